Context: an optimization exercise on an open-source flow, tuned for small area, a short achievable clock period and few clock cycles. The choices shown serve that exercise and are no tape-out recipe.
The RTL was checked by simulation tests, not by an equivalence proof against the original design.
Runs are listed by start time; runs that overlapped did not see each other's results, and the first one shown may already differ from the original design.
Not every run is shown, and edits may drop behaviour that the tests do not exercise.

==> design/flow/design.v <==
package ptf_pkg;
   localparam int COORD_W   = 24;
   localparam int IDX_W     = 16;
   localparam int FRAC_BITS = 8;
   localparam int DEV_W     = 28;
   localparam int DIV_W     = 5;
   typedef enum logic [1:0] {
      CMD_MOVE  = 2'd0,
      CMD_LINE  = 2'd1,
      CMD_CUBIC = 2'd2,
      CMD_CLOSE = 2'd3
   } cmd_type;
   typedef logic signed [COORD_W-1:0] coord_type;
   typedef logic [IDX_W-1:0] idx_type;
   typedef struct packed {
      cmd_type   cmd;
      logic      new_path;
      coord_type p0_x;
      coord_type p0_y;
      coord_type p1_x;
      coord_type p1_y;
      coord_type p2_x;
      coord_type p2_y;
   } req_item_type;
   typedef struct packed {
      logic      vertex_valid;
      idx_type   vertex_index;
      coord_type vertex_x;
      coord_type vertex_y;
      logic      tri_valid;
      idx_type   tri_first;
      idx_type   tri_prev;
      idx_type   tri_curr;
      logic      dropped;
      logic      last;
   } rsp_item_type;
   typedef struct packed {
      logic [1:0] fill;
      logic       head_valid;
   } front_status_type;
   typedef enum logic [3:0] {
      ST_IDLE,
      ST_EMIT,
      ST_DEV1,
      ST_DEV2,
      ST_SEG1,
      ST_SEG2,
      ST_WGT1,
      ST_WGT2,
      ST_MUL,
      ST_PREP,
      ST_DIV,
      ST_PT
   } back_state_type;
endpackage
module ptf_front (
   input  logic             clock,
   input  logic             reset,
   input  logic             req_valid,
   output logic             req_ready,
   input  logic [1:0]       req_type,
   input  logic             req_new_path,
   input  ptf_pkg::coord_type        req_p0_x,
   input  ptf_pkg::coord_type        req_p0_y,
   input  ptf_pkg::coord_type        req_p1_x,
   input  ptf_pkg::coord_type        req_p1_y,
   input  ptf_pkg::coord_type        req_p2_x,
   input  ptf_pkg::coord_type        req_p2_y,
   input  logic             pop,
   output ptf_pkg::req_item_type     head,
   output ptf_pkg::front_status_type status
);
   ptf_pkg::req_item_type q0_ff, q1_ff;
   logic       wr_ptr_ff, wr_ptr_in;
   logic       rd_ptr_ff, rd_ptr_in;
   logic [1:0] fill_ff, fill_in;
   logic       push;
   logic       do_pop;
   ptf_pkg::req_item_type item;
   always_comb begin
      item.cmd      = ptf_pkg::cmd_type'(req_type);
      item.new_path = req_new_path;
      item.p0_x     = req_p0_x;
      item.p0_y     = req_p0_y;
      item.p1_x     = req_p1_x;
      item.p1_y     = req_p1_y;
      item.p2_x     = req_p2_x;
      item.p2_y     = req_p2_y;
   end
   assign req_ready = (fill_ff != 2'd2);
   assign push      = req_valid && req_ready;
   assign do_pop    = pop && (fill_ff != 2'd0);
   always_comb begin
      wr_ptr_in = push ? ~wr_ptr_ff : wr_ptr_ff;
      rd_ptr_in = do_pop ? ~rd_ptr_ff : rd_ptr_ff;
      fill_in   = fill_ff + {1'b0, push} - {1'b0, do_pop};
   end
   always_ff @(posedge clock) begin
      if (reset) begin
         wr_ptr_ff <= 1'b0;
         rd_ptr_ff <= 1'b0;
         fill_ff   <= 2'd0;
      end else begin
         wr_ptr_ff <= wr_ptr_in;
         rd_ptr_ff <= rd_ptr_in;
         fill_ff   <= fill_in;
      end
   end
   always_ff @(posedge clock) begin
      if (push) begin
         if (wr_ptr_ff) q1_ff <= item;
         else           q0_ff <= item;
      end
   end
   assign head              = rd_ptr_ff ? q1_ff : q0_ff;
   assign status.fill       = fill_ff;
   assign status.head_valid = (fill_ff != 2'd0);
endmodule
module ptf_back #(
   parameter int MAX_SEGMENTS = 64,
   parameter int VERTEX_LIMIT = 65536
) (
   input  logic         clock,
   input  logic         reset,
   input  logic         head_valid,
   input  ptf_pkg::req_item_type head,
   output logic         pop,
   output logic         rsp_valid,
   input  logic         rsp_ready,
   output logic         rsp_vertex_valid,
   output ptf_pkg::idx_type      rsp_vertex_index,
   output ptf_pkg::coord_type    rsp_vertex_x,
   output ptf_pkg::coord_type    rsp_vertex_y,
   output logic         rsp_tri_valid,
   output ptf_pkg::idx_type      rsp_tri_first,
   output ptf_pkg::idx_type      rsp_tri_prev,
   output ptf_pkg::idx_type      rsp_tri_curr,
   output logic         rsp_dropped,
   output logic         rsp_last
);
   localparam int SEG_W = $clog2(MAX_SEGMENTS + 1);
   localparam int W_W   = 3 * SEG_W;
   localparam int WK_W  = W_W + 2;
   localparam int ACC_W = W_W + ptf_pkg::COORD_W + 3;
   localparam int CNT_W = $clog2(VERTEX_LIMIT + 1);
   ptf_pkg::back_state_type state_ff, state_in;
   ptf_pkg::req_item_type   cur_ff, cur_in;
   ptf_pkg::rsp_item_type   rsp_ff, rsp_in;
   logic           rsp_valid_ff, rsp_valid_in;
   logic [CNT_W-1:0] cnt_ff, cnt_in;
   logic             first_ok_ff, first_ok_in;
   logic [CNT_W-1:0] first_ff, first_in;
   logic             prev_ok_ff, prev_ok_in;
   logic [CNT_W-1:0] prev_ff, prev_in;
   ptf_pkg::coord_type        pen_x_ff, pen_x_in;
   ptf_pkg::coord_type        pen_y_ff, pen_y_in;
   logic [3:0][ptf_pkg::DEV_W-3:0] dev_ff;
   logic [3:0][ptf_pkg::DEV_W-3:0] dev_in;
   logic [SEG_W-1:0] n_ff, n_in;
   logic [SEG_W-1:0] s_ff, s_in;
   logic [2*SEG_W-1:0] nn_ff, nn_in;
   logic [W_W-1:0]   d_ff, d_in;
   logic [2*SEG_W-1:0] mm_ff, mm_in;
   logic [2*SEG_W-1:0] ss_ff, ss_in;
   logic [3:0][WK_W-1:0] w_ff;
   logic [3:0][WK_W-1:0] w_in;
   logic [1:0]       k_ff, k_in;
   logic signed [ACC_W-1:0] acc_x_ff, acc_x_in;
   logic signed [ACC_W-1:0] acc_y_ff, acc_y_in;
   logic [W_W-1:0]   rem_x_ff, rem_x_in;
   logic [W_W-1:0]   rem_y_ff, rem_y_in;
   logic [ptf_pkg::COORD_W-1:0] low_x_ff, low_x_in;
   logic [ptf_pkg::COORD_W-1:0] low_y_ff, low_y_in;
   logic [ptf_pkg::DIV_W-1:0] div_cnt_ff, div_cnt_in;
   logic             out_free;
   logic             full;
   ptf_pkg::coord_type        pt_x, pt_y;
   ptf_pkg::rsp_item_type     vtx;
   logic [3:0][ptf_pkg::DEV_W-2:0] dt;
   logic [ptf_pkg::DEV_W-1:0] dev_sum;
   logic [ptf_pkg::DEV_W-1:0] dev_sh;
   logic [SEG_W-1:0] m_val;
   ptf_pkg::coord_type        cx, cy;
   logic signed [WK_W+ptf_pkg::COORD_W:0] prod_x, prod_y;
   logic signed [ACC_W-1:0] dvd_x, dvd_y;
   logic [W_W:0]     t_x, t_y;
   logic             ge_x, ge_y;
   assign full = (cnt_ff >= CNT_W'(VERTEX_LIMIT));
   always_comb begin
      pt_x = (state_ff == ptf_pkg::ST_PT) ? ptf_pkg::coord_type'({~low_x_ff[ptf_pkg::COORD_W-1], low_x_ff[ptf_pkg::COORD_W-2:0]})
                                 : cur_ff.p0_x;
      pt_y = (state_ff == ptf_pkg::ST_PT) ? ptf_pkg::coord_type'({~low_y_ff[ptf_pkg::COORD_W-1], low_y_ff[ptf_pkg::COORD_W-2:0]})
                                 : cur_ff.p0_y;
      vtx = '0;
      if (full) begin
         vtx.dropped = 1'b1;
      end else begin
         vtx.vertex_valid = 1'b1;
         vtx.vertex_index = ptf_pkg::IDX_W'(cnt_ff);
         vtx.vertex_x     = pt_x;
         vtx.vertex_y     = pt_y;
         if (prev_ok_ff && first_ok_ff) begin
            vtx.tri_valid = 1'b1;
            vtx.tri_first = ptf_pkg::IDX_W'(first_ff);
            vtx.tri_prev  = ptf_pkg::IDX_W'(prev_ff);
            vtx.tri_curr  = ptf_pkg::IDX_W'(cnt_ff);
         end
      end
   end
   always_comb begin
      dt[0] = ((ptf_pkg::DEV_W-1)'(cur_ff.p0_x) <<< 1) - (ptf_pkg::DEV_W-1)'(pen_x_ff) - (ptf_pkg::DEV_W-1)'(cur_ff.p2_x);
      dt[1] = ((ptf_pkg::DEV_W-1)'(cur_ff.p0_y) <<< 1) - (ptf_pkg::DEV_W-1)'(pen_y_ff) - (ptf_pkg::DEV_W-1)'(cur_ff.p2_y);
      dt[2] = ((ptf_pkg::DEV_W-1)'(cur_ff.p1_x) <<< 1) - (ptf_pkg::DEV_W-1)'(pen_x_ff) - (ptf_pkg::DEV_W-1)'(cur_ff.p2_x);
      dt[3] = ((ptf_pkg::DEV_W-1)'(cur_ff.p1_y) <<< 1) - (ptf_pkg::DEV_W-1)'(pen_y_ff) - (ptf_pkg::DEV_W-1)'(cur_ff.p2_y);
      dev_sum = ptf_pkg::DEV_W'(dev_ff[0]) + ptf_pkg::DEV_W'(dev_ff[1]) + ptf_pkg::DEV_W'(dev_ff[2]) + ptf_pkg::DEV_W'(dev_ff[3]);
      dev_sh  = dev_sum >> (ptf_pkg::FRAC_BITS - 2);
      m_val   = n_ff - s_ff;
      unique case (k_ff)
         2'd0: begin cx = pen_x_ff;    cy = pen_y_ff;    end
         2'd1: begin cx = cur_ff.p0_x; cy = cur_ff.p0_y; end
         2'd2: begin cx = cur_ff.p1_x; cy = cur_ff.p1_y; end
         default: begin cx = cur_ff.p2_x; cy = cur_ff.p2_y; end
      endcase
      prod_x = $signed({1'b0, w_ff[k_ff]}) * cx;
      prod_y = $signed({1'b0, w_ff[k_ff]}) * cy;
      dvd_x = acc_x_ff + ACC_W'(d_ff >> 1) + (ACC_W'(d_ff) << (ptf_pkg::COORD_W - 1));
      dvd_y = acc_y_ff + ACC_W'(d_ff >> 1) + (ACC_W'(d_ff) << (ptf_pkg::COORD_W - 1));
      t_x   = {rem_x_ff, low_x_ff[ptf_pkg::COORD_W-1]};
      t_y   = {rem_y_ff, low_y_ff[ptf_pkg::COORD_W-1]};
      ge_x  = (t_x >= {1'b0, d_ff});
      ge_y  = (t_y >= {1'b0, d_ff});
   end
   always_comb begin
      state_in    = state_ff;
      cur_in      = cur_ff;
      rsp_in      = rsp_ff;
      cnt_in      = cnt_ff;
      first_ok_in = first_ok_ff;
      first_in    = first_ff;
      prev_ok_in  = prev_ok_ff;
      prev_in     = prev_ff;
      pen_x_in    = pen_x_ff;
      pen_y_in    = pen_y_ff;
      dev_in      = dev_ff;
      n_in        = n_ff;
      s_in        = s_ff;
      nn_in       = nn_ff;
      d_in        = d_ff;
      mm_in       = mm_ff;
      ss_in       = ss_ff;
      w_in        = w_ff;
      k_in        = k_ff;
      acc_x_in    = acc_x_ff;
      acc_y_in    = acc_y_ff;
      rem_x_in    = rem_x_ff;
      rem_y_in    = rem_y_ff;
      low_x_in    = low_x_ff;
      low_y_in    = low_y_ff;
      div_cnt_in  = div_cnt_ff;
      pop         = 1'b0;
      out_free    = !rsp_valid_ff || rsp_ready;
      rsp_valid_in = rsp_valid_ff && !rsp_ready;
      unique case (state_ff)
         ptf_pkg::ST_IDLE: begin
            if (head_valid) begin
               pop    = 1'b1;
               cur_in = head;
               if (head.new_path) begin
                  first_ok_in = 1'b0;
                  prev_ok_in  = 1'b0;
                  pen_x_in    = '0;
                  pen_y_in    = '0;
               end
               state_in = (head.cmd == ptf_pkg::CMD_CUBIC) ? ptf_pkg::ST_DEV1 : ptf_pkg::ST_EMIT;
            end
         end
         ptf_pkg::ST_EMIT: begin
            if (out_free) begin
               rsp_valid_in = 1'b1;
               state_in     = ptf_pkg::ST_IDLE;
               unique case (cur_ff.cmd)
                  ptf_pkg::CMD_MOVE: begin
                     rsp_in = '0;
                     if (full) begin
                        rsp_in.dropped = 1'b1;
                        first_ok_in    = 1'b0;
                     end else begin
                        rsp_in.vertex_valid = 1'b1;
                        rsp_in.vertex_index = ptf_pkg::IDX_W'(cnt_ff);
                        rsp_in.vertex_x     = cur_ff.p0_x;
                        rsp_in.vertex_y     = cur_ff.p0_y;
                        first_ok_in         = 1'b1;
                        first_in            = cnt_ff;
                        cnt_in              = cnt_ff + 1'b1;
                     end
                     prev_ok_in = 1'b0;
                     pen_x_in   = cur_ff.p0_x;
                     pen_y_in   = cur_ff.p0_y;
                  end
                  ptf_pkg::CMD_LINE: begin
                     rsp_in = vtx;
                     if (!full) begin
                        prev_ok_in = 1'b1;
                        prev_in    = cnt_ff;
                        cnt_in     = cnt_ff + 1'b1;
                        pen_x_in   = cur_ff.p0_x;
                        pen_y_in   = cur_ff.p0_y;
                     end
                  end
                  default: begin
                     rsp_in = '0;
                     if (prev_ok_ff && first_ok_ff && (prev_ff != first_ff)) begin
                        rsp_in.tri_valid = 1'b1;
                        rsp_in.tri_first = ptf_pkg::IDX_W'(first_ff);
                        rsp_in.tri_prev  = ptf_pkg::IDX_W'(prev_ff);
                        rsp_in.tri_curr  = ptf_pkg::IDX_W'(first_ff);
                     end
                     prev_ok_in = 1'b0;
                  end
               endcase
               rsp_in.last = 1'b1;
            end
         end
         ptf_pkg::ST_DEV1: begin
            for (int i = 0; i < 4; i++) begin
               dev_in[i] = dt[i][ptf_pkg::DEV_W-2] ? (ptf_pkg::DEV_W-2)'(-dt[i]) : (ptf_pkg::DEV_W-2)'(dt[i]);
            end
            state_in = ptf_pkg::ST_DEV2;
         end
         ptf_pkg::ST_DEV2: begin
            priority if (dev_sh >= ptf_pkg::DEV_W'(MAX_SEGMENTS)) begin
               n_in = SEG_W'(MAX_SEGMENTS);
            end else if (dev_sh == '0) begin
               n_in = SEG_W'(2);
            end else begin
               n_in = SEG_W'(dev_sh) + 1'b1;
            end
            state_in = ptf_pkg::ST_SEG1;
         end
         ptf_pkg::ST_SEG1: begin
            nn_in    = n_ff * n_ff;
            state_in = ptf_pkg::ST_SEG2;
         end
         ptf_pkg::ST_SEG2: begin
            d_in     = W_W'(nn_ff * n_ff);
            s_in     = SEG_W'(1);
            state_in = ptf_pkg::ST_WGT1;
         end
         ptf_pkg::ST_WGT1: begin
            mm_in    = m_val * m_val;
            ss_in    = s_ff * s_ff;
            state_in = ptf_pkg::ST_WGT2;
         end
         ptf_pkg::ST_WGT2: begin
            w_in[0]  = WK_W'(mm_ff * m_val);
            w_in[1]  = (WK_W'(mm_ff * s_ff) << 1) + WK_W'(mm_ff * s_ff);
            w_in[2]  = (WK_W'(ss_ff * m_val) << 1) + WK_W'(ss_ff * m_val);
            w_in[3]  = WK_W'(ss_ff * s_ff);
            k_in     = 2'd0;
            state_in = ptf_pkg::ST_MUL;
         end
         ptf_pkg::ST_MUL: begin
            acc_x_in = ((k_ff == 2'd0) ? ACC_W'(0) : acc_x_ff) + ACC_W'(prod_x);
            acc_y_in = ((k_ff == 2'd0) ? ACC_W'(0) : acc_y_ff) + ACC_W'(prod_y);
            k_in     = k_ff + 1'b1;
            if (k_ff == 2'd3) begin
               state_in = ptf_pkg::ST_PREP;
            end
         end
         ptf_pkg::ST_PREP: begin
            rem_x_in   = dvd_x[W_W+ptf_pkg::COORD_W-1:ptf_pkg::COORD_W];
            rem_y_in   = dvd_y[W_W+ptf_pkg::COORD_W-1:ptf_pkg::COORD_W];
            low_x_in   = dvd_x[ptf_pkg::COORD_W-1:0];
            low_y_in   = dvd_y[ptf_pkg::COORD_W-1:0];
            div_cnt_in = '0;
            state_in   = ptf_pkg::ST_DIV;
         end
         ptf_pkg::ST_DIV: begin
            rem_x_in   = ge_x ? W_W'(t_x - {1'b0, d_ff}) : W_W'(t_x);
            rem_y_in   = ge_y ? W_W'(t_y - {1'b0, d_ff}) : W_W'(t_y);
            low_x_in   = {low_x_ff[ptf_pkg::COORD_W-2:0], ge_x};
            low_y_in   = {low_y_ff[ptf_pkg::COORD_W-2:0], ge_y};
            div_cnt_in = div_cnt_ff + 1'b1;
            if (div_cnt_ff == ptf_pkg::DIV_W'(ptf_pkg::COORD_W - 1)) begin
               state_in = ptf_pkg::ST_PT;
            end
         end
         ptf_pkg::ST_PT: begin
            if (out_free) begin
               rsp_valid_in = 1'b1;
               rsp_in       = vtx;
               rsp_in.last  = full || (s_ff == n_ff);
               if (!full) begin
                  prev_ok_in = 1'b1;
                  prev_in    = cnt_ff;
                  cnt_in     = cnt_ff + 1'b1;
               end
               if (full || (s_ff == n_ff)) begin
                  pen_x_in = cur_ff.p2_x;
                  pen_y_in = cur_ff.p2_y;
                  state_in = ptf_pkg::ST_IDLE;
               end else begin
                  s_in     = s_ff + 1'b1;
                  state_in = ptf_pkg::ST_WGT1;
               end
            end
         end
         default: begin
            state_in = ptf_pkg::ST_IDLE;
         end
      endcase
   end
   always_ff @(posedge clock) begin
      if (reset) begin
         state_ff     <= ptf_pkg::ST_IDLE;
         rsp_valid_ff <= 1'b0;
         cnt_ff       <= '0;
         first_ok_ff  <= 1'b0;
         prev_ok_ff   <= 1'b0;
         pen_x_ff     <= '0;
         pen_y_ff     <= '0;
      end else begin
         state_ff     <= state_in;
         rsp_valid_ff <= rsp_valid_in;
         cnt_ff       <= cnt_in;
         first_ok_ff  <= first_ok_in;
         prev_ok_ff   <= prev_ok_in;
         pen_x_ff     <= pen_x_in;
         pen_y_ff     <= pen_y_in;
      end
   end
   always_ff @(posedge clock) begin
      cur_ff     <= cur_in;
      rsp_ff     <= rsp_in;
      first_ff   <= first_in;
      prev_ff    <= prev_in;
      dev_ff     <= dev_in;
      n_ff       <= n_in;
      s_ff       <= s_in;
      nn_ff      <= nn_in;
      d_ff       <= d_in;
      mm_ff      <= mm_in;
      ss_ff      <= ss_in;
      w_ff       <= w_in;
      k_ff       <= k_in;
      acc_x_ff   <= acc_x_in;
      acc_y_ff   <= acc_y_in;
      rem_x_ff   <= rem_x_in;
      rem_y_ff   <= rem_y_in;
      low_x_ff   <= low_x_in;
      low_y_ff   <= low_y_in;
      div_cnt_ff <= div_cnt_in;
   end
   assign rsp_valid        = rsp_valid_ff;
   assign rsp_vertex_valid = rsp_ff.vertex_valid;
   assign rsp_vertex_index = rsp_ff.vertex_index;
   assign rsp_vertex_x     = rsp_ff.vertex_x;
   assign rsp_vertex_y     = rsp_ff.vertex_y;
   assign rsp_tri_valid    = rsp_ff.tri_valid;
   assign rsp_tri_first    = rsp_ff.tri_first;
   assign rsp_tri_prev     = rsp_ff.tri_prev;
   assign rsp_tri_curr     = rsp_ff.tri_curr;
   assign rsp_dropped      = rsp_ff.dropped;
   assign rsp_last         = rsp_ff.last;
endmodule
module path_fan_tessellator_core #(
   parameter int MAX_SEGMENTS = 64,
   parameter int VERTEX_LIMIT = 65536
) (
   input  logic      clock,
   input  logic      reset,
   input  logic         req_valid,
   output logic         req_ready,
   input  logic [1:0]   req_type,
   input  logic         req_new_path,
   input  logic [23:0]  req_p0_x,
   input  logic [23:0]  req_p0_y,
   input  logic [23:0]  req_p1_x,
   input  logic [23:0]  req_p1_y,
   input  logic [23:0]  req_p2_x,
   input  logic [23:0]  req_p2_y,
   output logic         rsp_valid,
   input  logic         rsp_ready,
   output logic         rsp_vertex_valid,
   output logic [15:0]  rsp_vertex_index,
   output logic [23:0]  rsp_vertex_x,
   output logic [23:0]  rsp_vertex_y,
   output logic         rsp_tri_valid,
   output logic [15:0]  rsp_tri_first,
   output logic [15:0]  rsp_tri_prev,
   output logic [15:0]  rsp_tri_curr,
   output logic         rsp_dropped,
   output logic         rsp_last
);
   ptf_pkg::req_item_type     head;
   ptf_pkg::front_status_type front_status;
   logic             pop;
   ptf_front u_front (
      .clock  (clock),
      .reset  (reset),
      .req_valid    (req_valid),
      .req_ready    (req_ready),
      .req_type     (req_type),
      .req_new_path (req_new_path),
      .req_p0_x     (req_p0_x),
      .req_p0_y     (req_p0_y),
      .req_p1_x     (req_p1_x),
      .req_p1_y     (req_p1_y),
      .req_p2_x     (req_p2_x),
      .req_p2_y     (req_p2_y),
      .pop    (pop),
      .head   (head),
      .status (front_status)
   );
   ptf_back #(
      .MAX_SEGMENTS (MAX_SEGMENTS),
      .VERTEX_LIMIT (VERTEX_LIMIT)
   ) u_back (
      .clock      (clock),
      .reset      (reset),
      .head_valid (front_status.head_valid),
      .head       (head),
      .pop        (pop),
      .rsp_valid        (rsp_valid),
      .rsp_ready        (rsp_ready),
      .rsp_vertex_valid (rsp_vertex_valid),
      .rsp_vertex_index (rsp_vertex_index),
      .rsp_vertex_x     (rsp_vertex_x),
      .rsp_vertex_y     (rsp_vertex_y),
      .rsp_tri_valid    (rsp_tri_valid),
      .rsp_tri_first    (rsp_tri_first),
      .rsp_tri_prev     (rsp_tri_prev),
      .rsp_tri_curr     (rsp_tri_curr),
      .rsp_dropped      (rsp_dropped),
      .rsp_last         (rsp_last)
   );
endmodule
==> design/flow/run.sh <==
#!/bin/bash
# synth_recipe.tcl (not shown) runs the flow's synth.tcl, then flattens the netlist and writes it again
# the make line also repeats each setting of config.mk as NAME=value (left out here)
make -C /OpenROAD-flow-scripts/flow DESIGN_CONFIG=/design/flow/config.mk WORK_HOME=/design/flow/orfs CLKGATE_MAP_FILE= SYNTH_SCRIPT=/design/flow/synth_recipe.tcl finish
==> design/flow/config.mk <==
export PLATFORM = sky130hd
export DESIGN_NAME = path_fan_tessellator_core
export DESIGN_NICKNAME = path_fan_tessellator_core
export VERILOG_FILES = /design/flow/design.v
export SDC_FILE = /design/flow/constraint.sdc
export NUM_CORES = 4
export LEC_CHECK = 0
export CAP_MARGIN = 20
export CORE_MARGIN = 2
export CORE_UTILIZATION = 40
export PLACE_DENSITY = 0.6
export SLEW_MARGIN = 20
==> design/flow/constraint.sdc <==
create_clock -name core_clock -period 12.0 [get_ports {clock}]
set_input_delay 2.4000 -clock core_clock [delete_from_list [all_inputs] [get_ports {clock}]]
set_output_delay 2.4000 -clock core_clock [all_outputs]
set_load 0.01 [all_outputs]
==> out/qor.txt, run 1 <==
GPL Wtd Cong -> 0.988
RR Startpoint -> u_back.k_ff[1]
max-cap violations -> 0
Final Cell Area -> 129000 um^2
Via-to-Cell Ratio -> 5.52
Clock Latency Late Sink -> 0.86 ns
WL final -> 397 mm
end-of-flow core utilization -> 44.4%
Seq/Total Area, Yosys -> 28.1%
post_cts resized -> 0
clock slew at reported path FFs -> 0.06 ns
ys flop type -> edfxtp_1
Final ANT Viol Nets -> 0
first drt pass iteration count -> 8
Pins Over Slew Limit -> 0
GR Overflow Total -> 0
top-area cell type share of the netlist area -> 26.8%
clock root buffer -> clkbuf_16
critical path capture point type -> register
critical path required time -> 12.56 ns
CTS Hold Buffers Added -> 0
Largest stage delay, worst path -> 0.85 ns
via count -> 87174
Final Setup Violations -> 0
crit path from -> u_back.k_ff[1]
Slew Limit Headroom -> 17.9%
area of the multi-input gates -> 75700 um^2
minimum clock period -> 10.49 ns
most frequent cell on the critical path -> fa_1
Post-synth ARST share -> 0%
Synth Instances -> 11630
top cell type by total area after synthesis -> edfxtp_1
CTS tree -> done
crit path kind -> reg2reg
CTS Sinks -> 1119
vias in the first global route -> 90220
post-CTS setup buffers -> 0
FMAX -> 95.3 MHz
crit-path max FO -> 57
Die Ht -> 545 um
largest net degree at the start of global routing -> 132
DRC errors left -> 0
starting density of the core -> 40.2%
Post-DP Area -> 125000 um^2
Synth Register Bits -> 1119
# IOs -> 269
Syn. warnings -> 2
Seq. cell area -> 32800 um^2
htree depth -> 4
row cnt -> 198
arrival time worst endpoint -> 11.06 ns
Reg2Reg Setup Slack -> 1.51 ns
Die ar. -> 297000 um^2
DRT iter0 DRCs -> 7585
RSZ-0062 raised after global routing -> no
routed length per instance -> 25.2 um
synth unique cells -> 104
Layout fillers -> 27678
clock buffer depth -> 4
synthesized area -> 117000 um^2
Hold/Removal Path Class -> reg2reg
initial antenna violation count -> 48
layout overhead on the synthesized area -> 10.5%
crit path launch type -> register
share of cells above drive strength 1 -> 6.39%
Final Net Count -> 14372
post-DP HPWL -> 313 mm
Setup TNS Final -> 0 ns
DIE WIDTH -> 545 um
Clock Skew -> 0.0701 ns
first-pass GRT wire length -> 589 mm
Tot GR Track Use -> 26.9%
critical path's slowest cell -> mux2i_2
port buffer count -> 268
commonest cells after routing, fill and taps aside -> inv_1, fa_1, nand2_1, edfxtp_1, nor2_1
final hold violations -> 0
core area -> 291000 um^2
period utilization -> 87.4%
synth top area cells -> edfxtp_1, fa_1, ha_1
Post-synth EDFFs -> 1043
worst-margin pin slew -> 1.22 ns
Hold Path Origin -> u_back.cnt_ff[16]
status -> complete, no violations
most common cell after layout, fill and taps aside -> inv_1
Mapped Avg Cell Area -> 10.1 um^2
cts bufs inserted -> 141
final cells by class:
class / instances / share of cell area [%]
Clock inverter: 66 / 0.500
Multi-Input combinational cell: 8172 / 58.6
Timing Repair Buffer: 450 / 3.18
Antenna cell: 14 / 0.0271
Inverter: 1907 / 5.54
Clock buffer: 174 / 2.95
Sequential cell: 1119 / 25.4
Tap cell: 3900 / 3.78
worst paths after layout:
check	end	depth (start not counted)
setup / recovery	u_back.acc_y_ff[44]	28
hold / removal	u_back.cnt_ff[16]	2
setup reg to reg	u_back.acc_y_ff[44]	28
hold reg to reg	u_back.cnt_ff[16]	2
layer usage:
layer | vias to the layer above | global-route usage (%) | share of wire (%)
met5 | - | 0 | 0.051
met4 | 32 | 15.4 | 6.8
met3 | 951 | 5.34 | 8.2
met2 | 3591 | 42.5 | 45
met1 | 44138 | 34.6 | 40
li1 | 38462 | - | -
synthesized netlist by cell type (29+ instances only):
master    count
inv_1      1904
fa_1       1459
nand2_1    1048
edfxtp_1   1043
nor2_1     1035
ha_1        971
a21oi_1     478
clkbuf_1    428
xnor2_1     376
and2_1      285
o21ai_0     254
xor2_1      233
nor2b_1     208
a21o_1      202
mux2_2      180
o21a_1      108
nand2b_1    104
a211oi_1    100
nor3_1       99
nand3_1      91
dfxtp_1      76
o21bai_1     75
a31oi_1      65
a22o_1       64
a22oi_1      55
and3_1       51
mux2i_1      51
a222oi_1     49
nand4_1      46
or2_2        45
or3_1        42
nor4_1       31
o31ai_1      30
o211ai_1     29
kinds of logic (layout without fill, tap and decap cells):
family                   after synthesis  in the layout  share of synthesized area [%]
AND/OR/NAND/NOR                     3146           3146                           12.3
adder cells (fa/ha/maj)             2431           2431                           35.4
buffers and inverters               2358           2597                           7.59
AO/OA/AOI/OAI                       1734           1734                           9.90
flip-flops                          1119           1119                           28.1
XOR/XNOR                             609            609                           4.56
multiplexers                         231            231                           2.17
other                                  2             35                        0.00643
critical path: cells and delay by family (launching register included):
| family | cells | cell delay [ns] |
|---|---|---|
| fa+ha+maj | 9 | 4.23 |
| compound gates | 10 | 3.08 |
| buf+inv | 5 | 1.15 |
| mux | 1 | 0.85 |
| flops | 1 | 0.47 |
| simple gates | 2 | 0.34 |
| xor+xnor | 1 | 0.07 |
per-stage QoR:
step	cells	hold WS (ns)	worst slack [ns]
final	15802	0.506	1.51
after global routing	15792	0.540	1.02
after CTS	15787	0.499	1.68
after detailed placement	15547	0.487	1.69
after global placement	15547	0.469	1.87
after floorplan	11649	0.424	2.75
state kept, by name, summed over array words and instances, names as in the netlist, 13 cells and up:
name	cells
u_back.ss_ff	13
u_back.prev_ff	17
u_back.dev_ff	104
u_back.rsp_ff	116
u_back.cur_ff	146
u_back.rem_x_ff	21
u_back.rem_y_ff	21
u_back.mm_ff	13
u_back.first_ff	17
u_front.q1_ff	147
u_back.low_y_ff	24
u_back.low_x_ff	24
u_back.pen_x_ff	24
u_front.q0_ff	147
u_back.cnt_ff	17
u_back.pen_y_ff	24
u_back.w_ff	88
u_back.acc_y_ff	45
u_back.d_ff	21
u_back.acc_x_ff	45
u_back.nn_ff	13
Testbench counts, summed over its fixed seeds: cycles 628,055.
Power of run 1 is not shown: default switching activity piles up to over one toggle a cycle in this logic, so the estimate is an artifact.
==> inputs of run 2 (changes only) <==
==> design/flow/design.v (replaced) <==
package ptf_pkg;
   localparam int COORD_W = 24;
   localparam int IDX_W   = 16;
   localparam int DIG_W   = 6;                     
   localparam int MR_W    = COORD_W + 3 * DIG_W;   
   localparam int C_W     = 30;                    
   localparam logic [1:0] CMD_MOVE  = 2'd0;
   localparam logic [1:0] CMD_LINE  = 2'd1;
   localparam logic [1:0] CMD_CUBIC = 2'd2;
   localparam logic [1:0] CMD_CLOSE = 2'd3;
   localparam logic [2:0] ST_IDLE  = 3'd0;
   localparam logic [2:0] ST_PRE   = 3'd1;
   localparam logic [2:0] ST_DIV   = 3'd2;
   localparam logic [2:0] ST_PT    = 3'd3;
   localparam logic [2:0] ST_FLUSH = 3'd4;
endpackage
module ptf_mr_add (
   input  logic [ptf_pkg::MR_W-1:0] a,
   input  logic [ptf_pkg::MR_W-1:0] b,
   input  logic [6:0]               n,
   output logic [ptf_pkg::MR_W-1:0] y
);
   localparam int DW = ptf_pkg::DIG_W;
   logic [DW:0] t0, t1, t2;
   logic        c0, c1, c2;
   always_comb begin
      t0 = {1'b0, a[DW-1:0]} + {1'b0, b[DW-1:0]};
      c0 = (t0 >= n);
      t1 = {1'b0, a[2*DW-1:DW]} + {1'b0, b[2*DW-1:DW]} + {{DW{1'b0}}, c0};
      c1 = (t1 >= n);
      t2 = {1'b0, a[3*DW-1:2*DW]} + {1'b0, b[3*DW-1:2*DW]} + {{DW{1'b0}}, c1};
      c2 = (t2 >= n);
      y[DW-1:0]      = c0 ? DW'(t0 - n) : t0[DW-1:0];
      y[2*DW-1:DW]   = c1 ? DW'(t1 - n) : t1[DW-1:0];
      y[3*DW-1:2*DW] = c2 ? DW'(t2 - n) : t2[DW-1:0];
      y[ptf_pkg::MR_W-1:3*DW] = a[ptf_pkg::MR_W-1:3*DW] + b[ptf_pkg::MR_W-1:3*DW]
                              + {{(ptf_pkg::COORD_W-1){1'b0}}, c2};
   end
endmodule
module ptf_div_stage (
   input  logic [ptf_pkg::DIG_W-1:0] r,
   input  logic [2:0]                in,
   input  logic [6:0]                n,
   output logic [ptf_pkg::DIG_W-1:0] r_out,
   output logic [1:0]                d
);
   logic [7:0] v;
   always_comb begin
      v = {1'b0, r, 1'b0} + {5'd0, in};
      if (v >= {n, 1'b0}) begin
         d     = 2'd2;
         r_out = ptf_pkg::DIG_W'(v - {n, 1'b0});
      end else if (v >= {1'b0, n}) begin
         d     = 2'd1;
         r_out = ptf_pkg::DIG_W'(v - {1'b0, n});
      end else begin
         d     = 2'd0;
         r_out = v[ptf_pkg::DIG_W-1:0];
      end
   end
endmodule
module ptf_axis (
   input  logic                        clock,
   input  logic                        reset,
   input  logic [23:0]                 a,
   input  logic [23:0]                 b,
   input  logic [23:0]                 e,
   input  logic                        zero_pen,   
   input  logic                        ld_pen,
   input  logic [23:0]                 pen_in,
   input  logic                        pre,
   input  logic                        div,
   input  logic                        step,
   input  logic [6:0]                  n,
   input  logic [4:0]                  sel,        
   output logic [23:0]                 fq,
   output logic [ptf_pkg::C_W+1:0]     mag,
   output logic [12:0]                 dev_a,
   output logic [12:0]                 dev_b
);
   localparam int CW = ptf_pkg::C_W;
   localparam int DW = ptf_pkg::DIG_W;
   localparam int MW = ptf_pkg::MR_W;
   logic [MW-1:0] f_ff, r1_ff, r2_ff, r3_ff;
   logic [MW-1:0] f_add, r1_add, r2_add;
   logic [5:0]    sb_ff;    
   logic signed [CW-1:0] p, ax, bx, ex, c1, c2, c3, g, h;
   logic [CW+3:0] c1m, c2m, c3m;
   assign fq = f_ff[MW-1:3*DW];
   always_comb begin
      p  = zero_pen ? '0 : CW'($signed(fq));
      ax = CW'($signed(a));
      bx = CW'($signed(b));
      ex = CW'($signed(e));
      c1 = 3 * (ax - p);
      c2 = 3 * (p - 2 * ax + bx);
      c3 = ex - p + 3 * (ax - bx);
      g  = 2 * ax - p - ex;
      h  = 2 * bx - p - ex;
      mag = {2'b00, c1 ^ {CW{c1[CW-1]}}}
          | {1'b0, c2 ^ {CW{c2[CW-1]}}, 1'b0}
          | {c3 ^ {CW{c3[CW-1]}}, 2'b00};
      c1m = {{4{c1[CW-1]}}, c1} << 2;
      c2m = {{4{c2[CW-1]}}, c2} << 2;
      c3m = {{4{c3[CW-1]}}, c3} << 2;
   end
   function automatic logic [12:0] sat_abs(input logic signed [CW-1:0] v);
      logic signed [CW-1:0] m;
      m = v[CW-1] ? -v : v;
      if (m >= 4096) sat_abs = 13'd4096;
      else           sat_abs = m[12:0];
   endfunction
   assign dev_a = sat_abs(g);
   assign dev_b = sat_abs(h);
   ptf_mr_add u_f  (.a(f_ff),  .b(r1_ff), .n(n), .y(f_add));
   ptf_mr_add u_r1 (.a(r1_ff), .b(r2_ff), .n(n), .y(r1_add));
   ptf_mr_add u_r2 (.a(r2_ff), .b(r3_ff), .n(n), .y(r2_add));
   logic [DW-1:0] s1_r, s2_r, s3_r, sa_r, t2_r, t3_r, u2_r, u3_r;
   logic [1:0]    s1_d, s2_d, s3_d, sa_d, t2_d, t3_d, u2_d, u3_d;
   ptf_div_stage u_s1 (.r(r1_ff[DW-1:0]),      .in({2'b0, sb_ff[5]}),                 .n(n), .r_out(s1_r), .d(s1_d));
   ptf_div_stage u_s2 (.r(r1_ff[2*DW-1:DW]),   .in({1'b0, s1_d} + {2'b0, sb_ff[2]}),  .n(n), .r_out(s2_r), .d(s2_d));
   ptf_div_stage u_s3 (.r(r1_ff[3*DW-1:2*DW]), .in({1'b0, s2_d} + {2'b0, sb_ff[0]}),  .n(n), .r_out(s3_r), .d(s3_d));
   ptf_div_stage u_sa (.r(r3_ff[DW-1:0]),      .in({2'b0, sb_ff[4]} + {2'b0, sb_ff[3]}), .n(n), .r_out(sa_r), .d(sa_d));
   ptf_div_stage u_t2 (.r(r2_ff[2*DW-1:DW]),   .in({1'b0, sa_d} + {2'b0, sb_ff[1]}),  .n(n), .r_out(t2_r), .d(t2_d));
   ptf_div_stage u_t3 (.r(r2_ff[3*DW-1:2*DW]), .in({1'b0, t2_d}),                     .n(n), .r_out(t3_r), .d(t3_d));
   ptf_div_stage u_u2 (.r(r3_ff[2*DW-1:DW]),   .in({1'b0, sa_d}),                     .n(n), .r_out(u2_r), .d(u2_d));
   ptf_div_stage u_u3 (.r(r3_ff[3*DW-1:2*DW]), .in({1'b0, u2_d}),                     .n(n), .r_out(u3_r), .d(u3_d));
   function automatic logic [23:0] q_shift(input logic [23:0] q, input logic [1:0] d);
      q_shift = {q[22:0] + {22'd0, d[1]}, d[0]};
   endfunction
   logic s1n, s2n, s3n;
   logic [DW-1:0] nm1, nm2;
   logic [MW-1:0] r1_pre, r2_pre, r3_pre;
   logic [DW-1:0] bias_hi, bias_lo;
   always_comb begin
      s1n = c1[CW-1];
      s2n = c2[CW-1];
      s3n = c3[CW-1];
      nm1 = DW'(n - 7'd1);
      nm2 = DW'(n - 7'd2);
      r1_pre[DW-1:0] = s3n ? nm1 : '0;
      unique case ({s3n, s2n})
         2'b00:   r1_pre[2*DW-1:DW] = '0;
         2'b11:   r1_pre[2*DW-1:DW] = nm2;
         default: r1_pre[2*DW-1:DW] = nm1;
      endcase
      unique case ({s3n | s2n, s1n})
         2'b00:   begin r1_pre[3*DW-1:2*DW] = '0;  r1_pre[MW-1:3*DW] = '0; end
         2'b11:   begin r1_pre[3*DW-1:2*DW] = nm2; r1_pre[MW-1:3*DW] = '1; end
         default: begin r1_pre[3*DW-1:2*DW] = nm1; r1_pre[MW-1:3*DW] = '1; end
      endcase
      r3_pre[DW-1:0] = s3n ? nm2 : '0;
      r2_pre[DW-1:0] = s3n ? nm2 : '0;
      unique case ({s3n, s2n})
         2'b00:   r2_pre[2*DW-1:DW] = '0;
         2'b11:   r2_pre[2*DW-1:DW] = nm2;
         default: r2_pre[2*DW-1:DW] = nm1;
      endcase
      r2_pre[3*DW-1:2*DW] = (s3n | s2n) ? nm1 : '0;
      r2_pre[MW-1:3*DW]   = (s3n | s2n) ? '1 : '0;
      r3_pre[2*DW-1:DW]   = s3n ? nm1 : '0;
      r3_pre[3*DW-1:2*DW] = s3n ? nm1 : '0;
      r3_pre[MW-1:3*DW]   = s3n ? '1 : '0;
      bias_hi = n[0] ? DW'(n >> 1) : DW'(n >> 1);
      bias_lo = n[0] ? DW'(n >> 1) : '0;
   end
   always_ff @(posedge clock) begin
      if (pre || div) begin
         sb_ff <= {c3m[sel + 5'd2], c3m[sel + 5'd1], c3m[sel], c2m[sel + 5'd2], c2m[sel + 5'd1],
                   c1m[sel + 5'd2]};
      end
      if (reset) begin
         f_ff[MW-1:3*DW] <= '0;
      end else if (ld_pen) begin
         f_ff[MW-1:3*DW] <= pen_in;
      end else if (step) begin
         f_ff <= f_add;
      end
      if (pre) begin
         f_ff[3*DW-1:0] <= {bias_hi, bias_lo, bias_lo};
         r1_ff <= r1_pre;
         r2_ff <= r2_pre;
         r3_ff <= r3_pre;
      end else if (div) begin
         r1_ff <= {q_shift(r1_ff[MW-1:3*DW], s3_d), s3_r, s2_r, s1_r};
         r2_ff <= {q_shift(r2_ff[MW-1:3*DW], t3_d), t3_r, t2_r, sa_r};
         r3_ff <= {q_shift(r3_ff[MW-1:3*DW], u3_d), u3_r, u2_r, sa_r};
      end else if (step) begin
         r1_ff <= r1_add;
         r2_ff <= r2_add;
      end
   end
endmodule
module path_fan_tessellator_core #(
   parameter int MAX_SEGMENTS = 64,
   parameter int VERTEX_LIMIT = 65536
) (
   input  logic      clock,
   input  logic      reset,
   input  logic         req_valid,
   output logic         req_ready,
   input  logic [1:0]   req_type,
   input  logic         req_new_path,
   input  logic [23:0]  req_p0_x,
   input  logic [23:0]  req_p0_y,
   input  logic [23:0]  req_p1_x,
   input  logic [23:0]  req_p1_y,
   input  logic [23:0]  req_p2_x,
   input  logic [23:0]  req_p2_y,
   output logic         rsp_valid,
   input  logic         rsp_ready,
   output logic         rsp_vertex_valid,
   output logic [15:0]  rsp_vertex_index,
   output logic [23:0]  rsp_vertex_x,
   output logic [23:0]  rsp_vertex_y,
   output logic         rsp_tri_valid,
   output logic [15:0]  rsp_tri_first,
   output logic [15:0]  rsp_tri_prev,
   output logic [15:0]  rsp_tri_curr,
   output logic         rsp_dropped,
   output logic         rsp_last
);
   logic [2:0]  state_ff, state_in;
   logic [16:0] last_ff, last_in;      
   logic [15:0] first_ff, first_in;
   logic        first_ok_ff, first_ok_in;
   logic        prev_ok_ff, prev_ok_in;
   logic [6:0]  n_ff, n_in;
   logic [6:0]  rem_ff, rem_in;
   logic [4:0]  j_ff, j_in;
   logic [5:0]  k_ff, k_in;
   logic        rv_ff, rv_in;
   logic        vv_ff, vv_in, tv_ff, tv_in, dr_ff, dr_in, la_ff, la_in, cl_ff, cl_in;
   logic        full, out_free, beat, fok, pok;
   logic        zero_pen, ld_pen, pre, div, step;
   logic [23:0] pen_x, pen_y, fq_x, fq_y;
   logic [4:0]  sel;
   logic [ptf_pkg::C_W+1:0] mag_x, mag_y, mag;
   logic [12:0] dxa, dxb, dya, dyb;
   logic [14:0] dev;
   assign full     = (last_ff == 17'h0FFFF);
   assign out_free = !rv_ff || rsp_ready;
   assign fok      = first_ok_ff && !req_new_path;
   assign pok      = prev_ok_ff && !req_new_path;
   ptf_axis u_x (
      .clock (clock), .reset(reset), .a(req_p0_x), .b(req_p1_x), .e(req_p2_x),
      .zero_pen(zero_pen), .ld_pen(ld_pen), .pen_in(pen_x), .pre(pre), .div(div), .step(step),
      .n(n_ff), .sel(sel), .fq(fq_x), .mag(mag_x), .dev_a(dxa), .dev_b(dxb)
   );
   ptf_axis u_y (
      .clock (clock), .reset(reset), .a(req_p0_y), .b(req_p1_y), .e(req_p2_y),
      .zero_pen(zero_pen), .ld_pen(ld_pen), .pen_in(pen_y), .pre(pre), .div(div), .step(step),
      .n(n_ff), .sel(sel), .fq(fq_y), .mag(mag_y), .dev_a(dya), .dev_b(dyb)
   );
   assign mag = mag_x | mag_y;
   assign dev = 15'(dxa) + 15'(dxb) + 15'(dya) + 15'(dyb);
   always_comb begin
      j_in = 5'd1;
      for (int i = 0; i < ptf_pkg::C_W + 2; i++) begin
         if (mag[i]) j_in = 5'(i + 1);
      end
   end
   always_comb begin
      if (dev >= 15'(63 * 64)) n_in = 7'd64;
      else if (dev < 15'd64)   n_in = 7'd2;
      else                     n_in = 7'(dev >> 6) + 7'd1;
   end
   always_comb begin
      state_in    = state_ff;
      last_in     = last_ff;
      first_in    = first_ff;
      first_ok_in = first_ok_ff;
      prev_ok_in  = prev_ok_ff;
      rem_in      = rem_ff;
      k_in        = k_ff;
      rv_in       = rv_ff && !rsp_ready;
      vv_in       = vv_ff;
      tv_in       = tv_ff;
      dr_in       = dr_ff;
      la_in       = la_ff;
      cl_in       = cl_ff;
      beat        = 1'b0;
      req_ready   = 1'b0;
      zero_pen    = 1'b0;
      ld_pen      = 1'b0;
      pen_x       = fq_x;
      pen_y       = fq_y;
      pre         = 1'b0;
      div         = 1'b0;
      step        = 1'b0;
      sel         = 5'(k_ff - 6'd2);
      unique case (state_ff)
         ptf_pkg::ST_IDLE: begin
            zero_pen  = req_new_path;
            req_ready = out_free && (req_type != ptf_pkg::CMD_CUBIC);
            if (req_valid && out_free) begin
               first_ok_in = fok;
               prev_ok_in  = pok;
               ld_pen      = 1'b1;
               pen_x       = req_new_path ? '0 : fq_x;
               pen_y       = req_new_path ? '0 : fq_y;
               if (req_type == ptf_pkg::CMD_CUBIC) begin
                  state_in = ptf_pkg::ST_PRE;
               end else begin
                  beat  = 1'b1;
                  la_in = 1'b1;
                  cl_in = 1'b0;
                  vv_in = 1'b0;
                  tv_in = 1'b0;
                  dr_in = 1'b0;
                  unique case (req_type)
                     ptf_pkg::CMD_MOVE: begin
                        prev_ok_in = 1'b0;
                        pen_x      = req_p0_x;
                        pen_y      = req_p0_y;
                        if (full) begin
                           dr_in       = 1'b1;
                           first_ok_in = 1'b0;
                        end else begin
                           vv_in       = 1'b1;
                           first_ok_in = 1'b1;
                           first_in    = 16'(last_ff + 17'd1);
                           last_in     = last_ff + 17'd1;
                        end
                     end
                     ptf_pkg::CMD_LINE: begin
                        if (full) begin
                           dr_in = 1'b1;
                        end else begin
                           vv_in      = 1'b1;
                           tv_in      = fok && pok;
                           prev_ok_in = 1'b1;
                           last_in    = last_ff + 17'd1;
                           pen_x      = req_p0_x;
                           pen_y      = req_p0_y;
                        end
                     end
                     default: begin
                        cl_in      = 1'b1;
                        tv_in      = fok && pok && (last_ff[15:0] != first_ff);
                        prev_ok_in = 1'b0;
                     end
                  endcase
               end
            end
         end
         ptf_pkg::ST_PRE: begin
            pre      = 1'b1;
            sel      = j_ff - 5'd1;
            k_in     = {1'b0, j_ff};
            state_in = ptf_pkg::ST_DIV;
         end
         ptf_pkg::ST_DIV: begin
            div  = 1'b1;
            k_in = k_ff - 6'd1;
            if (k_ff == 6'd1) begin
               rem_in   = n_ff;
               state_in = ptf_pkg::ST_PT;
            end
         end
         ptf_pkg::ST_FLUSH: begin
            step   = 1'b1;
            rem_in = rem_ff - 7'd1;
            if (rem_ff == 7'd1) begin
               state_in = ptf_pkg::ST_IDLE;
            end
         end
         default: begin
            if (out_free) begin
               beat  = 1'b1;
               req_ready = (rem_ff == n_ff);
               cl_in = 1'b0;
               vv_in = 1'b0;
               tv_in = 1'b0;
               dr_in = 1'b0;
               if (full) begin
                  dr_in    = 1'b1;
                  state_in = ptf_pkg::ST_FLUSH;
               end else begin
                  step       = 1'b1;
                  rem_in     = rem_ff - 7'd1;
                  vv_in      = 1'b1;
                  tv_in      = first_ok_ff && prev_ok_ff;
                  prev_ok_in = 1'b1;
                  last_in    = last_ff + 17'd1;
               end
               la_in = full || (rem_ff == 7'd1);
               if (!full && (rem_ff == 7'd1)) begin
                  state_in = ptf_pkg::ST_IDLE;
               end
            end
         end
      endcase
      if (beat) rv_in = 1'b1;
   end
   always_ff @(posedge clock) begin
      if (reset) begin
         state_ff    <= ptf_pkg::ST_IDLE;
         last_ff     <= 17'h1FFFF;
         first_ok_ff <= 1'b0;
         prev_ok_ff  <= 1'b0;
         rv_ff       <= 1'b0;
      end else begin
         state_ff    <= state_in;
         last_ff     <= last_in;
         first_ok_ff <= first_ok_in;
         prev_ok_ff  <= prev_ok_in;
         rv_ff       <= rv_in;
      end
   end
   always_ff @(posedge clock) begin
      first_ff <= first_in;
      rem_ff   <= rem_in;
      k_ff     <= k_in;
      vv_ff    <= vv_in;
      tv_ff    <= tv_in;
      dr_ff    <= dr_in;
      la_ff    <= la_in;
      cl_ff    <= cl_in;
      if (state_ff == ptf_pkg::ST_IDLE) begin
         n_ff <= n_in;
         j_ff <= j_in;
      end
   end
   assign rsp_valid        = rv_ff;
   assign rsp_vertex_valid = vv_ff;
   assign rsp_vertex_index = last_ff[15:0];
   assign rsp_vertex_x     = fq_x;
   assign rsp_vertex_y     = fq_y;
   assign rsp_tri_valid    = tv_ff;
   assign rsp_tri_first    = first_ff;
   assign rsp_tri_prev     = cl_ff ? last_ff[15:0] : last_ff[15:0] - 16'd1;
   assign rsp_tri_curr     = cl_ff ? first_ff : last_ff[15:0];
   assign rsp_dropped      = dr_ff;
   assign rsp_last         = la_ff;
endmodule
==> out/qor.txt, run 2 <==
Post-synth ARST share -> 0% (unchanged)
synth top area cells -> ha_1, edfxtp_1, fa_1 (was edfxtp_1, fa_1, ha_1)
Largest stage delay, worst path -> 0.51 ns (was 0.85 ns)
top cell type by total area after synthesis -> ha_1 (was edfxtp_1)
row cnt -> 168 (was 198)
starting density of the core -> 40.3% (was 40.2%)
clock buffer depth -> 3 (was 4)
Die Ht -> 464 um (was 545 um)
GR Overflow Total -> 0 (unchanged)
# IOs -> 269 (unchanged)
Via-to-Cell Ratio -> 5.79 (was 5.52)
cts bufs inserted -> 57 (was 141)
clock slew at reported path FFs -> 0.06 ns (about the same)
Synth Instances -> 10270 (was 11630)
dpl cells -> 13421 (was 15547)
Final Net Count -> 12454 (was 14372)
initial antenna violation count -> 5 (was 48)
most common cell after layout, fill and taps aside -> ha_1 (was inv_1)
layout overhead on the synthesized area -> 12.5% (was 10.5%)
largest net degree at the start of global routing -> 150 (was 132)
CTS Sinks -> 417 (was 1119)
core area -> 210000 um^2 (was 291000 um^2)
minimum clock period -> 11.46 ns (was 10.49 ns)
top-area cell type share of the netlist area -> 18.4% (was 26.8%)
first drt pass iteration count -> 6 (was 8)
via count -> 78368 (was 87174)
Hold Path Origin -> last_ff[16] (was u_back.cnt_ff[16])
share of cells above drive strength 1 -> 8.30% (was 6.39%)
clock root buffer -> clkbuf_16 (unchanged)
post-DP HPWL -> 239 mm (was 313 mm)
Post-synth EDFFs -> 346 (was 1043)
GPL Wtd Cong -> 0.963 (was 0.988)
critical path capture point type -> register (unchanged)
Clock Latency Late Sink -> 0.73 ns (was 0.86 ns)
crit path launch type -> input pin (was register)
status -> complete, no violations (unchanged)
Levels on crit path -> 42 (was 28)
Mapped Avg Cell Area -> 8.25 um^2 (was 10.1 um^2)
Syn. warnings -> 4 (was 2)
Synth Register Bits -> 417 (was 1119)
crit path from -> req_new_path (was u_back.k_ff[1])
ys flop type -> edfxtp_1 (unchanged)
critical path's slowest cell -> fa_1 (was mux2i_2)
FF-to-FF path depth -> 50 (was 28)
diode count -> 0 (was 14)
DRT iter0 DRCs -> 6213 (was 7585)
crit-path max FO -> 19 (was 57)
worst-margin pin slew -> 1.16 ns (was 1.22 ns)
max-cap violations -> 0 (unchanged)
Hold/Removal Path Class -> reg2reg (unchanged)
first-pass GRT wire length -> 449 mm (was 589 mm)
hold depth -> 1 (was 2)
period utilization -> 95.5% (was 87.4%)
RR Startpoint -> u_x.r2_ff[0] (was u_back.k_ff[1])
post-route insts no fill -> 13528 (was 15802)
Pins Over Slew Limit -> 0 (unchanged)
Final ANT Viol Nets -> 0 (unchanged)
Clock Skew -> 0.0755 ns (was 0.0701 ns)
Tot GR Track Use -> 26.2% (was 26.9%)
routed length per instance -> 21.6 um (was 25.2 um)
vias in the first global route -> 77373 (was 90220)
WL final -> 292 mm (was 397 mm)
Slew Limit Headroom -> 21.7% (was 17.9%)
CTS Hold Buffers Added -> 0 (unchanged)
RSZ-0062 raised after global routing -> no (unchanged)
crit path kind -> in2reg (was reg2reg)
critical path's top delay family -> compound AO/OA/AOI/OAI gates (was adder cells)
DIE WIDTH -> 464 um (was 545 um)
FMAX -> 87.2 MHz (was 95.3 MHz)
synthesized area -> 84700 um^2 (was 117000 um^2)
arrival time worst endpoint -> 12.04 ns (was 11.06 ns)
commonest cells after routing, fill and taps aside -> ha_1, a21oi_1, inv_1, nand2_1, xnor2_1 (was inv_1, fa_1, nand2_1, edfxtp_1, nor2_1)
Setup TNS Final -> 0 ns (unchanged)
Final Setup Violations -> 0 (unchanged)
Seq/Total Area, Yosys -> 13.9% (was 28.1%)
Layout fillers -> 20714 (was 27678)
DRC errors left -> 0 (unchanged)
count leader, synth -> ha_1 (was inv_1)
critical path required time -> 12.58 ns (was 12.56 ns)
Die ar. -> 215000 um^2 (was 297000 um^2)
Post-synth top cells -> ha_1, a21oi_1, inv_1 (was inv_1, fa_1, nand2_1)
synth unique cells -> 118 (was 104)
WP buf/inv -> 6 (was 5)
port buffer count -> 268 (unchanged)
htree depth -> 2 (was 4)
CTS tree -> done (unchanged)
final hold violations -> 0 (unchanged)
-- run 2: cell count changes in the layout (fill, tap and decap cells not counted), moves of 322 or more --
cell,previous run,this run
a21oi_1,472,842
inv_1,1902,827
fa_1,1459,354
nor2_1,1030,691
xnor2_1,374,765
o21ai_0,237,559
edfxtp_1,1043,346
-- run 2: what timing repair did --
action                     CTS  global route
setup endpoints to repair    0            31
resized for setup            0            29
hold endpoints to repair     0             0
setup buffers                0             2
-- run 2: stage by stage --
stage                     area, um^2  util, %  hold slack, ns  worst slack (ns)
after global routing           95300     45.4           0.509            0.0202
after global placement         93200     44.4           0.443            -0.355
after floorplan                85200        -           0.435            -0.269
after detailed placement       93200     44.4           0.452            -0.424
final                          95300     45.4           0.465             0.538
after CTS                      95100     45.3           0.467             0.228
-- run 2: path summary, 6_finish.rpt --
check,to,slack (ns)
worst min-delay path,last_ff[16],0.46
worst min register to register,last_ff[16],0.46
worst max register to register,u_x.r2_ff[38],0.65
worst max-delay path,n_ff[2],0.54
-- run 2: area by class of cell --
class                   count  area (um^2)  share of cell area [%]
flip-flops and latches    417        11800                    12.4
repair buffers            716         6170                    6.47
inverters                 860         3260                    3.43
multi-input cells        8625        68600                    72.0
clock buffers              79         1600                    1.68
well taps                2805         3510                    3.68
clock inverters            26          318                   0.334
-- run 2: layer usage --
metal	track usage (%)	up-vias	part of all wire (%)
li1	-	37625	-
met1	35.6	37923	45
met2	43.1	2394	46
met3	2.92	422	6.0
met4	9.02	4	3.6
met5	0	-	0.0092
-- run 2: cells by family after synthesis --
logic type      synth area share, %
compound gates                 22.1
buf+inv                        5.82
mux                            2.58
simple gates                   15.4
flops                          13.9
fa+ha+maj                      27.4
xor+xnor                       12.8
Testbench counts for the RTL of run 2, summed over its fixed seeds: cycles 28,686.
Power of run 2 is left out for the same reason.
==> inputs of run 3 (changes only) <==
==> design/flow/design.v (replaced) <==
package ptf_pkg;
   localparam int COORD_W = 24;
   localparam int IDX_W   = 16;
   localparam int DIG_W   = 6;                     
   localparam int MR_W    = COORD_W + 3 * DIG_W;   
   localparam int C_W     = 30;                    
   localparam logic [1:0] CMD_MOVE  = 2'd0;
   localparam logic [1:0] CMD_LINE  = 2'd1;
   localparam logic [1:0] CMD_CUBIC = 2'd2;
   localparam logic [1:0] CMD_CLOSE = 2'd3;
   localparam logic [2:0] ST_IDLE  = 3'd0;    
   localparam logic [2:0] ST_NSEG  = 3'd1;    
   localparam logic [2:0] ST_PRE   = 3'd2;    
   localparam logic [2:0] ST_DIV   = 3'd3;    
   localparam logic [2:0] ST_PT    = 3'd4;    
   localparam logic [2:0] ST_FLUSH = 3'd5;    
endpackage
module ptf_qadd (
   input  logic [23:0] a,
   input  logic [23:0] b,
   input  logic        ci,
   output logic [23:0] y
);
   logic [23:0] g, p, gg, pp, gn, pn;
   logic [24:0] c;
   always_comb begin
      g  = a & b;
      p  = a ^ b;
      gg = g;
      pp = p;
      for (int s = 1; s < 24; s = s * 2) begin
         gn = gg;
         pn = pp;
         for (int i = s; i < 24; i++) begin
            gn[i] = gg[i] | (pp[i] & gg[i-s]);
            pn[i] = pp[i] & pp[i-s];
         end
         gg = gn;
         pp = pn;
      end
      c[0] = ci;
      for (int i = 0; i < 24; i++) begin
         c[i+1] = gg[i] | (pp[i] & ci);
      end
      y = p ^ c[23:0];
   end
endmodule
module ptf_mr_add #(
   parameter bit CORR_CARRY = 1'b1
) (
   input  logic [ptf_pkg::MR_W-1:0] a,
   input  logic [ptf_pkg::MR_W-1:0] b,
   input  logic [5:0]               kc,
   output logic [ptf_pkg::MR_W-1:0] y
);
   localparam int DW = ptf_pkg::DIG_W;
   logic [2:0][DW:0]   t0;          
   logic [2:0][DW-1:0] t1;          
   logic [2:0]         k0, k1;      
   logic [2:0][DW-1:0] r0, r1;
   logic               c0, c1, c2;
   always_comb begin
      for (int i = 0; i < 3; i++) begin
         t0[i] = {1'b0, a[i*DW +: DW]} + {1'b0, b[i*DW +: DW]};
         t1[i] = t0[i][DW-1:0] + 1'b1;
         k0[i] = t0[i][DW];
         k1[i] = t0[i][DW] || (&t0[i][DW-1:0]);
         if (CORR_CARRY) begin
            r0[i] = k0[i] ? t0[i][DW-1:0] + kc : t0[i][DW-1:0];
            r1[i] = k1[i] ? t1[i] + kc : t1[i];
         end else begin
            r0[i] = k0[i] ? t0[i][DW-1:0] : t0[i][DW-1:0] + kc;
            r1[i] = k1[i] ? t1[i] : t1[i] + kc;
         end
      end
      c0 = k0[0];
      c1 = c0 ? k1[1] : k0[1];
      c2 = c1 ? k1[2] : k0[2];
      y[DW-1:0]      = r0[0];
      y[2*DW-1:DW]   = c0 ? r1[1] : r0[1];
      y[3*DW-1:2*DW] = c1 ? r1[2] : r0[2];
   end
   ptf_qadd u_q (
      .a  (a[ptf_pkg::MR_W-1:3*DW]),
      .b  (b[ptf_pkg::MR_W-1:3*DW]),
      .ci (c2),
      .y  (y[ptf_pkg::MR_W-1:3*DW])
   );
endmodule
module ptf_div_stage (
   input  logic [ptf_pkg::DIG_W-1:0] r,
   input  logic [2:0]                in,
   input  logic [6:0]                n,
   output logic [ptf_pkg::DIG_W-1:0] r_out,
   output logic [1:0]                d
);
   logic [7:0] v;
   logic [8:0] m1, m2;
   always_comb begin
      v  = {1'b0, r, 1'b0} + {5'd0, in};
      m1 = {1'b0, v} - {2'b0, n};
      m2 = {1'b0, v} - {1'b0, n, 1'b0};
      if (!m2[8]) begin
         d     = 2'd2;
         r_out = m2[ptf_pkg::DIG_W-1:0];
      end else if (!m1[8]) begin
         d     = 2'd1;
         r_out = m1[ptf_pkg::DIG_W-1:0];
      end else begin
         d     = 2'd0;
         r_out = v[ptf_pkg::DIG_W-1:0];
      end
   end
endmodule
module ptf_axis (
   input  logic                        clock,
   input  logic                        reset,
   input  logic                        cap,        
   input  logic [23:0]                 pa,
   input  logic [23:0]                 pb,
   input  logic [23:0]                 pe,
   input  logic                        zero_pen,   
   input  logic                        ld_pen,
   input  logic [23:0]                 pen_in,
   input  logic                        ld_dev,     
   input  logic                        nseg,       
   input  logic                        pre,
   input  logic                        fetch,
   input  logic                        lv1,
   input  logic                        lv2,
   input  logic                        lv3,
   input  logic                        bias,       
   input  logic                        step,
   input  logic [6:0]                  n,
   input  logic [6:0]                  n_new,      
   input  logic [4:0]                  sel,        
   input  logic [31:0]                 hsel,       
   output logic [23:0]                 fq,
   output logic [23:0]                 a_out,
   output logic [31:0]                 mag,
   output logic [1:0][12:0]            dev_m,      
   output logic [1:0]                  dev_s,
   output logic                        dev_o       
);
   localparam int DW = ptf_pkg::DIG_W;
   localparam int MW = ptf_pkg::MR_W;
   localparam int XW = 44;
   logic [71:0]   op_ff;    
   logic [MW-1:0] f_ff, r1_ff, r2_ff, r3_ff;
   logic [MW-1:0] f_add, r1_add, r2_add;
   logic [5:0]    sb_ff;    
   logic [1:0]    dd1_ff, dda_ff, dd2_ff, ddt_ff, ddu_ff;
   logic signed [23:0] a, b, e, p, pz;
   logic signed [26:0] g, h;             
   logic signed [26:0] c1;               
   logic signed [27:0] c2, c3;           
   logic [82:0]   cst;                   
   logic signed [26:0] c1s;
   logic signed [27:0] c2s, c3s;
   logic [XW-1:0] c1x, c2x, c3x;
   assign a     = op_ff[71:48];
   assign b     = op_ff[47:24];
   assign e     = op_ff[23:0];
   assign fq    = f_ff[MW-1:3*DW];
   assign a_out = a;
   always_comb begin
      p   = fq;
      pz  = zero_pen ? '0 : fq;
      g   = 27'(a) + 27'(a) - 27'(pz) - 27'(e);
      h   = 27'(b) + 27'(b) - 27'(pz) - 27'(e);
      c1  = 27'(a) + 27'(a) + 27'(a) - 27'(p) - 27'(p) - 27'(p);
      c2  = 28'(b) + 28'(b) + 28'(b) + 28'(p) + 28'(p) + 28'(p) - (28'(a) <<< 2) - (28'(a) <<< 1);
      c3  = 28'(e) - 28'(p) + 28'(a) + (28'(a) <<< 1) - 28'(b) - (28'(b) <<< 1);
      cst = {f_ff[10:0], op_ff};
      c1s = cst[82:56];
      c2s = cst[55:28];
      c3s = cst[27:0];
      mag = {5'd0, c1s ^ {27{c1s[26]}}}
          | {3'd0, c2s ^ {28{c2s[27]}}, 1'b0}
          | {2'd0, c3s ^ {28{c3s[27]}}, 2'b00};
      c1x = {{(XW-31){c1s[26]}}, c1s, 4'b0};
      c2x = {{(XW-32){c2s[27]}}, c2s, 4'b0};
      c3x = {{(XW-32){c3s[27]}}, c3s, 4'b0};
   end
   logic signed [26:0] gh [2];
   always_comb begin
      gh[0] = r1_ff[26:0];
      gh[1] = r2_ff[26:0];
      dev_o = 1'b0;
      for (int k = 0; k < 2; k++) begin
         dev_s[k] = gh[k][26];
         dev_m[k] = gh[k][12:0] ^ {13{gh[k][26]}};
         if (gh[k][26:12] != {15{gh[k][26]}}) dev_o = 1'b1;
      end
   end
   logic [DW-1:0] k_off;
   assign k_off = DW'(7'd64 - n);
   ptf_mr_add #(.CORR_CARRY(1'b1)) u_f  (.a(f_ff),  .b(r1_ff), .kc(k_off),    .y(f_add));
   ptf_mr_add #(.CORR_CARRY(1'b0)) u_r1 (.a(r1_ff), .b(r2_ff), .kc(DW'(n)),   .y(r1_add));
   ptf_mr_add #(.CORR_CARRY(1'b1)) u_r2 (.a(r2_ff), .b(r3_ff), .kc(k_off),    .y(r2_add));
   logic [DW-1:0] s1_r, s2_r, s3_r, sa_r, t2_r, t3_r, u2_r, u3_r;
   logic [1:0]    s1_d, s2_d, s3_d, sa_d, t2_d, t3_d, u2_d, u3_d;
   ptf_div_stage u_s1 (.r(r1_ff[DW-1:0]),      .in({2'b0, sb_ff[5]}),                  .n(n), .r_out(s1_r), .d(s1_d));
   ptf_div_stage u_s2 (.r(r1_ff[2*DW-1:DW]),   .in({1'b0, dd1_ff} + {2'b0, sb_ff[2]}), .n(n), .r_out(s2_r), .d(s2_d));
   ptf_div_stage u_s3 (.r(r1_ff[3*DW-1:2*DW]), .in({1'b0, dd2_ff} + {2'b0, sb_ff[0]}), .n(n), .r_out(s3_r), .d(s3_d));
   ptf_div_stage u_sa (.r(r3_ff[DW-1:0]),      .in({2'b0, sb_ff[4]} + {2'b0, sb_ff[3]}), .n(n), .r_out(sa_r), .d(sa_d));
   ptf_div_stage u_t2 (.r(r2_ff[2*DW-1:DW]),   .in({1'b0, dda_ff} + {2'b0, sb_ff[1]}), .n(n), .r_out(t2_r), .d(t2_d));
   ptf_div_stage u_t3 (.r(r2_ff[3*DW-1:2*DW]), .in({1'b0, ddt_ff}),                    .n(n), .r_out(t3_r), .d(t3_d));
   ptf_div_stage u_u2 (.r(r3_ff[2*DW-1:DW]),   .in({1'b0, dda_ff}),                    .n(n), .r_out(u2_r), .d(u2_d));
   ptf_div_stage u_u3 (.r(r3_ff[3*DW-1:2*DW]), .in({1'b0, ddu_ff}),                    .n(n), .r_out(u3_r), .d(u3_d));
   logic [22:0] q1i, q2i, q3i;
   assign q1i = r1_ff[MW-2:3*DW] + 23'd1;
   assign q2i = r2_ff[MW-2:3*DW] + 23'd1;
   assign q3i = r3_ff[MW-2:3*DW] + 23'd1;
   logic s1n, s2n, s3n;
   logic [DW-1:0] nm1, nm2;
   logic [MW-1:0] r1_pre, r2_pre, r3_pre;
   logic [DW-1:0] bias_hi, bias_lo;
   always_comb begin
      s1n = c1s[26];
      s2n = c2s[27];
      s3n = c3s[27];
      nm1 = DW'(n_new - 7'd1);
      nm2 = DW'(n_new - 7'd2);
      r1_pre[DW-1:0] = s3n ? nm1 : '0;
      unique case ({s3n, s2n})
         2'b00:   r1_pre[2*DW-1:DW] = '0;
         2'b11:   r1_pre[2*DW-1:DW] = nm2;
         default: r1_pre[2*DW-1:DW] = nm1;
      endcase
      unique case ({s3n | s2n, s1n})
         2'b00:   begin r1_pre[3*DW-1:2*DW] = '0;  r1_pre[MW-1:3*DW] = '0; end
         2'b11:   begin r1_pre[3*DW-1:2*DW] = nm2; r1_pre[MW-1:3*DW] = '1; end
         default: begin r1_pre[3*DW-1:2*DW] = nm1; r1_pre[MW-1:3*DW] = '1; end
      endcase
      r3_pre[DW-1:0] = s3n ? nm2 : '0;
      r2_pre[DW-1:0] = s3n ? nm2 : '0;
      unique case ({s3n, s2n})
         2'b00:   r2_pre[2*DW-1:DW] = '0;
         2'b11:   r2_pre[2*DW-1:DW] = nm2;
         default: r2_pre[2*DW-1:DW] = nm1;
      endcase
      r2_pre[3*DW-1:2*DW] = (s3n | s2n) ? nm1 : '0;
      r2_pre[MW-1:3*DW]   = (s3n | s2n) ? '1 : '0;
      r3_pre[2*DW-1:DW]   = s3n ? nm1 : '0;
      r3_pre[3*DW-1:2*DW] = s3n ? nm1 : '0;
      r3_pre[MW-1:3*DW]   = s3n ? '1 : '0;
      bias_hi = DW'(n >> 1) + k_off;
      bias_lo = (n[0] ? DW'(n >> 1) : '0) + k_off;
   end
   always_ff @(posedge clock) begin
      dd1_ff <= s1_d;
      dda_ff <= sa_d;
      dd2_ff <= s2_d;
      ddt_ff <= t2_d;
      ddu_ff <= u2_d;
      if (pre) begin
         sb_ff <= {|(hsel & c3x[35:4]), |(hsel & c3x[34:3]), |(hsel & c3x[33:2]),
                   |(hsel & c2x[36:5]), |(hsel & c2x[35:4]), |(hsel & c1x[37:6])};
      end else if (fetch) begin
         sb_ff <= {c3x[sel + 5'd2], c3x[sel + 5'd1], c3x[sel], c2x[sel + 5'd3], c2x[sel + 5'd2],
                   c1x[sel + 5'd4]};
      end
      if (cap) begin
         op_ff <= {pa, pb, pe};
      end else if (nseg) begin
         op_ff <= {c1[15:0], c2, c3};
      end
      if (reset) begin
         f_ff[MW-1:3*DW] <= '0;
      end else if (ld_pen) begin
         f_ff[MW-1:3*DW] <= pen_in;
      end else if (step) begin
         f_ff[MW-1:3*DW] <= f_add[MW-1:3*DW];
      end
      if (nseg) begin
         f_ff[10:0] <= c1[26:16];
      end else if (bias) begin
         f_ff[3*DW-1:0] <= {bias_hi, bias_lo, bias_lo};
      end else if (step) begin
         f_ff[3*DW-1:0] <= f_add[3*DW-1:0];
      end
      if (ld_dev) begin
         r1_ff[26:0] <= g;
         r2_ff[26:0] <= h;
      end else if (pre) begin
         r1_ff <= r1_pre;
         r2_ff <= r2_pre;
         r3_ff <= r3_pre;
      end else if (step) begin
         r1_ff <= r1_add;
         r2_ff <= r2_add;
      end else begin
         if (lv1) begin
            r1_ff[DW-1:0] <= s1_r;
            r2_ff[DW-1:0] <= sa_r;
            r3_ff[DW-1:0] <= sa_r;
         end
         if (lv2) begin
            r1_ff[2*DW-1:DW] <= s2_r;
            r2_ff[2*DW-1:DW] <= t2_r;
            r3_ff[2*DW-1:DW] <= u2_r;
         end
         if (bias) begin
            r2_ff[DW-1:0]    <= r2_ff[DW-1:0] + k_off;
            r2_ff[2*DW-1:DW] <= r2_ff[2*DW-1:DW] + k_off;
         end
         if (lv3) begin
            r1_ff[3*DW-1:2*DW] <= s3_r;
            r2_ff[3*DW-1:2*DW] <= bias ? t3_r + k_off : t3_r;
            r3_ff[3*DW-1:2*DW] <= u3_r;
            r1_ff[MW-1:3*DW]   <= {s3_d[1] ? q1i : r1_ff[MW-2:3*DW], s3_d[0]};
            r2_ff[MW-1:3*DW]   <= {t3_d[1] ? q2i : r2_ff[MW-2:3*DW], t3_d[0]};
            r3_ff[MW-1:3*DW]   <= {u3_d[1] ? q3i : r3_ff[MW-2:3*DW], u3_d[0]};
         end
      end
   end
endmodule
module path_fan_tessellator_core #(
   parameter int MAX_SEGMENTS = 64,
   parameter int VERTEX_LIMIT = 65536
) (
   input  logic      clock,
   input  logic      reset,
   input  logic         req_valid,
   output logic         req_ready,
   input  logic [1:0]   req_type,
   input  logic         req_new_path,
   input  logic [23:0]  req_p0_x,
   input  logic [23:0]  req_p0_y,
   input  logic [23:0]  req_p1_x,
   input  logic [23:0]  req_p1_y,
   input  logic [23:0]  req_p2_x,
   input  logic [23:0]  req_p2_y,
   output logic         rsp_valid,
   input  logic         rsp_ready,
   output logic         rsp_vertex_valid,
   output logic [15:0]  rsp_vertex_index,
   output logic [23:0]  rsp_vertex_x,
   output logic [23:0]  rsp_vertex_y,
   output logic         rsp_tri_valid,
   output logic [15:0]  rsp_tri_first,
   output logic [15:0]  rsp_tri_prev,
   output logic [15:0]  rsp_tri_curr,
   output logic         rsp_dropped,
   output logic         rsp_last
);
   logic        cv_ff;
   logic [1:0]  ct_ff;
   logic        cn_ff;
   logic        take, done;
   logic [2:0]  state_ff, state_in;
   logic [16:0] last_ff, last_in;      
   logic [15:0] lm1_ff, lm1_in;        
   logic [15:0] first_ff, first_in;
   logic        first_ok_ff, first_ok_in;
   logic        prev_ok_ff, prev_ok_in;
   logic [6:0]  n_ff, n_in;
   logic [6:0]  rem_ff, rem_in;
   logic [4:0]  j_ff, j_in;
   logic [5:0]  i_ff, i_in;
   logic        rv_ff, rv_in;
   logic        vv_ff, vv_in, tv_ff, tv_in, dr_ff, dr_in, la_ff, la_in, cl_ff, cl_in;
   logic        full, out_free, beat, fok, pok, store;
   logic        ld_pen, ld_dev, nseg, pre, fetch, lv1, lv2, lv3, bias, step;
   logic [23:0] pen_x, pen_y, fq_x, fq_y, a_x, a_y;
   logic [4:0]  sel;
   logic [31:0] mag_x, mag_y, mag;
   logic [1:0][12:0] dm_x, dm_y;
   logic [1:0]  ds_x, ds_y;
   logic        do_x, do_y;
   logic [14:0] dev, dev_ff;
   logic        ovf_ff;
   logic [31:0] hsel;
   assign full     = (last_ff == 17'h0FFFF);
   assign out_free = !rv_ff || rsp_ready;
   assign fok      = first_ok_ff && !cn_ff;
   assign pok      = prev_ok_ff && !cn_ff;
   assign req_ready = !cv_ff
                   || ((state_ff == ptf_pkg::ST_IDLE) && (ct_ff != ptf_pkg::CMD_CUBIC) && !rv_ff);
   assign take      = req_valid && req_ready;
   always_ff @(posedge clock) begin
      if (reset) begin
         cv_ff <= 1'b0;
      end else if (take) begin
         cv_ff <= 1'b1;
      end else if (done) begin
         cv_ff <= 1'b0;
      end
      if (take) begin
         ct_ff <= req_type;
         cn_ff <= req_new_path;
      end
   end
   ptf_axis u_x (
      .clock(clock), .reset(reset), .cap(take), .pa(req_p0_x), .pb(req_p1_x), .pe(req_p2_x),
      .zero_pen(cn_ff), .ld_pen(ld_pen), .pen_in(pen_x), .ld_dev(ld_dev), .nseg(nseg),
      .pre(pre), .fetch(fetch), .lv1(lv1), .lv2(lv2), .lv3(lv3), .bias(bias), .step(step),
      .n(n_ff), .n_new(n_in), .sel(sel), .hsel(hsel), .fq(fq_x), .a_out(a_x), .mag(mag_x),
      .dev_m(dm_x), .dev_s(ds_x), .dev_o(do_x)
   );
   ptf_axis u_y (
      .clock(clock), .reset(reset), .cap(take), .pa(req_p0_y), .pb(req_p1_y), .pe(req_p2_y),
      .zero_pen(cn_ff), .ld_pen(ld_pen), .pen_in(pen_y), .ld_dev(ld_dev), .nseg(nseg),
      .pre(pre), .fetch(fetch), .lv1(lv1), .lv2(lv2), .lv3(lv3), .bias(bias), .step(step),
      .n(n_ff), .n_new(n_in), .sel(sel), .hsel(hsel), .fq(fq_y), .a_out(a_y), .mag(mag_y),
      .dev_m(dm_y), .dev_s(ds_y), .dev_o(do_y)
   );
   assign mag = mag_x | mag_y;
   assign dev = 15'(dm_x[0]) + 15'(dm_x[1]) + 15'(dm_y[0]) + 15'(dm_y[1])
              + 15'(ds_x[0]) + 15'(ds_x[1]) + 15'(ds_y[0]) + 15'(ds_y[1]);
   always_comb begin
      j_in = 5'd1;
      for (int k = 0; k < 32; k++) begin
         if (mag[k]) j_in = 5'(k + 1);
      end
      for (int k = 1; k < 32; k++) begin
         hsel[k] = mag[k] && !(|(mag >> (k + 1)));
      end
      hsel[0] = !(|mag[31:1]);
   end
   always_comb begin
      if (ovf_ff || (dev_ff >= 15'(63 * 64))) n_in = 7'd64;
      else if (dev_ff < 15'd64)              n_in = 7'd2;
      else                                   n_in = 7'(dev_ff >> 6) + 7'd1;
   end
   always_comb begin
      state_in    = state_ff;
      last_in     = last_ff;
      lm1_in      = lm1_ff;
      first_in    = first_ff;
      first_ok_in = first_ok_ff;
      prev_ok_in  = prev_ok_ff;
      rem_in      = rem_ff;
      i_in        = i_ff;
      rv_in       = rv_ff && !rsp_ready;
      vv_in       = vv_ff;
      tv_in       = tv_ff;
      dr_in       = dr_ff;
      la_in       = la_ff;
      cl_in       = cl_ff;
      beat        = 1'b0;
      store       = 1'b0;
      done        = 1'b0;
      ld_pen      = 1'b0;
      ld_dev      = 1'b0;
      pen_x       = fq_x;
      pen_y       = fq_y;
      nseg        = 1'b0;
      pre         = 1'b0;
      fetch       = 1'b0;
      lv1         = 1'b0;
      lv2         = 1'b0;
      lv3         = 1'b0;
      bias        = 1'b0;
      step        = 1'b0;
      sel         = 5'(j_ff - 5'(i_ff));
      unique case (state_ff)
         ptf_pkg::ST_IDLE: begin
            if (cv_ff && out_free) begin
               first_ok_in = fok;
               prev_ok_in  = pok;
               ld_pen      = 1'b1;
               pen_x       = cn_ff ? '0 : fq_x;
               pen_y       = cn_ff ? '0 : fq_y;
               if (ct_ff == ptf_pkg::CMD_CUBIC) begin
                  ld_dev   = 1'b1;
                  state_in = ptf_pkg::ST_NSEG;
               end else begin
                  beat  = 1'b1;
                  done  = 1'b1;
                  la_in = 1'b1;
                  cl_in = 1'b0;
                  vv_in = 1'b0;
                  tv_in = 1'b0;
                  dr_in = 1'b0;
                  unique case (ct_ff)
                     ptf_pkg::CMD_MOVE: begin
                        prev_ok_in = 1'b0;
                        pen_x      = a_x;
                        pen_y      = a_y;
                        if (full) begin
                           dr_in       = 1'b1;
                           first_ok_in = 1'b0;
                        end else begin
                           vv_in       = 1'b1;
                           first_ok_in = 1'b1;
                           first_in    = 16'(last_ff + 17'd1);
                           store       = 1'b1;
                        end
                     end
                     ptf_pkg::CMD_LINE: begin
                        if (full) begin
                           dr_in = 1'b1;
                        end else begin
                           vv_in      = 1'b1;
                           tv_in      = fok && pok;
                           prev_ok_in = 1'b1;
                           store      = 1'b1;
                           pen_x      = a_x;
                           pen_y      = a_y;
                        end
                     end
                     default: begin
                        cl_in      = 1'b1;
                        tv_in      = fok && pok && (last_ff[15:0] != first_ff);
                        prev_ok_in = 1'b0;
                     end
                  endcase
               end
            end
         end
         ptf_pkg::ST_NSEG: begin
            nseg     = 1'b1;
            state_in = ptf_pkg::ST_PRE;
         end
         ptf_pkg::ST_PRE: begin
            pre      = 1'b1;
            i_in     = '0;
            state_in = ptf_pkg::ST_DIV;
         end
         ptf_pkg::ST_DIV: begin
            fetch = 1'b1;
            lv1   = (i_ff < {1'b0, j_ff});
            lv2   = (i_ff != 6'd0) && (i_ff <= {1'b0, j_ff});
            lv3   = (i_ff >= 6'd2);
            i_in  = i_ff + 6'd1;
            if (i_ff == {1'b0, j_ff} + 6'd1) begin
               done     = 1'b1;
               bias     = 1'b1;
               rem_in   = n_ff;
               state_in = ptf_pkg::ST_PT;
            end
         end
         ptf_pkg::ST_FLUSH: begin
            step   = 1'b1;
            rem_in = rem_ff - 7'd1;
            if (rem_ff == 7'd1) begin
               state_in = ptf_pkg::ST_IDLE;
            end
         end
         default: begin
            if (out_free) begin
               beat  = 1'b1;
               cl_in = 1'b0;
               vv_in = 1'b0;
               tv_in = 1'b0;
               dr_in = 1'b0;
               la_in = full || (rem_ff == 7'd1);
               if (full) begin
                  dr_in    = 1'b1;
                  state_in = ptf_pkg::ST_FLUSH;
               end else begin
                  step       = 1'b1;
                  rem_in     = rem_ff - 7'd1;
                  vv_in      = 1'b1;
                  tv_in      = first_ok_ff && prev_ok_ff;
                  prev_ok_in = 1'b1;
                  store      = 1'b1;
                  if (rem_ff == 7'd1) begin
                     state_in = ptf_pkg::ST_IDLE;
                  end
               end
            end
         end
      endcase
      if (beat) rv_in = 1'b1;
      if (store) begin
         last_in = last_ff + 17'd1;
         lm1_in  = last_ff[15:0];
      end
   end
   always_ff @(posedge clock) begin
      if (reset) begin
         state_ff    <= ptf_pkg::ST_IDLE;
         last_ff     <= 17'h1FFFF;
         first_ok_ff <= 1'b0;
         prev_ok_ff  <= 1'b0;
         rv_ff       <= 1'b0;
      end else begin
         state_ff    <= state_in;
         last_ff     <= last_in;
         first_ok_ff <= first_ok_in;
         prev_ok_ff  <= prev_ok_in;
         rv_ff       <= rv_in;
      end
   end
   always_ff @(posedge clock) begin
      lm1_ff   <= lm1_in;
      first_ff <= first_in;
      rem_ff   <= rem_in;
      i_ff     <= i_in;
      vv_ff    <= vv_in;
      tv_ff    <= tv_in;
      dr_ff    <= dr_in;
      la_ff    <= la_in;
      cl_ff    <= cl_in;
      if (state_ff == ptf_pkg::ST_NSEG) begin
         dev_ff <= dev;
         ovf_ff <= do_x || do_y;
      end
      if (state_ff == ptf_pkg::ST_PRE) begin
         n_ff <= n_in;
         j_ff <= j_in;
      end
   end
   assign rsp_valid        = rv_ff;
   assign rsp_vertex_valid = vv_ff;
   assign rsp_vertex_index = last_ff[15:0];
   assign rsp_vertex_x     = fq_x;
   assign rsp_vertex_y     = fq_y;
   assign rsp_tri_valid    = tv_ff;
   assign rsp_tri_first    = first_ff;
   assign rsp_tri_prev     = cl_ff ? last_ff[15:0] : lm1_ff;
   assign rsp_tri_curr     = cl_ff ? first_ff : last_ff[15:0];
   assign rsp_dropped      = dr_ff;
   assign rsp_last         = la_ff;
endmodule
==> out/qor.txt, run 3 <==
commonest cells after routing, fill and taps aside -> ha_1, inv_1, a21oi_1, nor2_1, xnor2_1 (was ha_1, a21oi_1, inv_1, nand2_1, xnor2_1)
share of cells above drive strength 1 -> 5.70% (was 8.30%)
largest net degree at the start of global routing -> 69 (was 150)
first drt pass iteration count -> 10 (was 6)
Clock Skew -> 0.0490 ns (was 0.0755 ns)
Via-to-Cell Ratio -> 6.03 (was 5.79)
arrival time worst endpoint -> 8.91 ns (was 12.04 ns)
DIE WIDTH -> 507 um (was 464 um)
clock slew at reported path FFs -> 0.06 ns (about the same)
hold depth -> 1 (unchanged)
Tot GR Track Use -> 30.6% (was 26.2%)
pre-CTS setup slack -> 3.78 ns (was -0.424 ns)
crit path launch type -> register (was input pin)
Post-synth EDFFs -> 525 (was 346)
cts bufs inserted -> 85 (was 57)
CTS tree -> done (unchanged)
top cell type by total area after synthesis -> ha_1 (unchanged)
WP buf/inv -> 5 (was 6)
Final WS setup -> 3.57 ns (was 0.538 ns)
post-DP HPWL -> 315 mm (was 239 mm)
Reg2Reg Setup Slack -> 3.57 ns (was 0.65 ns)
Final Net Count -> 14021 (was 12454)
Clock Latency Late Sink -> 0.79 ns (was 0.73 ns)
Hold Path Origin -> last_ff[16] (unchanged)
post_cts resized -> 0 (unchanged)
critical path's top delay family -> compound AO/OA/AOI/OAI gates (unchanged)
Final Setup Violations -> 0 (unchanged)
synthesized area -> 101000 um^2 (was 84700 um^2)
htree depth -> 3 (was 2)
synth unique cells -> 130 (was 118)
Setup TNS Final -> 0 ns (unchanged)
CTS Sinks -> 617 (was 417)
Post-synth top cells -> ha_1, inv_1, a21oi_1 (was ha_1, a21oi_1, inv_1)
starting density of the core -> 40.2% (was 40.3%)
count leader, synth -> ha_1 (unchanged)
Slew Limit Headroom -> 17.8% (was 21.7%)
RR Startpoint -> u_y.op_ff[49] (was u_x.r2_ff[0])
largest registers -> u_x.op_ff (72), u_y.op_ff (72)
port buffer count -> 268 (unchanged)
core area -> 252000 um^2 (was 210000 um^2)
Synth Register Bits -> 617 (was 417)
crit-path max FO -> 13 (was 19)
Die ar. -> 257000 um^2 (was 215000 um^2)
GPL Wtd Cong -> 0.999 (was 0.963)
Critical R2R Capture -> u_y.op_ff[25] (was u_x.r2_ff[38])
Synth Instances -> 11879 (was 10270)
RSZ-0062 raised after global routing -> no (unchanged)
Hold/Removal Path Class -> reg2reg (unchanged)
minimum clock period -> 8.43 ns (was 11.46 ns)
DRT iter0 DRCs -> 9879 (was 6213)
critical path capture point type -> register (unchanged)
post-CTS setup buffers -> 0 (unchanged)
FMAX -> 119 MHz (was 87.2 MHz)
most common cell after layout, fill and taps aside -> ha_1 (unchanged)
Die Ht -> 507 um (was 464 um)
GR Overflow Total -> 0 (unchanged)
top-area cell type share of the netlist area -> 17.0% (was 18.4%)
via count -> 93171 (was 78368)
# IOs -> 269 (unchanged)
layout overhead on the synthesized area -> 9.81% (was 12.5%)
Largest stage delay, worst path -> 0.85 ns (was 0.51 ns)
worst-margin pin slew -> 1.23 ns (was 1.16 ns)
clock root buffer -> clkbuf_16 (unchanged)
Mapped Avg Cell Area -> 8.52 um^2 (was 8.25 um^2)
row cnt -> 184 (was 168)
Pins Over Slew Limit -> 0 (unchanged)
ys flop type -> edfxtp_1 (unchanged)
Seq/Total Area, Yosys -> 17.4% (was 13.9%)
DRC errors left -> 0 (unchanged)
Layout fillers -> 24528 (was 20714)
CTS Hold Buffers Added -> 0 (unchanged)
critical path required time -> 12.48 ns (was 12.58 ns)
Post-synth ARST share -> 0% (unchanged)
critical path's slowest cell -> edfxtp_1 (was fa_1)
routed length per instance -> 26.2 um (was 21.6 um)
vias in the first global route -> 91089 (was 77373)
final hold violations -> 0 (unchanged)
FF-to-FF path depth -> 33 (was 50)
initial antenna violation count -> 15 (was 5)
first-pass GRT wire length -> 592 mm (was 449 mm)
max-cap violations -> 0 (unchanged)
WL final -> 405 mm (was 292 mm)
Final ANT Viol Nets -> 0 (unchanged)
crit path kind -> reg2reg (was in2reg)
most frequent cell on the critical path -> a21oi_1
period utilization -> 70.2% (was 95.5%)
status -> complete, no violations (unchanged)
Hold Path End -> last_ff[16] (unchanged)
Syn. warnings -> 7 (was 4)
clock buffer depth -> 3 (unchanged)
synth top area cells -> ha_1, edfxtp_1, fa_1 (unchanged)
run 3: changes by cell type in the layout (fill, tap and decap cells not counted), moves of 124 or more:
cell	before	now
buf_4	439	203
ha_1	1248	1372
inv_1	827	1215
edfxtp_1	346	525
nor2_1	691	851
a21oi_1	842	1083
run 3: how the worst max path moves through the flow:
stage / startpoint / end / slack (ns) / cells after the start
floorplan: u_x.op_ff[27] / u_x.op_ff[55] / 4.68 / 30
global placement: u_y.op_ff[49] / u_y.op_ff[25] / 3.70 / 33
detailed placement: u_y.op_ff[49] / u_y.op_ff[25] / 3.78 / 33
CTS: u_y.op_ff[49] / u_y.op_ff[25] / 3.71 / 33
global route: u_y.op_ff[49] / u_y.op_ff[25] / 2.97 / 33
finish: u_y.op_ff[49] / u_y.op_ff[25] / 3.57 / 33
run 3: layout make-up:
cell class | count | area, um^2 | share of cell area [%]
Antenna cell | 15 | 37.5 | 0.0338
Multi-Input combinational cell | 9623 | 77400 | 69.6
Clock inverter | 57 | 835 | 0.751
Sequential cell | 617 | 17600 | 15.8
Inverter | 1227 | 4610 | 4.15
Tap cell | 3348 | 4190 | 3.77
Clock buffer | 102 | 2270 | 2.04
Timing Repair Buffer | 472 | 4210 | 3.78
run 3: per-layer routing:
| metal | vias to the layer above | wire length (um) | global-route usage (%) |
|---|---|---|---|
| met3 | 971 | 37200 | 5.72 |
| met1 | 45291 | 172000 | 41.4 |
| met2 | 4478 | 173000 | 46.5 |
| met5 | - | 152 | 0.130 |
| li1 | 42413 | - | - |
| met4 | 18 | 23300 | 15.5 |
run 3: per-stage QoR:
| step | hold slack (ns) | cells | utilization (%) | cell area [um^2] |
|---|---|---|---|---|
| floorplan | 0.430 | 11879 | - | 101000 |
| global placement | 0.443 | 15286 | 42.9 | 108000 |
| detailed placement | 0.454 | 15287 | 42.9 | 108000 |
| CTS | 0.468 | 15446 | 44.2 | 111000 |
| global route | 0.506 | 15448 | 44.2 | 111000 |
| finish | 0.470 | 15461 | 44.2 | 111000 |
run 3: logic make-up after synthesis:
family	after synthesis	share of synthesized area, %
muxes	237	3.57
AOI/OAI and AO/OA	3259	20.7
adders and majority gates	1844	26.3
buffers and inverters	1639	6.38
DFF	617	17.4
and+or+nand+nor	2921	13.8
xor gates and xnor gates	1362	11.8
run 3: worst register-to-register path: cells and delay by family (launching register included):
kind                       cells  cell delay, ns
AOI/OAI and AO/OA             19            3.94
xor gates and xnor gates       2            0.29
DFF                            1            0.85
and+or+nand+nor                2            0.14
adders and majority gates      5            2.43
buffers and inverters          5            0.49
Testbench counts for the RTL of run 3, summed over its fixed seeds: cycles 30,875.
Power of run 3 is left out for the same reason.
==> inputs of run 4 (changes only) <==
--- a/design/flow/design.v
+++ b/design/flow/design.v
@@ -16,12 +16,14 @@
    localparam logic [2:0] ST_FLUSH = 3'd5;    
 endpackage
-module ptf_qadd (
-   input  logic [23:0] a,
-   input  logic [23:0] b,
-   input  logic        ci,
-   output logic [23:0] y
+module ptf_add #(
+   parameter int W = 24
+) (
+   input  logic [W-1:0] a,
+   input  logic [W-1:0] b,
+   input  logic         ci,
+   output logic [W-1:0] y
 );
-   logic [23:0] g, p, gg, pp, gn, pn;
-   logic [24:0] c;
+   logic [W-1:0] g, p, gg, pp, gn, pn;
+   logic [W:0]   c;
    always_comb begin
       g  = a & b;
@@ -29,8 +31,8 @@
       gg = g;
       pp = p;
-      for (int s = 1; s < 24; s = s * 2) begin
+      for (int s = 1; s < W; s = s * 2) begin
          gn = gg;
          pn = pp;
-         for (int i = s; i < 24; i++) begin
+         for (int i = s; i < W; i++) begin
             gn[i] = gg[i] | (pp[i] & gg[i-s]);
             pn[i] = pp[i] & pp[i-s];
@@ -40,10 +42,25 @@
       end
       c[0] = ci;
-      for (int i = 0; i < 24; i++) begin
+      for (int i = 0; i < W; i++) begin
          c[i+1] = gg[i] | (pp[i] & ci);
       end
-      y = p ^ c[23:0];
+      y = p ^ c[W-1:0];
    end
 endmodule
+module ptf_csa #(
+   parameter int W = 24
+) (
+   input  logic [W-1:0] a,
+   input  logic [W-1:0] b,
+   input  logic [W-1:0] c,
+   input  logic         ci,
+   output logic [W-1:0] s,
+   output logic [W-1:0] k
+);
+   logic [W-1:0] m;
+   assign s = a ^ b ^ c;
+   assign m = (a & b) | (a & c) | (b & c);
+   assign k = {m[W-2:0], ci};
+endmodule
 module ptf_mr_add #(
    parameter bit CORR_CARRY = 1'b1
@@ -81,5 +98,5 @@
       y[3*DW-1:2*DW] = c1 ? r1[2] : r0[2];
    end
-   ptf_qadd u_q (
+   ptf_add #(.W(ptf_pkg::COORD_W)) u_q (
       .a  (a[ptf_pkg::MR_W-1:3*DW]),
       .b  (b[ptf_pkg::MR_W-1:3*DW]),
@@ -164,12 +181,47 @@
    assign fq    = f_ff[MW-1:3*DW];
    assign a_out = a;
+   logic [26:0] ga2, gpz, ge, hb2, gs, gk, hs, hk;
+   logic [27:0] xa, xa2, xa4, xb, xb2, xe, xp, xp2;
+   logic [27:0] k1s, k1c, k1s2, k1c2;
+   logic [27:0] k2s, k2c, k2t, k2u, k2s2, k2c2, k2s3, k2c3;
+   logic [27:0] k3s, k3c, k3t, k3u, k3s2, k3c2, k3s3, k3c3;
+   logic [27:0] c1w, c2w, c3w;
    always_comb begin
       p   = fq;
       pz  = zero_pen ? '0 : fq;
-      g   = 27'(a) + 27'(a) - 27'(pz) - 27'(e);
-      h   = 27'(b) + 27'(b) - 27'(pz) - 27'(e);
-      c1  = 27'(a) + 27'(a) + 27'(a) - 27'(p) - 27'(p) - 27'(p);
-      c2  = 28'(b) + 28'(b) + 28'(b) + 28'(p) + 28'(p) + 28'(p) - (28'(a) <<< 2) - (28'(a) <<< 1);
-      c3  = 28'(e) - 28'(p) + 28'(a) + (28'(a) <<< 1) - 28'(b) - (28'(b) <<< 1);
+      ga2 = {{2{a[23]}}, a, 1'b0};
+      hb2 = {{2{b[23]}}, b, 1'b0};
+      gpz = ~{{3{pz[23]}}, pz};
+      ge  = ~{{3{e[23]}}, e};
+      xa  = {{4{a[23]}}, a};
+      xa2 = {{3{a[23]}}, a, 1'b0};
+      xa4 = {{2{a[23]}}, a, 2'b0};
+      xb  = {{4{b[23]}}, b};
+      xb2 = {{3{b[23]}}, b, 1'b0};
+      xe  = {{4{e[23]}}, e};
+      xp  = {{4{p[23]}}, p};
+      xp2 = {{3{p[23]}}, p, 1'b0};
+   end
+   ptf_csa #(27) u_gc (.a(ga2), .b(gpz), .c(ge), .ci(1'b1), .s(gs), .k(gk));
+   ptf_add #(27) u_ga (.a(gs), .b(gk), .ci(1'b1), .y(g));
+   ptf_csa #(27) u_hc (.a(hb2), .b(gpz), .c(ge), .ci(1'b1), .s(hs), .k(hk));
+   ptf_add #(27) u_ha (.a(hs), .b(hk), .ci(1'b1), .y(h));
+   ptf_csa #(28) u_1a (.a(xa), .b(xa2), .c(~xp), .ci(1'b1), .s(k1s), .k(k1c));
+   ptf_csa #(28) u_1b (.a(k1s), .b(k1c), .c(~xp2), .ci(1'b0), .s(k1s2), .k(k1c2));
+   ptf_add #(28) u_1s (.a(k1s2), .b(k1c2), .ci(1'b1), .y(c1w));
+   ptf_csa #(28) u_2a (.a(xb), .b(xb2), .c(xp), .ci(1'b1), .s(k2s), .k(k2c));
+   ptf_csa #(28) u_2b (.a(xp2), .b(~xa2), .c(~xa4), .ci(1'b1), .s(k2t), .k(k2u));
+   ptf_csa #(28) u_2c (.a(k2s), .b(k2c), .c(k2t), .ci(1'b0), .s(k2s2), .k(k2c2));
+   ptf_csa #(28) u_2d (.a(k2s2), .b(k2c2), .c(k2u), .ci(1'b0), .s(k2s3), .k(k2c3));
+   ptf_add #(28) u_2s (.a(k2s3), .b(k2c3), .ci(1'b0), .y(c2w));
+   ptf_csa #(28) u_3a (.a(xe), .b(xa), .c(xa2), .ci(1'b1), .s(k3s), .k(k3c));
+   ptf_csa #(28) u_3b (.a(~xp), .b(~xb), .c(~xb2), .ci(1'b1), .s(k3t), .k(k3u));
+   ptf_csa #(28) u_3c (.a(k3s), .b(k3c), .c(k3t), .ci(1'b0), .s(k3s2), .k(k3c2));
+   ptf_csa #(28) u_3d (.a(k3s2), .b(k3c2), .c(k3u), .ci(1'b0), .s(k3s3), .k(k3c3));
+   ptf_add #(28) u_3s (.a(k3s3), .b(k3c3), .ci(1'b1), .y(c3w));
+   assign c1 = c1w[26:0];
+   assign c2 = c2w;
+   assign c3 = c3w;
+   always_comb begin
       cst = {f_ff[10:0], op_ff};
       c1s = cst[82:56];
@@ -408,6 +460,10 @@
    );
    assign mag = mag_x | mag_y;
-   assign dev = 15'(dm_x[0]) + 15'(dm_x[1]) + 15'(dm_y[0]) + 15'(dm_y[1])
-              + 15'(ds_x[0]) + 15'(ds_x[1]) + 15'(ds_y[0]) + 15'(ds_y[1]);
+   logic [14:0] dv_s1, dv_k1, dv_s2, dv_k2, dv_s3, dv_k3;
+   ptf_csa #(15) u_dv1 (.a(15'(dm_x[0])), .b(15'(dm_x[1])), .c(15'(dm_y[0])), .ci(ds_x[0]),
+                        .s(dv_s1), .k(dv_k1));
+   ptf_csa #(15) u_dv2 (.a(dv_s1), .b(dv_k1), .c(15'(dm_y[1])), .ci(ds_x[1]), .s(dv_s2), .k(dv_k2));
+   ptf_csa #(15) u_dv3 (.a(dv_s2), .b(dv_k2), .c({14'd0, ds_y[0]}), .ci(1'b0), .s(dv_s3), .k(dv_k3));
+   ptf_add #(15) u_dva (.a(dv_s3), .b(dv_k3), .ci(ds_y[1]), .y(dev));
    always_comb begin
       j_in = 5'd1;
==> out/qor.txt, run 4 <==
status -> complete, no violations (unchanged)
Reg2Reg Setup Slack -> 5.24 ns (was 3.57 ns)
DRC errors left -> 0 (unchanged)
Layout fillers -> 22349 (was 24528)
Clock Latency Late Sink -> 0.79 ns (about the same)
M1 WL -> 153 mm (was 172 mm)
Critical R2R Capture -> u_x.op_ff[54] (was u_y.op_ff[25])
initial antenna violation count -> 15 (unchanged)
post-route insts no fill -> 13750 (was 15461)
row cnt -> 176 (was 184)
htree depth -> 3 (unchanged)
first drt pass iteration count -> 9 (was 10)
Hold Path End -> first_ok_ff (was last_ff[16])
hold depth -> 2 (was 1)
WL final -> 368 mm (was 405 mm)
clock root buffer -> clkbuf_16 (unchanged)
post-CTS setup buffers -> 0 (unchanged)
crit path kind -> reg2reg (unchanged)
CTS tree -> done (unchanged)
final hold violations -> 0 (unchanged)
metal3 WL -> 36.3 mm (was 37.2 mm)
hold_ws -> 0.483 ns (was 0.470 ns)
GPL Wtd Cong -> 1.00 (was 0.999)
Final Setup Violations -> 0 (unchanged)
most common cell after layout, fill and taps aside -> inv_1 (was ha_1)
core area -> 230000 um^2 (was 252000 um^2)
Pins Over Slew Limit -> 0 (unchanged)
CTS Sinks -> 617 (unchanged)
met2 WL -> 159 mm (was 173 mm)
Tot GR Track Use -> 30.5% (was 30.6%)
top cell type by total area after synthesis -> edfxtp_1 (was ha_1)
Syn. warnings -> 10 (was 7)
Seq. cell area -> 17600 um^2 (unchanged)
period utilization -> 56.3% (was 70.2%)
worst-margin pin slew -> 1.24 ns (was 1.23 ns)
FF-to-FF path depth -> 19 (was 33)
Hold Path Origin -> first_ok_ff (was last_ff[16])
Synth Register Bits -> 617 (unchanged)
Setup TNS Final -> 0 ns (unchanged)
Final WS setup -> 5.24 ns (was 3.57 ns)
port buffer count -> 268 (unchanged)
largest registers -> u_x.op_ff (72), u_y.op_ff (72) (unchanged)
DRT iter0 DRCs -> 8872 (was 9879)
Clock Skew -> 0.0450 ns (was 0.0490 ns)
minimum clock period -> 6.76 ns (was 8.43 ns)
post-DP HPWL -> 287 mm (was 315 mm)
largest net degree at the start of global routing -> 120 (was 69)
crit path launch type -> register (unchanged)
layout overhead on the synthesized area -> 10.1% (was 9.81%)
critical path required time -> 12.52 ns (was 12.48 ns)
Cell Chain, Critical Path -> buf_4 > inv_1 > fa_1 > fa_1 > fa_1 > inv_1 > ha_1 > a21oi_1 > o21ai_0 > a21oi_1 > o21bai_1 > a21o_1 > o21ai_0 > a211oi_1 > o41ai_1 > a21oi_1 > a21oi_1 > xor2_1 > o21ai_0
Final ANT Viol Nets -> 0 (unchanged)
Via-to-Cell Ratio -> 6.06 (was 6.03)
pre-CTS setup slack -> 5.49 ns (was 3.78 ns)
count leader, synth -> inv_1 (was ha_1)
dpl cells -> 13582 (was 15287)
synth unique cells -> 126 (was 130)
Slew Limit Headroom -> 16.2% (was 17.8%)
share of cells above drive strength 1 -> 5.66% (was 5.70%)
RSZ-0062 raised after global routing -> no (unchanged)
most frequent cell on the critical path -> a21oi_1 (unchanged)
area of the multi-input gates -> 68700 um^2 (was 77400 um^2)
Hold/Removal Path Class -> reg2reg (unchanged)
Post-synth EDFFs -> 525 (unchanged)
ys flop type -> edfxtp_1 (unchanged)
critical path capture point type -> register (unchanged)
Final Net Count -> 12458 (was 14021)
synth top area cells -> edfxtp_1, ha_1, fa_1 (was ha_1, edfxtp_1, fa_1)
Synth Instances -> 10524 (was 11879)
arrival time worst endpoint -> 7.28 ns (was 8.91 ns)
synthesized area -> 92600 um^2 (was 101000 um^2)
via count -> 83291 (was 93171)
max-cap violations -> 0 (unchanged)
post_cts resized -> 0 (unchanged)
Die Ht -> 485 um (was 507 um)
crit-path max FO -> 37 (was 13)
Highest Signal Layer -> met5 (unchanged)
CTS Hold Buffers Added -> 0 (unchanged)
GR Overflow Total -> 0 (unchanged)
RR Startpoint -> u_x.op_ff[27] (was u_y.op_ff[49])
starting density of the core -> 40.2% (about the same)
cts bufs inserted -> 85 (unchanged)
Seq/Total Area, Yosys -> 19.0% (was 17.4%)
critical path's slowest cell -> o41ai_1 (was edfxtp_1)
clock slew at reported path FFs -> 0.07 ns (was 0.06 ns)
commonest cells after routing, fill and taps aside -> inv_1, ha_1, a21oi_1, nor2_1, nand2_1 (was ha_1, inv_1, a21oi_1, nor2_1, xnor2_1)
clock buffer depth -> 3 (unchanged)
first-pass GRT wire length -> 539 mm (was 592 mm)
FMAX -> 148 MHz (was 119 MHz)
DIE WIDTH -> 485 um (was 507 um)
Mapped Avg Cell Area -> 8.80 um^2 (was 8.52 um^2)
routed length per instance -> 26.8 um (was 26.2 um)
top-area cell type share of the netlist area -> 17.0% (about the same)
# IOs -> 269 (unchanged)
Largest stage delay, worst path -> 0.94 ns (was 0.85 ns)
Die ar. -> 235000 um^2 (was 257000 um^2)
Post-synth ARST share -> 0% (unchanged)
Post-synth top cells -> inv_1, ha_1, a21oi_1 (was ha_1, inv_1, a21oi_1)
vias in the first global route -> 81460 (was 91089)
==> run 4: changes by cell type after synthesis, moves of 83 or more <==
cell     before   now
nand2_1     751   654
nor2_1      857   734
xnor2_1     831   625
fa_1        470   607
ha_1       1374  1056
o21ai_0     599   507
a21oi_1    1088   864
a21o_1      368   285
==> run 4: routing by layer <==
layer / GRT usage (%) / vias up
met1: 41.0 / 40802
met3: 6.49 / 915
li1: - / 37284
met5: 0.204 / -
met2: 46.7 / 4286
met4: 14.6 / 4
==> run 4: cells by family after synthesis <==
logic type | Yosys count | synth area share [%]
buffers and inverters | 1659 | 7.08
xor gates and xnor gates | 1160 | 11.0
muxes | 239 | 3.92
and+or+nand+nor | 2496 | 12.9
AOI/OAI and AO/OA | 2690 | 18.7
DFF | 617 | 19.0
adders and majority gates | 1663 | 27.4
==> run 4: metrics by stage <==
stage	util (%)	instance area (um^2)
2_1_floorplan	-	92600
3_3_place_gp	42.9	98800
3_5_place_dp	42.9	98800
4_1_cts	44.3	102000
5_1_grt	44.3	102000
6_report	44.3	102000
==> run 4: how the worst max path moves through the flow <==
stage | start | end | slack (ns) | depth (start not counted)
2_1_floorplan | n_ff[1] | u_y.r2_ff[17] | 5.01 | 23
3_3_place_gp | u_x.op_ff[27] | u_x.op_ff[51] | 5.59 | 20
3_5_place_dp | u_x.op_ff[27] | u_x.op_ff[54] | 5.49 | 19
4_1_cts | u_x.op_ff[27] | u_x.op_ff[54] | 5.46 | 19
5_1_grt | u_x.op_ff[27] | u_x.op_ff[54] | 4.98 | 19
6_report | u_x.op_ff[27] | u_x.op_ff[54] | 5.24 | 19
==> run 4: final cells by class <==
cell class / instances / share of cell area, %
diodes: 8 / 0.0196
clock buffers: 102 / 2.26
clock inverters: 57 / 0.802
inverters: 1242 / 4.58
multi-input cells: 8248 / 67.3
flip-flops and latches: 617 / 17.3
well taps: 3026 / 3.71
repair buffers: 450 / 4.02
==> run 4: worst max-delay path: cells and delay by family, from the launching register on <==
kind,cells,cell delay [ns]
AOI/OAI and AO/OA,11,2.95
adders and majority gates,4,2.05
buffers and inverters,3,0.93
DFF,1,0.32
xor gates and xnor gates,1,0.21
Testbench counts for the RTL of run 4, summed over its fixed seeds: cycles 30,875.
Power of run 4 is left out for the same reason.
==> inputs of run 5 (changes only) <==
--- a/design/flow/design.v
+++ b/design/flow/design.v
@@ -34,7 +34,9 @@
          gn = gg;
          pn = pp;
-         for (int i = s; i < W; i++) begin
-            gn[i] = gg[i] | (pp[i] & gg[i-s]);
-            pn[i] = pp[i] & pp[i-s];
+         for (int i = 0; i < W; i++) begin
+            if ((i / s) % 2 == 1) begin
+               gn[i] = gg[i] | (pp[i] & gg[(i / s) * s - 1]);
+               pn[i] = pp[i] & pp[(i / s) * s - 1];
+            end
          end
          gg = gn;
@@ -75,6 +77,6 @@
    logic [2:0][DW-1:0] t1;          
    logic [2:0]         k0, k1;      
-   logic [2:0][DW-1:0] r0, r1;
-   logic               c0, c1, c2;
+   logic [2:0]         ci, co;      
+   logic [2:0][DW-1:0] r;
    always_comb begin
       for (int i = 0; i < 3; i++) begin
@@ -83,23 +85,21 @@
          k0[i] = t0[i][DW];
          k1[i] = t0[i][DW] || (&t0[i][DW-1:0]);
-         if (CORR_CARRY) begin
-            r0[i] = k0[i] ? t0[i][DW-1:0] + kc : t0[i][DW-1:0];
-            r1[i] = k1[i] ? t1[i] + kc : t1[i];
-         end else begin
-            r0[i] = k0[i] ? t0[i][DW-1:0] : t0[i][DW-1:0] + kc;
-            r1[i] = k1[i] ? t1[i] : t1[i] + kc;
-         end
       end
-      c0 = k0[0];
-      c1 = c0 ? k1[1] : k0[1];
-      c2 = c1 ? k1[2] : k0[2];
-      y[DW-1:0]      = r0[0];
-      y[2*DW-1:DW]   = c0 ? r1[1] : r0[1];
-      y[3*DW-1:2*DW] = c1 ? r1[2] : r0[2];
+      ci[0] = 1'b0;
+      co[0] = k0[0];
+      ci[1] = co[0];
+      co[1] = ci[1] ? k1[1] : k0[1];
+      ci[2] = co[1];
+      co[2] = ci[2] ? k1[2] : k0[2];
+      for (int i = 0; i < 3; i++) begin
+         r[i] = ci[i] ? t1[i] : t0[i][DW-1:0];
+         if (co[i] == CORR_CARRY) r[i] = r[i] + kc;
+         y[i*DW +: DW] = r[i];
+      end
    end
    ptf_add #(.W(ptf_pkg::COORD_W)) u_q (
       .a  (a[ptf_pkg::MR_W-1:3*DW]),
       .b  (b[ptf_pkg::MR_W-1:3*DW]),
-      .ci (c2),
+      .ci (co[2]),
       .y  (y[ptf_pkg::MR_W-1:3*DW])
    );
@@ -108,5 +108,5 @@
    input  logic [ptf_pkg::DIG_W-1:0] r,
    input  logic [2:0]                in,
-   input  logic [6:0]                n,
+   input  logic [7:0]                nn,       
    output logic [ptf_pkg::DIG_W-1:0] r_out,
    output logic [1:0]                d
@@ -116,6 +116,6 @@
    always_comb begin
       v  = {1'b0, r, 1'b0} + {5'd0, in};
-      m1 = {1'b0, v} - {2'b0, n};
-      m2 = {1'b0, v} - {1'b0, n, 1'b0};
+      m1 = {1'b0, v} + {nn[7], nn};
+      m2 = {1'b0, v} + {nn, 1'b0};
       if (!m2[8]) begin
          d     = 2'd2;
@@ -149,4 +149,6 @@
    input  logic                        bias,       
    input  logic                        step,
+   input  logic                        gate,       
+   input  logic                        ofree,      
    input  logic [6:0]                  n,
    input  logic [6:0]                  n_new,      
@@ -182,8 +184,7 @@
    assign a_out = a;
    logic [26:0] ga2, gpz, ge, hb2, gs, gk, hs, hk;
-   logic [27:0] xa, xa2, xa4, xb, xb2, xe, xp, xp2;
-   logic [27:0] k1s, k1c, k1s2, k1c2;
-   logic [27:0] k2s, k2c, k2t, k2u, k2s2, k2c2, k2s3, k2c3;
-   logic [27:0] k3s, k3c, k3t, k3u, k3s2, k3c2, k3s3, k3c3;
+   logic [24:0] uw, vw, ww;
+   logic [27:0] xu, xu2, xv, xv2, xw;
+   logic [27:0] k2s, k2c, k2s2, k2c2, k3s, k3c;
    logic [27:0] c1w, c2w, c3w;
    always_comb begin
@@ -194,12 +195,9 @@
       gpz = ~{{3{pz[23]}}, pz};
       ge  = ~{{3{e[23]}}, e};
-      xa  = {{4{a[23]}}, a};
-      xa2 = {{3{a[23]}}, a, 1'b0};
-      xa4 = {{2{a[23]}}, a, 2'b0};
-      xb  = {{4{b[23]}}, b};
-      xb2 = {{3{b[23]}}, b, 1'b0};
-      xe  = {{4{e[23]}}, e};
-      xp  = {{4{p[23]}}, p};
-      xp2 = {{3{p[23]}}, p, 1'b0};
+      xu  = {{3{r3_ff[24]}}, r3_ff[24:0]};
+      xu2 = {{2{r3_ff[24]}}, r3_ff[24:0], 1'b0};
+      xv  = {{3{op_ff[49]}}, op_ff[49:25]};
+      xv2 = {{2{op_ff[49]}}, op_ff[49:25], 1'b0};
+      xw  = {{3{op_ff[24]}}, op_ff[24:0]};
    end
    ptf_csa #(27) u_gc (.a(ga2), .b(gpz), .c(ge), .ci(1'b1), .s(gs), .k(gk));
@@ -207,17 +205,20 @@
    ptf_csa #(27) u_hc (.a(hb2), .b(gpz), .c(ge), .ci(1'b1), .s(hs), .k(hk));
    ptf_add #(27) u_ha (.a(hs), .b(hk), .ci(1'b1), .y(h));
-   ptf_csa #(28) u_1a (.a(xa), .b(xa2), .c(~xp), .ci(1'b1), .s(k1s), .k(k1c));
-   ptf_csa #(28) u_1b (.a(k1s), .b(k1c), .c(~xp2), .ci(1'b0), .s(k1s2), .k(k1c2));
-   ptf_add #(28) u_1s (.a(k1s2), .b(k1c2), .ci(1'b1), .y(c1w));
-   ptf_csa #(28) u_2a (.a(xb), .b(xb2), .c(xp), .ci(1'b1), .s(k2s), .k(k2c));
-   ptf_csa #(28) u_2b (.a(xp2), .b(~xa2), .c(~xa4), .ci(1'b1), .s(k2t), .k(k2u));
-   ptf_csa #(28) u_2c (.a(k2s), .b(k2c), .c(k2t), .ci(1'b0), .s(k2s2), .k(k2c2));
-   ptf_csa #(28) u_2d (.a(k2s2), .b(k2c2), .c(k2u), .ci(1'b0), .s(k2s3), .k(k2c3));
-   ptf_add #(28) u_2s (.a(k2s3), .b(k2c3), .ci(1'b0), .y(c2w));
-   ptf_csa #(28) u_3a (.a(xe), .b(xa), .c(xa2), .ci(1'b1), .s(k3s), .k(k3c));
-   ptf_csa #(28) u_3b (.a(~xp), .b(~xb), .c(~xb2), .ci(1'b1), .s(k3t), .k(k3u));
-   ptf_csa #(28) u_3c (.a(k3s), .b(k3c), .c(k3t), .ci(1'b0), .s(k3s2), .k(k3c2));
-   ptf_csa #(28) u_3d (.a(k3s2), .b(k3c2), .c(k3u), .ci(1'b0), .s(k3s3), .k(k3c3));
-   ptf_add #(28) u_3s (.a(k3s3), .b(k3c3), .ci(1'b1), .y(c3w));
+   logic [24:0] ea, eb, ee, npz, na, nb;
+   assign ea  = {a[23], a};
+   assign eb  = {b[23], b};
+   assign ee  = {e[23], e};
+   assign npz = ~{pz[23], pz};
+   assign na  = ~{a[23], a};
+   assign nb  = ~{b[23], b};
+   ptf_add #(25) u_ua (.a(ea), .b(npz), .ci(1'b1), .y(uw));
+   ptf_add #(25) u_va (.a(eb), .b(na),  .ci(1'b1), .y(vw));
+   ptf_add #(25) u_wa (.a(ee), .b(nb),  .ci(1'b1), .y(ww));
+   ptf_add #(28) u_1s (.a(xu), .b(xu2), .ci(1'b0), .y(c1w));
+   ptf_csa #(28) u_2a (.a(xv), .b(xv2), .c(~xu), .ci(1'b1), .s(k2s), .k(k2c));
+   ptf_csa #(28) u_2b (.a(k2s), .b(k2c), .c(~xu2), .ci(1'b0), .s(k2s2), .k(k2c2));
+   ptf_add #(28) u_2s (.a(k2s2), .b(k2c2), .ci(1'b1), .y(c2w));
+   ptf_csa #(28) u_3a (.a(xu), .b(xw), .c(~xv2), .ci(1'b0), .s(k3s), .k(k3c));
+   ptf_add #(28) u_3s (.a(k3s), .b(k3c), .ci(1'b1), .y(c3w));
    assign c1 = c1w[26:0];
    assign c2 = c2w;
@@ -247,5 +248,11 @@
    end
    logic [DW-1:0] k_off;
-   assign k_off = DW'(7'd64 - n);
+   logic [7:0]    nn_ff;
+   always_ff @(posedge clock) begin
+      if (pre) begin
+         k_off <= DW'(7'd64 - n_new);
+         nn_ff <= 8'd0 - {1'b0, n_new};
+      end
+   end
    ptf_mr_add #(.CORR_CARRY(1'b1)) u_f  (.a(f_ff),  .b(r1_ff), .kc(k_off),    .y(f_add));
    ptf_mr_add #(.CORR_CARRY(1'b0)) u_r1 (.a(r1_ff), .b(r2_ff), .kc(DW'(n)),   .y(r1_add));
@@ -253,12 +260,12 @@
    logic [DW-1:0] s1_r, s2_r, s3_r, sa_r, t2_r, t3_r, u2_r, u3_r;
    logic [1:0]    s1_d, s2_d, s3_d, sa_d, t2_d, t3_d, u2_d, u3_d;
-   ptf_div_stage u_s1 (.r(r1_ff[DW-1:0]),      .in({2'b0, sb_ff[5]}),                  .n(n), .r_out(s1_r), .d(s1_d));
-   ptf_div_stage u_s2 (.r(r1_ff[2*DW-1:DW]),   .in({1'b0, dd1_ff} + {2'b0, sb_ff[2]}), .n(n), .r_out(s2_r), .d(s2_d));
-   ptf_div_stage u_s3 (.r(r1_ff[3*DW-1:2*DW]), .in({1'b0, dd2_ff} + {2'b0, sb_ff[0]}), .n(n), .r_out(s3_r), .d(s3_d));
-   ptf_div_stage u_sa (.r(r3_ff[DW-1:0]),      .in({2'b0, sb_ff[4]} + {2'b0, sb_ff[3]}), .n(n), .r_out(sa_r), .d(sa_d));
-   ptf_div_stage u_t2 (.r(r2_ff[2*DW-1:DW]),   .in({1'b0, dda_ff} + {2'b0, sb_ff[1]}), .n(n), .r_out(t2_r), .d(t2_d));
-   ptf_div_stage u_t3 (.r(r2_ff[3*DW-1:2*DW]), .in({1'b0, ddt_ff}),                    .n(n), .r_out(t3_r), .d(t3_d));
-   ptf_div_stage u_u2 (.r(r3_ff[2*DW-1:DW]),   .in({1'b0, dda_ff}),                    .n(n), .r_out(u2_r), .d(u2_d));
-   ptf_div_stage u_u3 (.r(r3_ff[3*DW-1:2*DW]), .in({1'b0, ddu_ff}),                    .n(n), .r_out(u3_r), .d(u3_d));
+   ptf_div_stage u_s1 (.r(r1_ff[DW-1:0]),      .in({2'b0, sb_ff[5]}),                  .nn(nn_ff), .r_out(s1_r), .d(s1_d));
+   ptf_div_stage u_s2 (.r(r1_ff[2*DW-1:DW]),   .in({1'b0, dd1_ff} + {2'b0, sb_ff[2]}), .nn(nn_ff), .r_out(s2_r), .d(s2_d));
+   ptf_div_stage u_s3 (.r(r1_ff[3*DW-1:2*DW]), .in({1'b0, dd2_ff} + {2'b0, sb_ff[0]}), .nn(nn_ff), .r_out(s3_r), .d(s3_d));
+   ptf_div_stage u_sa (.r(r3_ff[DW-1:0]),      .in({2'b0, sb_ff[4]} + {2'b0, sb_ff[3]}), .nn(nn_ff), .r_out(sa_r), .d(sa_d));
+   ptf_div_stage u_t2 (.r(r2_ff[2*DW-1:DW]),   .in({1'b0, dda_ff} + {2'b0, sb_ff[1]}), .nn(nn_ff), .r_out(t2_r), .d(t2_d));
+   ptf_div_stage u_t3 (.r(r2_ff[3*DW-1:2*DW]), .in({1'b0, ddt_ff}),                    .nn(nn_ff), .r_out(t3_r), .d(t3_d));
+   ptf_div_stage u_u2 (.r(r3_ff[2*DW-1:DW]),   .in({1'b0, dda_ff}),                    .nn(nn_ff), .r_out(u2_r), .d(u2_d));
+   ptf_div_stage u_u3 (.r(r3_ff[3*DW-1:2*DW]), .in({1'b0, ddu_ff}),                    .nn(nn_ff), .r_out(u3_r), .d(u3_d));
    logic [22:0] q1i, q2i, q3i;
    assign q1i = r1_ff[MW-2:3*DW] + 23'd1;
@@ -314,15 +321,17 @@
                    c1x[sel + 5'd4]};
       end
-      if (cap) begin
-         op_ff <= {pa, pb, pe};
-      end else if (nseg) begin
-         op_ff <= {c1[15:0], c2, c3};
+      if (cap || (ld_dev && ofree) || nseg) begin
+         if (nseg)        op_ff <= {c1[15:0], c2, c3};
+         else if (ld_dev) op_ff <= {op_ff[71:50], vw, ww};
+         else             op_ff <= {pa, pb, pe};
       end
       if (reset) begin
          f_ff[MW-1:3*DW] <= '0;
-      end else if (ld_pen) begin
-         f_ff[MW-1:3*DW] <= pen_in;
-      end else if (step) begin
-         f_ff[MW-1:3*DW] <= f_add[MW-1:3*DW];
+      end else if (!gate || ofree) begin
+         if (ld_pen) begin
+            f_ff[MW-1:3*DW] <= pen_in;
+         end else if (step) begin
+            f_ff[MW-1:3*DW] <= f_add[MW-1:3*DW];
+         end
       end
       if (nseg) begin
@@ -330,10 +339,12 @@
       end else if (bias) begin
          f_ff[3*DW-1:0] <= {bias_hi, bias_lo, bias_lo};
-      end else if (step) begin
+      end else if (step && (!gate || ofree)) begin
          f_ff[3*DW-1:0] <= f_add[3*DW-1:0];
       end
+      if (!gate || ofree) begin
       if (ld_dev) begin
          r1_ff[26:0] <= g;
          r2_ff[26:0] <= h;
+         r3_ff[24:0] <= uw;
       end else if (pre) begin
          r1_ff <= r1_pre;
@@ -367,4 +378,5 @@
          end
       end
+      end
    end
 endmodule
@@ -414,5 +426,5 @@
    logic        rv_ff, rv_in;
    logic        vv_ff, vv_in, tv_ff, tv_in, dr_ff, dr_in, la_ff, la_in, cl_ff, cl_in;
-   logic        full, out_free, beat, fok, pok, store;
+   logic        full, out_free, beat, fok, pok, store, gate, adv;
    logic        ld_pen, ld_dev, nseg, pre, fetch, lv1, lv2, lv3, bias, step;
    logic [23:0] pen_x, pen_y, fq_x, fq_y, a_x, a_y;
@@ -428,4 +440,6 @@
    assign out_free = !rv_ff || rsp_ready;
    assign fok      = first_ok_ff && !cn_ff;
+   assign gate     = (state_ff == ptf_pkg::ST_IDLE) || (state_ff == ptf_pkg::ST_PT);
+   assign adv      = !gate || out_free;
    assign pok      = prev_ok_ff && !cn_ff;
    assign req_ready = !cv_ff
@@ -437,5 +451,5 @@
       end else if (take) begin
          cv_ff <= 1'b1;
-      end else if (done) begin
+      end else if (done && adv) begin
          cv_ff <= 1'b0;
       end
@@ -448,5 +462,5 @@
       .clock(clock), .reset(reset), .cap(take), .pa(req_p0_x), .pb(req_p1_x), .pe(req_p2_x),
       .zero_pen(cn_ff), .ld_pen(ld_pen), .pen_in(pen_x), .ld_dev(ld_dev), .nseg(nseg),
-      .pre(pre), .fetch(fetch), .lv1(lv1), .lv2(lv2), .lv3(lv3), .bias(bias), .step(step),
+      .pre(pre), .fetch(fetch), .lv1(lv1), .lv2(lv2), .lv3(lv3), .bias(bias), .step(step), .gate(gate), .ofree(out_free),
       .n(n_ff), .n_new(n_in), .sel(sel), .hsel(hsel), .fq(fq_x), .a_out(a_x), .mag(mag_x),
       .dev_m(dm_x), .dev_s(ds_x), .dev_o(do_x)
@@ -455,5 +469,5 @@
       .clock(clock), .reset(reset), .cap(take), .pa(req_p0_y), .pb(req_p1_y), .pe(req_p2_y),
       .zero_pen(cn_ff), .ld_pen(ld_pen), .pen_in(pen_y), .ld_dev(ld_dev), .nseg(nseg),
-      .pre(pre), .fetch(fetch), .lv1(lv1), .lv2(lv2), .lv3(lv3), .bias(bias), .step(step),
+      .pre(pre), .fetch(fetch), .lv1(lv1), .lv2(lv2), .lv3(lv3), .bias(bias), .step(step), .gate(gate), .ofree(out_free),
       .n(n_ff), .n_new(n_in), .sel(sel), .hsel(hsel), .fq(fq_y), .a_out(a_y), .mag(mag_y),
       .dev_m(dm_y), .dev_s(ds_y), .dev_o(do_y)
@@ -514,5 +528,5 @@
       unique case (state_ff)
          ptf_pkg::ST_IDLE: begin
-            if (cv_ff && out_free) begin
+            if (cv_ff) begin
                first_ok_in = fok;
                prev_ok_in  = pok;
@@ -597,5 +611,5 @@
          end
          default: begin
-            if (out_free) begin
+            begin
                beat  = 1'b1;
                cl_in = 1'b0;
@@ -621,5 +635,5 @@
          end
       endcase
-      if (beat) rv_in = 1'b1;
+      if (beat && adv) rv_in = 1'b1;
       if (store) begin
          last_in = last_ff + 17'd1;
@@ -635,21 +649,25 @@
          rv_ff       <= 1'b0;
       end else begin
-         state_ff    <= state_in;
-         last_ff     <= last_in;
-         first_ok_ff <= first_ok_in;
-         prev_ok_ff  <= prev_ok_in;
          rv_ff       <= rv_in;
+         if (adv) begin
+            state_ff    <= state_in;
+            last_ff     <= last_in;
+            first_ok_ff <= first_ok_in;
+            prev_ok_ff  <= prev_ok_in;
+         end
       end
    end
    always_ff @(posedge clock) begin
-      lm1_ff   <= lm1_in;
-      first_ff <= first_in;
-      rem_ff   <= rem_in;
-      i_ff     <= i_in;
-      vv_ff    <= vv_in;
-      tv_ff    <= tv_in;
-      dr_ff    <= dr_in;
-      la_ff    <= la_in;
-      cl_ff    <= cl_in;
+      if (adv) begin
+         lm1_ff   <= lm1_in;
+         first_ff <= first_in;
+         rem_ff   <= rem_in;
+         i_ff     <= i_in;
+         vv_ff    <= vv_in;
+         tv_ff    <= tv_in;
+         dr_ff    <= dr_in;
+         la_ff    <= la_in;
+         cl_ff    <= cl_in;
+      end
       if (state_ff == ptf_pkg::ST_NSEG) begin
          dev_ff <= dev;
==> out/qor.txt, run 5 <==
status -> complete, no violations (unchanged)
via count -> 84217 (was 83291)
CTS tree -> done (unchanged)
synthesized area -> 88800 um^2 (was 92600 um^2)
Hold Path Origin -> first_ok_ff (unchanged)
GPL Wtd Cong -> 1.04 (was 1.00)
WL final -> 421 mm (was 368 mm)
Clock Latency Late Sink -> 0.77 ns (was 0.79 ns)
RSZ-0062 raised after global routing -> no (unchanged)
routed length per instance -> 31.9 um (was 26.8 um)
hold depth -> 2 (unchanged)
Synth Register Bits -> 624 (was 617)
Setup TNS Final -> 0 ns (unchanged)
arrival time worst endpoint -> 6.28 ns (was 7.28 ns)
worst-margin pin slew -> 1.27 ns (was 1.24 ns)
CTS Hold Buffers Added -> 0 (unchanged)
minimum clock period -> 6.04 ns (was 6.76 ns)
core area -> 220000 um^2 (was 230000 um^2)
share of cells above drive strength 1 -> 6.47% (was 5.66%)
DRT iter0 DRCs -> 11195 (was 8872)
Final Net Count -> 11833 (was 12458)
Synth Instances -> 9996 (was 10524)
crit-path max FO -> 38 (was 37)
Hold/Removal Path Class -> reg2reg (unchanged)
synth top area cells -> edfxtp_1, ha_1, fa_1 (unchanged)
Clock Skew -> 0.0369 ns (was 0.0450 ns)
row cnt -> 172 (was 176)
Slew Limit Headroom -> 14.5% (was 16.2%)
DIE WIDTH -> 475 um (was 485 um)
Final ANT Viol Nets -> 0 (unchanged)
Hold Path End -> first_ok_ff (unchanged)
critical path required time -> 12.24 ns (was 12.52 ns)
post-DP HPWL -> 331 mm (was 287 mm)
most common cell after layout, fill and taps aside -> ha_1 (was inv_1)
Critical R2R Capture -> u_x.f_ff[8] (was u_x.op_ff[54])
commonest cells after routing, fill and taps aside -> ha_1, a21oi_1, xnor2_1, inv_1, nand2_1 (was inv_1, ha_1, a21oi_1, nor2_1, nand2_1)
first-pass GRT wire length -> 589 mm (was 539 mm)
crit path from -> last_ff[0] (was u_x.op_ff[27])
count leader, synth -> ha_1 (was inv_1)
largest net degree at the start of global routing -> 115 (was 120)
FMAX -> 166 MHz (was 148 MHz)
post_cts resized -> 0 (unchanged)
clock buffer depth -> 3 (unchanged)
initial antenna violation count -> 34 (was 15)
Post-synth ARST share -> 0% (unchanged)
Tot GR Track Use -> 36.3% (was 30.5%)
# IOs -> 269 (unchanged)
GR Overflow Total -> 0 (unchanged)
Final Setup Violations -> 0 (unchanged)
first drt pass iteration count -> 9 (unchanged)
Syn. warnings -> 11 (was 10)
Pins Over Slew Limit -> 0 (unchanged)
post-CTS setup buffers -> 0 (unchanged)
port buffer count -> 268 (unchanged)
synth unique cells -> 117 (was 126)
clock root buffer -> clkbuf_16 (unchanged)
Post-synth top cells -> ha_1, a21oi_1, xnor2_1 (was inv_1, ha_1, a21oi_1)
starting density of the core -> 40.3% (was 40.2%)
Post-synth EDFFs -> 532 (was 525)
top-area cell type share of the netlist area -> 18.0% (was 17.0%)
DRC errors left -> 0 (unchanged)
ys flop type -> edfxtp_1 (unchanged)
Via-to-Cell Ratio -> 6.37 (was 6.06)
critical path capture point type -> register (unchanged)
crit path launch type -> register (unchanged)
RR Startpoint -> last_ff[0] (was u_x.op_ff[27])
vias in the first global route -> 79865 (was 81460)
CTS Sinks -> 624 (was 617)
top cell type by total area after synthesis -> edfxtp_1 (unchanged)
crit path kind -> reg2reg (unchanged)
htree depth -> 3 (unchanged)
Reg2Reg Setup Slack -> 5.96 ns (was 5.24 ns)
FF-to-FF path depth -> 14 (was 19)
Mapped Avg Cell Area -> 8.88 um^2 (was 8.80 um^2)
Die ar. -> 226000 um^2 (was 235000 um^2)
period utilization -> 50.3% (was 56.3%)
clock slew at reported path FFs -> 0.06 ns (was 0.07 ns)
max-cap violations -> 0 (unchanged)
layout overhead on the synthesized area -> 10.7% (was 10.1%)
cts bufs inserted -> 88 (was 85)
final hold violations -> 0 (unchanged)
Seq/Total Area, Yosys -> 20.1% (was 19.0%)
largest registers -> u_x.op_ff (72), u_y.op_ff (72) (unchanged)
Die Ht -> 475 um (was 485 um)
[run 5: how the worst max path moves through the flow]
stage               cells after the start  slack, ns       endpoint
CTS                                    14       6.11    u_x.f_ff[6]
global route                           14       5.88    u_x.f_ff[7]
floorplan                              20       3.85  u_y.r2_ff[17]
finish                                 14       5.96    u_x.f_ff[8]
detailed placement                      7       5.72    u_y.f_ff[9]
global placement                        7       5.44    u_y.f_ff[9]
[run 5: cell type report]
class	count	area, um^2
multi-input cells	8238	66700
clock buffers	117	2440
flip-flops and latches	624	17800
diodes	18	45.0
fillers	21537	122000
clock inverters	45	472
repair buffers	489	4390
inverters	730	2750
well taps	2958	3700
[run 5: cells by family after synthesis]
| logic type | synth area share, % |
|---|---|
| AO/OA/AOI/OAI | 20.4 |
| AND/OR/NAND/NOR | 13.0 |
| adder cells (fa/ha/maj) | 24.4 |
| XOR/XNOR | 12.5 |
| buffers and inverters | 5.19 |
| flip-flops | 20.1 |
| multiplexers | 4.50 |
[run 5: per-stage QoR]
step                      utilization, %  hold slack (ns)  cells  cell area (um^2)  setup slack (ns)
after floorplan                        -            0.430   9996             88800              3.85
after global placement              43.3            0.464  13039             95300              5.44
after detailed placement            43.3            0.475  13039             95300              5.72
after CTS                           44.6            0.487  13201             98200              6.11
after global routing                44.6            0.513  13204             98200              5.88
final                               44.6            0.483  13219             98300              5.96
[run 5: layer usage]
metal	share of wire, %	vias up	global-route usage [%]
li1	-	36646	-
met1	40	41243	48.7
met2	41	5216	52.9
met3	12	1094	8.41
met4	7.2	18	22.0
met5	0.027	-	0
[run 5: critical path, cell delays in order (launching register included)]
cell,delay [ns]
dfxtp_1,0.51
ha_1,0.29
and3_1,0.24
and3_1,0.33
nand2_1,0.13
nor2_1,0.28
and3_1,0.27
and3_1,0.19
ha_1,0.56
nand2_1,0.22
nand2_4,0.52
nor2_1,0.09
buf_4,0.23
nor2_1,0.73
nand2_1,0.89
Testbench counts for the RTL of run 5, summed over its fixed seeds: cycles 30,875.
Power of run 5 is left out for the same reason.
==> inputs of run 6 (changes only) <==
==> design/flow/flow/run.sh (new file) <==
#!/bin/bash
# Layout flow: the standard layout (standard synthesis, floorplan, place,
# CTS, routing) with the timing repair steps asked to leave 7 ns of setup slack
# at the design's 12 ns clock instead of the default margin. The clock, the
# constraints and the synthesis are unchanged. The make output goes to
# flow_make.log; ORFS keeps each step's log under orfs/logs/.
set -euo pipefail
cd "$(dirname "$0")/.."
bash standard.sh SETUP_SLACK_MARGIN=7 finish > flow_make.log 2>&1
==> design/flow/standard.sh (new file) <==
#!/bin/bash
# synth_recipe.tcl (not shown) runs the flow's synth.tcl, then flattens the netlist and writes it again
# the make line also repeats each setting of config.mk as NAME=value (left out here)
make -C /OpenROAD-flow-scripts/flow DESIGN_CONFIG=/design/flow/config.mk WORK_HOME=/design/flow/orfs CLKGATE_MAP_FILE= SYNTH_SCRIPT=/design/flow/synth_recipe.tcl "${@:-finish}"
removed: design/flow/run.sh
==> out/qor.txt, run 6 <==
status -> complete, no violations (unchanged)
initial antenna violation count -> 47 (was 34)
crit path launch type -> register (unchanged)
arrival time worst endpoint -> 5.51 ns (was 6.28 ns)
FMAX -> 199 MHz (was 166 MHz)
Layout fillers -> 21235 (was 21537)
critical path's top delay family -> compound AO/OA/AOI/OAI gates (was simple AND/OR/NAND/NOR gates)
clock root buffer -> clkbuf_16 (unchanged)
largest registers -> u_x.op_ff (72), u_y.op_ff (72) (unchanged)
first drt pass iteration count -> 8 (was 9)
Clock Skew -> 0.0391 ns (was 0.0369 ns)
CTS Sinks -> 624 (unchanged)
Tot GR Track Use -> 36.4% (was 36.3%)
critical path required time -> 12.49 ns (was 12.24 ns)
final hold violations -> 0 (unchanged)
CTS tree -> done (unchanged)
crit-path max FO -> 7 (was 38)
row cnt -> 172 (unchanged)
first-pass GRT wire length -> 589 mm (about the same)
Seq/Total Area, Yosys -> 20.1% (unchanged)
share of cells above drive strength 1 -> 9.80% (was 6.47%)
Cell Chain, Critical Path -> buf_12 > xnor2_4 > fa_1 > inv_1 > fa_1 > inv_1 > fa_2 > inv_2 > ha_4 > and3b_1 > o21a_1 > o21a_1 > o21a_1 > o21a_1 > o21a_1 > o211a_1 > o21a_1 > o21ai_2 > nor2b_2 > xnor2_1 (was ha_1 > and3_1 > and3_1 > nand2_1 > nor2_1 > and3_1 > and3_1 > ha_1 > nand2_1 > nand2_4 > nor2_1 > buf_4 > nor2_1 > nand2_1)
Setup TNS Final -> 0 ns (unchanged)
pre-CTS setup slack -> 6.32 ns (was 5.72 ns)
htree depth -> 3 (unchanged)
Final Net Count -> 11964 (was 11833)
layout overhead on the synthesized area -> 13.6% (was 10.7%)
commonest cells after routing, fill and taps aside -> ha_1, a21oi_1, xnor2_1, inv_1, nand2_1 (unchanged)
DRT iter0 DRCs -> 10791 (was 11195)
Simple-Gate Fraction of Synth Area -> 13.0% (unchanged)
critical path capture point type -> register (unchanged)
Final WS setup -> 6.98 ns (was 5.96 ns)
Via-to-Cell Ratio -> 6.33 (was 6.37)
Pins Over Slew Limit -> 0 (unchanged)
clock buffer depth -> 3 (unchanged)
xor and xnor area share after synthesis -> 12.5% (unchanged)
RR Startpoint -> u_x.r1_ff[26] (was last_ff[0])
worst-margin pin slew -> 1.15 ns (was 1.27 ns)
Post-synth EDFFs -> 532 (unchanged)
Syn. warnings -> 11 (unchanged)
WL final -> 424 mm (was 421 mm)
ys flop type -> edfxtp_1 (unchanged)
critical path's slowest cell -> fa_1 (was nand2_1)
Clock Latency Late Sink -> 0.77 ns (about the same)
CTS Hold Buffers Added -> 0 (unchanged)
synth unique cells -> 117 (unchanged)
crit path kind -> reg2reg (unchanged)
Adder-Cell Fraction of Synth Area -> 24.4% (unchanged)
max-cap violations -> 0 (unchanged)
area of the multi-input gates -> 68000 um^2 (was 66700 um^2)
Post-DP Area -> 96100 um^2 (was 95300 um^2)
core area -> 220000 um^2 (unchanged)
# IOs -> 269 (unchanged)
Die ar. -> 226000 um^2 (unchanged)
most common cell after layout, fill and taps aside -> ha_1 (unchanged)
synthesized area -> 88800 um^2 (unchanged)
Die Ht -> 475 um (unchanged)
GPL Wtd Cong -> 1.05 (was 1.04)
Final ANT Viol Nets -> 0 (unchanged)
Seq. cell area -> 17800 um^2 (unchanged)
port buffer count -> 268 (unchanged)
WP buf/inv -> 4 (was 1)
top-area cell type share of the netlist area -> 18.0% (unchanged)
cts bufs inserted -> 90 (was 88)
Slew Limit Headroom -> 22.7% (was 14.5%)
mux cell area share after synthesis -> 4.50% (unchanged)
Post-synth top cells -> ha_1, a21oi_1, xnor2_1 (unchanged)
count leader, synth -> ha_1 (unchanged)
starting density of the core -> 40.3% (unchanged)
clock slew at reported path FFs -> 0.06 ns (about the same)
post-synthesis compound-gate area fraction -> 20.4% (unchanged)
Final Cell Area -> 101000 um^2 (was 98300 um^2)
post-DP HPWL -> 330 mm (was 331 mm)
Hold/Removal Path Class -> reg2reg (unchanged)
vias in the first global route -> 79770 (was 79865)
Largest stage delay, worst path -> 0.53 ns (was 0.89 ns)
largest net degree at the start of global routing -> 138 (was 115)
Post-synth ARST share -> 0% (unchanged)
DRC errors left -> 0 (unchanged)
via count -> 84585 (was 84217)
Final Setup Violations -> 0 (unchanged)
RSZ-0062 raised after global routing -> yes (was no)
Hold Path Origin -> last_ff[16] (was first_ok_ff)
largest family of logic cells by synthesized area -> adder cells (unchanged)
top cell type by total area after synthesis -> edfxtp_1 (unchanged)
Synth Instances -> 9996 (unchanged)
most frequent cell on the critical path -> o21a_1 (was and3_1)
synth top area cells -> edfxtp_1, ha_1, fa_1 (unchanged)
crit path from -> u_x.r1_ff[26] (was last_ff[0])
period utilization -> 41.9% (was 50.3%)
GR Overflow Total -> 0 (unchanged)
routed length per instance -> 31.7 um (was 31.9 um)
minimum clock period -> 5.02 ns (was 6.04 ns)
Mapped Avg Cell Area -> 8.88 um^2 (unchanged)
Synth Register Bits -> 624 (unchanged)
DIE WIDTH -> 475 um (unchanged)
[run 6: cell type report]
type	count	area share, %
multi-input cells	8239	67.4
flip-flops and latches	624	17.7
repair buffers	617	5.55
well taps	2958	3.67
inverters	730	2.73
clock buffers	106	2.37
clock inverters	59	0.541
diodes	24	0.0595
[run 6: tightest hold or removal path: stages, from the launching register on]
cell and delay (ns):
dfxtp_1 0.32, o21ai_0 0.08, nand2_1 0.06
[run 6: stage by stage]
step                      hold WS [ns]  std cells  util, %
after floorplan                  0.430       9996        -
after global placement           0.472      13028     43.6
after detailed placement         0.476      13029     43.7
after CTS                        0.498      13217     45.1
after global routing             0.532      13345     45.8
final                            0.499      13357     45.8
[run 6: cells by family (layout without fill, tap and decap cells)]
logic type	Yosys count	in the layout
adders and majority gates	1511	1511
AOI/OAI and AO/OA	2803	2803
DFF	624	624
xor gates and xnor gates	1262	1262
buffers and inverters	1134	1512
and+or+nand+nor	2388	2389
muxes	274	274
other	0	24
[run 6: final timing paths]
kind,end,slack (ns),cells after the start
min,last_ff[16],0.50,2
max reg2reg,dev_ff[12],6.98,20
max,dev_ff[12],6.98,20
min reg2reg,last_ff[16],0.50,2
[run 6: what timing repair did]
item | CTS | global route
hold endpoints to repair | 0 | 0
setup buffers | 23 | 110
pin swaps | 2 | 16
endpoints found under the setup margin | 179 | 331
cloned | 0 | 6
gates resized for setup | 35 | 77
[run 6: layer usage]
layer	track usage, %	up-vias	wire length [um]
li1	-	36949	-
met1	49.0	41412	171000
met2	51.8	5055	171000
met5	0	-	134
met3	9.72	1149	51300
met4	21.6	20	31100
Power of run 6 is left out for the same reason.
==> inputs of run 7 (changes only) <==
--- a/design/flow/config.mk
+++ b/design/flow/config.mk
@@ -8,5 +8,5 @@
 export CAP_MARGIN = 20
 export CORE_MARGIN = 2
-export CORE_UTILIZATION = 40
-export PLACE_DENSITY = 0.6
+export CORE_UTILIZATION = 60
+export PLACE_DENSITY = 0.72
 export SLEW_MARGIN = 20
==> out/qor.txt, run 7 <==
status -> complete, no violations (unchanged)
final hold violations -> 0 (unchanged)
period utilization -> 41.6% (was 41.9%)
Final Net Count -> 11918 (was 11964)
crit path launch type -> register (unchanged)
most common cell after layout, fill and taps aside -> ha_1 (unchanged)
post-DP HPWL -> 302 mm (was 330 mm)
vias in the first global route -> 80271 (was 79770)
Adder-Cell Fraction of Synth Area -> 24.4% (unchanged)
critical path required time -> 12.45 ns (was 12.49 ns)
RSZ-0062 raised after global routing -> yes (unchanged)
CTS tree -> done (unchanged)
count leader, synth -> ha_1 (unchanged)
Seq/Total Area, Yosys -> 20.1% (unchanged)
initial antenna violation count -> 42 (was 47)
port buffer count -> 268 (unchanged)
Via-to-Cell Ratio -> 7.03 (was 6.33)
crit path kind -> reg2reg (unchanged)
hold_ws -> 0.519 ns (was 0.499 ns)
top-area cell type share of the netlist area -> 18.0% (unchanged)
DIE WIDTH -> 389 um (was 475 um)
DRT iter0 DRCs -> 12863 (was 10791)
FMAX -> 200 MHz (was 199 MHz)
Post-synth ARST share -> 0% (unchanged)
synth unique cells -> 117 (unchanged)
met1 Resource Use GR -> 64.8% (was 49.0%)
synth top area cells -> edfxtp_1, ha_1, fa_1 (unchanged)
critical path capture point type -> register (unchanged)
first drt pass iteration count -> 10 (was 8)
Simple-Gate Fraction of Synth Area -> 13.0% (unchanged)
row cnt -> 141 (was 172)
Die ar. -> 151000 um^2 (was 226000 um^2)
met3 GRT Util -> 18.8% (was 9.72%)
Layout fillers -> 12039 (was 21235)
ys flop type -> edfxtp_1 (unchanged)
Post-synth EDFFs -> 532 (unchanged)
GR Overflow Total -> 0 (unchanged)
share of cells above drive strength 1 -> 9.50% (was 9.80%)
via count -> 86266 (was 84585)
minimum clock period -> 4.99 ns (was 5.02 ns)
cts bufs inserted -> 83 (was 90)
WL final -> 395 mm (was 424 mm)
core area -> 147000 um^2 (was 220000 um^2)
largest net degree at the start of global routing -> 106 (was 138)
Setup TNS Final -> 0 ns (unchanged)
Final ANT Viol Nets -> 0 (unchanged)
Pins Over Slew Limit -> 0 (unchanged)
mux cell area share after synthesis -> 4.50% (unchanged)
Tot GR Track Use -> 50.6% (was 36.4%)
Synth Instances -> 9996 (unchanged)
Cell Chain, Critical Path -> buf_4 > xor2_1 > nor4_1 > nand3_1 > nor3_4 > nand3_4 > nor3_2 > nand2_1 > a21oi_4 > a222oi_1 > and3_1 > a31oi_1 (was buf_12 > xnor2_4 > fa_1 > inv_1 > fa_1 > inv_1 > fa_2 > inv_2 > ha_4 > and3b_1 > o21a_1 > o21a_1 > o21a_1 > o21a_1 > o21a_1 > o211a_1 > o21a_1 > o21ai_2 > nor2b_2 > xnor2_1)
htree depth -> 3 (unchanged)
critical path's slowest cell -> edfxtp_1 (was fa_1)
GPL Wtd Cong -> 1.09 (was 1.05)
worst-margin pin slew -> 1.33 ns (was 1.15 ns)
Synth Register Bits -> 624 (unchanged)
max-cap violations -> 0 (unchanged)
Mapped Avg Cell Area -> 8.88 um^2 (unchanged)
largest registers -> u_x.op_ff (72), u_y.op_ff (72) (unchanged)
Die Ht -> 389 um (was 475 um)
first-pass GRT wire length -> 555 mm (was 589 mm)
clock buffer depth -> 3 (unchanged)
layout overhead on the synthesized area -> 11.7% (was 13.6%)
Hold/Removal Path Class -> reg2reg (unchanged)
post-synthesis compound-gate area fraction -> 20.4% (unchanged)
largest family of logic cells by synthesized area -> adder cells (unchanged)
synthesized area -> 88800 um^2 (unchanged)
CTS Hold Buffers Added -> 0 (unchanged)
Clock Latency Late Sink -> 0.74 ns (was 0.77 ns)
# IOs -> 269 (unchanged)
Largest stage delay, worst path -> 0.56 ns (was 0.53 ns)
top cell type by total area after synthesis -> edfxtp_1 (unchanged)
M2 GR Usage -> 70.2% (was 51.8%)
clock root buffer -> clkbuf_16 (unchanged)
Post-synth top cells -> ha_1, a21oi_1, xnor2_1 (unchanged)
arrival time worst endpoint -> 5.44 ns (was 5.51 ns)
Final Setup Violations -> 0 (unchanged)
clock slew at reported path FFs -> 0.07 ns (was 0.06 ns)
Clock Skew -> 0.0521 ns (was 0.0391 ns)
Slew Limit Headroom -> 10.7% (was 22.7%)
CTS Sinks -> 624 (unchanged)
Syn. warnings -> 11 (unchanged)
crit-path max FO -> 27 (was 7)
xor and xnor area share after synthesis -> 12.5% (unchanged)
commonest cells after routing, fill and taps aside -> ha_1, a21oi_1, xnor2_1, inv_1, nand2_1 (unchanged)
DRC errors left -> 0 (unchanged)
routed length per instance -> 32.2 um (was 31.7 um)
starting density of the core -> 60.3% (was 40.3%)
most used routing layer -> met2 (unchanged)
[run 7: through the flow]
stage	cells	worst slack (ns)	util, %	area [um^2]
global route	12256	6.80	67.3	99100
global placement	11976	6.40	64.2	94600
finish	12279	7.01	67.3	99200
detailed placement	11976	6.19	64.2	94600
floorplan	9996	4.25	-	89800
CTS	12162	6.98	66.5	97900
[run 7: timing repair]
| action | 4_1_cts | 5_1_grt |
|---|---|---|
| setup buffers | 31 | 90 |
| pin swaps | 5 | 23 |
| endpoints found under the hold margin | 0 | 0 |
| gates resized for setup | 39 | 89 |
| cloned | 1 | 3 |
| endpoints found under the setup margin | 370 | 382 |
[run 7: critical path, delay by kind of cell (launching register included)]
kind	cells	cell delay (ns)
DFF	1	0.56
xor gates and xnor gates	1	0.15
AOI/OAI and AO/OA	3	1.03
buffers and inverters	1	0.51
and+or+nand+nor	7	2.42
[run 7: worst paths after layout]
path | from | slack, ns | cells after the start | end
setup / recovery | u_x.f_ff[10] | 7.01 | 12 | u_y.sb_ff[5]
hold / removal | first_ok_ff | 0.52 | 2 | first_ok_ff
setup reg to reg | u_x.f_ff[10] | 7.01 | 12 | u_y.sb_ff[5]
hold reg to reg | first_ok_ff | 0.52 | 2 | first_ok_ff
[run 7: final cells by class]
type / count / area (um^2) / share of cell area (%)
Clock buffer: 106 / 2270 / 2.28
Sequential cell: 624 / 17800 / 18.0
Clock inverter: 48 / 584 / 0.589
Multi-Input combinational cell: 8240 / 68000 / 68.6
Tap cell: 1930 / 2410 / 2.44
Inverter: 730 / 2770 / 2.79
Timing Repair Buffer: 577 / 5220 / 5.26
Antenna cell: 24 / 60.1 / 0.0606
[run 7: cell families after synthesis]
family | after synthesis
AOI/OAI and AO/OA | 2803
xor gates and xnor gates | 1262
adders and majority gates | 1511
buffers and inverters | 1134
DFF | 624
muxes | 274
and+or+nand+nor | 2388
[run 7: metal layers]
metal / up-vias / wire length, um / share of wire (%)
met5: - / 242 / 0.061
met2: 6591 / 156000 / 39
li1: 36834 / - / -
met1: 41167 / 142000 / 36
met3: 1638 / 63100 / 16
met4: 36 / 34500 / 8.7
Power of run 7 is left out for the same reason.
==> inputs of run 8 (changes only) <==
--- a/design/flow/design.v
+++ b/design/flow/design.v
@@ -318,6 +318,5 @@
                    |(hsel & c2x[36:5]), |(hsel & c2x[35:4]), |(hsel & c1x[37:6])};
       end else if (fetch) begin
-         sb_ff <= {c3x[sel + 5'd2], c3x[sel + 5'd1], c3x[sel], c2x[sel + 5'd3], c2x[sel + 5'd2],
-                   c1x[sel + 5'd4]};
+         sb_ff <= {sb_ff[4], sb_ff[3], c3x[sel], sb_ff[1], c2x[sel + 5'd2], c1x[sel + 5'd4]};
       end
       if (cap || (ld_dev && ofree) || nseg) begin
--- a/design/flow/config.mk
+++ b/design/flow/config.mk
@@ -8,5 +8,5 @@
 export CAP_MARGIN = 20
 export CORE_MARGIN = 2
-export CORE_UTILIZATION = 60
-export PLACE_DENSITY = 0.72
+export CORE_UTILIZATION = 40
+export PLACE_DENSITY = 0.6
 export SLEW_MARGIN = 20
==> out/qor.txt, run 8 <==
final hold violations -> 0 (unchanged)
Layout fillers -> 20903 (was 12039)
critical path's slowest cell -> dfxtp_1 (was edfxtp_1)
row cnt -> 170 (was 141)
crit path kind -> reg2reg (unchanged)
hold depth -> 2 (unchanged)
core area -> 215000 um^2 (was 147000 um^2)
Post-DP Area -> 93300 um^2 (was 94600 um^2)
layout overhead on the synthesized area -> 14.1% (was 11.7%)
clock buffer depth -> 3 (unchanged)
htree depth -> 3 (unchanged)
critical path required time -> 12.49 ns (was 12.45 ns)
routed length per instance -> 30.3 um (was 32.2 um)
top cell type by total area after synthesis -> edfxtp_1 (unchanged)
cts bufs inserted -> 86 (was 83)
RSZ-0062 raised after global routing -> yes (unchanged)
top-area cell type share of the netlist area -> 18.5% (was 18.0%)
Clock Skew -> 0.0335 ns (was 0.0521 ns)
WL final -> 394 mm (was 395 mm)
Largest stage delay, worst path -> 0.39 ns (was 0.56 ns)
Setup TNS Final -> 0 ns (unchanged)
Post-synth EDFFs -> 532 (unchanged)
hold_ws -> 0.486 ns (was 0.519 ns)
# IOs -> 269 (unchanged)
CTS Hold Buffers Added -> 0 (unchanged)
crit-path max FO -> 45 (was 27)
GR Overflow Total -> 0 (unchanged)
Via-to-Cell Ratio -> 6.27 (was 7.03)
DRT iter0 DRCs -> 10308 (was 12863)
dpl cells -> 12609 (was 11976)
Post-synth ARST share -> 0% (unchanged)
Cell Chain, Critical Path -> ha_1 > and3_1 > and3_1 > and3_1 > and3_1 > and3_1 > and3_1 > and3_1 > ha_4 > a21oi_4 > buf_8 > buf_12 > nor2_2 > nand2_4 > buf_8 > o21ai_0 > or3_1 (was buf_4 > xor2_1 > nor4_1 > nand3_1 > nor3_4 > nand3_4 > nor3_2 > nand2_1 > a21oi_4 > a222oi_1 > and3_1 > a31oi_1)
worst-margin pin slew -> 1.23 ns (was 1.33 ns)
first-pass GRT wire length -> 551 mm (was 555 mm)
DIE WIDTH -> 469 um (was 389 um)
Mapped Avg Cell Area -> 8.91 um^2 (was 8.88 um^2)
status -> complete, no violations (unchanged)
CTS Sinks -> 624 (unchanged)
Die Ht -> 469 um (was 389 um)
GPL Wtd Cong -> 1.01 (was 1.09)
largest registers -> u_x.op_ff (72), u_y.op_ff (72) (unchanged)
area of the multi-input gates -> 65800 um^2 (was 68000 um^2)
post-DP HPWL -> 300 mm (was 302 mm)
via count -> 81518 (was 86266)
clock slew at reported path FFs -> 0.06 ns (was 0.07 ns)
port buffer count -> 268 (unchanged)
ys flop type -> edfxtp_1 (unchanged)
commonest cells after routing, fill and taps aside -> ha_1, a21oi_1, inv_1, xnor2_1, nand2_1 (was ha_1, a21oi_1, xnor2_1, inv_1, nand2_1)
FMAX -> 202 MHz (was 200 MHz)
first drt pass iteration count -> 7 (was 10)
Die ar. -> 220000 um^2 (was 151000 um^2)
CTS tree -> done (unchanged)
Critical R2R Capture -> u_x.r2_ff[25] (was u_y.sb_ff[5])
Final Net Count -> 11720 (was 11918)
critical path capture point type -> register (unchanged)
synthesized area -> 86500 um^2 (was 88800 um^2)
Hold/Removal Path Class -> reg2reg (unchanged)
minimum clock period -> 4.94 ns (was 4.99 ns)
arrival time worst endpoint -> 5.43 ns (was 5.44 ns)
Pins Over Slew Limit -> 0 (unchanged)
Tot GR Track Use -> 34.6% (was 50.6%)
Syn. warnings -> 11 (unchanged)
starting density of the core -> 40.3% (was 60.3%)
Final ANT Viol Nets -> 0 (unchanged)
count leader, synth -> ha_1 (unchanged)
initial antenna violation count -> 38 (was 42)
Hold Path End -> first_ok_ff (unchanged)
synth unique cells -> 119 (was 117)
Synth Instances -> 9710 (was 9996)
FF-to-FF path depth -> 17 (was 12)
share of cells above drive strength 1 -> 9.67% (was 9.50%)
Slew Limit Headroom -> 17.6% (was 10.7%)
vias in the first global route -> 76608 (was 80271)
Seq/Total Area, Yosys -> 20.6% (was 20.1%)
largest net degree at the start of global routing -> 141 (was 106)
crit path launch type -> register (unchanged)
RR Startpoint -> last_ff[0] (was u_x.f_ff[10])
Synth Register Bits -> 624 (unchanged)
synth top area cells -> edfxtp_1, ha_1, fa_1 (unchanged)
post-route insts no fill -> 12995 (was 12279)
max-cap violations -> 0 (unchanged)
clock root buffer -> clkbuf_16 (unchanged)
Final Cell Area -> 98700 um^2 (was 99200 um^2)
Reg2Reg Setup Slack -> 7.06 ns (was 7.01 ns)
Seq. cell area -> 17800 um^2 (about the same)
Post-synth top cells -> ha_1, a21oi_1, xnor2_1 (unchanged)
Clock Latency Late Sink -> 0.77 ns (was 0.74 ns)
most common cell after layout, fill and taps aside -> ha_1 (unchanged)
Final Setup Violations -> 0 (unchanged)
most frequent cell on the critical path -> and3_1
DRC errors left -> 0 (unchanged)
Hold Path Origin -> first_ok_ff (unchanged)
period utilization -> 41.2% (was 41.6%)
run 8: cell count changes after synthesis, moves of 17 or more:
cell / before / now
and3_1: 107 / 124
xnor2_1: 802 / 731
a21oi_1: 849 / 812
xor2_1: 459 / 484
clkbuf_1: 277 / 259
o21ai_1: 15 / 43
nor2_1: 643 / 592
o21ai_0: 535 / 467
mux4_2: 94 / 46
nand2_1: 646 / 594
run 8: per-stage QoR:
| stage | setup WS (ns) | util (%) |
|---|---|---|
| 6_report | 7.06 | 46.0 |
| 5_1_grt | 6.82 | 45.9 |
| 4_1_cts | 6.96 | 45.2 |
| 3_5_place_dp | 6.01 | 43.4 |
| 3_3_place_gp | 6.09 | 43.4 |
| 2_1_floorplan | 3.92 | - |
run 8: kinds of logic (layout without fill, tap and decap cells):
| logic type | count (synthesis) | count (layout) | synth area share (%) |
|---|---|---|---|
| mux | 232 | 232 | 3.45 |
| compound gates | 2686 | 2687 | 20.1 |
| simple gates | 2319 | 2319 | 13.2 |
| xor+xnor | 1221 | 1221 | 12.4 |
| other cells | 0 | 26 | 0 |
| flops | 624 | 624 | 20.6 |
| buf+inv | 1120 | 1540 | 5.20 |
| fa+ha+maj | 1508 | 1508 | 25.0 |
run 8: layout make-up:
type	instances	area share (%)
multi-input cells	7967	66.6
flip-flops and latches	624	18.0
repair buffers	647	6.07
well taps	2838	3.60
inverters	735	2.82
clock buffers	122	2.43
clock inverters	36	0.324
diodes	26	0.0659
run 8: worst max path at each step:
stage / start / end / slack (ns) / depth (start not counted)
global route: u_x.r2_ff[0] / u_x.r2_ff[17] / 6.82 / 20
finish: last_ff[0] / u_x.r2_ff[25] / 7.06 / 17
floorplan: u_x.k_off[1] / u_x.r2_ff[17] / 3.92 / 21
global placement: last_ff[0] / u_x.r2_ff[25] / 6.09 / 17
detailed placement: last_ff[0] / u_x.r2_ff[25] / 6.01 / 17
CTS: rsp_ready / u_y.r2_ff[8] / 6.96 / 10
run 8: timing repair:
| item | 4_1_cts | 5_1_grt |
|---|---|---|
| setup endpoints to repair | 291 | 276 |
| gates cloned | 8 | 3 |
| setup buffers | 79 | 112 |
| pin swaps | 15 | 49 |
| gates resized for setup | 74 | 103 |
| hold endpoints to repair | 0 | 0 |
run 8: critical path, delay by kind of cell, from the launching register on:
kind                       cells  cell delay, ns
buffers and inverters          3            0.91
adders and majority gates      2            0.53
and+or+nand+nor               10            2.47
AOI/OAI and AO/OA              2            0.30
DFF                            1            0.39
run 8: layer usage:
layer,global-route usage (%),vias to the layer above,part of all wire [%]
met4,18.0,22,6.2
met1,47.5,39801,41
li1,-,35913,-
met3,8.20,974,11
met2,50.2,4808,41
met5,0,-,0.035
Testbench counts for the RTL of run 8, summed over its fixed seeds: cycles 30,875.
Power of run 8 is left out for the same reason.
==> inputs of run 9 (changes only) <==
==> design/flow/flow/run.sh (replaced) <==
#!/bin/bash
# Layout flow: the standard layout (standard synthesis, floorplan, place,
# CTS, routing) with the timing repair steps asked to leave 7.5 ns of setup slack
# at the design's 12 ns clock instead of the default margin. The clock, the
# constraints and the synthesis are unchanged. The make output goes to
# flow_make.log; ORFS keeps each step's log under orfs/logs/.
set -euo pipefail
cd "$(dirname "$0")/.."
bash standard.sh SETUP_SLACK_MARGIN=7.5 finish > flow_make.log 2>&1
==> out/qor.txt, run 9 <==
period utilization -> 40.9% (was 41.2%)
arrival time worst endpoint -> 5.41 ns (was 5.43 ns)
DIE WIDTH -> 469 um (unchanged)
first drt pass iteration count -> 9 (was 7)
port buffer count -> 268 (unchanged)
clock buffer depth -> 3 (unchanged)
DRC errors left -> 0 (unchanged)
critical path capture point type -> register (unchanged)
mux cell area share after synthesis -> 3.45% (unchanged)
FMAX -> 204 MHz (was 202 MHz)
Synth Register Bits -> 624 (unchanged)
Synth Instances -> 9710 (unchanged)
post-DP HPWL -> 298 mm (was 300 mm)
Post-synth ARST share -> 0% (unchanged)
GR Overflow Total -> 0 (unchanged)
most common cell after layout, fill and taps aside -> ha_1 (unchanged)
row cnt -> 170 (unchanged)
Simple-Gate Fraction of Synth Area -> 13.2% (unchanged)
Clock Skew -> 0.0365 ns (was 0.0335 ns)
GPL Wtd Cong -> 1.03 (was 1.01)
cts bufs inserted -> 87 (was 86)
core area -> 215000 um^2 (unchanged)
Tot GR Track Use -> 35.0% (was 34.6%)
CTS tree -> done (unchanged)
top cell type by total area after synthesis -> edfxtp_1 (unchanged)
commonest cells after routing, fill and taps aside -> ha_1, a21oi_1, inv_1, xnor2_1, nand2_1 (unchanged)
count leader, synth -> ha_1 (unchanged)
Post-synth EDFFs -> 532 (unchanged)
synthesized area -> 86500 um^2 (unchanged)
Adder-Cell Fraction of Synth Area -> 25.0% (unchanged)
Reg2Reg Setup Slack -> 7.10 ns (was 7.06 ns)
DRT iter0 DRCs -> 10961 (was 10308)
RSZ-0062 raised after global routing -> yes (unchanged)
CTS Sinks -> 624 (unchanged)
clock root buffer -> clkbuf_16 (unchanged)
synth top area cells -> edfxtp_1, ha_1, fa_1 (unchanged)
post-synthesis compound-gate area fraction -> 20.1% (unchanged)
largest registers -> u_x.op_ff (72), u_y.op_ff (72) (unchanged)
dpl cells -> 12617 (was 12609)
vias in the first global route -> 78180 (was 76608)
Seq/Total Area, Yosys -> 20.6% (unchanged)
Die ar. -> 220000 um^2 (unchanged)
layout overhead on the synthesized area -> 19.8% (was 14.1%)
crit path kind -> reg2reg (unchanged)
first-pass GRT wire length -> 557 mm (was 551 mm)
worst-margin pin slew -> 1.18 ns (was 1.23 ns)
WL final -> 402 mm (was 394 mm)
largest family of logic cells by synthesized area -> adder cells (unchanged)
post-route insts no fill -> 13277 (was 12995)
Pins Over Slew Limit -> 0 (unchanged)
CTS Hold Buffers Added -> 0 (unchanged)
Slew Limit Headroom -> 20.7% (was 17.6%)
share of cells above drive strength 1 -> 15.3% (was 9.67%)
crit path launch type -> register (unchanged)
Mapped Avg Cell Area -> 8.91 um^2 (unchanged)
Setup TNS Final -> 0 ns (unchanged)
top-area cell type share of the netlist area -> 18.5% (unchanged)
max-cap violations -> 0 (unchanged)
Final Setup Violations -> 0 (unchanged)
xor and xnor area share after synthesis -> 12.4% (unchanged)
initial antenna violation count -> 25 (was 38)
hold_ws -> 0.489 ns (was 0.486 ns)
Syn. warnings -> 11 (unchanged)
largest net degree at the start of global routing -> 144 (was 141)
crit-path max FO -> 4 (was 45)
Post-synth top cells -> ha_1, a21oi_1, xnor2_1 (unchanged)
Die Ht -> 469 um (unchanged)
final hold violations -> 0 (unchanged)
clock slew at reported path FFs -> 0.06 ns (about the same)
starting density of the core -> 40.3% (unchanged)
htree depth -> 3 (unchanged)
Hold/Removal Path Class -> reg2reg (unchanged)
critical path required time -> 12.50 ns (was 12.49 ns)
synth unique cells -> 119 (unchanged)
ys flop type -> edfxtp_1 (unchanged)
status -> complete, no violations (unchanged)
Final ANT Viol Nets -> 0 (unchanged)
Clock Latency Late Sink -> 0.77 ns (about the same)
# IOs -> 269 (unchanged)
via count -> 83533 (was 81518)
Final Net Count -> 12005 (was 11720)
routed length per instance -> 30.3 um (about the same)
Via-to-Cell Ratio -> 6.29 (was 6.27)
minimum clock period -> 4.90 ns (was 4.94 ns)
## run 9: cell counts after synthesis
No cell type changed its count.
## run 9: cell families (layout without fill, tap and decap cells)
kind of cell    after synthesis  count (layout)
xor+xnor                   1221            1221
flops                       624             624
buf+inv                    1120            1827
fa+ha+maj                  1508            1508
other cells                   0              20
mux                         232             232
compound gates             2686            2686
simple gates               2319            2321
## run 9: worst max-delay path, stage by stage, from the launching register on
cell and delay (ns):
edfxtp_1 0.44, buf_6 0.17, xnor2_4 0.14, fa_1 0.55, inv_2 0.04, fa_1 0.48, inv_1 0.06, fa_2 0.33
inv_2 0.08, ha_4 0.20, and3b_1 0.18, o21a_1 0.21, o21a_1 0.19, o21a_1 0.19, o21a_1 0.19, o21a_1 0.19
o21a_1 0.20, o21a_4 0.23, o2111ai_4 0.24, a31oi_4 0.13, a21oi_2 0.15, xnor2_1 0.07
## run 9: layout make-up
class,count,area (um^2)
repair buffers,930,8570
clock buffers,123,2570
well taps,2838,3550
fillers,20362,111000
multi-input cells,7968,67800
diodes,20,50.0
flip-flops and latches,624,17800
clock inverters,39,403
inverters,735,2820
## run 9: stage by stage
step / cell area, um^2 / setup WS [ns] / util (%)
after floorplan: 87500 / 3.94 / -
after global placement: 93500 / 5.87 / 43.5
after detailed placement: 93500 / 5.81 / 43.5
after CTS: 100000 / 7.06 / 46.6
after global routing: 104000 / 6.95 / 48.2
final: 104000 / 7.10 / 48.2
## run 9: timing repair
| action | CTS | global route |
|---|---|---|
| cloned | 13 | 8 |
| setup buffers | 267 | 189 |
| pin swaps | 115 | 242 |
| setup endpoints to repair | 631 | 462 |
| resized for setup | 306 | 383 |
## run 9: final timing paths
kind | startpoint | end | cells past startpoint
worst max-delay path | u_y.r1_ff[0] | dev_ff[14] | 21
worst min-delay path | first_ok_ff | first_ok_ff | 2
worst max register to register | u_y.r1_ff[0] | dev_ff[14] | 21
worst min register to register | first_ok_ff | first_ok_ff | 2
## run 9: routing by layer
| layer | vias to the layer above | track usage [%] | wire, um |
|---|---|---|---|
| li1 | 36483 | - | - |
| met1 | 40744 | 47.2 | 159000 |
| met2 | 5163 | 49.7 | 163000 |
| met3 | 1122 | 9.32 | 50100 |
| met4 | 21 | 20.9 | 29800 |
| met5 | - | 0.628 | 414 |
Power of run 9 is left out for the same reason.

==> separate check: timing with driven ports <==
In the flow no input, the clock included, has a driving cell. The finished layouts below were timed again as built, in two steps.
Step 1 assumes that a clkbuf_16 drives the clock port and a buf_2 every other input.
Step 2 also shifts input and output timing later by t, the mid clock arrival at the registers, as if the neighbouring blocks saw the same clock.
Slacks: ideal / step 1 / step 2; pairs: ideal / step 1.
| run | t (ns) | setup slack, ns | pins driven straight from the clock port |
|---|---|---|---|
| run 1 | 0.916 | 1.507 / 1.507 / 1.507 | 1 |
| run 2 | 0.781 | 0.538 / 0.604 / -0.177 | 1 |
| run 3 | 0.873 | 3.572 / 3.572 / 3.572 | 1 |
| run 4 | 0.862 | 5.239 / 5.239 / 5.239 | 1 |
| run 5 | 0.845 | 5.963 / 5.963 / 5.561 | 1 |
| run 6 | 0.845 | 6.976 / 6.976 / 6.785 | 1 |
| run 7 | 0.805 | 7.010 / 7.010 / 6.609 | 1 |
| run 8 | 0.858 | 7.057 / 7.057 / 6.356 | 1 |
| run 9 | 0.845 | 7.096 / 7.096 / 6.447 | 1 |
Met with ideal ports but missed after step 2: setup timing in run 2. The setup slack of run 2, which loses most, moves by +0.066 ns with the drivers and by -0.715 ns with both steps.
